What follows belongs to an exercise in optimizing a design on an open flow for small area; a production flow would make more cautious choices. Where RTL was checked, it was by simulation tests only, not by an equivalence proof against the original. Order is by start time. A run may have started before the one above it ended, and the first run may already hold edits. Some runs may be left out. An edit can pass the tests and still lose a function that they never use. Function not checked in runs 3, 4 and 9: the RTL went through the layout flow alone. Power and IR drop assume default switching activity. The flow treats the clock pin as an ideal source, which a real chip does not have.

==> flow/run.sh <==
#!/bin/bash
# synth_recipe.tcl (not shown) runs the flow's synth.tcl, then flattens the netlist and writes it again
# the make line also repeats each setting of config.mk as NAME=value (left out here)
make -C /OpenROAD-flow-scripts/flow DESIGN_CONFIG=/design/flow/config.mk WORK_HOME=/design/flow/orfs CLKGATE_MAP_FILE= SYNTH_SCRIPT=/design/flow/synth_recipe.tcl finish
==> flow/config.mk <==
export PLATFORM = sky130hd
export DESIGN_NAME = rv_pipeline_top
export DESIGN_NICKNAME = rv_pipeline_top
export VERILOG_FILES = /design/flow/design.v
export SDC_FILE = /design/flow/constraint.sdc
export NUM_CORES = 4
export LEC_CHECK = 0
export CAP_MARGIN = 20
export CORE_MARGIN = 2
export CORE_UTILIZATION = 30
export PLACE_DENSITY = 0.38
export SLEW_MARGIN = 20
==> flow/constraint.sdc <==
create_clock -name core_clock -period 10.0 [get_ports {clk}]
set_input_delay 2.0000 -clock core_clock [delete_from_list [all_inputs] [get_ports {clk}]]
set_output_delay 2.0000 -clock core_clock [all_outputs]
set_load 0.01 [all_outputs]
==> flow/design.v <==
`default_nettype none
package rv_pkg;
  localparam int xlen = 32;
  typedef logic [xlen-1:0] word_t;
  typedef logic [4:0]      reg_addr_t;
  localparam word_t nop_instr = 32'h0000_0013;
  localparam logic [6:0] op_load    = 7'b0000011;
  localparam logic [6:0] op_store   = 7'b0100011;
  localparam logic [6:0] op_imm     = 7'b0010011;
  localparam logic [6:0] op_reg     = 7'b0110011;
  localparam logic [6:0] op_branch  = 7'b1100011;
  localparam logic [6:0] op_jal     = 7'b1101111;
  localparam logic [6:0] op_custom0 = 7'b0001011;
  localparam logic [2:0] f3_beq  = 3'b000;
  localparam logic [2:0] f3_bne  = 3'b001;
  localparam logic [2:0] f3_blt  = 3'b100;
  localparam logic [2:0] f3_bge  = 3'b101;
  localparam logic [2:0] f3_bltu = 3'b110;
  localparam logic [2:0] f3_bgeu = 3'b111;
  localparam logic [1:0] aluc_add   = 2'b00;
  localparam logic [1:0] aluc_sub   = 2'b01;
  localparam logic [1:0] aluc_funct = 2'b10;
  localparam logic [1:0] fwd_none = 2'b00;
  localparam logic [1:0] fwd_mem  = 2'b01;
  localparam logic [1:0] fwd_wb   = 2'b10;
  typedef enum logic [4:0] {
    alu_add, alu_sub, alu_and, alu_or, alu_xor,
    alu_slt, alu_sltu, alu_sll, alu_srl, alu_sra,
    alu_andn, alu_orn, alu_xnor, alu_min, alu_max,
    alu_minu, alu_maxu, alu_rol, alu_ror, alu_abs
  } alu_op_e;
  typedef struct packed {
    logic       reg_write;
    logic       mem_write;
    logic       mem_to_reg;
    logic       alu_src;
    logic       branch;
    logic       jump;
    logic [1:0] alu_op;
  } ctrl_t;
  typedef struct packed {
    ctrl_t      ctrl;
    word_t      pc;
    word_t      rs1_val;
    word_t      rs2_val;
    word_t      imm;
    reg_addr_t  rs1;
    reg_addr_t  rs2;
    reg_addr_t  rd;
    logic [2:0] funct3;
    logic [6:0] funct7;
    logic [6:0] opcode;
  } id_ex_t;
  typedef struct packed {
    logic      reg_write;
    logic      mem_write;
    logic      mem_to_reg;
    word_t     alu_out;
    word_t     store_data;
    reg_addr_t rd;
  } ex_mem_t;
  typedef struct packed {
    logic      we;
    reg_addr_t rd;
    word_t     value;
  } wb_bus_t;
endpackage
`default_nettype wire
`timescale 1ns/100ps
`default_nettype none
module fetch_stage (
  input  logic          clk,
  input  logic          reset,
  input  logic          stall,
  input  logic          redirect,
  input  rv_pkg::word_t target,
  input  rv_pkg::word_t instr,
  output rv_pkg::word_t pc,
  output rv_pkg::word_t if_id_pc,
  output rv_pkg::word_t if_id_instr
);
  rv_pkg::word_t pc_next;
  assign pc_next = redirect ? target : pc + 32'd4;
  always_ff @(posedge clk or posedge reset) begin
    if (reset) begin
      pc <= '0;
    end else if (redirect || !stall) begin
      pc <= pc_next;
    end
  end
  always_ff @(posedge clk or posedge reset) begin
    if (reset) begin
      if_id_pc    <= '0;
      if_id_instr <= rv_pkg::nop_instr;
    end else if (redirect) begin
      if_id_pc    <= '0;
      if_id_instr <= rv_pkg::nop_instr;
    end else if (!stall) begin
      if_id_pc    <= pc;
      if_id_instr <= instr;
    end
  end
endmodule
`default_nettype wire
`timescale 1ns/100ps
`default_nettype none
module reg_file (
  input  logic              clk,
  input  logic              reset,
  input  rv_pkg::reg_addr_t rs1,
  input  rv_pkg::reg_addr_t rs2,
  input  rv_pkg::wb_bus_t   wb,
  output rv_pkg::word_t     rs1_val,
  output rv_pkg::word_t     rs2_val
);
  rv_pkg::word_t regs [32];
  always_ff @(posedge clk or posedge reset) begin
    if (reset) begin
      for (int i = 0; i < 32; i++) begin
        regs[i] <= '0;
      end
    end else if (wb.we && wb.rd != 5'd0) begin
      regs[wb.rd] <= wb.value;
    end
  end
  always_comb begin
    if (rs1 == 5'd0) begin
      rs1_val = '0;
    end else if (wb.we && wb.rd == rs1) begin
      rs1_val = wb.value;
    end else begin
      rs1_val = regs[rs1];
    end
    if (rs2 == 5'd0) begin
      rs2_val = '0;
    end else if (wb.we && wb.rd == rs2) begin
      rs2_val = wb.value;
    end else begin
      rs2_val = regs[rs2];
    end
  end
endmodule
`default_nettype wire
`timescale 1ns/100ps
`default_nettype none
module decode_stage (
  input  logic              clk,
  input  logic              reset,
  input  rv_pkg::word_t     if_id_pc,
  input  rv_pkg::word_t     if_id_instr,
  input  logic              stall,
  input  logic              bubble,
  input  logic              redirect,
  input  rv_pkg::wb_bus_t   wb,
  output rv_pkg::id_ex_t    id_ex,
  output rv_pkg::reg_addr_t rs1_d,
  output rv_pkg::reg_addr_t rs2_d
);
  logic [6:0]     opcode;
  rv_pkg::ctrl_t  ctrl;
  rv_pkg::word_t  imm;
  rv_pkg::word_t  rs1_val;
  rv_pkg::word_t  rs2_val;
  rv_pkg::id_ex_t id_ex_d;
  assign opcode = if_id_instr[6:0];
  assign rs1_d  = if_id_instr[19:15];
  assign rs2_d  = if_id_instr[24:20];
  reg_file u_reg_file (
    .clk     (clk),
    .reset   (reset),
    .rs1     (rs1_d),
    .rs2     (rs2_d),
    .wb      (wb),
    .rs1_val (rs1_val),
    .rs2_val (rs2_val)
  );
  always_comb begin
    ctrl = '0;
    imm  = {{20{if_id_instr[31]}}, if_id_instr[31:20]};
    case (opcode)
      rv_pkg::op_load: begin
        ctrl.reg_write  = 1'b1;
        ctrl.mem_to_reg = 1'b1;
        ctrl.alu_src    = 1'b1;
        ctrl.alu_op     = rv_pkg::aluc_add;
      end
      rv_pkg::op_store: begin
        ctrl.mem_write = 1'b1;
        ctrl.alu_src   = 1'b1;
        ctrl.alu_op    = rv_pkg::aluc_add;
        imm = {{20{if_id_instr[31]}}, if_id_instr[31:25], if_id_instr[11:7]};
      end
      rv_pkg::op_imm: begin
        ctrl.reg_write = 1'b1;
        ctrl.alu_src   = 1'b1;
        ctrl.alu_op    = rv_pkg::aluc_funct;
      end
      rv_pkg::op_reg, rv_pkg::op_custom0: begin
        ctrl.reg_write = 1'b1;
        ctrl.alu_op    = rv_pkg::aluc_funct;
      end
      rv_pkg::op_branch: begin
        ctrl.branch = 1'b1;
        ctrl.alu_op = rv_pkg::aluc_sub;
        imm = {{20{if_id_instr[31]}}, if_id_instr[7], if_id_instr[30:25],
               if_id_instr[11:8], 1'b0};
      end
      rv_pkg::op_jal: begin
        ctrl.reg_write = 1'b1;
        ctrl.jump      = 1'b1;
        imm = {{12{if_id_instr[31]}}, if_id_instr[19:12], if_id_instr[20],
               if_id_instr[30:21], 1'b0};
      end
      default: begin
        ctrl = '0;
      end
    endcase
  end
  always_comb begin
    id_ex_d         = '0;
    id_ex_d.ctrl    = ctrl;
    id_ex_d.pc      = if_id_pc;
    id_ex_d.rs1_val = rs1_val;
    id_ex_d.rs2_val = rs2_val;
    id_ex_d.imm     = imm;
    id_ex_d.rs1     = rs1_d;
    id_ex_d.rs2     = rs2_d;
    id_ex_d.rd      = if_id_instr[11:7];
    id_ex_d.funct3  = if_id_instr[14:12];
    id_ex_d.funct7  = if_id_instr[31:25];
    id_ex_d.opcode  = opcode;
  end
  always_ff @(posedge clk or posedge reset) begin
    if (reset) begin
      id_ex <= '0;
    end else if (redirect || bubble) begin
      id_ex.ctrl <= '0;
    end else if (!stall) begin
      id_ex <= id_ex_d;
    end
  end
endmodule
`default_nettype wire
`timescale 1ns/100ps
`default_nettype none
module hazard_unit (
  input  rv_pkg::id_ex_t    id_ex,
  input  rv_pkg::reg_addr_t rs1_d,
  input  rv_pkg::reg_addr_t rs2_d,
  input  rv_pkg::ex_mem_t   ex_mem,
  input  rv_pkg::wb_bus_t   wb,
  output logic              stall,
  output logic              bubble,
  output logic [1:0]        fwd_a,
  output logic [1:0]        fwd_b
);
  logic load_use;
  logic mem_hit_a;
  logic mem_hit_b;
  logic wb_hit_a;
  logic wb_hit_b;
  assign load_use = id_ex.ctrl.mem_to_reg && id_ex.rd != 5'd0 &&
                    (id_ex.rd == rs1_d || id_ex.rd == rs2_d);
  assign stall  = load_use;
  assign bubble = load_use;
  assign mem_hit_a = ex_mem.reg_write && ex_mem.rd != 5'd0 && ex_mem.rd == id_ex.rs1;
  assign mem_hit_b = ex_mem.reg_write && ex_mem.rd != 5'd0 && ex_mem.rd == id_ex.rs2;
  assign wb_hit_a  = wb.we && wb.rd != 5'd0 && wb.rd == id_ex.rs1;
  assign wb_hit_b  = wb.we && wb.rd != 5'd0 && wb.rd == id_ex.rs2;
  assign fwd_a = mem_hit_a ? rv_pkg::fwd_mem : (wb_hit_a ? rv_pkg::fwd_wb : rv_pkg::fwd_none);
  assign fwd_b = mem_hit_b ? rv_pkg::fwd_mem : (wb_hit_b ? rv_pkg::fwd_wb : rv_pkg::fwd_none);
endmodule
`default_nettype wire
`timescale 1ns/100ps
`default_nettype none
module execute_stage (
  input  logic            clk,
  input  logic            reset,
  input  rv_pkg::id_ex_t  id_ex,
  input  logic [1:0]      fwd_a,
  input  logic [1:0]      fwd_b,
  input  rv_pkg::wb_bus_t wb,
  output rv_pkg::ex_mem_t ex_mem,
  output logic            redirect,
  output rv_pkg::word_t   target
);
  rv_pkg::word_t   op_a;
  rv_pkg::word_t   rs2_fwd;
  rv_pkg::word_t   op_b;
  rv_pkg::word_t   alu_out;
  rv_pkg::alu_op_e alu_sel;
  logic            taken;
  function automatic rv_pkg::alu_op_e alu_decode(input logic [1:0] cls,
                                                 input logic [2:0] f3,
                                                 input logic [6:0] f7,
                                                 input logic [6:0] opc);
    rv_pkg::alu_op_e sel;
    sel = rv_pkg::alu_add;
    if (opc == rv_pkg::op_custom0) begin
      case ({f7[1:0], f3})
        5'b00_000: sel = rv_pkg::alu_andn;
        5'b00_001: sel = rv_pkg::alu_orn;
        5'b00_010: sel = rv_pkg::alu_xnor;
        5'b01_000: sel = rv_pkg::alu_min;
        5'b01_001: sel = rv_pkg::alu_max;
        5'b01_010: sel = rv_pkg::alu_minu;
        5'b01_011: sel = rv_pkg::alu_maxu;
        5'b10_000: sel = rv_pkg::alu_rol;
        5'b10_001: sel = rv_pkg::alu_ror;
        5'b11_000: sel = rv_pkg::alu_abs;
        default:   sel = rv_pkg::alu_add;
      endcase
    end else if (cls == rv_pkg::aluc_sub) begin
      sel = rv_pkg::alu_sub;
    end else if (cls == rv_pkg::aluc_funct) begin
      case (f3)
        3'b000:  sel = (opc == rv_pkg::op_reg && f7[5]) ? rv_pkg::alu_sub : rv_pkg::alu_add;
        3'b001:  sel = rv_pkg::alu_sll;
        3'b010:  sel = rv_pkg::alu_slt;
        3'b011:  sel = rv_pkg::alu_sltu;
        3'b100:  sel = rv_pkg::alu_xor;
        3'b101:  sel = f7[5] ? rv_pkg::alu_sra : rv_pkg::alu_srl;
        3'b110:  sel = rv_pkg::alu_or;
        default: sel = rv_pkg::alu_and;
      endcase
    end
    alu_decode = sel;
  endfunction
  function automatic rv_pkg::word_t alu(input rv_pkg::word_t a, input rv_pkg::word_t b,
                                        input rv_pkg::alu_op_e sel);
    logic [63:0] dbl;
    logic [4:0]  sh;
    logic        lts;
    logic        ltu;
    dbl = {a, a};
    sh  = b[4:0];
    lts = $signed(a) < $signed(b);
    ltu = a < b;
    case (sel)
      rv_pkg::alu_add:  alu = a + b;
      rv_pkg::alu_sub:  alu = a - b;
      rv_pkg::alu_and:  alu = a & b;
      rv_pkg::alu_or:   alu = a | b;
      rv_pkg::alu_xor:  alu = a ^ b;
      rv_pkg::alu_slt:  alu = {31'd0, lts};
      rv_pkg::alu_sltu: alu = {31'd0, ltu};
      rv_pkg::alu_sll:  alu = a << sh;
      rv_pkg::alu_srl:  alu = a >> sh;
      rv_pkg::alu_sra:  alu = $signed(a) >>> sh;
      rv_pkg::alu_andn: alu = a & ~b;
      rv_pkg::alu_orn:  alu = a | ~b;
      rv_pkg::alu_xnor: alu = ~(a ^ b);
      rv_pkg::alu_min:  alu = lts ? a : b;
      rv_pkg::alu_max:  alu = lts ? b : a;
      rv_pkg::alu_minu: alu = ltu ? a : b;
      rv_pkg::alu_maxu: alu = ltu ? b : a;
      rv_pkg::alu_rol:  alu = dbl[63-sh -: 32];
      rv_pkg::alu_ror:  alu = dbl[sh +: 32];
      rv_pkg::alu_abs:  alu = a[31] ? -a : a;
      default:          alu = a + b;
    endcase
  endfunction
  always_comb begin
    case (fwd_a)
      rv_pkg::fwd_mem: op_a = ex_mem.alu_out;
      rv_pkg::fwd_wb:  op_a = wb.value;
      default:         op_a = id_ex.rs1_val;
    endcase
    case (fwd_b)
      rv_pkg::fwd_mem: rs2_fwd = ex_mem.alu_out;
      rv_pkg::fwd_wb:  rs2_fwd = wb.value;
      default:         rs2_fwd = id_ex.rs2_val;
    endcase
  end
  assign op_b    = id_ex.ctrl.alu_src ? id_ex.imm : rs2_fwd;
  assign alu_sel = alu_decode(id_ex.ctrl.alu_op, id_ex.funct3, id_ex.funct7, id_ex.opcode);
  assign alu_out = alu(op_a, op_b, alu_sel);
  always_comb begin
    case (id_ex.funct3)
      rv_pkg::f3_beq:  taken = op_a == rs2_fwd;
      rv_pkg::f3_bne:  taken = op_a != rs2_fwd;
      rv_pkg::f3_blt:  taken = $signed(op_a) < $signed(rs2_fwd);
      rv_pkg::f3_bge:  taken = $signed(op_a) >= $signed(rs2_fwd);
      rv_pkg::f3_bltu: taken = op_a < rs2_fwd;
      rv_pkg::f3_bgeu: taken = op_a >= rs2_fwd;
      default:         taken = 1'b0;
    endcase
  end
  assign redirect = (id_ex.ctrl.branch && taken) || id_ex.ctrl.jump;
  assign target   = id_ex.pc + id_ex.imm;
  always_ff @(posedge clk or posedge reset) begin
    if (reset) begin
      ex_mem <= '0;
    end else begin
      ex_mem.reg_write  <= id_ex.ctrl.reg_write;
      ex_mem.mem_write  <= id_ex.ctrl.mem_write;
      ex_mem.mem_to_reg <= id_ex.ctrl.mem_to_reg;
      ex_mem.alu_out    <= id_ex.ctrl.jump ? id_ex.pc + 32'd4 : alu_out;
      ex_mem.store_data <= rs2_fwd;
      ex_mem.rd         <= id_ex.rd;
    end
  end
endmodule
`default_nettype wire
`timescale 1ns/100ps
`default_nettype none
module writeback_stage (
  input  logic            clk,
  input  logic            reset,
  input  rv_pkg::ex_mem_t ex_mem,
  input  rv_pkg::word_t   read_data,
  output rv_pkg::wb_bus_t wb
);
  logic              reg_write_q;
  logic              mem_to_reg_q;
  rv_pkg::reg_addr_t rd_q;
  rv_pkg::word_t     alu_q;
  rv_pkg::word_t     load_q;
  always_ff @(posedge clk or posedge reset) begin
    if (reset) begin
      reg_write_q  <= 1'b0;
      mem_to_reg_q <= 1'b0;
      rd_q         <= '0;
    end else begin
      reg_write_q  <= ex_mem.reg_write;
      mem_to_reg_q <= ex_mem.mem_to_reg;
      rd_q         <= ex_mem.rd;
    end
  end
  always_ff @(posedge clk) begin
    alu_q  <= ex_mem.alu_out;
    load_q <= read_data;
  end
  assign wb.we    = reg_write_q && rd_q != 5'd0;
  assign wb.rd    = rd_q;
  assign wb.value = mem_to_reg_q ? load_q : alu_q;
endmodule
`default_nettype wire
`timescale 1ns/100ps
`default_nettype none
module rv_pipeline_top (
  input  logic          clk,
  input  logic          reset,
  input  rv_pkg::word_t instr,
  input  rv_pkg::word_t read_data,
  output rv_pkg::word_t pc,
  output logic          mem_write,
  output rv_pkg::word_t data_addr,
  output rv_pkg::word_t write_data
);
  rv_pkg::word_t     if_id_pc;
  rv_pkg::word_t     if_id_instr;
  rv_pkg::id_ex_t    id_ex;
  rv_pkg::ex_mem_t   ex_mem;
  rv_pkg::wb_bus_t   wb;
  rv_pkg::reg_addr_t rs1_d;
  rv_pkg::reg_addr_t rs2_d;
  rv_pkg::word_t     target;
  logic              redirect;
  logic              stall;
  logic              bubble;
  logic [1:0]        fwd_a;
  logic [1:0]        fwd_b;
  fetch_stage u_fetch (
    .clk         (clk),
    .reset       (reset),
    .stall       (stall),
    .redirect    (redirect),
    .target      (target),
    .instr       (instr),
    .pc          (pc),
    .if_id_pc    (if_id_pc),
    .if_id_instr (if_id_instr)
  );
  decode_stage u_decode (
    .clk         (clk),
    .reset       (reset),
    .if_id_pc    (if_id_pc),
    .if_id_instr (if_id_instr),
    .stall       (stall),
    .bubble      (bubble),
    .redirect    (redirect),
    .wb          (wb),
    .id_ex       (id_ex),
    .rs1_d       (rs1_d),
    .rs2_d       (rs2_d)
  );
  hazard_unit u_hazard (
    .id_ex  (id_ex),
    .rs1_d  (rs1_d),
    .rs2_d  (rs2_d),
    .ex_mem (ex_mem),
    .wb     (wb),
    .stall  (stall),
    .bubble (bubble),
    .fwd_a  (fwd_a),
    .fwd_b  (fwd_b)
  );
  execute_stage u_execute (
    .clk      (clk),
    .reset    (reset),
    .id_ex    (id_ex),
    .fwd_a    (fwd_a),
    .fwd_b    (fwd_b),
    .wb       (wb),
    .ex_mem   (ex_mem),
    .redirect (redirect),
    .target   (target)
  );
  writeback_stage u_writeback (
    .clk       (clk),
    .reset     (reset),
    .ex_mem    (ex_mem),
    .read_data (read_data),
    .wb        (wb)
  );
  assign mem_write  = ex_mem.mem_write;
  assign data_addr  = ex_mem.alu_out;
  assign write_data = ex_mem.store_data;
endmodule
`default_nettype wire
==> run notes, run 1 <==
- Max-Cap Viols: 0
- Initial DRC count: 12.8k
- Area Growth Syn to Fin: 16.0%
- Maximum buffer depth of the clock tree: 3
- Core Rows: 188
- Avg Cell Area, Syn: 8.58 µm²
- CTS buffer count: 171
- Pins Over Slew Limit: 0
- Via-per-instance ratio: 6.41
- Cells after Synth: 9264
- Cell type of the slowest stage on the worst timing path: sky130_fd_sc_hd__a21o_1
- Net count after synthesis: 9468
- Global-route usage over all layers: 36.4%
- Port Buffers: 162
- Wirelength, routed: 508000 µm
- Total Nets Final: 9283
- Root Buffer: sky130_fd_sc_hd__clkbuf_16
- Min Hold Slack: 0.325 ns
- Vias after detailed routing: 81.8k
- Die boundary width: 519 µm
- Skew-Pair Late Insertion Delay: 0.86 ns
- Largest fanout of any net on the critical path: 24
- Count of yosys warnings during synthesis: 6
- Core area: 263000 µm²
- Number of search-and-repair iterations in the first detailed-routing pass: 11
- First-pass GRT wire length: 685000 µm
- Normalized max-slew margin: 11.1%
- Post-cts sizing count: 0
- Die height: 519 µm
- TritonCTS clock tree: built
- Classification of the worst setup path: register to register
- Period minus WS final: 8.56 ns
- Number of antenna-violating nets in the routed design: 0
- CTS Hold Buffers Added: 0
- Leakage dissipation: 37.9 nW
- Via count of the first global-routing pass: 76.5k
- Arrival time of data at the critical path endpoint: 9.29 ns
- Main area contributors after synthesis: sky130_fd_sc_hd__dfrtp_1, sky130_fd_sc_hd__a21oi_1, sky130_fd_sc_hd__a22oi_1
- Portion of the post-synthesis area used by sequential elements: 43.0%
- Cell chain of the critical path: nor2_1, a211o_1, nor2_4, buf_4, o21ai_0, o21ai_0, mux2i_1, inv_1, ha_1, or4_1, nor3_1, o31ai_1, nand2_1, a21oi_1, o311ai_2, mux2i_1, a21o_1, a2111oi_0, a221oi_1
- Worst Setup Slack, final: 1.44 ns
- Slew at the pin with the worst max-slew slack: 1.32 ns
- Unrepaired setup endpoints after global routing: no
- Most used standard cell by instance count after synthesis: sky130_fd_sc_hd__dfrtp_1
- Total negative slack for setup checks: 0 ns
- Number of antenna violations at the first check in global routing: 43
- Asr flop ratio synth: 95.4%
- Worst-case hold path end point: u_execute.ex_mem[71]
- Overflow left after global routing: 0
- Number of stages on the worst hold path: 0
- Fraction of layout instances using a drive strength above 1: 10.7%
- EDFF count, synth: 0
- Number of storage elements in the synthesis netlist: 1380
- Startpoint class of the critical path: register
- Worst min-delay path category: register to register
- TritonCTS Sinks: 1380
- Delay contributed by the slowest stage of the critical path: 0.95 ns
- Fin util: 35.1%
- Placed wire-length estimate: 335000 µm
- Setup violation total in the final timing report: 0
- Result of the run: complete, no violations
- Final std cells w/o fill: 12.8k
- Highest Clock Rate: 117 MHz
- Gpl congestion: 1.04
- Starting density of the core: 30.2%
- Post-synth cell types: 111
- Die ar.: 269000 µm²
- Top_reg_cell synth: sky130_fd_sc_hd__dfrtp_1
- List of most frequent post-synthesis cells: sky130_fd_sc_hd__dfrtp_1, sky130_fd_sc_hd__nand2_1, sky130_fd_sc_hd__a21oi_1
- Sum of internal, switching and leakage power: 17.2 mW
- Average detailed-routed wire length per instance: 39.8 µm
- IR drop worst, VDD: 0.192 mV
- Post-route design area: 92200 µm²
- Number of design rule violations left after detail routing: 0
- Dpl cell area: 86000 µm²
- Share of the synthesized area in the top cell type: 41.3%
- Placed instance count: 12.4k
- Clock transition at the registers of the reported paths: 0.07 ns
- Cell type with the highest aggregate area in the netlist: sky130_fd_sc_hd__dfrtp_1
- Endpoint of the most critical register-to-register path: u_execute.ex_mem[55]
- Nature of the critical path endpoint: register
- CTS HTree Levels: 4
- Layout Skew: 0.0724 ns
- Maximum number of pins on one net before global-route repair: 151
- Source of the worst hold timing path: u_decode.id_ex[167]
- Post-CTS Setup Repair Bufs: 0
- Hold violation total from the final report: 0
- Final period util: 85.6%
- Worst reg-to-reg path cell count: 19
- Netlist Area Pre-Place: 79500 µm²
- Minimum setup slack after placement: 1.68 ns
- Data required time of the critical path: 10.73 ns
- Count of pins on the block boundary: 163
- Pwr dens: 186 nW/µm²
- Worst setup slack for register-to-register paths: 1.44 ns
- Start of the worst register-to-register path: u_writeback.rd_q[3]
[layout make-up]
class	count	area, µm²
well taps	3515	4400
diodes	22	55.1
repair buffers	518	4590
fillers	27300	171000
flip-flops and latches	1380	34200
inverters	119	453
clock buffers	246	4930
clock inverters	69	1050
multi-input cells	6889	42500
[registers in the layout, indices dropped and copies added, names as in the netlist]
signal,cells
u_decode.id_ex,149
u_decode.u_reg_file.regs,992
u_execute.ex_mem,72
u_fetch.if_id_instr,32
u_fetch.if_id_pc,32
u_fetch.pc,32
u_writeback.alu_q,32
u_writeback.load_q,32
u_writeback.mem_to_reg_q,1
u_writeback.rd_q,5
u_writeback.reg_write_q,1
[cell usage in the layout (no fill, tap or decap), drive strengths merged, types with 35 or more instances in the layout]
| cell | netlist | final |
|---|---|---|
| o21ai | 690 | 690 |
| a31oi | 45 | 45 |
| clkbuf | 687 | 246 |
| a21oi | 1016 | 1016 |
| dfxtp | 64 | 64 |
| nand2b | 35 | 35 |
| nand4 | 229 | 229 |
| o31ai | 121 | 121 |
| nand2 | 1019 | 1019 |
| a222oi | 65 | 65 |
| mux2i | 207 | 207 |
| a211oi | 66 | 66 |
| o22ai | 40 | 40 |
| clkdlybuf4s50 | 0 | 162 |
| nor3 | 300 | 300 |
| dfrtp | 1313 | 1313 |
| xnor2 | 146 | 146 |
| a221oi | 184 | 184 |
| a22oi | 582 | 582 |
| nor2 | 1010 | 1010 |
| mux2 | 59 | 59 |
| nor4 | 65 | 65 |
| nand3 | 193 | 193 |
| inv | 114 | 123 |
| buf | 189 | 356 |
| a22o | 152 | 152 |
| and3 | 37 | 37 |
| xor2 | 58 | 58 |
| o211ai | 38 | 38 |
| a21o | 39 | 39 |
| clkinv | 5 | 35 |
| ha | 135 | 135 |
[worst max path at each step]
stage	startpoint	end
after floorplan	reset	u_decode.id_ex[0]
after CTS	u_writeback.rd_q[3]	u_execute.ex_mem[55]
final	u_writeback.rd_q[3]	u_execute.ex_mem[55]
after detailed placement	u_writeback.rd_q[3]	u_execute.ex_mem[55]
after global routing	u_writeback.rd_q[3]	u_execute.ex_mem[55]
after global placement	u_writeback.rd_q[3]	u_execute.ex_mem[52]
[cells by family after synthesis]
logic type,synth area share [%]
muxes,3.53
xor gates and xnor gates,2.27
AOI/OAI and AO/OA,26.6
DFF,43.0
and+or+nand+nor,17.0
buffers and inverters,5.22
adders and majority gates,2.29
[where the power goes]
| part | internal, mW | leakage, nW | switching [mW] |
|---|---|---|---|
| registers | 6.00 | 18.4 | 0.607 |
| clock network | 3.95 | 2.91 | 2.84 |
| logic | 1.18 | 16.6 | 2.59 |
[metal layers]
layer	track usage [%]	vias to the layer above	wire length [µm]	part of all wire, %
met5	0	-	100	0.020
met4	16.6	18	26600	5.2
met3	11.1	1186	55800	11
met2	51.0	5497	206000	41
met1	50.9	41400	219000	43
li1	-	33700	-	-
[worst max-delay path: cells and delay by family, from the launching register on]
kind | cells | cell delay, ns
buf+inv | 2 | 0.36
fa+ha+maj | 1 | 0.49
compound gates | 9 | 3.85
mux | 2 | 0.98
flops | 1 | 0.57
simple gates | 5 | 2.20
==> inputs of run 2 (changes only) <==
==> flow/design.v (replaced) <==
`default_nettype none
package rv_pkg;
  localparam int xlen = 32;
  typedef logic [xlen-1:0] word_t;
  typedef logic [4:0]      reg_addr_t;
  localparam word_t nop_instr = 32'h0000_0013;
  localparam logic [6:0] op_load    = 7'b0000011;
  localparam logic [6:0] op_store   = 7'b0100011;
  localparam logic [6:0] op_imm     = 7'b0010011;
  localparam logic [6:0] op_reg     = 7'b0110011;
  localparam logic [6:0] op_branch  = 7'b1100011;
  localparam logic [6:0] op_jal     = 7'b1101111;
  localparam logic [6:0] op_custom0 = 7'b0001011;
  localparam logic [2:0] f3_beq  = 3'b000;
  localparam logic [2:0] f3_bne  = 3'b001;
  localparam logic [2:0] f3_blt  = 3'b100;
  localparam logic [2:0] f3_bge  = 3'b101;
  localparam logic [2:0] f3_bltu = 3'b110;
  localparam logic [2:0] f3_bgeu = 3'b111;
  localparam logic [1:0] aluc_add   = 2'b00;
  localparam logic [1:0] aluc_sub   = 2'b01;
  localparam logic [1:0] aluc_funct = 2'b10;
  localparam logic [1:0] fwd_none = 2'b00;
  localparam logic [1:0] fwd_mem  = 2'b01;
  localparam logic [1:0] fwd_wb   = 2'b10;
  typedef enum logic [4:0] {
    alu_add, alu_sub, alu_and, alu_or, alu_xor,
    alu_slt, alu_sltu, alu_sll, alu_srl, alu_sra,
    alu_andn, alu_orn, alu_xnor, alu_min, alu_max,
    alu_minu, alu_maxu, alu_rol, alu_ror, alu_abs
  } alu_op_e;
  typedef struct packed {
    logic       reg_write;
    logic       mem_write;
    logic       mem_to_reg;
    logic       alu_src;
    logic       branch;
    logic       jump;
    logic [1:0] alu_op;
  } ctrl_t;
  typedef struct packed {
    ctrl_t      ctrl;
    word_t      pc;
    word_t      rs1_val;
    word_t      rs2_val;
    word_t      imm;
    reg_addr_t  rs1;
    reg_addr_t  rs2;
    reg_addr_t  rd;
    logic [2:0] funct3;
    logic [6:0] funct7;
    logic [6:0] opcode;
  } id_ex_t;
  typedef struct packed {
    logic      reg_write;
    logic      mem_write;
    logic      mem_to_reg;
    word_t     alu_out;
    word_t     store_data;
    reg_addr_t rd;
  } ex_mem_t;
  typedef struct packed {
    logic      we;
    reg_addr_t rd;
    word_t     value;
  } wb_bus_t;
endpackage
`default_nettype wire
`timescale 1ns/100ps
`default_nettype none
module reg_file (
  input  logic       clk,
  input  logic [4:0] rs1,
  input  logic [4:0] rs2,
  input  logic [4:0] rd,
  input  logic       we,
  input  logic       clr,
  input  logic [7:0] wd,
  output logic [7:0] rs1_chunk,
  output logic [7:0] rs2_chunk
);
  logic [31:0] regs [32];
  assign regs[0] = '0;
  for (genvar i = 1; i < 32; i++) begin : g_reg
    logic wr;
    assign wr = clr || (we && rd == 5'(i));
    always_ff @(posedge clk) begin
      regs[i] <= {wr ? wd : regs[i][7:0], regs[i][31:8]};
    end
  end
  logic [4:0] ra;
  logic [4:0] rb;
  assign ra = clr ? 5'd0 : rs1;
  assign rb = clr ? 5'd0 : rs2;
  always_comb begin
    rs1_chunk = regs[ra][7:0];
    rs2_chunk = regs[rb][7:0];
  end
endmodule
`default_nettype wire
`timescale 1ns/100ps
`default_nettype none
module rv_pipeline_top (
  input  logic          clk,
  input  logic          reset,
  input  rv_pkg::word_t instr,
  input  rv_pkg::word_t read_data,
  output rv_pkg::word_t pc,
  output logic          mem_write,
  output rv_pkg::word_t data_addr,
  output rv_pkg::word_t write_data
);
  logic [1:0] ph;      
  logic       ps;      
  logic       clr;     
  always_ff @(posedge clk or posedge reset) begin
    if (reset) begin
      ph  <= 2'd0;
      ps  <= 1'b0;
      clr <= 1'b1;
    end else begin
      ph <= ph + 2'd1;
      if (ph == 2'd3) begin
        ps  <= ~ps;
        clr <= 1'b0;
      end
    end
  end
  logic last;
  assign last = ps && ph == 2'd3;
  logic [6:0] opc;
  logic [2:0] f3;
  logic [4:0] rs1, rs2, rd;
  logic [4:0] cf;
  logic       b30;
  assign opc = instr[6:0];
  assign f3  = instr[14:12];
  assign rd  = instr[11:7];
  assign rs1 = instr[19:15];
  assign rs2 = instr[24:20];
  assign cf  = {instr[26:25], instr[14:12]};
  assign b30 = instr[30];
  logic is_load, is_store, is_imm, is_op, is_cus, is_br, is_jal;
  assign is_load  = opc == rv_pkg::op_load;
  assign is_store = opc == rv_pkg::op_store;
  assign is_imm   = opc == rv_pkg::op_imm;
  assign is_op    = opc == rv_pkg::op_reg;
  assign is_cus   = opc == rv_pkg::op_custom0;
  assign is_br    = opc == rv_pkg::op_branch;
  assign is_jal   = opc == rv_pkg::op_jal;
  logic alu_f;    
  assign alu_f = is_imm || is_op;
  logic o_sub, o_and, o_or, o_xor, o_slt, o_sltu, o_sll, o_srx, o_sra;
  logic c_andn, c_orn, c_xnor, c_min, c_max, c_minu, c_maxu, c_rol, c_ror, c_abs;
  assign o_sub  = is_op && f3 == 3'b000 && b30;
  assign o_sll  = alu_f && f3 == 3'b001;
  assign o_slt  = alu_f && f3 == 3'b010;
  assign o_sltu = alu_f && f3 == 3'b011;
  assign o_xor  = alu_f && f3 == 3'b100;
  assign o_srx  = alu_f && f3 == 3'b101;
  assign o_sra  = o_srx && b30;
  assign o_or   = alu_f && f3 == 3'b110;
  assign o_and  = alu_f && f3 == 3'b111;
  assign c_andn = is_cus && cf == 5'b00_000;
  assign c_orn  = is_cus && cf == 5'b00_001;
  assign c_xnor = is_cus && cf == 5'b00_010;
  assign c_min  = is_cus && cf == 5'b01_000;
  assign c_max  = is_cus && cf == 5'b01_001;
  assign c_minu = is_cus && cf == 5'b01_010;
  assign c_maxu = is_cus && cf == 5'b01_011;
  assign c_rol  = is_cus && cf == 5'b10_000;
  assign c_ror  = is_cus && cf == 5'b10_001;
  assign c_abs  = is_cus && cf == 5'b11_000;
  logic k_shift, k_left, k_slt, k_mm, k_logic, k_sub_p1;
  assign k_shift  = o_sll || o_srx || c_rol || c_ror;
  assign k_left   = o_sll || c_rol;
  assign k_slt    = o_slt || o_sltu;
  assign k_mm     = c_min || c_max || c_minu || c_maxu;
  assign k_logic  = o_and || o_or || o_xor || c_andn || c_orn || c_xnor;
  assign k_sub_p1 = k_slt || k_mm || is_br;
  logic writes;
  assign writes = (is_imm || is_op || is_cus || is_load || is_jal) && rd != 5'd0;
  logic [31:0] t_q;      
  logic [31:0] da_q;     
  logic        cy_q;     
  logic        eq_q;     
  logic        flag_q;   
  logic [31:1] pc_q;
  logic [7:0] ra_c, rb_c, res;
  reg_file u_rf (
    .clk       (clk),
    .rs1       (rs1),
    .rs2       (rs2),
    .rd        (rd),
    .we        (ps && writes),
    .clr       (clr),
    .wd        (ps ? res : 8'd0),
    .rs1_chunk (ra_c),
    .rs2_chunk (rb_c)
  );
  logic [31:0] pc32;
  assign pc32 = {pc_q, 1'b0};
  logic [7:0] pc_c, rd_c;
  always_comb begin
    case (ph)
      2'd0: begin pc_c = pc32[7:0];   rd_c = read_data[7:0];   end
      2'd1: begin pc_c = pc32[15:8];  rd_c = read_data[15:8];  end
      2'd2: begin pc_c = pc32[23:16]; rd_c = read_data[23:16]; end
      default: begin pc_c = pc32[31:24]; rd_c = read_data[31:24]; end
    endcase
  end
  logic       sgn;
  logic [7:0] imm_c;
  assign sgn = instr[31];
  always_comb begin
    case (ph)
      2'd0: imm_c = {instr[27:25], is_store ? instr[11:7] : instr[24:20]};
      2'd1: imm_c = {{4{sgn}}, instr[31:28]};
      default: imm_c = {8{sgn}};
    endcase
  end
  logic [7:0] a_c, b_c;
  logic       inv_a, inv_b, cin0;
  always_comb begin
    a_c   = ra_c;
    b_c   = (is_imm || is_load || is_store) ? imm_c : rb_c;
    inv_a = 1'b0;
    inv_b = 1'b0;
    cin0  = 1'b0;
    if (!ps) begin
      if (k_shift) a_c = 8'd0;
      if (k_sub_p1) begin
        inv_b = 1'b1;
        cin0  = 1'b1;
      end
    end else begin
      if (is_load) begin
        a_c = rd_c;
        b_c = 8'd0;
      end
      if (is_jal) begin
        a_c = pc_c;
        b_c = (ph == 2'd0) ? 8'd4 : 8'd0;
      end
      if (o_sub) begin
        inv_b = 1'b1;
        cin0  = 1'b1;
      end
      if (c_andn || c_orn || c_xnor) inv_b = 1'b1;
      if (c_abs) begin
        b_c   = 8'd0;
        inv_a = flag_q;
        cin0  = flag_q;
      end
    end
  end
  logic [7:0] ai, bi, sum;
  logic       cin, cout;
  assign ai  = a_c ^ {8{inv_a}};
  assign bi  = b_c ^ {8{inv_b}};
  assign cin = (ph == 2'd0) ? cin0 : cy_q;
  assign {cout, sum} = {1'b0, ai} + {1'b0, bi} + {8'd0, cin};
  logic eq_all, lts, ltu, taken, flag_d;
  assign eq_all = (ph == 2'd0 || eq_q) && a_c == b_c;
  assign ltu    = ~cout;
  assign lts    = (a_c[7] != b_c[7]) ? a_c[7] : sum[7];
  always_comb begin
    case (f3)
      3'b000:  taken = eq_all;
      3'b001:  taken = ~eq_all;
      3'b100:  taken = lts;
      3'b101:  taken = ~lts;
      3'b110:  taken = ltu;
      3'b111:  taken = ~ltu;
      default: taken = 1'b0;
    endcase
    if (is_br)
      flag_d = taken;
    else if (o_sltu || c_minu || c_maxu)
      flag_d = ltu;
    else if (o_slt || c_min || c_max)
      flag_d = lts;
    else
      flag_d = ra_c[7];
  end
  logic [4:0]  s_amt, r_amt;
  logic [38:0] xw;
  logic [7:0]  rot, shres;
  assign s_amt = da_q[4:0];
  assign r_amt = k_left ? (5'd0 - s_amt) : s_amt;
  assign xw    = {t_q[6:0], t_q};
  assign rot   = xw[r_amt +: 8];
  always_comb begin
    for (int t = 0; t < 8; t++) begin
      logic [4:0] i;
      logic       ok;
      i  = {ph, 3'(t)};
      ok = 1'b1;
      if (o_sll) ok = i >= s_amt;
      if (o_srx) ok = (5'd31 - i) >= s_amt;
      shres[t] = ok ? rot[t] : (o_sra && flag_q);
    end
  end
  always_comb begin
    if (k_shift)
      res = shres;
    else if (k_slt)
      res = {7'd0, flag_q && ph == 2'd0};
    else if (k_mm)
      res = (flag_q ^ (c_max || c_maxu)) ? ra_c : rb_c;
    else if (o_and || c_andn)
      res = a_c & bi;
    else if (o_or || c_orn)
      res = a_c | bi;
    else if (o_xor || c_xnor)
      res = a_c ^ bi;
    else
      res = sum;
  end
  always_ff @(posedge clk) begin
    cy_q <= cout;
    eq_q <= eq_all;
    t_q  <= {is_store ? rb_c : ra_c, t_q[31:8]};
    if (!ps && ph == 2'd3) flag_q <= flag_d;
    if (!ps) da_q <= {sum, da_q[31:8]};
  end
  logic [31:0] imm_bj, off;
  assign imm_bj = is_jal ? {{12{instr[31]}}, instr[19:12], instr[20], instr[30:21], 1'b0}
                         : {{20{instr[31]}}, instr[7], instr[30:25], instr[11:8], 1'b0};
  assign off = (is_jal || (is_br && flag_q)) ? imm_bj : 32'd4;
  always_ff @(posedge clk or posedge reset) begin
    if (reset) begin
      pc_q <= '0;
    end else if (last) begin
      pc_q <= pc_q + off[31:1];
    end
  end
  assign pc         = pc32;
  assign mem_write  = is_store && ps && ph == 2'd0;
  assign data_addr  = da_q;
  assign write_data = t_q;
endmodule
`default_nettype wire
==> run 2 against run 1 <==
Global-route usage shrank 11 points. Still clean on timing, DRC and antenna. Largest cell class is now flip-flops and latches. Area after synthesis shrank 52%. Die area shrank 52%. Setup slack gained 0.32 ns. Synthesized cell count shrank 63%. Final cell count shrank 58%. First-iteration DRC count shrank 81%. Register-to-register slack gained 1.3 ns.
==> run notes, run 2 <==
- Number of search-and-repair iterations in the first detailed-routing pass: 8
- EDFF count, synth: 33
- Final std cells w/o fill: 5365
- Most common cell after layout, fill and taps aside: sky130_fd_sc_hd__dfxtp_1
- Largest Register: u_rf.regs
- Data required time of the critical path: 10.61 ns
- Multi-input combinational cell area: 14800 µm²
- Die boundary width: 359 µm
- Number of antenna violations at the first check in global routing: 19
- Asr flop ratio synth: 3.20%
- Clock transition at the registers of the reported paths: 0.06 ns
- CTS Hold Buffers Added: 0
- Post-cts sizing count: 0
- Top flop regs: u_rf.regs: 992 flops, da_q: 32 flops, t_q: 32 flops
- Cell type with the highest aggregate area in the netlist: sky130_fd_sc_hd__dfxtp_1
- Cell type of the slowest stage on the worst timing path: sky130_fd_sc_hd__clkdlybuf4s50_1
- Number of design rule violations left after detail routing: 0
- Largest fanout of any net on the critical path: 32
- Core Rows: 130
- Worst min-delay path category: register to register
- Starting density of the core: 30.2%
- Nature of the critical path endpoint: register
- Main area contributors after synthesis: sky130_fd_sc_hd__dfxtp_1, sky130_fd_sc_hd__mux2_2, sky130_fd_sc_hd__and3_1
- Final period util: 82.4%
- FILL cells: 12.3k
- Most numerous cell on the critical path: sky130_fd_sc_hd__o21ai_0
- Buf/Inv on CP: 3
- Core area: 125000 µm²
- Count of yosys warnings during synthesis: 3
- Fin util: 36.6%
- Classification of the worst setup path: primary input to register
- Maximum buffer depth of the clock tree: 3
- Maximum number of pins on one net before global-route repair: 63
- Average detailed-routed wire length per instance: 31.7 µm
- Pwr dens: 199 nW/µm²
- Cells after Synth: 3421
- Initial DRC count: 2404
- IR drop worst, VDD: 0.151 mV
- Avg Cell Area, Syn: 11.1 µm²
- Peak-usage layer in the global routing report: met2
- Min Hold Slack: 0.279 ns
- Global routing met3 resource utilization: 3.98%
- CTS HTree Levels: 3
- Via-per-instance ratio: 5.37
- Root Buffer: sky130_fd_sc_hd__clkbuf_16
- Global-route usage over all layers: 25.8%
- Vias after detailed routing: 28.8k
- Delay contributed by the slowest stage of the critical path: 0.91 ns
- Flip-flop count of the largest register after layout: 992
- Total Nets Final: 3751
- Port Buffers: 161
- Die height: 359 µm
- First-pass GRT wire length: 236000 µm
- CTS buffer count: 112
- Most used standard cell by instance count after synthesis: sky130_fd_sc_hd__dfxtp_1
- Source of the worst hold timing path: u_rf.regs[13][25]
- Count of pins on the block boundary: 163
- Share of the synthesized area in the top cell type: 54.2%
- Netlist Area Pre-Place: 37900 µm²
- Fraction of layout instances using a drive strength above 1: 14.4%
- Start of the worst register-to-register path: clr
- Slew at the pin with the worst max-slew slack: 1.13 ns
- List of most frequent post-synthesis cells: sky130_fd_sc_hd__dfxtp_1, sky130_fd_sc_hd__nand2_1, sky130_fd_sc_hd__and3_1
- Kind of cell with the highest combined delay on the critical path: compound AO/OA/AOI/OAI gates
- Placed wire-length estimate: 127000 µm
- Number of storage elements in the synthesis netlist: 1094
- Result of the run: complete, no violations
- Placed instance count: 5151
- Post-CTS Setup Repair Bufs: 0
- Portion of the post-synthesis area used by sequential elements: 59.2%
- Highest Clock Rate: 121 MHz
- Startpoint class of the critical path: primary input
- Overflow left after global routing: 0
- TritonCTS Sinks: 1094
- Period minus WS final: 8.24 ns
- Sequential cell area in the final layout: 22400 µm²
- Leakage dissipation: 18.7 nW
- Post-synth cell types: 109
- Gpl congestion: 0.977
- Met2 demand-to-capacity share in global routing: 42.0%
- Area Growth Syn to Fin: 21.3%
- Skew-Pair Late Insertion Delay: 0.76 ns
- Layout Skew: 0.0614 ns
- Unrepaired setup endpoints after global routing: no
- Total negative slack for setup checks: 0 ns
- Arrival time of data at the critical path endpoint: 8.85 ns
- Net count after synthesis: 3557
- Minimum setup slack after placement: 1.15 ns
- Commonest cells after routing, fill and taps aside: sky130_fd_sc_hd__dfxtp_1, sky130_fd_sc_hd__nand2_1, sky130_fd_sc_hd__and3_1, sky130_fd_sc_hd__nor2_1, sky130_fd_sc_hd__clkdlybuf4s50_1
- Top_reg_cell synth: sky130_fd_sc_hd__dfxtp_1
- Source of the critical timing path: instr[15]
- Setup violation total in the final timing report: 0
- Normalized max-slew margin: 23.8%
- Wirelength, routed: 170000 µm
- Worst Setup Slack, final: 1.76 ns
- Number of antenna-violating nets in the routed design: 0
- Cell chain of the critical path: clkdlybuf4s50_1, and4bb_1, buf_4, a32o_1, a221oi_1, nand4_1, nor2_1, o21ai_0, nand2_1, o21ai_0, fa_1, fa_1, nor2b_1, o21ai_0, a21boi_0, nor2_1, a211oi_1, a21oi_1, mux2i_1, a2bb2oi_1, o32ai_4, buf_4, mux2_1
- Max-Cap Viols: 0
- TritonCTS clock tree: built
- Via count of the first global-routing pass: 28.2k
- Hold violation total from the final report: 0
- Pins Over Slew Limit: 0
- Global-route met1 utilization: 34.2%
- Die ar.: 129000 µm²
-- run 2: logic make-up after synthesis --
family / count (synthesis) / share of synthesized area [%]
AOI/OAI and AO/OA: 760 / 14.0
xor gates and xnor gates: 46 / 1.11
adders and majority gates: 70 / 2.37
buffers and inverters: 247 / 2.68
DFF: 1094 / 59.2
muxes: 228 / 6.79
other: 1 / 0.00990
and+or+nand+nor: 975 / 13.8
-- run 2: power breakdown --
part           switching, mW  internal (mW)
sequential            0.0231           4.40
combinational          0.194          0.104
clock                   1.80           2.62
total                   2.01           7.12
-- run 2: layout make-up --
type	instances	share of cell area, %
multi-input cells	2080	32.1
inverters	43	0.351
clock inverters	42	1.47
well taps	1650	4.49
diodes	8	0.0436
repair buffers	284	5.52
clock buffers	164	7.19
flip-flops and latches	1094	48.8
-- run 2: final timing paths --
kind,to,slack (ns),cells after the start
max reg2reg,u_rf.regs[8][28],2.77,21
max,u_rf.regs[8][28],1.76,23
min in group asynchronous,ph[0],1.70,3
max in group asynchronous,ps,7.88,3
min reg2reg,u_rf.regs[13][17],0.28,0
min,u_rf.regs[13][17],0.28,0
-- run 2: per-stage QoR --
step | instance area, µm² | total power, mW
floorplan | 37900 | 4.63
global placement | 41900 | 4.81
detailed placement | 41900 | 4.81
CTS | 45900 | 9.25
global route | 45900 | 9.45
finish | 45900 | 9.14
-- run 2: per-layer routing --
metal / routed length, µm / up-vias / part of all wire (%)
li1: - / 12900 / -
met1: 76200 / 14600 / 45
met2: 78300 / 1049 / 46
met3: 8850 / 278 / 5.2
met4: 6540 / 14 / 3.8
met5: 95 / - / 0.056
==> inputs of run 3 (changes only) <==
--- a/flow/design.v
+++ b/flow/design.v
@@ -120,5 +120,5 @@
       clr <= 1'b1;
     end else begin
-      ph <= ph + 2'd1;
+      ph <= {ph[1] ^ ph[0], ~ph[0]};
       if (ph == 2'd3) begin
         ps  <= ~ps;
@@ -127,4 +127,14 @@
     end
   end
+  function automatic logic [8:0] add8(input logic [7:0] x, input logic [7:0] y, input logic c);
+    logic [7:0] o;
+    logic       k;
+    k = c;
+    for (int i = 0; i < 8; i++) begin
+      o[i] = x[i] ^ y[i] ^ k;
+      k    = (x[i] & y[i]) | (x[i] & k) | (y[i] & k);
+    end
+    add8 = {k, o};
+  endfunction
   logic last;
   assign last = ps && ph == 2'd3;
@@ -187,4 +197,7 @@
   logic        flag_q;   
   logic [31:1] pc_q;
+  logic        pcy_q;    
+  logic        pcout;
+  logic [7:0]  t_in;
   logic [7:0] ra_c, rb_c, res;
   reg_file u_rf (
@@ -229,5 +242,5 @@
     cin0  = 1'b0;
     if (!ps) begin
-      if (k_shift) a_c = 8'd0;
+      if (k_shift) b_c = 8'd0;
       if (k_sub_p1) begin
         inv_b = 1'b1;
@@ -235,8 +248,4 @@
       end
     end else begin
-      if (is_load) begin
-        a_c = rd_c;
-        b_c = 8'd0;
-      end
       if (is_jal) begin
         a_c = pc_c;
@@ -260,7 +269,7 @@
   assign bi  = b_c ^ {8{inv_b}};
   assign cin = (ph == 2'd0) ? cin0 : cy_q;
-  assign {cout, sum} = {1'b0, ai} + {1'b0, bi} + {8'd0, cin};
+  assign {cout, sum} = add8(ai, bi, cin);
   logic eq_all, lts, ltu, taken, flag_d;
-  assign eq_all = (ph == 2'd0 || eq_q) && a_c == b_c;
+  assign eq_all = (ph == 2'd0 || eq_q) && sum == 8'd0;
   assign ltu    = ~cout;
   assign lts    = (a_c[7] != b_c[7]) ? a_c[7] : sum[7];
@@ -285,18 +294,54 @@
   end
   logic [4:0]  s_amt, r_amt;
-  logic [38:0] xw;
-  logic [7:0]  rot, shres;
-  assign s_amt = da_q[4:0];
-  assign r_amt = k_left ? (5'd0 - s_amt) : s_amt;
-  assign xw    = {t_q[6:0], t_q};
-  assign rot   = xw[r_amt +: 8];
+  logic [1:0]  q;
+  logic [15:0] w0, w1, w2, w3;
+  logic [7:0]  rot, th, shres;
+  logic        gtl, eql, gtr, eqr;
+  assign s_amt = t_q[4:0];
+  assign r_amt = s_amt ^ {5{k_left}};
+  logic [1:0] q1;
+  assign q  = {r_amt[4] ^ ph[1] ^ (r_amt[3] & ph[0]), r_amt[3] ^ ph[0]};
+  assign q1 = {q[1] ^ q[0], ~q[0]};
   always_comb begin
+    case (q)
+      2'd0: w0[7:0] = da_q[7:0];
+      2'd1: w0[7:0] = da_q[15:8];
+      2'd2: w0[7:0] = da_q[23:16];
+      default: w0[7:0] = da_q[31:24];
+    endcase
+    case (q1)
+      2'd0: w0[15:8] = da_q[7:0];
+      2'd1: w0[15:8] = da_q[15:8];
+      2'd2: w0[15:8] = da_q[23:16];
+      default: w0[15:8] = da_q[31:24];
+    endcase
+  end
+  assign w1  = r_amt[2] ? {4'd0, w0[15:4]} : w0;
+  assign w2  = r_amt[1] ? {2'd0, w1[15:2]} : w1;
+  assign w3  = r_amt[0] ? {1'd0, w2[15:1]} : w2;
+  assign rot = k_left ? w3[8:1] : w3[7:0];
+  logic [1:0] sh, phr;
+  assign sh  = s_amt[4:3];
+  assign phr = ~ph;
+  assign eql = ph == sh;
+  assign eqr = phr == sh;
+  assign gtl = (ph[1] & ~sh[1]) | (ph[1] ~^ sh[1]) & ph[0] & ~sh[0];
+  assign gtr = (phr[1] & ~sh[1]) | (phr[1] ~^ sh[1]) & phr[0] & ~sh[0];
+  always_comb begin
+    case (s_amt[2:0])
+      3'd0: th = 8'hff;
+      3'd1: th = 8'hfe;
+      3'd2: th = 8'hfc;
+      3'd3: th = 8'hf8;
+      3'd4: th = 8'hf0;
+      3'd5: th = 8'he0;
+      3'd6: th = 8'hc0;
+      default: th = 8'h80;
+    endcase
     for (int t = 0; t < 8; t++) begin
-      logic [4:0] i;
-      logic       ok;
-      i  = {ph, 3'(t)};
+      logic ok;
       ok = 1'b1;
-      if (o_sll) ok = i >= s_amt;
-      if (o_srx) ok = (5'd31 - i) >= s_amt;
+      if (o_sll) ok = gtl || (eql && th[t]);
+      if (o_srx) ok = gtr || (eqr && th[7 - t]);
       shres[t] = ok ? rot[t] : (o_sra && flag_q);
     end
@@ -305,4 +350,6 @@
     if (k_shift)
       res = shres;
+    else if (is_load)
+      res = rd_c;
     else if (k_slt)
       res = {7'd0, flag_q && ph == 2'd0};
@@ -321,17 +368,38 @@
     cy_q <= cout;
     eq_q <= eq_all;
-    t_q  <= {is_store ? rb_c : ra_c, t_q[31:8]};
+    t_q  <= {t_in, t_q[31:8]};
+    pcy_q <= pcout;
     if (!ps && ph == 2'd3) flag_q <= flag_d;
     if (!ps) da_q <= {sum, da_q[31:8]};
   end
   logic [31:0] imm_bj, off;
+  logic [7:0]  off_c, nxt;
   assign imm_bj = is_jal ? {{12{instr[31]}}, instr[19:12], instr[20], instr[30:21], 1'b0}
                          : {{20{instr[31]}}, instr[7], instr[30:25], instr[11:8], 1'b0};
   assign off = (is_jal || (is_br && flag_q)) ? imm_bj : 32'd4;
+  always_comb begin
+    case (ph)
+      2'd0: off_c = off[7:0];
+      2'd1: off_c = off[15:8];
+      2'd2: off_c = off[23:16];
+      default: off_c = off[31:24];
+    endcase
+  end
+  assign {pcout, nxt} = add8(pc_c, off_c, ph != 2'd0 && pcy_q);
+  always_comb begin
+    if (ps)
+      t_in = nxt;
+    else if (k_shift && ph != 2'd0)
+      t_in = t_q[31:24];
+    else if (is_imm)
+      t_in = imm_c;
+    else
+      t_in = rb_c;
+  end
   always_ff @(posedge clk or posedge reset) begin
     if (reset) begin
       pc_q <= '0;
     end else if (last) begin
-      pc_q <= pc_q + off[31:1];
+      pc_q <= {nxt, t_q[31:9]};
     end
   end
--- a/flow/config.mk
+++ b/flow/config.mk
@@ -6,7 +6,8 @@
 export NUM_CORES = 4
 export LEC_CHECK = 0
-export CAP_MARGIN = 20
+export CAP_MARGIN = 0
 export CORE_MARGIN = 2
 export CORE_UTILIZATION = 30
+export CTS_BUF_LIST = sky130_fd_sc_hd__clkbuf_4
 export PLACE_DENSITY = 0.38
-export SLEW_MARGIN = 20
+export SLEW_MARGIN = 0
==> run 3 against run 2 <==
Register-to-register slack got worse by 1.2 ns. Final area fell by 5.1%. Die area is 3.9% lower. Core utilization fell by 0.32 points. Highest routed layer unchanged. Clock skew increased by 0.047 ns. Via count barely moved. Still clean on timing, DRC and antenna. Combinational power grew 7.7%. Sequential cell count rose by 1. Area after synthesis down 3.9%. Critical path type unchanged. Sequential power is essentially flat. Global-route usage decreased by 2.7 points.
==> run notes, run 3 <==
- Number of search-and-repair iterations in the first detailed-routing pass: 8
- Main area contributors after synthesis: sky130_fd_sc_hd__dfxtp_1, sky130_fd_sc_hd__nand3_1, sky130_fd_sc_hd__edfxtp_1
- Skew-Pair Late Insertion Delay: 1.24 ns
- Fraction of layout instances using a drive strength above 1: 18.2%
- IR drop worst, VDD: 0.118 mV
- Portion of the post-synthesis area used by sequential elements: 61.8%
- Die ar.: 124000 µm²
- Cell type with the highest aggregate area in the netlist: sky130_fd_sc_hd__dfxtp_1
- Share of total power in combinational logic: 3.8%
- Number of design rule violations left after detail routing: 0
- Final period util: 87.2%
- Count of yosys warnings during synthesis: 3
- TritonCTS clock tree: built
- First-pass GRT wire length: 209000 µm
- Sequential power share: 52.0%
- Placed wire-length estimate: 104000 µm
- Netlist Area Pre-Place: 36400 µm²
- Largest fanout of any net on the critical path: 31
- Pins Over Slew Limit: 0
- Maximum number of pins on one net before global-route repair: 80
- Switching power: 2.00 mW
- Arrival time of data at the critical path endpoint: 9.81 ns
- Fin util: 36.3%
- Vias after detailed routing: 28.8k
- Net count after synthesis: 3508
- Area Growth Syn to Fin: 19.8%
- Die boundary width: 352 µm
- Asr flop ratio synth: 3.20%
- Unrepaired setup endpoints after global routing: no
- Global-route usage over all layers: 23.1%
- Number of antenna-violating nets in the routed design: 0
- Most used standard cell by instance count after synthesis: sky130_fd_sc_hd__dfxtp_1
- Internal power component: 6.50 mW
- Via count of the first global-routing pass: 28.9k
- Maximum buffer depth of the clock tree: 4
- Max-Cap Viols: 0
- Switch share: 23.5%
- Number of storage elements in the synthesis netlist: 1095
- TritonCTS Sinks: 1095
- Setup violation total in the final timing report: 0
- Starting density of the core: 30.3%
- Most common cell after layout, fill and taps aside: sky130_fd_sc_hd__dfxtp_1
- Top_reg_cell synth: sky130_fd_sc_hd__dfxtp_1
- Commonest cells after routing, fill and taps aside: sky130_fd_sc_hd__dfxtp_1, sky130_fd_sc_hd__nand3_1, sky130_fd_sc_hd__clkbuf_4, sky130_fd_sc_hd__nand2_1, sky130_fd_sc_hd__clkdlybuf4s50_1
- Number of antenna violations at the first check in global routing: 4
- Clk pwr share: 44.2%
- Total negative slack for setup checks: 0 ns
- Final std cells w/o fill: 5516
- Largest Register: u_rf.regs
- Most numerous cell on the critical path: sky130_fd_sc_hd__fa_1
- Classification of the worst setup path: primary input to register
- Core area: 120000 µm²
- Post-synth cell types: 102
- CTS HTree Levels: 5
- Delay contributed by the slowest stage of the critical path: 0.62 ns
- Pwr dens: 195 nW/µm²
- Number of stages on the worst hold path: 0
- Share of the synthesized area in the top cell type: 56.0%
- EDFF count, synth: 41
- Startpoint class of the critical path: primary input
- Highest Clock Rate: 115 MHz
- Normalized max-slew margin: 11.0%
- Overflow left after global routing: 0
- Post-cts sizing count: 0
- Count of pins on the block boundary: 163
- Avg Cell Area, Syn: 10.7 µm²
- CTS buffer count: 306
- Root Buffer: sky130_fd_sc_hd__clkbuf_4
- Cell type of the slowest stage on the worst timing path: sky130_fd_sc_hd__nor4_1
- Period minus WS final: 8.72 ns
- Port Buffers: 161
- Worst reg-to-reg path cell count: 28
- Core Rows: 127
- Average detailed-routed wire length per instance: 26.6 µm
- Data required time of the critical path: 11.09 ns
- Die height: 352 µm
- Gpl congestion: 0.918
- List of most frequent post-synthesis cells: sky130_fd_sc_hd__dfxtp_1, sky130_fd_sc_hd__nand3_1, sky130_fd_sc_hd__nand2_1
- Via-per-instance ratio: 5.23
- Initial DRC count: 2837
- Nature of the critical path endpoint: register
- Wirelength, routed: 147000 µm
- Hold violation total from the final report: 0
- Placed instance count: 5032
- Layout Skew: 0.109 ns
- Cells after Synth: 3402
- FILL cells: 12.2k
- Flip-flop count of the largest register after layout: 992
- Clock transition at the registers of the reported paths: 0.06 ns
- CTS Hold Buffers Added: 0
- Total Nets Final: 3834
- Post-CTS Setup Repair Bufs: 0
- Top flop regs: u_rf.regs: 992 flops, da_q: 32 flops, t_q: 32 flops
- Leakage dissipation: 16.8 nW
- Sum of internal, switching and leakage power: 8.50 mW
- Slew at the pin with the worst max-slew slack: 1.33 ns
- Result of the run: complete, no violations
- Worst min-delay path category: register to register
## run 3: area by class of cell
type / instances / area, µm² / area share, %
Tap cell: 1612 / 2020 / 4.62
Multi-Input combinational cell: 1993 / 12800 / 29.4
Clock buffer: 416 / 3120 / 7.16
Sequential cell: 1095 / 22500 / 51.6
Timing Repair Buffer: 286 / 2600 / 5.96
Inverter: 46 / 173 / 0.396
Antenna cell: 2 / 5.00 / 0.0115
Clock inverter: 66 / 342 / 0.783
## run 3: logic make-up (layout without fill, tap and decap cells)
group | count (synthesis) | after routing | share of synthesized area, %
other cells | 1 | 3 | 0.0103
simple gates | 1124 | 1124 | 15.5
fa+ha+maj | 41 | 41 | 1.73
mux | 176 | 176 | 5.42
buf+inv | 314 | 814 | 3.60
xor+xnor | 26 | 26 | 0.705
flops | 1095 | 1095 | 61.8
compound gates | 625 | 625 | 11.2
## run 3: metrics by stage
| stage | cell area (µm²) | hold slack, ns | setup WS, ns |
|---|---|---|---|
| floorplan | 36400 | 0.310 | 1.13 |
| CTS | 43600 | 0.257 | 1.47 |
| global placement | 40100 | 0.309 | 0.0490 |
| detailed placement | 40100 | 0.312 | 0.143 |
| finish | 43600 | 0.257 | 1.28 |
| global route | 43600 | 0.231 | 0.850 |
## run 3: power by group through the flow
stage	sequential (mW)	combinational, mW	clock, mW
4_1_cts	4.42	0.318	3.93
6_report	4.42	0.322	3.75
5_1_grt	4.42	0.337	4.16
2_1_floorplan	4.51	0.154	0
3_3_place_gp	4.52	0.317	0
3_5_place_dp	4.52	0.317	0
## run 3: metal layers
metal	vias to the layer above	track usage, %	part of all wire, %
met5	-	0	0.0089
met4	2	8.94	3.4
met3	330	6.17	7.6
met2	1441	35.8	45
met1	14000	30.6	44
li1	13000	-	-
## run 3: path summary, 6_finish.rpt
| kind | to | from | slack [ns] |
|---|---|---|---|
| max | u_rf.regs[10][31] | instr[23] | 1.28 |
| min | u_rf.regs[27][8] | u_rf.regs[27][16] | 0.26 |
| max reg2reg | u_rf.regs[10][31] | clr | 1.57 |
| min reg2reg | u_rf.regs[27][8] | u_rf.regs[27][16] | 0.26 |
| max in group asynchronous | pc_q[19] | reset | 8.37 |
| min in group asynchronous | pc_q[1] | reset | 1.20 |
## run 3: worst max-delay path, delay by kind of cell
kind,cells,cell delay [ns]
XOR/XNOR,1,0.18
AND/OR/NAND/NOR,5,1.22
AO/OA/AOI/OAI,4,0.92
multiplexers,4,0.48
adder cells (fa/ha/maj),8,3.30
buffers and inverters,8,1.65
==> inputs of run 4 (changes only) <==
--- a/flow/config.mk
+++ b/flow/config.mk
@@ -6,8 +6,10 @@
 export NUM_CORES = 4
 export LEC_CHECK = 0
+export ABC_AREA = 1
+export ABC_CLOCK_PERIOD_IN_PS = 10000
 export CAP_MARGIN = 0
 export CORE_MARGIN = 2
-export CORE_UTILIZATION = 30
-export CTS_BUF_LIST = sky130_fd_sc_hd__clkbuf_4
-export PLACE_DENSITY = 0.38
+export CORE_UTILIZATION = 55
+export CTS_BUF_LIST = sky130_fd_sc_hd__clkbuf_4 sky130_fd_sc_hd__clkbuf_8
+export PLACE_DENSITY = 0.65
 export SLEW_MARGIN = 0
==> run 4 against run 3 <==
Synthesized cell count grew 15%. First-iteration DRC count is 37% higher. Critical endpoint is now u_rf.regs[7][31]. Largest cell class unchanged. Hold slack better by 0.041 ns.
==> run notes, run 4 <==
- Global-route usage over all layers: 43.3%
- Cells after Synth: 3904
- Skew-Pair Late Insertion Delay: 0.84 ns
- Slew at the pin with the worst max-slew slack: 1.31 ns
- Cell type of the slowest stage on the worst timing path: sky130_fd_sc_hd__nor2_1
- Highest Clock Rate: 112 MHz
- Period minus WS final: 8.92 ns
- Largest fanout of any net on the critical path: 18
- Clk pwr share: 43.8%
- Normalized max-slew margin: 12.2%
- CTS Hold Buffers Added: 0
- Core Rows: 93
- Placed wire-length estimate: 108000 µm
- Count of pins on the block boundary: 163
- Avg Cell Area, Syn: 9.26 µm²
- CTS HTree Levels: 4
- Count of yosys warnings during synthesis: 3
- Net count after synthesis: 4010
- Area Growth Syn to Fin: 17.5%
- Hold violation total from the final report: 0
- Internal power component: 6.71 mW
- Main area contributors after synthesis: sky130_fd_sc_hd__dfxtp_1, sky130_fd_sc_hd__nand2_1, sky130_fd_sc_hd__nand3_1
- Initial DRC count: 3884
- Startpoint class of the critical path: primary input
- Total negative slack for setup checks: 0 ns
- Asr flop ratio synth: 3.20%
- First-pass GRT wire length: 207000 µm
- Top flop regs: u_rf.regs: 992 flops, da_q: 32 flops, t_q: 32 flops
- Final period util: 89.2%
- TritonCTS clock tree: built
- Largest Register: u_rf.regs
- Switching power: 2.01 mW
- Pwr dens: 205 nW/µm²
- Pins Over Slew Limit: 0
- Nature of the critical path endpoint: register
- Starting density of the core: 55.9%
- Top_reg_cell synth: sky130_fd_sc_hd__dfxtp_1
- Number of antenna-violating nets in the routed design: 0
- Vias after detailed routing: 30.6k
- Overflow left after global routing: 0
- Most used standard cell by instance count after synthesis: sky130_fd_sc_hd__dfxtp_1
- Post-cts sizing count: 0
- Number of search-and-repair iterations in the first detailed-routing pass: 6
- Delay contributed by the slowest stage of the critical path: 0.60 ns
- Port Buffers: 161
- Number of antenna violations at the first check in global routing: 9
- Die boundary width: 260 µm
- Average detailed-routed wire length per instance: 28.5 µm
- Core area: 64700 µm²
- Classification of the worst setup path: primary input to register
- FILL cells: 4912
- IR drop worst, VDD: 0.198 mV
- EDFF count, synth: 41
- Most common cell after layout, fill and taps aside: sky130_fd_sc_hd__dfxtp_1
- TritonCTS Sinks: 1095
- Post-CTS Setup Repair Bufs: 0
- Via-per-instance ratio: 5.90
- Maximum buffer depth of the clock tree: 3
- Result of the run: complete, no violations
- Number of design rule violations left after detail routing: 0
- Global routing met3 resource utilization: 9.07%
- Clock transition at the registers of the reported paths: 0.06 ns
- Total Nets Final: 4317
- Portion of the post-synthesis area used by sequential elements: 62.3%
- Flip-flop count of the largest register after layout: 992
- Fin util: 65.7%
- Peak-usage layer in the global routing report: met2
- Min Hold Slack: 0.298 ns
- Global-route met1 utilization: 55.2%
- Gpl congestion: 1.11
- Sequential power share: 53.4%
- Switch share: 23.0%
- Die height: 260 µm
- Netlist Area Pre-Place: 36200 µm²
- Met2 demand-to-capacity share in global routing: 65.5%
- Root Buffer: sky130_fd_sc_hd__clkbuf_8
- Post-synth cell types: 64
- Arrival time of data at the critical path endpoint: 9.65 ns
- Share of total power in combinational logic: 2.8%
- Number of storage elements in the synthesis netlist: 1095
- Worst min-delay path category: register to register
- Commonest cells after routing, fill and taps aside: sky130_fd_sc_hd__dfxtp_1, sky130_fd_sc_hd__nand2_1, sky130_fd_sc_hd__nand3_1, sky130_fd_sc_hd__inv_1, sky130_fd_sc_hd__nor2_1
- Via count of the first global-routing pass: 29.8k
- Fraction of layout instances using a drive strength above 1: 11.7%
- Cell type with the highest aggregate area in the netlist: sky130_fd_sc_hd__dfxtp_1
- CTS buffer count: 155
- Data required time of the critical path: 10.72 ns
- Unrepaired setup endpoints after global routing: no
- Leakage dissipation: 18.6 nW
- Wirelength, routed: 148000 µm
- List of most frequent post-synthesis cells: sky130_fd_sc_hd__dfxtp_1, sky130_fd_sc_hd__nand2_1, sky130_fd_sc_hd__nand3_1
- Share of the synthesized area in the top cell type: 56.4%
- Maximum number of pins on one net before global-route repair: 49
- Max-Cap Viols: 0
- Setup violation total in the final timing report: 0
- Layout Skew: 0.0656 ns
- Die ar.: 67800 µm²
[run 4: cell types whose count changed after synthesis, sizes merged, moves of 67 or more]
cell	previous run	this run
a31oi	122	8
clkbuf	165	32
inv	42	445
mux2i	93	0
nand2	263	973
nand4	98	31
nor2	128	219
o22ai	6	148
[run 4: power groups by stage]
stage                     combinational (mW)  sequential (mW)  clock [mW]
after floorplan                        0.113             4.73           0
after global placement                 0.235             4.73           0
after detailed placement               0.236             4.75           0
after CTS                              0.238             4.66        3.83
after global routing                   0.256             4.67        4.00
final                                  0.244             4.66        3.82
[run 4: metrics by stage]
step / area (µm²) / cells / worst slack (ns) / power [mW]
after floorplan: 36200 / 3904 / 1.86 / 4.84
after global placement: 39000 / 4909 / 0.520 / 4.97
after detailed placement: 39000 / 4909 / 0.444 / 4.98
after CTS: 42500 / 5184 / 1.29 / 8.73
after global routing: 42500 / 5185 / 0.788 / 8.93
final: 42500 / 5191 / 1.08 / 8.72
[run 4: cell families after synthesis]
kind of cell,share of synthesized area (%)
multiplexers,0.436
AND/OR/NAND/NOR,20.7
adder cells (fa/ha/maj),1.72
AO/OA/AOI/OAI,7.57
flip-flops,62.3
other,0.0104
XOR/XNOR,0.637
buffers and inverters,6.67
[run 4: final cells by class]
class / count / area [µm²] / share of cell area [%]
clock buffers: 241 / 3050 / 7.18
inverters: 449 / 1690 / 3.97
clock inverters: 34 / 450 / 1.06
flip-flops and latches: 1095 / 22500 / 53.0
well taps: 855 / 1070 / 2.52
diodes: 7 / 17.5 / 0.0412
multi-input cells: 2252 / 11300 / 26.6
repair buffers: 258 / 2380 / 5.60
[run 4: final timing paths]
path,startpoint,to,slack [ns],depth (start not counted)
setup / recovery,instr[15],u_rf.regs[7][31],1.08,35
max in group asynchronous,reset,clr,8.01,3
hold reg to reg,u_rf.regs[19][25],u_rf.regs[19][17],0.30,0
min in group asynchronous,reset,pc_q[9],1.60,3
setup reg to reg,clr,u_rf.regs[7][31],1.90,33
hold / removal,u_rf.regs[19][25],u_rf.regs[19][17],0.30,0
[run 4: worst max-delay path, delay by kind of cell]
family | cells | cell delay, ns
adders and majority gates | 8 | 3.20
and+or+nand+nor | 13 | 2.04
buffers and inverters | 7 | 1.26
AOI/OAI and AO/OA | 6 | 0.98
xor gates and xnor gates | 1 | 0.13
[run 4: per-layer routing]
layer / wire length (µm) / vias up / share of wire (%)
met1: 57600 / 14800 / 39
met4: 11800 / 8 / 8.0
met2: 64400 / 2013 / 44
li1: - / 13300 / -
met5: 52 / - / 0.035
met3: 14200 / 523 / 9.6
==> inputs of run 5 (changes only) <==
--- a/flow/design.v
+++ b/flow/design.v
@@ -293,58 +293,34 @@
       flag_d = ra_c[7];
   end
-  logic [4:0]  s_amt, r_amt;
-  logic [1:0]  q;
-  logic [15:0] w0, w1, w2, w3;
-  logic [7:0]  rot, th, shres;
-  logic        gtl, eql, gtr, eqr;
+  logic [4:0]  s_amt;
+  logic [5:0]  sr;
+  logic [2:0]  c_lo, c_hi;
+  logic [7:0]  z_lo, z_hi, shres;
+  logic [15:0] zw;
+  logic        fill;
   assign s_amt = t_q[4:0];
-  assign r_amt = s_amt ^ {5{k_left}};
-  logic [1:0] q1;
-  assign q  = {r_amt[4] ^ ph[1] ^ (r_amt[3] & ph[0]), r_amt[3] ^ ph[0]};
-  assign q1 = {q[1] ^ q[0], ~q[0]};
-  always_comb begin
-    case (q)
-      2'd0: w0[7:0] = da_q[7:0];
-      2'd1: w0[7:0] = da_q[15:8];
-      2'd2: w0[7:0] = da_q[23:16];
-      default: w0[7:0] = da_q[31:24];
-    endcase
-    case (q1)
-      2'd0: w0[15:8] = da_q[7:0];
-      2'd1: w0[15:8] = da_q[15:8];
-      2'd2: w0[15:8] = da_q[23:16];
-      default: w0[15:8] = da_q[31:24];
-    endcase
-  end
-  assign w1  = r_amt[2] ? {4'd0, w0[15:4]} : w0;
-  assign w2  = r_amt[1] ? {2'd0, w1[15:2]} : w1;
-  assign w3  = r_amt[0] ? {1'd0, w2[15:1]} : w2;
-  assign rot = k_left ? w3[8:1] : w3[7:0];
-  logic [1:0] sh, phr;
-  assign sh  = s_amt[4:3];
-  assign phr = ~ph;
-  assign eql = ph == sh;
-  assign eqr = phr == sh;
-  assign gtl = (ph[1] & ~sh[1]) | (ph[1] ~^ sh[1]) & ph[0] & ~sh[0];
-  assign gtr = (phr[1] & ~sh[1]) | (phr[1] ~^ sh[1]) & phr[0] & ~sh[0];
-  always_comb begin
-    case (s_amt[2:0])
-      3'd0: th = 8'hff;
-      3'd1: th = 8'hfe;
-      3'd2: th = 8'hfc;
-      3'd3: th = 8'hf8;
-      3'd4: th = 8'hf0;
-      3'd5: th = 8'he0;
-      3'd6: th = 8'hc0;
-      default: th = 8'h80;
+  assign sr    = k_left ? (6'd32 - {1'b0, s_amt}) : {1'b0, s_amt};
+  assign c_lo  = {1'b0, ph} + sr[5:3];
+  assign c_hi  = c_lo + 3'd1;
+  assign fill  = o_sra && flag_q;
+  function automatic logic [7:0] zchunk(input logic [2:0] c, input logic [31:0] w,
+                                        input logic zero_lo, input logic fill_hi,
+                                        input logic fbit);
+    logic [7:0] x;
+    case (c[1:0])
+      2'd0: x = w[7:0];
+      2'd1: x = w[15:8];
+      2'd2: x = w[23:16];
+      default: x = w[31:24];
     endcase
-    for (int t = 0; t < 8; t++) begin
-      logic ok;
-      ok = 1'b1;
-      if (o_sll) ok = gtl || (eql && th[t]);
-      if (o_srx) ok = gtr || (eqr && th[7 - t]);
-      shres[t] = ok ? rot[t] : (o_sra && flag_q);
-    end
-  end
+    if (c[2])
+      zchunk = fill_hi ? {8{fbit}} : x;
+    else
+      zchunk = zero_lo ? 8'd0 : x;
+  endfunction
+  assign z_lo  = zchunk(c_lo, da_q, o_sll, o_srx, fill);
+  assign z_hi  = zchunk(c_hi, da_q, o_sll, o_srx, fill);
+  assign zw    = {z_hi, z_lo} >> sr[2:0];
+  assign shres = zw[7:0];
   always_comb begin
     if (k_shift)
==> flow/config.mk (replaced) <==
export PLATFORM = sky130hd
export DESIGN_NAME = rv_pipeline_top
export DESIGN_NICKNAME = rv_pipeline_top
export VERILOG_FILES = /design/flow/design.v
export SDC_FILE = /design/flow/constraint.sdc
export NUM_CORES = 4
export LEC_CHECK = 0
export CAP_MARGIN = 0
export CORE_MARGIN = 2
export CORE_UTILIZATION = 45
export CTS_BUF_LIST = sky130_fd_sc_hd__clkbuf_16
export CTS_CLUSTER_DIAMETER = 80
export CTS_CLUSTER_SIZE = 30
export PLACE_DENSITY = 0.55
export SLEW_MARGIN = 0
export SYNTH_HIERARCHICAL = 1
==> run 5 against run 4 <==
Clock power is 42% lower. Global-route usage shrank 12 points. Core utilization shrank 13 points. Area after synthesis decreased by 3.9%. Total power fell by 21%. Hold slack improved by 0.0063 ns. Clock skew is 0.0090 ns lower. Critical path type unchanged. Largest power group unchanged.
==> run notes, run 5 <==
- Arrival time of data at the critical path endpoint: 9.90 ns
- Normalized max-slew margin: 13.8%
- Maximum number of pins on one net before global-route repair: 36
- Post-CTS Setup Repair Bufs: 0
- Number of search-and-repair iterations in the first detailed-routing pass: 8
- Wirelength, routed: 125000 µm
- Cell type with the highest aggregate area in the netlist: sky130_fd_sc_hd__dfxtp_1
- List of most frequent post-synthesis cells: sky130_fd_sc_hd__dfxtp_1, sky130_fd_sc_hd__mux2_2, sky130_fd_sc_hd__clkbuf_1
- Asr flop ratio synth: 3.20%
- Leakage dissipation: 15.9 nW
- Most common cell after layout, fill and taps aside: sky130_fd_sc_hd__dfxtp_1
- Cell type of the slowest stage on the worst timing path: sky130_fd_sc_hd__clkdlybuf4s50_1
- Overflow left after global routing: 0
- Hold violation total from the final report: 0
- Nature of the critical path endpoint: register
- Number of antenna violations at the first check in global routing: 3
- Cells after Synth: 2680
- Unrepaired setup endpoints after global routing: no
- Number of storage elements in the synthesis netlist: 1095
- Global-route usage over all layers: 31.3%
- Most used standard cell by instance count after synthesis: sky130_fd_sc_hd__dfxtp_1
- Most numerous cell on the critical path: sky130_fd_sc_hd__fa_1
- Switch share: 21.5%
- Met3 WL: 6560 µm
- Top Metal Used: met5
- Skew-Pair Late Insertion Delay: 0.65 ns
- EDFF count, synth: 41
- Clock transition at the registers of the reported paths: 0.11 ns
- FILL cells: 6603
- Core area: 76200 µm²
- CTS Hold Buffers Added: 0
- Via-per-instance ratio: 5.73
- Min Hold Slack: 0.304 ns
- Placed instance count: 3876
- Worst reg-to-reg path cell count: 24
- Start of the worst register-to-register path: clr
- Multi-input combinational cell area: 11600 µm²
- Portion of the post-synthesis area used by sequential elements: 64.8%
- Flip-flop count of the largest register after layout: 992
- Classification of the worst setup path: primary input to register
- Die boundary width: 282 µm
- Share of total power in combinational logic: 4.1%
- Endpoint of the most critical register-to-register path: u_rf.regs[29][31]
- Period minus WS final: 9.36 ns
- Sum of internal, switching and leakage power: 6.90 mW
- Area Growth Syn to Fin: 14.8%
- Total negative slack for setup checks: 0 ns
- Worst Setup Slack, final: 0.636 ns
- Clk pwr share: 32.0%
- Data required time of the critical path: 10.54 ns
- Avg Cell Area, Syn: 13.0 µm²
- Max-Cap Viols: 0
- Post-cts sizing count: 0
- Result of the run: complete, no violations
- Kind of cell with the highest combined delay on the critical path: adder cells
- Gpl congestion: 1.03
- Die height: 282 µm
- Buf/Inv on CP: 5
- Layout Skew: 0.0567 ns
- Setup violation total in the final timing report: 0
- Fraction of layout instances using a drive strength above 1: 20.7%
- Critical path depth in cells: 25
- Starting density of the core: 45.6%
- Top flop regs: u_rf.regs: 992 flops, da_q: 32 flops, t_q: 32 flops
- Core Rows: 101
- Vias after detailed routing: 22.6k
- Met1 wire length: 52300 µm
- Final std cells w/o fill: 3939
- Netlist Area Pre-Place: 34700 µm²
- Initial DRC count: 2257
- Minimum setup slack after placement: 0.113 ns
- Delay contributed by the slowest stage of the critical path: 0.68 ns
- CTS HTree Levels: 2
- Largest fanout of any net on the critical path: 31
- Total Nets Final: 2999
- Sequential power share: 63.9%
- Slew at the pin with the worst max-slew slack: 1.29 ns
- Placed wire-length estimate: 96000 µm
- Internal power component: 5.41 mW
- Top_reg_cell synth: sky130_fd_sc_hd__dfxtp_1
- Count of pins on the block boundary: 163
- Number of design rule violations left after detail routing: 0
- Pwr dens: 173 nW/µm²
- Share of the synthesized area in the top cell type: 58.7%
- First-pass GRT wire length: 173000 µm
- Largest Register: u_rf.regs
- Post-synth cell types: 99
- Net count after synthesis: 2786
- Switching power: 1.49 mW
- Commonest cells after routing, fill and taps aside: sky130_fd_sc_hd__dfxtp_1, sky130_fd_sc_hd__mux2_2, sky130_fd_sc_hd__clkdlybuf4s50_1, sky130_fd_sc_hd__buf_4, sky130_fd_sc_hd__mux2i_1
- IR drop worst, VDD: 0.213 mV
- Worst min-delay path category: register to register
- TritonCTS clock tree: built
- Number of antenna-violating nets in the routed design: 0
- Critical path destination: u_rf.regs[29][31]
- Source of the critical timing path: instr[21]
- Maximum buffer depth of the clock tree: 3
- Via count of the first global-routing pass: 22.5k
- Count of yosys warnings during synthesis: 9
- TritonCTS Sinks: 1095
- CTS buffer count: 45
- Main area contributors after synthesis: sky130_fd_sc_hd__dfxtp_1, sky130_fd_sc_hd__mux2_2, sky130_fd_sc_hd__edfxtp_1
- Startpoint class of the critical path: primary input
- Sequential cell area in the final layout: 22500 µm²
- Port Buffers: 161
- Root Buffer: sky130_fd_sc_hd__clkbuf_16
- Pins Over Slew Limit: 0
- Final period util: 93.6%
- Die ar.: 79400 µm²
- Highest Clock Rate: 107 MHz
- Met2 wire length: 59800 µm
- Average detailed-routed wire length per instance: 31.8 µm
- Worst setup slack for register-to-register paths: 1.51 ns
run 5: cell type report:
| type | instances | share of cell area, % |
|---|---|---|
| repair buffers | 324 | 7.37 |
| multi-input cells | 1373 | 29.0 |
| inverters | 54 | 0.509 |
| well taps | 1030 | 3.23 |
| diodes | 3 | 0.0188 |
| clock buffers | 45 | 2.83 |
| clock inverters | 15 | 0.584 |
| flip-flops and latches | 1095 | 56.5 |
run 5: how the worst min path moves through the flow:
stage / start / to / slack, ns / cells past startpoint
6_report: u_rf.regs[13][12] / u_rf.regs[13][4] / 0.30 / 0
5_1_grt: u_rf.regs[13][12] / u_rf.regs[13][4] / 0.30 / 0
4_1_cts: u_rf.regs[13][12] / u_rf.regs[13][4] / 0.31 / 0
3_5_place_dp: u_rf.regs[10][9] / u_rf.regs[10][1] / 0.31 / 0
3_3_place_gp: u_rf.regs[24][20] / u_rf.regs[24][12] / 0.31 / 0
2_1_floorplan: u_rf.regs[10][8] / u_rf.regs[10][0] / 0.31 / 0
run 5: kinds of logic after synthesis:
logic type               share of synthesized area (%)
other                                           0.0108
buffers and inverters                             2.52
AO/OA/AOI/OAI                                     9.49
AND/OR/NAND/NOR                                   7.00
adder cells (fa/ha/maj)                           1.84
flip-flops                                        64.8
XOR/XNOR                                         0.728
multiplexers                                      13.6
run 5: per-module statistics from Yosys, one instance, submodules excluded:
module	flops+latches	cells inside	copies in the design	area (µm²)
rv_pipeline_top	103	764	1	7570
reg_file	992	1916	1	27200
run 5: layer usage:
metal | global-route usage (%) | vias to the layer above
li1 | - | 10100
met1 | 39.4 | 11400
met2 | 52.8 | 885
met3 | 4.42 | 260
met4 | 15.1 | 4
met5 | 0 | -
run 5: power by group through the flow:
stage          Combinational [mW]  Sequential, mW  Clock, mW
2_1_floorplan               0.128            4.51          0
3_3_place_gp                0.275            4.51          0
3_5_place_dp                0.275            4.51          0
4_1_cts                     0.277            4.41       2.27
5_1_grt                     0.293            4.41       2.41
6_report                    0.283            4.41       2.21
run 5: worst reg2reg max path: stages, from the launching register on:
cell and delay [ns]:
sky130_fd_sc_hd__dfstp_2 1.08, sky130_fd_sc_hd__buf_4 0.55, sky130_fd_sc_hd__nor4b_1 0.18, sky130_fd_sc_hd__and2_1 0.19, sky130_fd_sc_hd__a221o_1 0.35, sky130_fd_sc_hd__nor4_1 0.36, sky130_fd_sc_hd__nand4_1 0.26, sky130_fd_sc_hd__mux2i_1 0.30
sky130_fd_sc_hd__xnor2_1 0.12, sky130_fd_sc_hd__fa_1 0.41, sky130_fd_sc_hd__fa_1 0.47, sky130_fd_sc_hd__fa_1 0.48, sky130_fd_sc_hd__fa_1 0.48, sky130_fd_sc_hd__fa_1 0.47, sky130_fd_sc_hd__fa_1 0.46, sky130_fd_sc_hd__fa_1 0.48
sky130_fd_sc_hd__fa_1 0.60, sky130_fd_sc_hd__inv_1 0.07, sky130_fd_sc_hd__mux2i_1 0.12, sky130_fd_sc_hd__mux2i_1 0.09, sky130_fd_sc_hd__mux2i_1 0.13, sky130_fd_sc_hd__o21ai_0 0.09, sky130_fd_sc_hd__o211a_1 0.17, sky130_fd_sc_hd__buf_12 0.17
sky130_fd_sc_hd__mux2_2 0.35
run 5: stage by stage:
step,cell area (µm²),util (%)
final,39900,52.3
after global routing,39900,52.3
after CTS,39900,52.3
after detailed placement,38500,50.5
after global placement,38500,50.5
after floorplan,34700,-
==> inputs of run 6 (changes only) <==
--- a/flow/config.mk
+++ b/flow/config.mk
@@ -9,7 +9,7 @@
 export CORE_MARGIN = 2
 export CORE_UTILIZATION = 45
-export CTS_BUF_LIST = sky130_fd_sc_hd__clkbuf_16
-export CTS_CLUSTER_DIAMETER = 80
-export CTS_CLUSTER_SIZE = 30
+export CTS_BUF_LIST = sky130_fd_sc_hd__clkbuf_8
+export CTS_CLUSTER_DIAMETER = 60
+export CTS_CLUSTER_SIZE = 16
 export PLACE_DENSITY = 0.55
 export SLEW_MARGIN = 0
==> run 6 against run 5 <==
Largest cell class unchanged. Global-route usage is 0.30 points higher. First-iteration DRC count is 2.5% lower. Highest routed layer unchanged. Critical path depth stayed put. Final area is 0.29% higher. Maximum frequency is 1.1% higher. Clock power hardly changed. Combinational power hardly changed. Core utilization is 0.15 points higher. Sequential power hardly changed. Final cell count is 1.3% higher. Hold slack better by 0.016 ns. Via count is 1.6% higher.
==> run notes, run 6 <==
- Critical path destination: u_rf.regs[29][31]
- Core area: 76200 µm²
- Worst setup slack for register-to-register paths: 1.48 ns
- Share of the synthesized area in the top cell type: 58.7%
- Number of search-and-repair iterations in the first detailed-routing pass: 6
- Arrival time of data at the critical path endpoint: 9.88 ns
- IR drop worst, VDD: 0.137 mV
- Die boundary width: 282 µm
- Internal power component: 5.37 mW
- Number of antenna violations at the first check in global routing: 4
- CTS Hold Buffers Added: 0
- Worst min-delay path category: register to register
- List of most frequent post-synthesis cells: sky130_fd_sc_hd__dfxtp_1, sky130_fd_sc_hd__mux2_2, sky130_fd_sc_hd__clkbuf_1
- Switching power: 1.56 mW
- Maximum buffer depth of the clock tree: 3
- Main area contributors after synthesis: sky130_fd_sc_hd__dfxtp_1, sky130_fd_sc_hd__mux2_2, sky130_fd_sc_hd__edfxtp_1
- TritonCTS Sinks: 1095
- Portion of the post-synthesis area used by sequential elements: 64.8%
- Number of antenna-violating nets in the routed design: 0
- Pins Over Slew Limit: 0
- Pwr dens: 173 nW/µm²
- EDFF count, synth: 41
- Placed wire-length estimate: 96000 µm
- Most used standard cell by instance count after synthesis: sky130_fd_sc_hd__dfxtp_1
- Fin util: 52.5%
- Asr flop ratio synth: 3.20%
- Unrepaired setup endpoints after global routing: no
- Classification of the worst setup path: primary input to register
- Commonest cells after routing, fill and taps aside: sky130_fd_sc_hd__dfxtp_1, sky130_fd_sc_hd__mux2_2, sky130_fd_sc_hd__clkdlybuf4s50_1, sky130_fd_sc_hd__buf_4, sky130_fd_sc_hd__mux2i_1
- Total Nets Final: 3038
- Minimum setup slack after placement: 0.113 ns
- Worst Setup Slack, final: 0.740 ns
- Post-CTS Setup Repair Bufs: 0
- CTS HTree Levels: 3
- Worst reg-to-reg path cell count: 24
- CTS buffer count: 84
- Netlist Area Pre-Place: 34700 µm²
- Setup violation total in the final timing report: 0
- Wirelength, routed: 126000 µm
- Share of total power in combinational logic: 4.1%
- Via count of the first global-routing pass: 22.9k
- Slew at the pin with the worst max-slew slack: 1.26 ns
- Period minus WS final: 9.26 ns
- Port Buffers: 161
- Result of the run: complete, no violations
- Count of yosys warnings during synthesis: 9
- Fraction of layout instances using a drive strength above 1: 22.0%
- Cell type of the slowest stage on the worst timing path: sky130_fd_sc_hd__clkdlybuf4s50_1
- Critical path depth in cells: 25
- Count of pins on the block boundary: 163
- Highest Clock Rate: 108 MHz
- Skew-Pair Late Insertion Delay: 0.76 ns
- Number of storage elements in the synthesis netlist: 1095
- Largest Register: u_rf.regs
- Overflow left after global routing: 0
- Min Hold Slack: 0.320 ns
- Final period util: 92.6%
- Post-synth cell types: 99
- Average detailed-routed wire length per instance: 31.6 µm
- Delay contributed by the slowest stage of the critical path: 0.68 ns
- Switch share: 22.6%
- Starting density of the core: 45.6%
- Start of the worst register-to-register path: clr
- Cells after Synth: 2680
- Kind of cell with the highest combined delay on the critical path: adder cells
- Die ar.: 79400 µm²
- Core Rows: 101
- Buf/Inv on CP: 5
- Top_reg_cell synth: sky130_fd_sc_hd__dfxtp_1
- Most numerous cell on the critical path: sky130_fd_sc_hd__fa_1
- Area Growth Syn to Fin: 15.1%
- Maximum number of pins on one net before global-route repair: 36
- Initial DRC count: 2201
- Gpl congestion: 1.03
- Clock transition at the registers of the reported paths: 0.10 ns
- Hold violation total from the final report: 0
- TritonCTS clock tree: built
- Placed instance count: 3876
- Normalized max-slew margin: 16.1%
- Startpoint class of the critical path: primary input
- Post-cts sizing count: 0
- Flip-flop count of the largest register after layout: 992
- Clk pwr share: 32.3%
- Nature of the critical path endpoint: register
- Vias after detailed routing: 22.9k
- Cell type with the highest aggregate area in the netlist: sky130_fd_sc_hd__dfxtp_1
- Root Buffer: sky130_fd_sc_hd__clkbuf_8
- Sequential power share: 63.6%
- Data required time of the critical path: 10.62 ns
- Most common cell after layout, fill and taps aside: sky130_fd_sc_hd__dfxtp_1
- Avg Cell Area, Syn: 13.0 µm²
- FILL cells: 6592
- Net count after synthesis: 2786
- Max-Cap Viols: 0
- Top flop regs: u_rf.regs: 992 flops, da_q: 32 flops, t_q: 32 flops
- Final std cells w/o fill: 3992
- Layout Skew: 0.0586 ns
- Global-route usage over all layers: 31.6%
- Total negative slack for setup checks: 0 ns
- Source of the critical timing path: instr[21]
- Largest fanout of any net on the critical path: 31
- Leakage dissipation: 16.0 nW
- Die height: 282 µm
- Number of design rule violations left after detail routing: 0
- Endpoint of the most critical register-to-register path: u_rf.regs[29][31]
- Via-per-instance ratio: 5.75
- First-pass GRT wire length: 175000 µm
run 6: cell counts after synthesis:
Identical to the previous run, type by type.
run 6: through the flow:
stage / area (µm²) / power (mW)
2_1_floorplan: 34700 / 4.63
3_3_place_gp: 38500 / 4.78
3_5_place_dp: 38500 / 4.78
4_1_cts: 40000 / 6.99
5_1_grt: 40000 / 7.16
6_report: 40000 / 6.93
run 6: cell families (layout without fill, tap and decap cells):
group | Yosys count | count (layout) | synth area share, %
compound gates | 452 | 452 | 9.49
xor+xnor | 28 | 28 | 0.728
fa+ha+maj | 41 | 41 | 1.84
buf+inv | 212 | 492 | 2.52
flops | 1095 | 1095 | 64.8
mux | 413 | 413 | 13.6
other cells | 1 | 3 | 0.0108
simple gates | 438 | 438 | 7.00
run 6: worst reg2reg max path, stage by stage, from the launching register on:
cell and delay [ns]:
sky130_fd_sc_hd__dfstp_2 1.08, sky130_fd_sc_hd__buf_4 0.55, sky130_fd_sc_hd__nor4b_1 0.12, sky130_fd_sc_hd__buf_4 0.18, sky130_fd_sc_hd__and2_0 0.23, sky130_fd_sc_hd__a221oi_1 0.52
sky130_fd_sc_hd__nand4_1 0.30, sky130_fd_sc_hd__mux2i_1 0.30, sky130_fd_sc_hd__xnor2_1 0.12, sky130_fd_sc_hd__fa_1 0.41, sky130_fd_sc_hd__fa_1 0.47, sky130_fd_sc_hd__fa_1 0.48
sky130_fd_sc_hd__fa_1 0.48, sky130_fd_sc_hd__fa_1 0.47, sky130_fd_sc_hd__fa_1 0.46, sky130_fd_sc_hd__fa_1 0.48, sky130_fd_sc_hd__fa_1 0.60, sky130_fd_sc_hd__inv_1 0.07
sky130_fd_sc_hd__mux2i_1 0.12, sky130_fd_sc_hd__mux2i_1 0.08, sky130_fd_sc_hd__mux2i_1 0.13, sky130_fd_sc_hd__o21ai_0 0.08, sky130_fd_sc_hd__o211a_1 0.17, sky130_fd_sc_hd__buf_12 0.17
sky130_fd_sc_hd__mux2_2 0.35
run 6: how the worst min path moves through the flow:
| stage | end | from | slack, ns | cells after the start |
|---|---|---|---|---|
| 2_1_floorplan | u_rf.regs[10][0] | u_rf.regs[10][8] | 0.31 | 0 |
| 3_3_place_gp | u_rf.regs[24][12] | u_rf.regs[24][20] | 0.31 | 0 |
| 3_5_place_dp | u_rf.regs[10][1] | u_rf.regs[10][9] | 0.31 | 0 |
| 4_1_cts | u_rf.regs[29][18] | u_rf.regs[29][26] | 0.31 | 0 |
| 5_1_grt | u_rf.regs[31][20] | u_rf.regs[31][28] | 0.30 | 0 |
| 6_report | u_rf.regs[20][6] | u_rf.regs[20][14] | 0.32 | 0 |
run 6: area by class of cell:
class | count | area, µm² | area share [%]
Clock inverter | 27 | 280 | 0.701
Tap cell | 1030 | 1290 | 3.22
Timing Repair Buffer | 324 | 2940 | 7.35
Clock buffer | 87 | 1200 | 3.00
Antenna cell | 2 | 5.00 | 0.0125
Multi-Input combinational cell | 1373 | 11600 | 28.9
Inverter | 54 | 203 | 0.507
Sequential cell | 1095 | 22500 | 56.3
run 6: layer usage:
layer  up-vias  GRT usage [%]  wire, µm
met5         -              0        11
met4         2           15.1      6670
met3       276           5.03      6780
met2       941           53.5     60500
met1     11600           39.4     52300
li1      10200              -         -
run 6: power by group through the flow:
stage / registers [mW] / clock network, mW / logic [mW]
after floorplan: 4.51 / 0 / 0.128
after global placement: 4.51 / 0 / 0.275
after detailed placement: 4.51 / 0 / 0.275
after CTS: 4.40 / 2.31 / 0.277
after global routing: 4.41 / 2.46 / 0.293
final: 4.40 / 2.24 / 0.284
run 6: Yosys stat by module, one instance, submodules excluded:
module / cell area, µm² / times used / cells / flip-flops and latches
reg_file: 27200 / 1 / 1916 / 992
rv_pipeline_top: 7570 / 1 / 764 / 103
==> inputs of run 7 (changes only) <==
==> flow/flow/run.sh (new file) <==
#!/bin/bash
set -o pipefail
cp standard.sh standard.sh.txt 2>/dev/null
export BUFFER_PORTS_ARGS="-buffer_cell sky130_fd_sc_hd__buf_1"
export CTS_ARGS="-sink_clustering_enable -repair_clock_nets -dont_use_dummy_load -buf_list sky130_fd_sc_hd__clkbuf_16 -sink_clustering_size 30 -sink_clustering_max_diameter 80"
bash standard.sh > standard.log 2>&1
==> flow/standard.sh (new file) <==
#!/bin/bash
# synth_recipe.tcl (not shown) runs the flow's synth.tcl, then flattens the netlist and writes it again
# the make line also repeats each setting of config.mk as NAME=value (left out here)
make -C /OpenROAD-flow-scripts/flow DESIGN_CONFIG=/design/flow/config.mk WORK_HOME=/design/flow/orfs CLKGATE_MAP_FILE= SYNTH_SCRIPT=/design/flow/synth_recipe.tcl "${@:-finish}"
--- a/flow/config.mk
+++ b/flow/config.mk
@@ -9,7 +9,7 @@
 export CORE_MARGIN = 2
 export CORE_UTILIZATION = 45
-export CTS_BUF_LIST = sky130_fd_sc_hd__clkbuf_8
-export CTS_CLUSTER_DIAMETER = 60
-export CTS_CLUSTER_SIZE = 16
+export CTS_BUF_LIST = sky130_fd_sc_hd__clkbuf_16
+export CTS_CLUSTER_DIAMETER = 80
+export CTS_CLUSTER_SIZE = 30
 export PLACE_DENSITY = 0.55
 export SLEW_MARGIN = 0
removed: flow/run.sh
==> run 7 against run 6 <==
Still clean on timing, DRC and antenna. Die area unchanged. Maximum frequency down 0.69%. Sequential power about the same. Critical path depth down 1. Routed wire length down 1.3%. Setup slack worse by 0.065 ns. Critical path type unchanged. Largest cell class unchanged.
==> run notes, run 7 <==
- Result of the run: complete, no violations
- Via count of the first global-routing pass: 22.1k
- Most used standard cell by instance count after synthesis: sky130_fd_sc_hd__dfxtp_1
- Arrival time of data at the critical path endpoint: 9.81 ns
- Number of antenna violations at the first check in global routing: 6
- Root Buffer: sky130_fd_sc_hd__clkbuf_16
- Total negative slack for setup checks: 0 ns
- Setup violation total in the final timing report: 0
- Area Growth Syn to Fin: 10.8%
- Pwr dens: 175 nW/µm²
- Core area: 76200 µm²
- IR drop worst, VDD: 0.171 mV
- Count of yosys warnings during synthesis: 9
- Placed wire-length estimate: 95800 µm
- Number of search-and-repair iterations in the first detailed-routing pass: 7
- Maximum number of pins on one net before global-route repair: 36
- Share of the synthesized area in the top cell type: 58.7%
- CTS HTree Levels: 2
- Data required time of the critical path: 10.49 ns
- Pins Over Slew Limit: 0
- Average detailed-routed wire length per instance: 31.9 µm
- Post-cts sizing count: 0
- Net count after synthesis: 2786
- Starting density of the core: 45.6%
- Most common cell after layout, fill and taps aside: sky130_fd_sc_hd__dfxtp_1
- Top_reg_cell synth: sky130_fd_sc_hd__dfxtp_1
- Final period util: 93.3%
- Portion of the post-synthesis area used by sequential elements: 64.8%
- Main area contributors after synthesis: sky130_fd_sc_hd__dfxtp_1, sky130_fd_sc_hd__mux2_2, sky130_fd_sc_hd__edfxtp_1
- Fraction of layout instances using a drive strength above 1: 19.8%
- Avg Cell Area, Syn: 13.0 µm²
- Cell type with the highest aggregate area in the netlist: sky130_fd_sc_hd__dfxtp_1
- Highest Clock Rate: 107 MHz
- Nature of the critical path endpoint: register
- Commonest cells after routing, fill and taps aside: sky130_fd_sc_hd__dfxtp_1, sky130_fd_sc_hd__mux2_2, sky130_fd_sc_hd__buf_1, sky130_fd_sc_hd__buf_4, sky130_fd_sc_hd__mux2i_1
- Core Rows: 101
- Gpl congestion: 1.00
- Startpoint class of the critical path: primary input
- Maximum buffer depth of the clock tree: 3
- Largest fanout of any net on the critical path: 16
- Number of storage elements in the synthesis netlist: 1095
- Leakage dissipation: 15.3 nW
- Asr flop ratio synth: 3.20%
- Count of pins on the block boundary: 163
- Sum of internal, switching and leakage power: 6.75 mW
- Flip-flop count of the largest register after layout: 992
- Die boundary width: 282 µm
- Placed instance count: 3855
- Worst min-delay path category: register to register
- List of most frequent post-synthesis cells: sky130_fd_sc_hd__dfxtp_1, sky130_fd_sc_hd__mux2_2, sky130_fd_sc_hd__clkbuf_1
- Unrepaired setup endpoints after global routing: no
- TritonCTS clock tree: built
- Top flop regs: u_rf.regs: 992 flops, da_q: 32 flops, t_q: 32 flops
- Max-Cap Viols: 0
- Cells after Synth: 2680
- Classification of the worst setup path: primary input to register
- Normalized max-slew margin: 18.4%
- Global-route usage over all layers: 31.1%
- EDFF count, synth: 41
- First-pass GRT wire length: 172000 µm
- Post-CTS Setup Repair Bufs: 0
- Clock transition at the registers of the reported paths: 0.10 ns
- Die ar.: 79400 µm²
- Post-synth cell types: 99
- Wirelength, routed: 125000 µm
- Netlist Area Pre-Place: 34700 µm²
- Post-route design area: 38500 µm²
- Port Buffers: 161
- Worst Setup Slack, final: 0.675 ns
- CTS buffer count: 48
- TritonCTS Sinks: 1095
- Overflow left after global routing: 0
- Min Hold Slack: 0.251 ns
- Skew-Pair Late Insertion Delay: 0.63 ns
- Number of design rule violations left after detail routing: 0
- Vias after detailed routing: 22.6k
- Period minus WS final: 9.33 ns
- Fin util: 50.5%
- Slew at the pin with the worst max-slew slack: 1.22 ns
- Final std cells w/o fill: 3907
- Minimum setup slack after placement: 0.183 ns
- Layout Skew: 0.0884 ns
- Via-per-instance ratio: 5.78
- Total Nets Final: 2981
- Hold violation total from the final report: 0
- Largest Register: u_rf.regs
- Die height: 282 µm
- CTS Hold Buffers Added: 0
- Initial DRC count: 2268
- Dpl cell area: 37300 µm²
- Number of antenna-violating nets in the routed design: 0
run 7: modules after synthesis (local to each module, per instance):
module           cells  cell area (µm²)  copies in the design
reg_file          1916            27200                     1
rv_pipeline_top    764             7570                     1
run 7: logic make-up (layout without fill, tap and decap cells):
kind of cell | after synthesis | after routing | share of synthesized area (%)
and+or+nand+nor | 438 | 438 | 7.00
other | 1 | 5 | 0.0108
DFF | 1095 | 1095 | 64.8
buffers and inverters | 212 | 405 | 2.52
muxes | 413 | 413 | 13.6
AOI/OAI and AO/OA | 452 | 452 | 9.49
adders and majority gates | 41 | 41 | 1.84
xor gates and xnor gates | 28 | 28 | 0.728
run 7: worst paths after layout:
check                           slack (ns)              start  cells after the start               end
worst max-delay path                  0.67          instr[20]                     24  u_rf.regs[7][30]
worst min-delay path                  0.25  u_rf.regs[28][15]                      0  u_rf.regs[28][7]
worst max register to register        1.07                clr                     23  u_rf.regs[7][30]
worst min register to register        0.25  u_rf.regs[28][15]                      0  u_rf.regs[28][7]
max in group asynchronous             8.18              reset                      3               clr
min in group asynchronous             1.46              reset                      3           pc_q[4]
run 7: critical path, stage by stage:
cell	delay [ns]
sky130_fd_sc_hd__buf_1	0.53
sky130_fd_sc_hd__nor4_2	0.19
sky130_fd_sc_hd__and2_1	0.23
sky130_fd_sc_hd__a22oi_1	0.19
sky130_fd_sc_hd__nand4_1	0.14
sky130_fd_sc_hd__or4_1	0.64
sky130_fd_sc_hd__o211ai_1	0.27
sky130_fd_sc_hd__xor2_1	0.23
sky130_fd_sc_hd__inv_1	0.11
sky130_fd_sc_hd__fa_1	0.43
sky130_fd_sc_hd__fa_1	0.48
sky130_fd_sc_hd__fa_1	0.47
sky130_fd_sc_hd__fa_1	0.47
sky130_fd_sc_hd__fa_1	0.46
sky130_fd_sc_hd__fa_1	0.46
sky130_fd_sc_hd__fa_1	0.52
sky130_fd_sc_hd__inv_1	0.09
sky130_fd_sc_hd__mux2_1	0.12
sky130_fd_sc_hd__o21ai_1	0.06
sky130_fd_sc_hd__a221oi_1	0.28
sky130_fd_sc_hd__o21ai_0	0.20
sky130_fd_sc_hd__a221oi_4	0.79
sky130_fd_sc_hd__buf_12	0.24
sky130_fd_sc_hd__mux2_2	0.16
run 7: report_power, final:
group / total (mW) / switching, mW / internal (mW)
Sequential: 4.41 / 0.0111 / 4.40
Combinational: 0.246 / 0.163 / 0.0827
Clock: 2.10 / 1.24 / 0.860
Total: 6.75 / 1.41 / 5.34
run 7: layer usage:
layer	part of all wire [%]	track usage (%)
met5	0.043	0
met4	5.3	14.5
met3	5.6	4.76
met1	42	39.9
met2	47	51.6
run 7: area by class of cell:
type | count | area [µm²]
multi-input combinational | 1373 | 11500
inverter | 54 | 203
timing repair buffer | 303 | 1740
sequential | 1095 | 22500
antenna | 4 | 10.0
tap | 1030 | 1290
fill | 6711 | 37700
clock buffer | 48 | 1200
==> inputs of run 8 (changes only) <==
==> flow/flow/run.sh (replaced) <==
#!/bin/bash
# The standard layout (standard.sh: standard synthesis, floorplan, place,
# CTS, route), with two changes: ports are buffered with buf_1 instead of the
# resizer's default pick, and CTS inserts no dummy loads.
set -o pipefail
export BUFFER_PORTS_ARGS="-buffer_cell sky130_fd_sc_hd__buf_1"
export CTS_ARGS="-sink_clustering_enable -repair_clock_nets -dont_use_dummy_load -buf_list sky130_fd_sc_hd__clkbuf_16 -sink_clustering_size 30 -sink_clustering_max_diameter 80"
bash standard.sh > standard.log 2>&1
==> run 8 against run 7 <==
Global-route usage unchanged. Combinational power is essentially flat. Via count is the same. Setup slack is the same. Non-clock buffer count is the same. First-iteration DRC count stayed put. Maximum frequency did not move. Highest routed layer unchanged. Hold slack stayed put. Still clean. Sequential cell count unchanged. Total power stayed put.
==> run notes, run 8 <==
- Result of the run: complete, no violations
- Cell chain of the critical path: buf_1, nor4_2, and2_1, a22oi_1, nand4_1, or4_1, o211ai_1, xor2_1, inv_1, fa_1, fa_1, fa_1, fa_1, fa_1, fa_1, fa_1, inv_1, mux2_1, o21ai_1, a221oi_1, o21ai_0, a221oi_4, buf_12, mux2_2
- Sum of internal, switching and leakage power: 6.75 mW
- Pwr dens: 175 nW/µm²
- Die height: 282 µm
- Avg Cell Area, Syn: 13.0 µm²
- Maximum buffer depth of the clock tree: 3
- Endpoint of the most critical register-to-register path: u_rf.regs[7][30]
- EDFF count, synth: 41
- Flip-flop count of the largest register after layout: 992
- Total Nets Final: 2981
- Worst setup slack for register-to-register paths: 1.07 ns
- Port Buffers: 161
- Share of the synthesized area in the top cell type: 58.7%
- Synthesized-area fraction occupied by adder cells: 1.84%
- CTS buffer count: 48
- Setup violation total in the final timing report: 0
- Worst-case hold path end point: u_rf.regs[28][7]
- Normalized max-slew margin: 18.4%
- Slew at the pin with the worst max-slew slack: 1.22 ns
- Number of search-and-repair iterations in the first detailed-routing pass: 7
- Post-cts sizing count: 0
- TritonCTS clock tree: built
- Simple-gate share of the synthesized area: 7.00%
- Wirelength, routed: 125000 µm
- Compound-cell area share of the yosys netlist: 9.49%
- First-pass GRT wire length: 172000 µm
- Skew-Pair Late Insertion Delay: 0.63 ns
- Main area contributors after synthesis: sky130_fd_sc_hd__dfxtp_1, sky130_fd_sc_hd__mux2_2, sky130_fd_sc_hd__edfxtp_1
- Asr flop ratio synth: 3.20%
- Net count after synthesis: 2786
- Gpl congestion: 1.00
- Global-route usage over all layers: 31.1%
- Vias after detailed routing: 22.6k
- Peak-usage layer in the global routing report: met2
- Max-Cap Viols: 0
- Initial DRC count: 2268
- Most used standard cell by instance count after synthesis: sky130_fd_sc_hd__dfxtp_1
- Count of pins on the block boundary: 163
- Pins Over Slew Limit: 0
- Number of storage elements in the synthesis netlist: 1095
- Arrival time of data at the critical path endpoint: 9.81 ns
- Total negative slack for setup checks: 0 ns
- Commonest cells after routing, fill and taps aside: sky130_fd_sc_hd__dfxtp_1, sky130_fd_sc_hd__mux2_2, sky130_fd_sc_hd__buf_1, sky130_fd_sc_hd__buf_4, sky130_fd_sc_hd__mux2i_1
- Cell type of the slowest stage on the worst timing path: sky130_fd_sc_hd__a221oi_4
- Post-CTS Setup Repair Bufs: 0
- Core area: 76200 µm²
- Root Buffer: sky130_fd_sc_hd__clkbuf_16
- Starting density of the core: 45.6%
- Nature of the critical path endpoint: register
- Top flop regs: u_rf.regs: 992 flops, da_q: 32 flops, t_q: 32 flops
- Count of yosys warnings during synthesis: 9
- CTS HTree Levels: 2
- Largest fanout of any net on the critical path: 16
- Highest Clock Rate: 107 MHz
- Hold violation total from the final report: 0
- IR drop worst, VDD: 0.171 mV
- Unrepaired setup endpoints after global routing: no
- Number of antenna-violating nets in the routed design: 0
- Data required time of the critical path: 10.49 ns
- Netlist Area Pre-Place: 34700 µm²
- CTS Hold Buffers Added: 0
- Number of stages on the worst hold path: 0
- Number of design rule violations left after detail routing: 0
- Most common cell after layout, fill and taps aside: sky130_fd_sc_hd__dfxtp_1
- Top_reg_cell synth: sky130_fd_sc_hd__dfxtp_1
- Final period util: 93.3%
- Fraction of layout instances using a drive strength above 1: 19.8%
- Cell type with the highest aggregate area in the netlist: sky130_fd_sc_hd__dfxtp_1
- Overflow left after global routing: 0
- Cells after Synth: 2680
- Via-per-instance ratio: 5.78
- Global routing met3 resource utilization: 4.76%
- Post-synth cell types: 99
- Mux cell area share after synthesis: 13.6%
- Start of the worst register-to-register path: clr
- Clock transition at the registers of the reported paths: 0.10 ns
- Layout Skew: 0.0884 ns
- Leakage dissipation: 15.3 nW
- Source of the worst hold timing path: u_rf.regs[28][15]
- Number of antenna violations at the first check in global routing: 6
- FILL cells: 6711
- Most numerous cell on the critical path: sky130_fd_sc_hd__fa_1
- Largest Register: u_rf.regs
- Maximum number of pins on one net before global-route repair: 36
- Global-route met1 utilization: 39.9%
- Portion of the post-synthesis area used by sequential elements: 64.8%
- TritonCTS Sinks: 1095
- Met2 demand-to-capacity share in global routing: 51.6%
- Worst reg-to-reg path cell count: 23
- Die boundary width: 282 µm
- Period minus WS final: 9.33 ns
- Placed wire-length estimate: 95800 µm
- Delay contributed by the slowest stage of the critical path: 0.79 ns
- Worst min-delay path category: register to register
- Combinational family with the most area after synthesis: multiplexers
- Xor/xnor share of the synthesized area: 0.728%
- Core Rows: 101
- Via count of the first global-routing pass: 22.1k
- List of most frequent post-synthesis cells: sky130_fd_sc_hd__dfxtp_1, sky130_fd_sc_hd__mux2_2, sky130_fd_sc_hd__clkbuf_1
- Die ar.: 79400 µm²
- Startpoint class of the critical path: primary input
- Area Growth Syn to Fin: 10.8%
- Classification of the worst setup path: primary input to register
- Average detailed-routed wire length per instance: 31.9 µm
run 8: cell counts in the layout (fill, tap and decap cells not counted):
Identical to the previous run, type by type.
run 8: cells by family (layout without fill, tap and decap cells):
kind of cell / after synthesis / in the layout
mux: 413 / 413
xor+xnor: 28 / 28
other cells: 1 / 5
fa+ha+maj: 41 / 41
flops: 1095 / 1095
simple gates: 438 / 438
compound gates: 452 / 452
buf+inv: 212 / 405
run 8: where the power goes:
part / leakage, nW / total, mW / switching, mW / internal, mW
Clock: 0.592 / 2.10 / 1.24 / 0.860
Sequential: 9.13 / 4.41 / 0.0111 / 4.40
Combinational: 5.59 / 0.246 / 0.163 / 0.0827
run 8: final cells by class:
type | instances | area [µm²] | share of cell area, %
multi-input combinational | 1373 | 11500 | 30.0
timing repair buffer | 303 | 1740 | 4.52
tap | 1030 | 1290 | 3.35
clock buffer | 48 | 1200 | 3.12
inverter | 54 | 203 | 0.527
sequential | 1095 | 22500 | 58.5
antenna | 4 | 10.0 | 0.0260
run 8: critical path: cells and delay by family:
kind                     cells  cell delay (ns)
AND/OR/NAND/NOR              4             1.20
multiplexers                 2             0.28
buffers and inverters        4             0.97
XOR/XNOR                     1             0.23
AO/OA/AOI/OAI                6             1.79
adder cells (fa/ha/maj)      7             3.29
run 8: worst max path at each step:
stage,start,slack [ns],end,cells past startpoint
2_1_floorplan,instr[23],1.11,u_rf.regs[10][31],27
3_3_place_gp,instr[20],0.18,u_rf.regs[10][30],24
3_5_place_dp,instr[20],0.18,u_rf.regs[16][30],24
4_1_cts,instr[20],0.73,u_rf.regs[7][30],24
5_1_grt,instr[20],0.25,u_rf.regs[7][30],24
6_report,instr[20],0.67,u_rf.regs[7][30],24
run 8: modules after synthesis (local to each module, per instance):
module	cell area, µm²	times used	cells inside
rv_pipeline_top	7570	1	764
reg_file	27200	1	1916
run 8: through the flow:
stage / utilization (%) / instances / hold slack [ns] / setup WS, ns / cell area, µm²
after detailed placement: 48.9 / 3855 / 0.312 / 0.183 / 37300
final: 50.5 / 3907 / 0.251 / 0.675 / 38500
after global placement: 48.9 / 3855 / 0.310 / 0.180 / 37300
after floorplan: - / 2680 / 0.310 / 1.11 / 34700
after global routing: 50.5 / 3903 / 0.241 / 0.248 / 38500
after CTS: 50.5 / 3903 / 0.246 / 0.733 / 38500
run 8: metal layers:
layer | wire [µm] | up-vias
met1 | 52300 | 11400
li1 | - | 10000
met5 | 54 | -
met3 | 6980 | 289
met4 | 6660 | 8
met2 | 58600 | 922
==> inputs of run 9 (changes only) <==
--- a/flow/design.v
+++ b/flow/design.v
@@ -82,18 +82,24 @@
   logic [31:0] regs [32];
   assign regs[0] = '0;
+  logic [7:0] wd_q;
+  logic [4:0] rd_q;
+  logic       we_q;
+  logic       clr_q;
+  always_ff @(posedge clk) begin
+    wd_q  <= wd;
+    rd_q  <= rd;
+    we_q  <= we;
+    clr_q <= clr;
+  end
   for (genvar i = 1; i < 32; i++) begin : g_reg
     logic wr;
-    assign wr = clr || (we && rd == 5'(i));
+    assign wr = clr_q || (we_q && rd_q == 5'(i));
     always_ff @(posedge clk) begin
-      regs[i] <= {wr ? wd : regs[i][7:0], regs[i][31:8]};
+      regs[i] <= {regs[i][7:0], wr ? wd_q : regs[i][31:24], regs[i][23:8]};
     end
   end
-  logic [4:0] ra;
-  logic [4:0] rb;
-  assign ra = clr ? 5'd0 : rs1;
-  assign rb = clr ? 5'd0 : rs2;
   always_comb begin
-    rs1_chunk = regs[ra][7:0];
-    rs2_chunk = regs[rb][7:0];
+    rs1_chunk = clr ? 8'd0 : regs[rs1][7:0];
+    rs2_chunk = clr ? 8'd0 : regs[rs2][7:0];
   end
 endmodule
@@ -323,21 +329,23 @@
   assign zw    = {z_hi, z_lo} >> sr[2:0];
   assign shres = zw[7:0];
+  logic [7:0] res_o;
+  logic       use_sum;
+  assign use_sum = !(k_shift || is_load || k_slt || k_mm || k_logic);
   always_comb begin
     if (k_shift)
-      res = shres;
+      res_o = shres;
     else if (is_load)
-      res = rd_c;
+      res_o = rd_c;
     else if (k_slt)
-      res = {7'd0, flag_q && ph == 2'd0};
+      res_o = {7'd0, flag_q && ph == 2'd0};
     else if (k_mm)
-      res = (flag_q ^ (c_max || c_maxu)) ? ra_c : rb_c;
+      res_o = (flag_q ^ (c_max || c_maxu)) ? ra_c : rb_c;
     else if (o_and || c_andn)
-      res = a_c & bi;
+      res_o = a_c & bi;
     else if (o_or || c_orn)
-      res = a_c | bi;
-    else if (o_xor || c_xnor)
-      res = a_c ^ bi;
+      res_o = a_c | bi;
     else
-      res = sum;
+      res_o = a_c ^ bi;
+    res = use_sum ? sum : res_o;
   end
   always_ff @(posedge clk) begin
==> run 9 against run 8 <==
Still clean on timing, DRC and antenna. Global-route usage increased by 3.1 points. Count of clock-buffer cells in the layout decreased by 2. Maximum frequency increased by 6.8%. Largest cell class unchanged.
==> run notes, run 9 <==
- Normalized max-slew margin: 1.85%
- Fraction of layout instances using a drive strength above 1: 18.6%
- Final period util: 87.3%
- Area Growth Syn to Fin: 8.76%
- Most numerous cell on the critical path: sky130_fd_sc_hd__fa_1
- First-pass GRT wire length: 196000 µm
- Most common cell after layout, fill and taps aside: sky130_fd_sc_hd__dfxtp_1
- Kind of cell with the highest combined delay on the critical path: adder cells
- Initial DRC count: 2407
- Dpl cell area: 38300 µm²
- Avg Cell Area, Syn: 12.5 µm²
- Overflow left after global routing: 0
- Starting density of the core: 45.3%
- Final std cells w/o fill: 4121
- Top_reg_cell synth: sky130_fd_sc_hd__dfxtp_1
- Net count after synthesis: 3010
- Maximum buffer depth of the clock tree: 3
- Startpoint class of the critical path: primary input
- Vias after detailed routing: 24.7k
- Root Buffer: sky130_fd_sc_hd__clkbuf_16
- CTS buffer count: 46
- Min Hold Slack: 0.284 ns
- Placed wire-length estimate: 112000 µm
- Die ar.: 82900 µm²
- Number of antenna violations at the first check in global routing: 10
- Skew-Pair Late Insertion Delay: 0.66 ns
- Fin util: 49.2%
- Core Rows: 104
- EDFF count, synth: 41
- Worst min-delay path category: register to register
- Core area: 80200 µm²
- Number of search-and-repair iterations in the first detailed-routing pass: 8
- IR drop worst, VDD: 0.163 mV
- Netlist Area Pre-Place: 36300 µm²
- TritonCTS clock tree: built
- Slew at the pin with the worst max-slew slack: 1.47 ns
- Asr flop ratio synth: 3.15%
- Data required time of the critical path: 10.30 ns
- FILL cells: 7114
- Post-synth cell types: 110
- Post-CTS Setup Repair Bufs: 0
- Clk pwr share: 30.2%
- Max-Cap Viols: 0
- Sequential power share: 65.3%
- Largest fanout of any net on the critical path: 25
- Number of design rule violations left after detail routing: 0
- Pins Over Slew Limit: 0
- Die height: 288 µm
- Count of yosys warnings during synthesis: 9
- Pwr dens: 174 nW/µm²
- Buf/Inv on CP: 5
- Gpl congestion: 1.04
- Via-per-instance ratio: 5.99
- Count of pins on the block boundary: 163
- Unrepaired setup endpoints after global routing: no
- CTS Hold Buffers Added: 0
- Internal power component: 5.39 mW
- Most used standard cell by instance count after synthesis: sky130_fd_sc_hd__dfxtp_1
- List of most frequent post-synthesis cells: sky130_fd_sc_hd__dfxtp_1, sky130_fd_sc_hd__mux2_2, sky130_fd_sc_hd__nand3_1
- Number of antenna-violating nets in the routed design: 0
- Switching power: 1.48 mW
- Portion of the post-synthesis area used by sequential elements: 62.9%
- Via count of the first global-routing pass: 23.8k
- Commonest cells after routing, fill and taps aside: sky130_fd_sc_hd__dfxtp_1, sky130_fd_sc_hd__mux2_2, sky130_fd_sc_hd__buf_1, sky130_fd_sc_hd__nand3_1, sky130_fd_sc_hd__buf_4
- Post-cts sizing count: 0
- Total Nets Final: 3155
- Period minus WS final: 8.73 ns
- Global-route usage over all layers: 34.2%
- TritonCTS Sinks: 1110
- Leakage dissipation: 15.7 nW
- Number of storage elements in the synthesis netlist: 1110
- Total negative slack for setup checks: 0 ns
- Result of the run: complete, no violations
- Average detailed-routed wire length per instance: 34.9 µm
- Highest Clock Rate: 114 MHz
- Delay contributed by the slowest stage of the critical path: 0.47 ns
- Setup violation total in the final timing report: 0
- Cell type of the slowest stage on the worst timing path: sky130_fd_sc_hd__fa_1
- Wirelength, routed: 144000 µm
- Cell type with the highest aggregate area in the netlist: sky130_fd_sc_hd__dfxtp_1
- Main area contributors after synthesis: sky130_fd_sc_hd__dfxtp_1, sky130_fd_sc_hd__mux2_2, sky130_fd_sc_hd__edfxtp_1
- Largest Register: u_rf.regs
- Share of the synthesized area in the top cell type: 57.0%
- Cells after Synth: 2904
- Hold violation total from the final report: 0
- CTS HTree Levels: 2
- Maximum number of pins on one net before global-route repair: 37
- Share of total power in combinational logic: 4.6%
- Placed instance count: 4061
- Switch share: 21.6%
- Port Buffers: 161
- Layout Skew: 0.107 ns
- Classification of the worst setup path: primary input to register
- Top flop regs: u_rf.regs: 992 flops, da_q: 32 flops, t_q: 32 flops
- Die boundary width: 288 µm
- Arrival time of data at the critical path endpoint: 9.04 ns
- Post-route design area: 39500 µm²
- Nature of the critical path endpoint: register
- Clock transition at the registers of the reported paths: 0.11 ns
- Flip-flop count of the largest register after layout: 992
==> run 9: cell types whose count changed after synthesis, moves of 18 or more <==
cell                       change
sky130_fd_sc_hd__a21oi_1      -20
sky130_fd_sc_hd__clkbuf_1     -21
sky130_fd_sc_hd__buf_2        +32
sky130_fd_sc_hd__a21oi_2      +30
sky130_fd_sc_hd__nand3_1      +78
sky130_fd_sc_hd__nor2_1       +26
sky130_fd_sc_hd__nand2_1      +18
sky130_fd_sc_hd__a22oi_1      -18
==> run 9: power by group through the flow <==
| stage | Sequential, mW | Combinational [mW] | Clock, mW |
|---|---|---|---|
| 6_report | 4.49 | 0.314 | 2.07 |
| 3_5_place_dp | 4.59 | 0.304 | 0 |
| 3_3_place_gp | 4.59 | 0.306 | 0 |
| 2_1_floorplan | 4.58 | 0.174 | 0 |
| 4_1_cts | 4.49 | 0.305 | 2.12 |
| 5_1_grt | 4.49 | 0.328 | 2.26 |
==> run 9: layout make-up <==
class | instances | area, µm² | share of cell area, %
clock buffers | 46 | 1150 | 2.92
diodes | 14 | 35.0 | 0.0888
flip-flops and latches | 1110 | 22800 | 57.8
well taps | 1060 | 1330 | 3.36
inverters | 51 | 191 | 0.485
repair buffers | 272 | 1480 | 3.74
multi-input cells | 1568 | 12500 | 31.6
==> run 9: cell families (layout without fill, tap and decap cells) <==
logic type,count (synthesis),count (layout),synth area share [%]
multiplexers,402,402,12.6
other,1,15,0.0103
flip-flops,1110,1110,62.9
adder cells (fa/ha/maj),41,41,1.76
XOR/XNOR,29,29,0.759
buffers and inverters,226,369,2.83
AND/OR/NAND/NOR,620,620,9.41
AO/OA/AOI/OAI,475,475,9.79
==> run 9: layer usage <==
metal / GRT usage, % / share of wire, %
met1: 43.2 / 41
met2: 55.0 / 45
met3: 5.99 / 6.9
met4: 20.0 / 7.1
met5: 0 / 0.026
==> run 9: worst paths after layout <==
kind / start / endpoint / slack (ns) / cells past startpoint
max reg2reg: ph[1] / flag_q / 2.73 / 23
min in group asynchronous: reset / pc_q[13] / 1.46 / 3
max in group asynchronous: reset / clr / 8.18 / 3
min reg2reg: u_rf.regs[24][20] / u_rf.regs[24][12] / 0.28 / 0
min: u_rf.regs[24][20] / u_rf.regs[24][12] / 0.28 / 0
max: instr[22] / flag_q / 1.27 / 28
==> run 9: worst register-to-register path, cell delays in order (launching register included) <==
cell	delay [ns]
sky130_fd_sc_hd__dfrtp_1	0.44
sky130_fd_sc_hd__inv_1	0.21
sky130_fd_sc_hd__ha_1	0.55
sky130_fd_sc_hd__buf_4	0.32
sky130_fd_sc_hd__a22oi_1	0.11
sky130_fd_sc_hd__o21ai_0	0.53
sky130_fd_sc_hd__mux2i_1	0.26
sky130_fd_sc_hd__xnor2_1	0.20
sky130_fd_sc_hd__fa_1	0.43
sky130_fd_sc_hd__fa_1	0.47
sky130_fd_sc_hd__fa_1	0.46
sky130_fd_sc_hd__fa_1	0.46
sky130_fd_sc_hd__fa_1	0.46
sky130_fd_sc_hd__fa_1	0.45
sky130_fd_sc_hd__inv_1	0.09
sky130_fd_sc_hd__fa_1	0.21
sky130_fd_sc_hd__fa_1	0.44
sky130_fd_sc_hd__nor2_1	0.13
sky130_fd_sc_hd__o2111ai_1	0.10
sky130_fd_sc_hd__nor2_1	0.20
sky130_fd_sc_hd__xnor2_1	0.14
sky130_fd_sc_hd__nor3_1	0.06
sky130_fd_sc_hd__mux2i_1	0.16
sky130_fd_sc_hd__o21ai_1	0.07
==> run 9: Yosys stat by module, one instance, submodules excluded <==
module	area, µm²	times used	cells	flops+latches
reg_file	28500	1	2094	1007
rv_pipeline_top	7780	1	810	103
==> run 9: per-stage QoR <==
| stage | setup slack (ns) | power, mW |
|---|---|---|
| final | 1.27 | 6.87 |
| after global routing | 1.00 | 7.08 |
| after CTS | 1.42 | 6.91 |
| after detailed placement | 0.885 | 4.89 |
| after global placement | 0.826 | 4.89 |
| after floorplan | 1.76 | 4.76 |
==> inputs of run 10 (changes only) <==
--- a/flow/design.v
+++ b/flow/design.v
@@ -82,19 +82,9 @@
   logic [31:0] regs [32];
   assign regs[0] = '0;
-  logic [7:0] wd_q;
-  logic [4:0] rd_q;
-  logic       we_q;
-  logic       clr_q;
-  always_ff @(posedge clk) begin
-    wd_q  <= wd;
-    rd_q  <= rd;
-    we_q  <= we;
-    clr_q <= clr;
-  end
   for (genvar i = 1; i < 32; i++) begin : g_reg
     logic wr;
-    assign wr = clr_q || (we_q && rd_q == 5'(i));
+    assign wr = clr || (we && rd == 5'(i));
     always_ff @(posedge clk) begin
-      regs[i] <= {regs[i][7:0], wr ? wd_q : regs[i][31:24], regs[i][23:8]};
+      regs[i] <= {wr ? wd : regs[i][7:0], regs[i][31:8]};
     end
   end
--- a/flow/config.mk
+++ b/flow/config.mk
@@ -8,9 +8,10 @@
 export CAP_MARGIN = 0
 export CORE_MARGIN = 2
-export CORE_UTILIZATION = 45
+export CORE_UTILIZATION = 60
 export CTS_BUF_LIST = sky130_fd_sc_hd__clkbuf_16
 export CTS_CLUSTER_DIAMETER = 80
 export CTS_CLUSTER_SIZE = 30
-export PLACE_DENSITY = 0.55
+export GPL_TIMING_DRIVEN = 0
+export PLACE_DENSITY = 0.7
 export SLEW_MARGIN = 0
 export SYNTH_HIERARCHICAL = 1
==> run 10 against run 9 <==
Setup slack lost 1.1 ns. Largest power group unchanged. Die area shrank 28%. Routed wire length fell by 7.5%. The layout now fails its checks (capacitance limit, slew limit). Register-to-register slack got worse by 1.2 ns. Clock skew increased by 0.016 ns. Critical path depth decreased by 5. Final area shrank 4.0%. Sequential share of layout area is 1.6 points higher. Sequential cell count is 15 lower. Final cell count fell by 9.7%.
==> run notes, run 10 <==
- Skew-Pair Late Insertion Delay: 0.67 ns
- Via-per-instance ratio: 6.61
- Flip-flop count of the largest register after layout: 992
- First-pass GRT wire length: 184000 µm
- Period minus WS final: 9.85 ns
- Die ar.: 60100 µm²
- Global-route usage over all layers: 43.7%
- Buf/Inv on CP: 5
- Average detailed-routed wire length per instance: 35.8 µm
- Layout Skew: 0.123 ns
- Share of the synthesized area in the top cell type: 58.5%
- Kind of cell with the highest combined delay on the critical path: adder cells
- TritonCTS clock tree: built
- Initial DRC count: 3283
- Pins Over Slew Limit: 18
- Setup violation total in the final timing report: 0
- Number of antenna violations at the first check in global routing: 2
- Fraction of layout instances using a drive strength above 1: 17.4%
- Number of design rule violations left after detail routing: 0
- Fin util: 65.8%
- Vias after detailed routing: 24.6k
- Count of yosys warnings during synthesis: 9
- Total Nets Final: 3064
- Normalized max-slew margin: -0.799%
- Cell type of the slowest stage on the worst timing path: sky130_fd_sc_hd__nor2_1
- Most used standard cell by instance count after synthesis: sky130_fd_sc_hd__dfxtp_1
- Die height: 245 µm
- Combinational family with the most area after synthesis: multiplexers
- Wirelength, routed: 133000 µm
- Max-Cap Viols: 3
- Pwr dens: 178 nW/µm²
- Data required time of the critical path: 10.48 ns
- Netlist Area Pre-Place: 34900 µm²
- CTS buffer count: 45
- Number of storage elements in the synthesis netlist: 1095
- Final std cells w/o fill: 3723
- Most common cell after layout, fill and taps aside: sky130_fd_sc_hd__dfxtp_1
- Root Buffer: sky130_fd_sc_hd__clkbuf_16
- Via count of the first global-routing pass: 24.5k
- Post-synth cell types: 103
- List of most frequent post-synthesis cells: sky130_fd_sc_hd__dfxtp_1, sky130_fd_sc_hd__mux2_2, sky130_fd_sc_hd__a22oi_1
- Final period util: 98.5%
- TritonCTS Sinks: 1095
- Synthesized-area fraction occupied by adder cells: 1.83%
- CTS HTree Levels: 2
- Overflow left after global routing: 0
- Top_reg_cell synth: sky130_fd_sc_hd__dfxtp_1
- Placed instance count: 3663
- Xor/xnor share of the synthesized area: 0.789%
- Starting density of the core: 60.6%
- FILL cells: 4086
- Clock transition at the registers of the reported paths: 0.11 ns
- IR drop worst, VDD: 0.202 mV
- Maximum buffer depth of the clock tree: 3
- EDFF count, synth: 41
- Net count after synthesis: 2842
- Worst min-delay path category: register to register
- Core area: 57600 µm²
- Cell type with the highest aggregate area in the netlist: sky130_fd_sc_hd__dfxtp_1
- Core Rows: 88
- Slew at the pin with the worst max-slew slack: 1.51 ns
- Die boundary width: 245 µm
- Layout check faults: capacitance limit, slew limit
- Simple-gate share of the synthesized area: 7.75%
- Placed wire-length estimate: 97200 µm
- Arrival time of data at the critical path endpoint: 10.33 ns
- Delay contributed by the slowest stage of the critical path: 1.13 ns
- Largest Register: u_rf.regs
- CTS Hold Buffers Added: 0
- Asr flop ratio synth: 3.20%
- Portion of the post-synthesis area used by sequential elements: 64.5%
- Maximum number of pins on one net before global-route repair: 36
- Unrepaired setup endpoints after global routing: no
- Main area contributors after synthesis: sky130_fd_sc_hd__dfxtp_1, sky130_fd_sc_hd__mux2_2, sky130_fd_sc_hd__edfxtp_1
- Nature of the critical path endpoint: register
- Top flop regs: u_rf.regs: 992 flops, da_q: 32 flops, t_q: 32 flops
- Compound-cell area share of the yosys netlist: 10.7%
- Leakage dissipation: 15.0 nW
- Gpl congestion: 1.05
- Port Buffers: 159
- Number of antenna-violating nets in the routed design: 0
- Count of pins on the block boundary: 163
- Startpoint class of the critical path: primary input
- Classification of the worst setup path: primary input to register
- Most numerous cell on the critical path: sky130_fd_sc_hd__fa_1
- Cell chain of the critical path: buf_1, buf_4, or3b_1, nor2_1, a221o_1, nor3_1, a31oi_1, mux2i_1, xnor2_1, fa_1, fa_1, fa_1, fa_1, fa_1, inv_1, fa_1, fa_1, inv_1, o32ai_1, a22oi_1, nand2_1, clkbuf_1, mux2_1
- Commonest cells after routing, fill and taps aside: sky130_fd_sc_hd__dfxtp_1, sky130_fd_sc_hd__mux2_2, sky130_fd_sc_hd__buf_1, sky130_fd_sc_hd__a22oi_1, sky130_fd_sc_hd__nand2_1
- Hold violation total from the final report: 0
- Result of the run: failed layout checks
- Mux cell area share after synthesis: 12.0%
- Highest Clock Rate: 102 MHz
- Avg Cell Area, Syn: 12.7 µm²
- Cells after Synth: 2736
- Area Growth Syn to Fin: 8.67%
- Number of search-and-repair iterations in the first detailed-routing pass: 11
- Largest fanout of any net on the critical path: 10
-- run 10: area by class of cell --
type                    count  area [µm²]  share of cell area [%]
diodes                      2        5.00                  0.0132
plain buffers             132         629                    1.66
clock buffers              45        1130                    2.97
inverters                  50         188                   0.495
multi-input cells        1458       11700                    30.9
flip-flops and latches   1095       22500                    59.4
well taps                 765         957                    2.53
repair buffers            176         763                    2.01
-- run 10: worst register-to-register path, cell delays in order (launching register included) --
cell	delay (ns)
sky130_fd_sc_hd__dfrtp_1	0.45
sky130_fd_sc_hd__inv_1	0.22
sky130_fd_sc_hd__ha_1	0.29
sky130_fd_sc_hd__clkbuf_1	0.56
sky130_fd_sc_hd__buf_1	0.70
sky130_fd_sc_hd__a21oi_1	0.15
sky130_fd_sc_hd__a21oi_1	0.29
sky130_fd_sc_hd__a211oi_1	0.18
sky130_fd_sc_hd__xor2_1	0.30
sky130_fd_sc_hd__inv_1	0.13
sky130_fd_sc_hd__fa_1	0.44
sky130_fd_sc_hd__fa_1	0.47
sky130_fd_sc_hd__fa_1	0.46
sky130_fd_sc_hd__fa_1	0.47
sky130_fd_sc_hd__fa_1	0.46
sky130_fd_sc_hd__fa_1	0.44
sky130_fd_sc_hd__inv_1	0.10
sky130_fd_sc_hd__fa_1	0.25
sky130_fd_sc_hd__fa_1	0.52
sky130_fd_sc_hd__inv_1	0.14
sky130_fd_sc_hd__o32ai_1	0.13
sky130_fd_sc_hd__a22oi_1	0.18
sky130_fd_sc_hd__nand2_1	0.30
sky130_fd_sc_hd__clkbuf_1	0.35
sky130_fd_sc_hd__mux2_1	0.38
-- run 10: through the flow --
step	cell area [µm²]	TNS [ns]	hold WS [ns]	setup slack (ns)	power (mW)
floorplan	34900	0	0.310	1.76	4.64
detailed placement	36500	-70.49	0.312	-1.05	4.74
global route	37900	0	0.278	0.0488	6.87
finish	37900	0	0.268	0.151	6.73
global placement	36400	-62.09	0.310	-0.993	4.74
CTS	37700	0	0.272	0.0349	6.71
-- run 10: logic make-up (layout without fill, tap and decap cells) --
family / count (synthesis) / in the layout
compound gates: 508 / 508
xor+xnor: 29 / 29
fa+ha+maj: 41 / 41
buf+inv: 183 / 403
flops: 1095 / 1095
mux: 366 / 366
other cells: 1 / 3
simple gates: 513 / 513
-- run 10: power by group --
part	switching [mW]	leakage, nW	internal [mW]
Sequential	0.0126	9.14	4.40
Combinational	0.181	5.26	0.0739
Clock	1.26	0.555	0.812
Total	1.45	15.0	5.28
-- run 10: modules after synthesis, one instance, submodules excluded --
module,flip-flops and latches,times used
reg_file,992,1
rv_pipeline_top,103,1
-- run 10: metal layers --
metal | share of wire, % | track usage (%) | vias to the layer above | wire length (µm)
met3 | 9.4 | 11.3 | 613 | 12500
li1 | - | - | 10300 | -
met2 | 45 | 69.6 | 1678 | 59900
met1 | 36 | 51.0 | 12000 | 48400
met5 | 0 | 0 | - | 0
met4 | 9.4 | 32.5 | 0 | 12500
-- run 10: final timing paths --
| kind | from | end | slack, ns | depth (start not counted) |
|---|---|---|---|---|
| worst max-delay path | instr[18] | u_rf.regs[7][31] | 0.15 | 23 |
| worst min register to register | u_rf.regs[10][12] | u_rf.regs[10][4] | 0.27 | 0 |
| min in group asynchronous | reset | pc_q[9] | 1.53 | 2 |
| worst min-delay path | u_rf.regs[10][12] | u_rf.regs[10][4] | 0.27 | 0 |
| worst max register to register | ph[1] | u_rf.regs[7][31] | 1.54 | 24 |
| max in group asynchronous | reset | pc_q[28] | 7.98 | 2 |
-- run 10: timing repair --
item / in CTS / in global routing
cloned: 0 / 0
gates resized for setup: 16 / 29
pin swaps: 0 / 5
endpoints found under the setup margin: 63 / 63
setup buffers: 0 / 14
==> inputs of run 11 (changes only) <==
--- a/flow/config.mk
+++ b/flow/config.mk
@@ -8,10 +8,9 @@
 export CAP_MARGIN = 0
 export CORE_MARGIN = 2
-export CORE_UTILIZATION = 60
+export CORE_UTILIZATION = 45
 export CTS_BUF_LIST = sky130_fd_sc_hd__clkbuf_16
 export CTS_CLUSTER_DIAMETER = 80
 export CTS_CLUSTER_SIZE = 30
-export GPL_TIMING_DRIVEN = 0
-export PLACE_DENSITY = 0.7
+export PLACE_DENSITY = 0.55
 export SLEW_MARGIN = 0
 export SYNTH_HIERARCHICAL = 1
==> run 11 against run 10 <==
The run now finishes clean. Clock power hardly changed. Die area increased by 33%. Maximum frequency grew 8.8%. Final area is 1.1% higher. Critical path type unchanged. Setup slack gained 0.79 ns. Critical path depth increased by 2. Hold slack better by 0.014 ns. Non-clock buffer count is 22 lower. Count of clock-buffer cells in the layout up 1.
==> run notes, run 11 <==
- Dpl cell area: 37100 µm²
- Top flop regs: u_rf.regs: 992 flops, da_q: 32 flops, t_q: 32 flops
- Portion of the post-synthesis area used by sequential elements: 64.5%
- Average detailed-routed wire length per instance: 32.6 µm
- Port Buffers: 161
- Switch share: 20.7%
- Max-Cap Viols: 0
- Normalized max-slew margin: 17.6%
- Wirelength, routed: 130000 µm
- Share of the synthesized area in the top cell type: 58.5%
- EDFF count, synth: 41
- Overflow left after global routing: 0
- Clk pwr share: 30.5%
- Flip-flop count of the largest register after layout: 992
- Share of total power in combinational logic: 3.5%
- Hold violation total from the final report: 0
- CTS HTree Levels: 2
- Worst min-delay path category: register to register
- Layout Skew: 0.0829 ns
- Starting density of the core: 45.2%
- Vias after detailed routing: 23.3k
- Clock transition at the registers of the reported paths: 0.11 ns
- Unrepaired setup endpoints after global routing: no
- Die boundary width: 282 µm
- Period minus WS final: 9.06 ns
- Net count after synthesis: 2842
- Final period util: 90.6%
- Global-route usage over all layers: 32.1%
- Sequential power share: 65.9%
- Number of storage elements in the synthesis netlist: 1095
- Gpl congestion: 1.05
- Setup violation total in the final timing report: 0
- Root Buffer: sky130_fd_sc_hd__clkbuf_16
- Count of pins on the block boundary: 163
- Number of search-and-repair iterations in the first detailed-routing pass: 6
- Count of yosys warnings during synthesis: 9
- Leakage dissipation: 15.2 nW
- Commonest cells after routing, fill and taps aside: sky130_fd_sc_hd__dfxtp_1, sky130_fd_sc_hd__mux2_2, sky130_fd_sc_hd__buf_1, sky130_fd_sc_hd__a22oi_1, sky130_fd_sc_hd__buf_4
- TritonCTS clock tree: built
- Via-per-instance ratio: 5.85
- Total Nets Final: 3043
- Number of antenna-violating nets in the routed design: 0
- Pwr dens: 175 nW/µm²
- Placed wire-length estimate: 99700 µm
- Cells after Synth: 2736
- Post-route design area: 38300 µm²
- Die ar.: 79700 µm²
- Startpoint class of the critical path: primary input
- CTS buffer count: 46
- TritonCTS Sinks: 1095
- Core Rows: 102
- Fraction of layout instances using a drive strength above 1: 18.7%
- Post-synth cell types: 103
- Data required time of the critical path: 10.42 ns
- List of most frequent post-synthesis cells: sky130_fd_sc_hd__dfxtp_1, sky130_fd_sc_hd__mux2_2, sky130_fd_sc_hd__a22oi_1
- FILL cells: 6882
- Main area contributors after synthesis: sky130_fd_sc_hd__dfxtp_1, sky130_fd_sc_hd__mux2_2, sky130_fd_sc_hd__edfxtp_1
- Slew at the pin with the worst max-slew slack: 1.23 ns
- Total negative slack for setup checks: 0 ns
- Worst reg-to-reg path cell count: 25
- Die height: 282 µm
- Initial DRC count: 2628
- Via count of the first global-routing pass: 22.3k
- Most common cell after layout, fill and taps aside: sky130_fd_sc_hd__dfxtp_1
- Result of the run: complete, no violations
- IR drop worst, VDD: 0.159 mV
- Core area: 77100 µm²
- Highest Clock Rate: 110 MHz
- Asr flop ratio synth: 3.20%
- Maximum buffer depth of the clock tree: 3
- Number of stages on the worst hold path: 0
- Post-cts sizing count: 0
- Cell type with the highest aggregate area in the netlist: sky130_fd_sc_hd__dfxtp_1
- Switching power: 1.39 mW
- Post-CTS Setup Repair Bufs: 0
- Largest Register: u_rf.regs
- Nature of the critical path endpoint: register
- Top_reg_cell synth: sky130_fd_sc_hd__dfxtp_1
- Internal power component: 5.30 mW
- Avg Cell Area, Syn: 12.7 µm²
- Number of antenna violations at the first check in global routing: 5
- Skew-Pair Late Insertion Delay: 0.62 ns
- Area Growth Syn to Fin: 9.83%
- Arrival time of data at the critical path endpoint: 9.48 ns
- Classification of the worst setup path: primary input to register
- Maximum number of pins on one net before global-route repair: 40
- Most used standard cell by instance count after synthesis: sky130_fd_sc_hd__dfxtp_1
- Number of design rule violations left after detail routing: 0
- First-pass GRT wire length: 177000 µm
- CTS Hold Buffers Added: 0
- Netlist Area Pre-Place: 34900 µm²
- Largest fanout of any net on the critical path: 31
- Pins Over Slew Limit: 0
-- run 11: cell counts after synthesis --
No cell type changed its count.
-- run 11: kinds of logic after synthesis --
kind of cell / share of synthesized area [%]
buf+inv: 2.35
other cells: 0.0108
flops: 64.5
mux: 12.0
fa+ha+maj: 1.83
simple gates: 7.75
compound gates: 10.7
xor+xnor: 0.789
-- run 11: Yosys stat by module (local to each module, per instance) --
module | flip-flops and latches | copies in the design
rv_pipeline_top | 103 | 1
reg_file | 992 | 1
-- run 11: metrics by stage --
step           util (%)  hold WS, ns  total power, mW  worst slack [ns]  std cells
5_1_grt            49.7        0.275             6.90             0.895       3975
2_1_floorplan         -        0.310             4.64              1.76       2736
4_1_cts            49.7        0.283             6.73              1.27       3975
3_3_place_gp       48.2        0.310             4.74             0.790       3929
6_report           49.7        0.282             6.69             0.944       3976
3_5_place_dp       48.2        0.312             4.74             0.696       3929
-- run 11: path summary, 6_finish.rpt --
| path | to | start | slack, ns |
|---|---|---|---|
| max | u_rf.regs[11][31] | instr[15] | 0.94 |
| min | u_rf.regs[11][23] | u_rf.regs[11][31] | 0.28 |
| max reg2reg | u_rf.regs[11][31] | ph[1] | 2.46 |
| min reg2reg | u_rf.regs[11][23] | u_rf.regs[11][31] | 0.28 |
| max in group asynchronous | pc_q[15] | reset | 8.13 |
| min in group asynchronous | pc_q[5] | reset | 1.48 |
-- run 11: routing by layer --
layer	global-route usage, %	part of all wire [%]	up-vias
met4	15.0	5.6	4
met5	0	0.017	-
met1	40.6	41	11600
li1	-	-	10200
met2	54.4	47	1124
met3	4.15	6.2	322
-- run 11: layout make-up --
cell class / instances / area (µm²) / share of cell area [%]
diodes: 1 / 2.50 / 0.00653
inverters: 50 / 188 / 0.490
repair buffers: 286 / 1560 / 4.06
well taps: 1040 / 1300 / 3.40
flip-flops and latches: 1095 / 22500 / 58.8
multi-input cells: 1458 / 11600 / 30.3
clock buffers: 46 / 1150 / 3.01
-- run 11: worst max-delay path, cell delays in order --
cell                       delay (ns)
sky130_fd_sc_hd__buf_1           0.40
sky130_fd_sc_hd__buf_4           0.35
sky130_fd_sc_hd__nand2_1         0.12
sky130_fd_sc_hd__nor4_1          0.74
sky130_fd_sc_hd__a32oi_1         0.20
sky130_fd_sc_hd__nand4_1         0.20
sky130_fd_sc_hd__a211oi_1        0.06
sky130_fd_sc_hd__a31oi_1         0.45
sky130_fd_sc_hd__mux2i_1         0.26
sky130_fd_sc_hd__xnor2_1         0.20
sky130_fd_sc_hd__fa_1            0.43
sky130_fd_sc_hd__fa_1            0.47
sky130_fd_sc_hd__fa_1            0.48
sky130_fd_sc_hd__fa_1            0.46
sky130_fd_sc_hd__fa_1            0.47
sky130_fd_sc_hd__fa_1            0.43
sky130_fd_sc_hd__inv_1           0.09
sky130_fd_sc_hd__fa_1            0.21
sky130_fd_sc_hd__fa_1            0.44
sky130_fd_sc_hd__inv_1           0.10
sky130_fd_sc_hd__o32ai_1         0.08
sky130_fd_sc_hd__a22oi_1         0.16
sky130_fd_sc_hd__nand2_1         0.08
sky130_fd_sc_hd__buf_4           0.26
sky130_fd_sc_hd__mux2_1          0.32
-- run 11: power by group through the flow --
stage | Sequential (mW) | Clock, mW | Combinational (mW)
after CTS | 4.41 | 2.10 | 0.231
after floorplan | 4.51 | 0 | 0.132
after global routing | 4.41 | 2.24 | 0.248
after global placement | 4.51 | 0 | 0.229
final | 4.41 | 2.04 | 0.237
after detailed placement | 4.51 | 0 | 0.229
==> inputs of run 12 (changes only) <==
==> flow/run.sh (new file) <==
#!/bin/bash
# synth_recipe.tcl (not shown) runs the flow's synth.tcl, then flattens the netlist and writes it again
# the make line also repeats each setting of config.mk as NAME=value (left out here)
make -C /OpenROAD-flow-scripts/flow DESIGN_CONFIG=/design/flow/config.mk WORK_HOME=/design/flow/orfs CLKGATE_MAP_FILE= SYNTH_SCRIPT=/design/flow/synth_recipe.tcl finish
removed: flow/flow/run.sh
removed: flow/standard.sh
==> run 12 against run 11 <==
Still clean on timing, DRC and antenna. Total power rose by 3.3%. Critical path depth down 2. Setup slack improved by 0.15 ns. Clock skew fell by 0.044 ns. Routed wire length hardly changed. Non-clock buffer count grew 3. Area after synthesis is the same. Global-route usage is essentially flat. Combinational power is 13% higher. Maximum frequency up 1.7%. Die area stayed put. First-iteration DRC count fell by 19%. Critical endpoint is now u_rf.regs[23][31]. Largest power group unchanged.
==> run notes, run 12 <==
- Main area contributors after synthesis: sky130_fd_sc_hd__dfxtp_1, sky130_fd_sc_hd__mux2_2, sky130_fd_sc_hd__edfxtp_1
- Delay contributed by the slowest stage of the critical path: 0.81 ns
- TritonCTS Sinks: 1095
- Normalized max-slew margin: 5.17%
- Pins Over Slew Limit: 0
- Starting density of the core: 45.2%
- Classification of the worst setup path: primary input to register
- CTS Hold Buffers Added: 0
- CTS buffer count: 46
- Cell type of the slowest stage on the worst timing path: sky130_fd_sc_hd__clkdlybuf4s50_1
- Highest Clock Rate: 112 MHz
- TritonCTS clock tree: built
- Worst setup slack for register-to-register paths: 2.61 ns
- Count of pins on the block boundary: 163
- Clk pwr share: 32.3%
- Area Growth Syn to Fin: 13.6%
- Cell chain of the critical path: clkdlybuf4s50_1, buf_4, nand2_1, nor2_2, a222oi_1, a31oi_1, mux2i_1, xnor2_1, fa_1, fa_1, fa_1, fa_1, fa_1, fa_1, inv_1, fa_1, fa_1, inv_1, o32ai_1, a22oi_1, nand2_1, buf_4, mux2_1
- Global-route usage over all layers: 32.1%
- Net count after synthesis: 2842
- Number of search-and-repair iterations in the first detailed-routing pass: 6
- Initial DRC count: 2128
- Top flop regs: u_rf.regs: 992 flops, da_q: 32 flops, t_q: 32 flops
- Core area: 77100 µm²
- Die height: 282 µm
- Period minus WS final: 8.90 ns
- Unrepaired setup endpoints after global routing: no
- Top_reg_cell synth: sky130_fd_sc_hd__dfxtp_1
- Final period util: 89.0%
- Overflow left after global routing: 0
- Most common cell after layout, fill and taps aside: sky130_fd_sc_hd__dfxtp_1
- Cells after Synth: 2736
- Number of storage elements in the synthesis netlist: 1095
- EDFF count, synth: 41
- Post-CTS Setup Repair Bufs: 0
- Switching power: 1.52 mW
- Source of the critical timing path: instr[15]
- Switch share: 22.0%
- Kind of cell with the highest combined delay on the critical path: adder cells
- Portion of the post-synthesis area used by sequential elements: 64.5%
- Cell type with the highest aggregate area in the netlist: sky130_fd_sc_hd__dfxtp_1
- Sequential power share: 63.8%
- Share of total power in combinational logic: 3.9%
- Total negative slack for setup checks: 0 ns
- Post-synth cell types: 103
- Root Buffer: sky130_fd_sc_hd__clkbuf_16
- Fraction of layout instances using a drive strength above 1: 19.2%
- Commonest cells after routing, fill and taps aside: sky130_fd_sc_hd__dfxtp_1, sky130_fd_sc_hd__mux2_2, sky130_fd_sc_hd__clkdlybuf4s50_1, sky130_fd_sc_hd__a22oi_1, sky130_fd_sc_hd__buf_4
- Fin util: 51.4%
- Maximum number of pins on one net before global-route repair: 37
- Share of the synthesized area in the top cell type: 58.5%
- Buf/Inv on CP: 5
- Largest Register: u_rf.regs
- Mux cell area share after synthesis: 12.0%
- IR drop worst, VDD: 0.194 mV
- CTS HTree Levels: 2
- Worst Setup Slack, final: 1.10 ns
- First-pass GRT wire length: 177000 µm
- Sum of internal, switching and leakage power: 6.91 mW
- Netlist Area Pre-Place: 34900 µm²
- Total Nets Final: 3046
- Result of the run: complete, no violations
- Number of antenna violations at the first check in global routing: 3
- Die ar.: 79700 µm²
- Start of the worst register-to-register path: ph[0]
- Xor/xnor share of the synthesized area: 0.789%
- Core Rows: 102
- Count of yosys warnings during synthesis: 9
- Pwr dens: 174 nW/µm²
- Avg Cell Area, Syn: 12.7 µm²
- Max-Cap Viols: 0
- Via count of the first global-routing pass: 22.7k
- Most numerous cell on the critical path: sky130_fd_sc_hd__fa_1
- Wirelength, routed: 130000 µm
- Leakage dissipation: 15.8 nW
- Skew-Pair Late Insertion Delay: 0.66 ns
- Flip-flop count of the largest register after layout: 992
- Asr flop ratio synth: 3.20%
- Minimum setup slack after placement: 0.508 ns
- Post-cts sizing count: 0
- Gpl congestion: 1.03
- Average detailed-routed wire length per instance: 32.4 µm
- Arrival time of data at the critical path endpoint: 9.44 ns
- Hold violation total from the final report: 0
- Clock transition at the registers of the reported paths: 0.11 ns
- Source of the worst hold timing path: u_rf.regs[26][25]
- Simple-gate share of the synthesized area: 7.75%
- Startpoint class of the critical path: primary input
- Internal power component: 5.39 mW
- Port Buffers: 161
- Setup violation total in the final timing report: 0
- Min Hold Slack: 0.318 ns
- Largest fanout of any net on the critical path: 31
- Combinational family with the most area after synthesis: multiplexers
- Synthesized-area fraction occupied by adder cells: 1.83%
- Vias after detailed routing: 23.0k
- Compound-cell area share of the yosys netlist: 10.7%
- Maximum buffer depth of the clock tree: 3
- Most used standard cell by instance count after synthesis: sky130_fd_sc_hd__dfxtp_1
- Number of antenna-violating nets in the routed design: 0
- Die boundary width: 282 µm
- Worst min-delay path category: register to register
- Via-per-instance ratio: 5.75
- Nature of the critical path endpoint: register
- List of most frequent post-synthesis cells: sky130_fd_sc_hd__dfxtp_1, sky130_fd_sc_hd__mux2_2, sky130_fd_sc_hd__a22oi_1
- Layout Skew: 0.0391 ns
- Data required time of the critical path: 10.54 ns
- Number of design rule violations left after detail routing: 0
- Slew at the pin with the worst max-slew slack: 1.42 ns
- Placed wire-length estimate: 98500 µm
[run 12: changes by cell type in the layout (fill, tap and decap cells not counted), moves of 2 or more]
cell                              change
sky130_fd_sc_hd__buf_1              -160
sky130_fd_sc_hd__buf_12               +3
sky130_fd_sc_hd__clkdlybuf4s50_1    +160
sky130_fd_sc_hd__clkinv_16            +3
sky130_fd_sc_hd__diode_2              +2
sky130_fd_sc_hd__inv_1                +4
sky130_fd_sc_hd__inv_16               +2
sky130_fd_sc_hd__inv_6                +2
sky130_fd_sc_hd__inv_8                +3
[run 12: metrics by stage]
stage / instances / area [µm²]
after global routing: 3996 / 39600
after floorplan: 2736 / 34900
after CTS: 3996 / 39600
after global placement: 3932 / 38200
final: 3999 / 39600
after detailed placement: 3932 / 38200
[run 12: worst reg2reg max path, stage by stage (launching register included)]
cell	delay, ns
sky130_fd_sc_hd__dfrtp_1	0.54
sky130_fd_sc_hd__inv_1	0.17
sky130_fd_sc_hd__ha_1	0.79
sky130_fd_sc_hd__a22oi_1	0.25
sky130_fd_sc_hd__o21ai_0	0.59
sky130_fd_sc_hd__mux2i_1	0.27
sky130_fd_sc_hd__xnor2_1	0.20
sky130_fd_sc_hd__fa_1	0.41
sky130_fd_sc_hd__fa_1	0.48
sky130_fd_sc_hd__fa_1	0.46
sky130_fd_sc_hd__fa_1	0.46
sky130_fd_sc_hd__fa_1	0.46
sky130_fd_sc_hd__fa_1	0.43
sky130_fd_sc_hd__inv_1	0.09
sky130_fd_sc_hd__fa_1	0.21
sky130_fd_sc_hd__fa_1	0.44
sky130_fd_sc_hd__inv_1	0.11
sky130_fd_sc_hd__o32ai_1	0.07
sky130_fd_sc_hd__a22oi_1	0.17
sky130_fd_sc_hd__nand2_1	0.08
sky130_fd_sc_hd__buf_4	0.26
sky130_fd_sc_hd__mux2_1	0.34
[run 12: modules after synthesis (local to each module, per instance)]
module | cells inside | times used | area, µm²
rv_pipeline_top | 810 | 1 | 7780
reg_file | 1926 | 1 | 27100
[run 12: path summary, 6_finish.rpt]
path / endpoint / depth (start not counted)
min in group asynchronous: pc_q[10] / 3
worst max register to register: u_rf.regs[23][31] / 21
worst min register to register: u_rf.regs[26][17] / 0
worst min-delay path: u_rf.regs[26][17] / 0
max in group asynchronous: clr / 3
worst max-delay path: u_rf.regs[23][31] / 23
[run 12: power by group through the flow]
stage / sequential [mW] / combinational (mW) / clock [mW]
final: 4.41 / 0.268 / 2.23
after global routing: 4.41 / 0.281 / 2.42
after CTS: 4.41 / 0.263 / 2.27
after detailed placement: 4.51 / 0.261 / 0
after global placement: 4.51 / 0.262 / 0
after floorplan: 4.51 / 0.132 / 0
[run 12: layout make-up]
class | instances | area (µm²)
Clock inverter | 18 | 238
Clock buffer | 46 | 1150
Fill cell | 6783 | 37500
Sequential cell | 1095 | 22500
Multi-Input combinational cell | 1458 | 11600
Antenna cell | 3 | 7.51
Inverter | 50 | 188
Timing Repair Buffer | 289 | 2620
Tap cell | 1040 | 1300
[run 12: logic make-up (layout without fill, tap and decap cells)]
| group | after synthesis | after routing |
|---|---|---|
| flops | 1095 | 1095 |
| simple gates | 513 | 513 |
| xor+xnor | 29 | 29 |
| mux | 366 | 366 |
| compound gates | 508 | 508 |
| other cells | 1 | 4 |
| fa+ha+maj | 41 | 41 |
| buf+inv | 183 | 403 |
[run 12: metal layers]
layer / GRT usage [%] / share of wire, % / vias up / wire length [µm]
met5: 0 / 0.010 / - / 13
met3: 4.81 / 5.6 / 303 / 7300
met2: 54.0 / 47 / 980 / 61500
li1: - / - / 10200 / -
met4: 17.2 / 6.1 / 2 / 7930
met1: 39.7 / 41 / 11500 / 52900
==> inputs of run 13 (changes only) <==
==> flow/flow/run.sh (new file) <==
#!/bin/bash
# The standard layout (standard.sh: standard synthesis, floorplan, place,
# CTS, route), with two changes: ports are buffered with buf_1 instead of the
# resizer's default pick, and CTS inserts no dummy loads.
set -o pipefail
export BUFFER_PORTS_ARGS="-buffer_cell sky130_fd_sc_hd__buf_1"
export CTS_ARGS="-sink_clustering_enable -repair_clock_nets -dont_use_dummy_load -buf_list sky130_fd_sc_hd__clkbuf_16 -sink_clustering_size 34 -sink_clustering_max_diameter 85"
bash standard.sh > standard.log 2>&1
==> flow/standard.sh (new file) <==
#!/bin/bash
# synth_recipe.tcl (not shown) runs the flow's synth.tcl, then flattens the netlist and writes it again
# the make line also repeats each setting of config.mk as NAME=value (left out here)
make -C /OpenROAD-flow-scripts/flow DESIGN_CONFIG=/design/flow/config.mk WORK_HOME=/design/flow/orfs CLKGATE_MAP_FILE= SYNTH_SCRIPT=/design/flow/synth_recipe.tcl "${@:-finish}"
removed: flow/run.sh
==> run 13 against run 12 <==
Sequential cell count is the same. Count of clock-buffer cells in the layout fell by 4. Maximum frequency down 1.3%. Critical path type unchanged. Largest cell class unchanged.
==> run notes, run 13 <==
- Total Nets Final: 3039
- Kind of cell with the highest combined delay on the critical path: adder cells
- Via count of the first global-routing pass: 22.3k
- Pins Over Slew Limit: 0
- Max-Cap Viols: 0
- Number of storage elements in the synthesis netlist: 1095
- Data required time of the critical path: 10.44 ns
- Pwr dens: 174 nW/µm²
- Root Buffer: sky130_fd_sc_hd__clkbuf_16
- Netlist Area Pre-Place: 34900 µm²
- Maximum number of pins on one net before global-route repair: 40
- Normalized max-slew margin: 17.1%
- Unrepaired setup endpoints after global routing: no
- Maximum buffer depth of the clock tree: 3
- Flip-flop count of the largest register after layout: 992
- Number of antenna-violating nets in the routed design: 0
- Layout Skew: 0.118 ns
- Post-cts sizing count: 0
- Asr flop ratio synth: 3.20%
- Fraction of layout instances using a drive strength above 1: 18.6%
- Cells after Synth: 2736
- Gpl congestion: 1.05
- CTS buffer count: 42
- Post-synth cell types: 103
- Core area: 77100 µm²
- Cell type of the slowest stage on the worst timing path: sky130_fd_sc_hd__nor4_1
- Buf/Inv on CP: 5
- Count of yosys warnings during synthesis: 9
- Number of design rule violations left after detail routing: 0
- Clock transition at the registers of the reported paths: 0.11 ns
- Highest Clock Rate: 111 MHz
- Worst min-delay path category: register to register
- Post-CTS Setup Repair Bufs: 0
- Cell type with the highest aggregate area in the netlist: sky130_fd_sc_hd__dfxtp_1
- Overflow left after global routing: 0
- EDFF count, synth: 41
- Commonest cells after routing, fill and taps aside: sky130_fd_sc_hd__dfxtp_1, sky130_fd_sc_hd__mux2_2, sky130_fd_sc_hd__buf_1, sky130_fd_sc_hd__a22oi_1, sky130_fd_sc_hd__buf_4
- Die ar.: 79700 µm²
- Delay contributed by the slowest stage of the critical path: 0.73 ns
- Final period util: 90.2%
- Result of the run: complete, no violations
- Top flop regs: u_rf.regs: 992 flops, da_q: 32 flops, t_q: 32 flops
- Setup violation total in the final timing report: 0
- Min Hold Slack: 0.244 ns
- CTS Hold Buffers Added: 0
- Leakage dissipation: 15.1 nW
- Arrival time of data at the critical path endpoint: 9.46 ns
- Hold violation total from the final report: 0
- Largest fanout of any net on the critical path: 31
- Avg Cell Area, Syn: 12.7 µm²
- Top_reg_cell synth: sky130_fd_sc_hd__dfxtp_1
- Port Buffers: 161
- Area Growth Syn to Fin: 9.55%
- Placed wire-length estimate: 99700 µm
- Die height: 282 µm
- Most used standard cell by instance count after synthesis: sky130_fd_sc_hd__dfxtp_1
- Wirelength, routed: 130000 µm
- Startpoint class of the critical path: primary input
- Vias after detailed routing: 23.2k
- Core Rows: 102
- Number of search-and-repair iterations in the first detailed-routing pass: 6
- Die boundary width: 282 µm
- Starting density of the core: 45.2%
- Most common cell after layout, fill and taps aside: sky130_fd_sc_hd__dfxtp_1
- Average detailed-routed wire length per instance: 32.7 µm
- TritonCTS Sinks: 1095
- Global-route usage over all layers: 32.1%
- Period minus WS final: 9.02 ns
- Count of pins on the block boundary: 163
- First-pass GRT wire length: 177000 µm
- Classification of the worst setup path: primary input to register
- Initial DRC count: 2294
- IR drop worst, VDD: 0.149 mV
- Slew at the pin with the worst max-slew slack: 1.24 ns
- List of most frequent post-synthesis cells: sky130_fd_sc_hd__dfxtp_1, sky130_fd_sc_hd__mux2_2, sky130_fd_sc_hd__a22oi_1
- Net count after synthesis: 2842
- Largest Register: u_rf.regs
- TritonCTS clock tree: built
- Skew-Pair Late Insertion Delay: 0.65 ns
- CTS HTree Levels: 2
- FILL cells: 6896
- Main area contributors after synthesis: sky130_fd_sc_hd__dfxtp_1, sky130_fd_sc_hd__mux2_2, sky130_fd_sc_hd__edfxtp_1
- Most numerous cell on the critical path: sky130_fd_sc_hd__fa_1
- Number of antenna violations at the first check in global routing: 4
- Portion of the post-synthesis area used by sequential elements: 64.5%
- Via-per-instance ratio: 5.84
- Nature of the critical path endpoint: register
- Share of the synthesized area in the top cell type: 58.5%
- Total negative slack for setup checks: 0 ns
==> run 13: cell counts after synthesis <==
No cell type changed its count.
==> run 13: area by class of cell <==
cell class / count / area [µm²] / share of cell area (%)
antenna: 1 / 2.50 / 0.00655
inverter: 50 / 188 / 0.491
timing repair buffer: 286 / 1560 / 4.07
sequential: 1095 / 22500 / 58.9
tap: 1040 / 1300 / 3.41
clock buffer: 42 / 1050 / 2.75
multi-input combinational: 1458 / 11600 / 30.3
==> run 13: cell families (layout without fill, tap and decap cells) <==
group	Yosys count	after routing	share of synthesized area, %
flops	1095	1095	64.5
mux	366	366	12.0
fa+ha+maj	41	41	1.83
xor+xnor	29	29	0.789
other cells	1	2	0.0108
simple gates	513	513	7.75
buf+inv	183	378	2.35
compound gates	508	508	10.7
==> run 13: layer usage <==
layer  up-vias  share of wire (%)  track usage, %
met3       329                6.3            5.14
met2      1077                 47            53.8
met1     11600                 41            40.0
met4         4                6.0            16.5
met5         -              0.017               0
li1      10200                  -               -
==> run 13: final timing paths <==
| kind | startpoint | end | slack (ns) | cells after the start |
|---|---|---|---|---|
| setup / recovery | instr[15] | u_rf.regs[11][31] | 0.98 | 25 |
| hold / removal | u_rf.regs[15][30] | u_rf.regs[15][22] | 0.24 | 0 |
| setup reg to reg | ph[1] | u_rf.regs[11][31] | 2.40 | 25 |
| hold reg to reg | u_rf.regs[15][30] | u_rf.regs[15][22] | 0.24 | 0 |
| max in group asynchronous | reset | pc_q[15] | 8.13 | 3 |
| min in group asynchronous | reset | pc_q[13] | 1.46 | 3 |
==> run 13: metrics by stage <==
stage / power (mW) / area [µm²] / util [%] / worst slack, ns / instances
after global placement: 4.74 / 37100 / 48.2 / 0.790 / 3929
after floorplan: 4.64 / 34900 / - / 1.76 / 2736
final: 6.63 / 38200 / 49.6 / 0.984 / 3972
after CTS: 6.66 / 38200 / 49.6 / 1.28 / 3971
after detailed placement: 4.74 / 37100 / 48.2 / 0.696 / 3929
after global routing: 6.83 / 38200 / 49.6 / 0.903 / 3971
==> run 13: power by group <==
part           switching (mW)  leakage, nW  internal [mW]
Sequential             0.0112         9.14           4.40
Combinational           0.161         5.49         0.0762
Clock                    1.22        0.518          0.760
Total                    1.39         15.1           5.23
==> run 13: modules after synthesis (local to each module, per instance) <==
| module | cells | flip-flops and latches | cell area (µm²) |
|---|---|---|---|
| reg_file | 1926 | 992 | 27100 |
| rv_pipeline_top | 810 | 103 | 7780 |
==> inputs of run 14 (changes only) <==
--- a/flow/config.mk
+++ b/flow/config.mk
@@ -8,9 +8,9 @@
 export CAP_MARGIN = 0
 export CORE_MARGIN = 2
-export CORE_UTILIZATION = 45
+export CORE_UTILIZATION = 52
 export CTS_BUF_LIST = sky130_fd_sc_hd__clkbuf_16
 export CTS_CLUSTER_DIAMETER = 80
 export CTS_CLUSTER_SIZE = 30
-export PLACE_DENSITY = 0.55
+export PLACE_DENSITY = 0.62
 export SLEW_MARGIN = 0
 export SYNTH_HIERARCHICAL = 1
==> run 14 against run 13 <==
Register-to-register slack gained 0.43 ns. Area after synthesis is the same. Count of clock-buffer cells in the layout shrank 1. Critical path depth grew 1. Setup slack lost 0.094 ns. Final area shrank 0.62%. Largest power group unchanged.
==> run notes, run 14 <==
- Switch share: 21.0%
- Number of stages on the worst hold path: 0
- Total Nets Final: 3037
- Hold violation total from the final report: 0
- Number of search-and-repair iterations in the first detailed-routing pass: 6
- Most common cell after layout, fill and taps aside: sky130_fd_sc_hd__dfxtp_1
- Largest Register: u_rf.regs
- Post-CTS Setup Repair Bufs: 0
- Nature of the critical path endpoint: register
- Pwr dens: 174 nW/µm²
- Post-synth cell types: 103
- IR drop worst, VDD: 0.176 mV
- Worst min-delay path category: register to register
- Classification of the worst setup path: primary input to register
- Global-route met1 utilization: 44.6%
- Max-Cap Viols: 0
- Area Growth Syn to Fin: 8.87%
- Netlist Area Pre-Place: 34900 µm²
- Asr flop ratio synth: 3.20%
- Period minus WS final: 9.11 ns
- Sequential power share: 66.7%
- Flip-flop count of the largest register after layout: 992
- Dpl cell area: 36900 µm²
- Share of total power in combinational logic: 3.6%
- CTS HTree Levels: 2
- Starting density of the core: 52.8%
- Data required time of the critical path: 10.46 ns
- Slew at the pin with the worst max-slew slack: 1.34 ns
- Peak-usage layer in the global routing report: met2
- Average detailed-routed wire length per instance: 33.4 µm
- List of most frequent post-synthesis cells: sky130_fd_sc_hd__dfxtp_1, sky130_fd_sc_hd__mux2_2, sky130_fd_sc_hd__a22oi_1
- Overflow left after global routing: 0
- Die boundary width: 263 µm
- Startpoint class of the critical path: primary input
- Core Rows: 94
- Core area: 66100 µm²
- Internal power component: 5.22 mW
- First-pass GRT wire length: 175000 µm
- Number of design rule violations left after detail routing: 0
- Largest fanout of any net on the critical path: 31
- Avg Cell Area, Syn: 12.7 µm²
- Share of the synthesized area in the top cell type: 58.5%
- Top flop regs: u_rf.regs: 992 flops, da_q: 32 flops, t_q: 32 flops
- Post-cts sizing count: 0
- Port Buffers: 161
- Number of storage elements in the synthesis netlist: 1095
- Clk pwr share: 29.7%
- Count of yosys warnings during synthesis: 9
- Total negative slack for setup checks: 0 ns
- Net count after synthesis: 2842
- Worst reg-to-reg path cell count: 19
- Cell type with the highest aggregate area in the netlist: sky130_fd_sc_hd__dfxtp_1
- Global-route usage over all layers: 35.9%
- Commonest cells after routing, fill and taps aside: sky130_fd_sc_hd__dfxtp_1, sky130_fd_sc_hd__mux2_2, sky130_fd_sc_hd__buf_1, sky130_fd_sc_hd__a22oi_1
- Wirelength, routed: 127000 µm
- Arrival time of data at the critical path endpoint: 9.57 ns
- CTS Hold Buffers Added: 0
- Layout Skew: 0.0792 ns
- Die height: 263 µm
- Main area contributors after synthesis: sky130_fd_sc_hd__dfxtp_1, sky130_fd_sc_hd__mux2_2, sky130_fd_sc_hd__edfxtp_1
- Number of antenna violations at the first check in global routing: 7
- Delay contributed by the slowest stage of the critical path: 0.83 ns
- Root Buffer: sky130_fd_sc_hd__clkbuf_16
- Highest Clock Rate: 110 MHz
- Maximum number of pins on one net before global-route repair: 37
- Portion of the post-synthesis area used by sequential elements: 64.5%
- Maximum buffer depth of the clock tree: 3
- Final period util: 91.1%
- CTS buffer count: 41
- Clock transition at the registers of the reported paths: 0.12 ns
- Switching power: 1.39 mW
- Initial DRC count: 2674
- Top_reg_cell synth: sky130_fd_sc_hd__dfxtp_1
- Via-per-instance ratio: 6.21
- Global routing met3 resource utilization: 5.43%
- Cells after Synth: 2736
- Leakage dissipation: 15.1 nW
- Most used standard cell by instance count after synthesis: sky130_fd_sc_hd__dfxtp_1
- TritonCTS Sinks: 1095
- Met2 demand-to-capacity share in global routing: 59.4%
- Pins Over Slew Limit: 0
- Number of antenna-violating nets in the routed design: 0
- EDFF count, synth: 41
- Vias after detailed routing: 23.6k
- Count of pins on the block boundary: 163
- Most numerous cell on the critical path: sky130_fd_sc_hd__fa_1
- Via count of the first global-routing pass: 22.8k
- TritonCTS clock tree: built
- Result of the run: complete, no violations
- Gpl congestion: 1.08
- Die ar.: 69100 µm²
- Post-route design area: 38000 µm²
- Placed wire-length estimate: 96500 µm
- Normalized max-slew margin: 10.9%
- Setup violation total in the final timing report: 0
- Cell type of the slowest stage on the worst timing path: sky130_fd_sc_hd__buf_1
- Skew-Pair Late Insertion Delay: 0.64 ns
- Unrepaired setup endpoints after global routing: no
- Fraction of layout instances using a drive strength above 1: 18.6%
[run 14: cell type report]
| cell class | instances | area, µm² |
|---|---|---|
| Tap cell | 864 | 1080 |
| Fill cell | 5364 | 28100 |
| Inverter | 50 | 188 |
| Multi-Input combinational cell | 1458 | 11600 |
| Antenna cell | 2 | 5.00 |
| Clock buffer | 41 | 1030 |
| Sequential cell | 1095 | 22500 |
| Timing Repair Buffer | 285 | 1560 |
[run 14: path summary, 6_finish.rpt]
kind | slack, ns | to | start
setup / recovery | 0.89 | u_rf.regs[24][31] | instr[23]
hold / removal | 0.27 | u_rf.regs[10][6] | u_rf.regs[10][14]
setup reg to reg | 2.83 | u_rf.regs[24][31] | ph[0]
hold reg to reg | 0.27 | u_rf.regs[10][6] | u_rf.regs[10][14]
max in group asynchronous | 8.18 | clr | reset
min in group asynchronous | 1.46 | pc_q[10] | reset
[run 14: power groups by stage]
stage,clock network [mW],logic [mW],registers [mW]
after global routing,2.13,0.248,4.41
final,1.96,0.238,4.41
after detailed placement,0,0.228,4.51
after global placement,0,0.227,4.51
after floorplan,0,0.132,4.51
after CTS,1.98,0.230,4.41
[run 14: per-module statistics from Yosys (local to each module, per instance)]
module / cell area [µm²] / flip-flops and latches / cells
reg_file: 27100 / 992 / 1926
rv_pipeline_top: 7780 / 103 / 810
[run 14: per-stage QoR]
stage | utilization (%) | power, mW | setup WS [ns] | std cells | hold WS [ns]
after floorplan | - | 4.64 | 1.76 | 2736 | 0.310
after global placement | 55.9 | 4.73 | 0.656 | 3752 | 0.310
after detailed placement | 55.9 | 4.74 | 0.535 | 3752 | 0.312
after CTS | 57.4 | 6.62 | 1.18 | 3793 | 0.279
after global routing | 57.4 | 6.79 | 0.711 | 3793 | 0.275
final | 57.4 | 6.61 | 0.890 | 3795 | 0.274
[run 14: routing by layer]
metal | wire length (µm) | vias to the layer above
li1 | - | 10200
met1 | 50400 | 11700
met2 | 58900 | 1260
met3 | 8280 | 361
met4 | 9220 | 4
met5 | 23 | -
[run 14: logic make-up (layout without fill, tap and decap cells)]
logic type                 after synthesis  count (layout)  synth area share, %
other                                    1               3               0.0108
muxes                                  366             366                 12.0
buffers and inverters                  183             376                 2.35
and+or+nand+nor                        513             513                 7.75
adders and majority gates               41              41                 1.83
xor gates and xnor gates                29              29                0.789
AOI/OAI and AO/OA                      508             508                 10.7
DFF                                   1095            1095                 64.5
[run 14: critical path: cells and delay by family]
kind | cells | cell delay, ns
adder cells (fa/ha/maj) | 7 | 2.92
buffers and inverters | 6 | 1.58
AND/OR/NAND/NOR | 5 | 1.33
AO/OA/AOI/OAI | 6 | 1.11
multiplexers | 1 | 0.31
XOR/XNOR | 1 | 0.25
==> inputs of run 15 (changes only) <==
--- a/flow/flow/run.sh
+++ b/flow/flow/run.sh
@@ -5,4 +5,5 @@
 set -o pipefail
 export BUFFER_PORTS_ARGS="-buffer_cell sky130_fd_sc_hd__buf_1"
+export GPL_KEEP_OVERFLOW=0
 export CTS_ARGS="-sink_clustering_enable -repair_clock_nets -dont_use_dummy_load -buf_list sky130_fd_sc_hd__clkbuf_16 -sink_clustering_size 34 -sink_clustering_max_diameter 85"
 bash standard.sh > standard.log 2>&1
--- a/flow/config.mk
+++ b/flow/config.mk
@@ -8,9 +8,9 @@
 export CAP_MARGIN = 0
 export CORE_MARGIN = 2
-export CORE_UTILIZATION = 52
+export CORE_UTILIZATION = 45
 export CTS_BUF_LIST = sky130_fd_sc_hd__clkbuf_16
 export CTS_CLUSTER_DIAMETER = 80
 export CTS_CLUSTER_SIZE = 30
-export PLACE_DENSITY = 0.62
+export PLACE_DENSITY = 0.55
 export SLEW_MARGIN = 0
 export SYNTH_HIERARCHICAL = 1
==> run 15 against run 14 <==
Now fails the layout checks on capacitance limit, slew limit. Routed wire length down 2.0%. Setup slack worse by 0.68 ns. Clock skew up 0.013 ns. Critical path depth down 4. Final cell count up 1.9%. Die area up 15%. Area after synthesis unchanged. Via count down 3.2%. Final area down 0.87%. Synthesized cell count unchanged. Clock power about the same. Sequential cell count unchanged. Critical endpoint is now u_rf.regs[10][30].
==> run notes, run 15 <==
- Number of storage elements in the synthesis netlist: 1095
- Hold violation total from the final report: 0
- Post-synth cell types: 103
- Initial DRC count: 2449
- Worst min-delay path category: register to register
- FILL cells: 7001
- Number of antenna violations at the first check in global routing: 4
- Post-route design area: 37600 µm²
- Root Buffer: sky130_fd_sc_hd__clkbuf_16
- Result of the run: failed layout checks
- TritonCTS clock tree: built
- Die ar.: 79700 µm²
- Final period util: 97.8%
- Maximum buffer depth of the clock tree: 3
- Via count of the first global-routing pass: 21.8k
- Count of pins on the block boundary: 163
- Placed instance count: 3818
- Dpl cell area: 36500 µm²
- Sum of internal, switching and leakage power: 6.62 mW
- Cell type with the highest aggregate area in the netlist: sky130_fd_sc_hd__dfxtp_1
- Pins Over Slew Limit: 2
- Startpoint class of the critical path: primary input
- Starting density of the core: 45.2%
- Cells after Synth: 2736
- Number of search-and-repair iterations in the first detailed-routing pass: 6
- IR drop worst, VDD: 0.170 mV
- Final std cells w/o fill: 3868
- Wirelength, routed: 124000 µm
- EDFF count, synth: 41
- Core Rows: 102
- Delay contributed by the slowest stage of the critical path: 0.69 ns
- Flip-flop count of the largest register after layout: 992
- Pwr dens: 176 nW/µm²
- CTS Hold Buffers Added: 0
- Netlist Area Pre-Place: 34900 µm²
- First-pass GRT wire length: 172000 µm
- Die height: 282 µm
- Period minus WS final: 9.78 ns
- Area Growth Syn to Fin: 7.92%
- Top flop regs: u_rf.regs: 992 flops, da_q: 32 flops, t_q: 32 flops
- Classification of the worst setup path: primary input to register
- Worst Setup Slack, final: 0.215 ns
- Buf/Inv on CP: 4
- TritonCTS Sinks: 1095
- Net count after synthesis: 2842
- Min Hold Slack: 0.251 ns
- Via-per-instance ratio: 5.89
- CTS HTree Levels: 2
- Most used standard cell by instance count after synthesis: sky130_fd_sc_hd__dfxtp_1
- Kind of cell with the highest combined delay on the critical path: adder cells
- Unrepaired setup endpoints after global routing: no
- Die boundary width: 282 µm
- Total Nets Final: 2933
- Leakage dissipation: 14.7 nW
- Cell chain of the critical path: buf_2, nand2b_1, nor2_2, a22oi_1, and4_1, a31oi_1, mux2i_1, xnor2_1, fa_1, fa_1, fa_1, fa_1, fa_1, fa_1, inv_1, fa_1, o221ai_1, a21boi_0, o211ai_1, buf_4, buf_4, mux2_2
- Fraction of layout instances using a drive strength above 1: 16.5%
- Clock transition at the registers of the reported paths: 0.12 ns
- Vias after detailed routing: 22.8k
- Average detailed-routed wire length per instance: 32.2 µm
- Largest Register: u_rf.regs
- Number of design rule violations left after detail routing: 0
- Asr flop ratio synth: 3.20%
- Portion of the post-synthesis area used by sequential elements: 64.5%
- Global-route usage over all layers: 30.9%
- Main area contributors after synthesis: sky130_fd_sc_hd__dfxtp_1, sky130_fd_sc_hd__mux2_2, sky130_fd_sc_hd__edfxtp_1
- Minimum setup slack after placement: -1.25 ns
- Layout Skew: 0.0919 ns
- Commonest cells after routing, fill and taps aside: sky130_fd_sc_hd__dfxtp_1, sky130_fd_sc_hd__mux2_2, sky130_fd_sc_hd__buf_1, sky130_fd_sc_hd__a22oi_1, sky130_fd_sc_hd__nor2_1
- Cell type of the slowest stage on the worst timing path: sky130_fd_sc_hd__nor2_2
- Overflow left after global routing: 0
- Number of antenna-violating nets in the routed design: 0
- Data required time of the critical path: 10.51 ns
- Slew at the pin with the worst max-slew slack: 1.51 ns
- Layout check faults: capacitance limit, slew limit
- Nature of the critical path endpoint: register
- Share of the synthesized area in the top cell type: 58.5%
- Arrival time of data at the critical path endpoint: 10.30 ns
- Largest fanout of any net on the critical path: 28
- Most numerous cell on the critical path: sky130_fd_sc_hd__fa_1
- Setup violation total in the final timing report: 0
- Port Buffers: 161
- Max-Cap Viols: 1
- Placed wire-length estimate: 96300 µm
- Core area: 77100 µm²
- Maximum number of pins on one net before global-route repair: 42
- Most common cell after layout, fill and taps aside: sky130_fd_sc_hd__dfxtp_1
- Normalized max-slew margin: -3.35%
- List of most frequent post-synthesis cells: sky130_fd_sc_hd__dfxtp_1, sky130_fd_sc_hd__mux2_2, sky130_fd_sc_hd__a22oi_1
- CTS buffer count: 43
- Top_reg_cell synth: sky130_fd_sc_hd__dfxtp_1
- Skew-Pair Late Insertion Delay: 0.63 ns
- Avg Cell Area, Syn: 12.7 µm²
- Worst setup slack for register-to-register paths: 1.83 ns
- Highest Clock Rate: 102 MHz
- Gpl congestion: 1.01
- Count of yosys warnings during synthesis: 9
run 15: cell counts after synthesis:
Identical to the previous run, type by type.
run 15: kinds of logic (layout without fill, tap and decap cells):
| logic type | after synthesis | after routing | synth area share, % |
|---|---|---|---|
| flip-flops | 1095 | 1095 | 64.5 |
| XOR/XNOR | 29 | 29 | 0.789 |
| AND/OR/NAND/NOR | 513 | 513 | 7.75 |
| multiplexers | 366 | 366 | 12.0 |
| buffers and inverters | 183 | 272 | 2.35 |
| other | 1 | 4 | 0.0108 |
| AO/OA/AOI/OAI | 508 | 508 | 10.7 |
| adder cells (fa/ha/maj) | 41 | 41 | 1.83 |
run 15: path summary, 6_finish.rpt:
check / startpoint / endpoint / depth (start not counted)
hold reg to reg: u_rf.regs[21][22] / u_rf.regs[21][14] / 0
max in group asynchronous: reset / pc_q[15] / 2
setup reg to reg: ph[1] / u_rf.regs[10][30] / 23
hold / removal: u_rf.regs[21][22] / u_rf.regs[21][14] / 0
min in group asynchronous: reset / pc_q[5] / 2
setup / recovery: instr[19] / u_rf.regs[10][30] / 22
run 15: power by group:
part	internal, mW	switching [mW]	total [mW]
Sequential	4.40	0.0118	4.41
Clock	0.777	1.22	1.99
Combinational	0.0640	0.153	0.217
Total	5.24	1.38	6.62
run 15: routing by layer:
metal | GRT usage [%] | share of wire [%] | vias up | wire, µm
li1 | - | - | 10000 | -
met1 | 39.1 | 41 | 11400 | 50800
met2 | 51.3 | 47 | 1071 | 58300
met3 | 4.25 | 6.0 | 323 | 7450
met4 | 16.5 | 6.4 | 0 | 7920
met5 | 0 | 0 | - | 0
run 15: final cells by class:
class / instances / area [µm²] / area share (%)
antenna: 3 / 7.51 / 0.0199
clock buffer: 43 / 1080 / 2.86
inverter: 50 / 188 / 0.499
multi-input combinational: 1458 / 11700 / 31.0
sequential: 1095 / 22500 / 59.8
tap: 1040 / 1300 / 3.46
timing repair buffer: 179 / 898 / 2.39
run 15: modules after synthesis (local to each module, per instance):
module           cells inside  flops+latches  times used
reg_file                 1926            992           1
rv_pipeline_top           810            103           1
run 15: what timing repair did:
action | in CTS | in global routing
pin swaps | 0 | 1
gates resized for setup | 7 | 12
setup buffers | 0 | 4
gates cloned | 0 | 0
endpoints found under the setup margin | 42 | 63
run 15: stage by stage:
| step | util [%] | TNS (ns) |
|---|---|---|
| 6_report | 48.8 | 0 |
| 5_1_grt | 48.8 | 0 |
| 4_1_cts | 48.7 | 0 |
| 3_5_place_dp | 47.3 | -59.09 |
| 3_3_place_gp | 46.9 | -616.63 |
| 2_1_floorplan | - | 0 |
run 15: worst reg2reg max path, delay by kind of cell (launching register included):
kind | cells | cell delay (ns)
multiplexers | 1 | 0.29
buffers and inverters | 6 | 1.32
AO/OA/AOI/OAI | 7 | 1.74
XOR/XNOR | 1 | 0.25
flip-flops | 1 | 0.42
adder cells (fa/ha/maj) | 8 | 4.08
==> inputs of run 16 (changes only) <==
--- a/flow/config.mk
+++ b/flow/config.mk
@@ -6,5 +6,5 @@
 export NUM_CORES = 4
 export LEC_CHECK = 0
-export CAP_MARGIN = 0
+export CAP_MARGIN = 10
 export CORE_MARGIN = 2
 export CORE_UTILIZATION = 45
@@ -13,4 +13,5 @@
 export CTS_CLUSTER_SIZE = 30
 export PLACE_DENSITY = 0.55
-export SLEW_MARGIN = 0
+export SETUP_SLACK_MARGIN = 0.2
+export SLEW_MARGIN = 10
 export SYNTH_HIERARCHICAL = 1
==> run 16 against run 15 <==
Setup slack better by 0.16 ns. Clock power about the same. Synthesized cell count stayed put. The run now finishes clean. Hold slack better by 0.016 ns. Critical path depth fell by 1. Sequential cell count unchanged. Via count fell by 0.14%. Core utilization rose by 0.20 points.
==> run notes, run 16 <==
- Port Buffers: 161
- Most used standard cell by instance count after synthesis: sky130_fd_sc_hd__dfxtp_1
- Flip-flop count of the largest register after layout: 992
- Core Rows: 102
- Post-route design area: 37800 µm²
- Worst reg-to-reg path cell count: 23
- Main area contributors after synthesis: sky130_fd_sc_hd__dfxtp_1, sky130_fd_sc_hd__mux2_2, sky130_fd_sc_hd__edfxtp_1
- Overflow left after global routing: 0
- Net count after synthesis: 2842
- Share of the synthesized area in the top cell type: 58.5%
- Via count of the first global-routing pass: 21.8k
- Area Growth Syn to Fin: 8.35%
- Count of pins on the block boundary: 163
- Pins Over Slew Limit: 0
- Cell type with the highest aggregate area in the netlist: sky130_fd_sc_hd__dfxtp_1
- Layout Skew: 0.0814 ns
- Number of antenna-violating nets in the routed design: 0
- Pwr dens: 175 nW/µm²
- Commonest cells after routing, fill and taps aside: sky130_fd_sc_hd__dfxtp_1, sky130_fd_sc_hd__mux2_2, sky130_fd_sc_hd__a22oi_1, sky130_fd_sc_hd__buf_1, sky130_fd_sc_hd__nor2_1
- Unrepaired setup endpoints after global routing: no
- First-pass GRT wire length: 171000 µm
- Skew-Pair Late Insertion Delay: 0.62 ns
- Highest Clock Rate: 104 MHz
- Initial DRC count: 2152
- Arrival time of data at the critical path endpoint: 10.07 ns
- Global-route usage over all layers: 30.7%
- Maximum buffer depth of the clock tree: 3
- Largest fanout of any net on the critical path: 28
- Maximum number of pins on one net before global-route repair: 41
- CTS Hold Buffers Added: 0
- Cells after Synth: 2736
- Wirelength, routed: 124000 µm
- Final period util: 96.3%
- Hold violation total from the final report: 0
- Setup violation total in the final timing report: 0
- Die boundary width: 282 µm
- Die height: 282 µm
- Max-Cap Viols: 0
- Largest Register: u_rf.regs
- Asr flop ratio synth: 3.20%
- Slew at the pin with the worst max-slew slack: 1.40 ns
- Minimum setup slack after placement: -1.11 ns
- Result of the run: complete, no violations
- Most common cell after layout, fill and taps aside: sky130_fd_sc_hd__dfxtp_1
- CTS HTree Levels: 2
- Count of yosys warnings during synthesis: 9
- Endpoint of the most critical register-to-register path: u_rf.regs[10][30]
- EDFF count, synth: 41
- Via-per-instance ratio: 5.88
- Netlist Area Pre-Place: 34900 µm²
- Number of search-and-repair iterations in the first detailed-routing pass: 6
- Clock transition at the registers of the reported paths: 0.11 ns
- Starting density of the core: 45.2%
- TritonCTS Sinks: 1095
- Leakage dissipation: 14.7 nW
- Data required time of the critical path: 10.45 ns
- Critical path destination: u_rf.regs[10][30]
- Startpoint class of the critical path: primary input
- Worst setup slack for register-to-register paths: 1.87 ns
- IR drop worst, VDD: 0.162 mV
- Portion of the post-synthesis area used by sequential elements: 64.5%
- Top flop regs: u_rf.regs: 992 flops, da_q: 32 flops, t_q: 32 flops
- TritonCTS clock tree: built
- Number of storage elements in the synthesis netlist: 1095
- Average detailed-routed wire length per instance: 32.0 µm
- Sum of internal, switching and leakage power: 6.62 mW
- Source of the critical timing path: instr[19]
- Period minus WS final: 9.63 ns
- Inserted Diodes: 0
- Avg Cell Area, Syn: 12.7 µm²
- Number of antenna violations at the first check in global routing: 2
- Worst Setup Slack, final: 0.374 ns
- Gpl congestion: 1.01
- Root Buffer: sky130_fd_sc_hd__clkbuf_16
- List of most frequent post-synthesis cells: sky130_fd_sc_hd__dfxtp_1, sky130_fd_sc_hd__mux2_2, sky130_fd_sc_hd__a22oi_1
- Nature of the critical path endpoint: register
- Die ar.: 79700 µm²
- Normalized max-slew margin: 6.13%
- Worst min-delay path category: register to register
- Total Nets Final: 2939
- Placed wire-length estimate: 96500 µm
- Top_reg_cell synth: sky130_fd_sc_hd__dfxtp_1
- Vias after detailed routing: 22.8k
- Fraction of layout instances using a drive strength above 1: 17.1%
- Post-synth cell types: 103
- Core area: 77100 µm²
- Dpl cell area: 36600 µm²
- Start of the worst register-to-register path: ph[1]
- Number of design rule violations left after detail routing: 0
- CTS buffer count: 43
- Classification of the worst setup path: primary input to register
-- run 16: cell counts after synthesis --
No cell type changed its count.
-- run 16: per-module statistics from Yosys (local to each module, per instance) --
module,cell area (µm²),cells inside,flip-flops and latches,times used
reg_file,27100,1926,992,1
rv_pipeline_top,7780,810,103,1
-- run 16: where the power goes --
group	leakage, nW	internal [mW]	switching (mW)
logic	5.06	0.0650	0.154
registers	9.14	4.40	0.0120
clock network	0.530	0.777	1.21
-- run 16: routing by layer --
| metal | global-route usage [%] | wire length, µm | vias to the layer above |
|---|---|---|---|
| met5 | 0 | 15 | - |
| met4 | 15.0 | 7170 | 2 |
| met3 | 4.45 | 7060 | 292 |
| met2 | 52.0 | 58900 | 1019 |
| met1 | 38.5 | 50900 | 11400 |
| li1 | - | - | 10000 |
-- run 16: worst max-delay path: stages --
cell and delay (ns):
sky130_fd_sc_hd__buf_2 0.59, sky130_fd_sc_hd__nand2_2 0.54, sky130_fd_sc_hd__nor2_2 0.64, sky130_fd_sc_hd__a222oi_1 0.27, sky130_fd_sc_hd__a31oi_1 0.62, sky130_fd_sc_hd__mux2i_1 0.30, sky130_fd_sc_hd__xnor2_1 0.21, sky130_fd_sc_hd__fa_1 0.41
sky130_fd_sc_hd__fa_1 0.46, sky130_fd_sc_hd__fa_1 0.47, sky130_fd_sc_hd__fa_1 0.46, sky130_fd_sc_hd__fa_1 0.47, sky130_fd_sc_hd__fa_1 0.42, sky130_fd_sc_hd__inv_1 0.09, sky130_fd_sc_hd__fa_1 0.45, sky130_fd_sc_hd__o221ai_1 0.19
sky130_fd_sc_hd__a21boi_0 0.26, sky130_fd_sc_hd__o211ai_1 0.38, sky130_fd_sc_hd__buf_4 0.32, sky130_fd_sc_hd__buf_4 0.18, sky130_fd_sc_hd__mux2_2 0.27
-- run 16: what timing repair did --
item,4_1_cts,5_1_grt
setup buffers,0,4
pin swaps,0,1
resized for setup,5,24
setup endpoints to repair,54,56
-- run 16: cell families (layout without fill, tap and decap cells) --
logic type / after synthesis / count (layout) / share of synthesized area (%)
flip-flops: 1095 / 1095 / 64.5
AND/OR/NAND/NOR: 513 / 513 / 7.75
AO/OA/AOI/OAI: 508 / 508 / 10.7
multiplexers: 366 / 366 / 12.0
buffers and inverters: 183 / 278 / 2.35
adder cells (fa/ha/maj): 41 / 41 / 1.83
XOR/XNOR: 29 / 29 / 0.789
other: 1 / 1 / 0.0108
-- run 16: worst min path at each step --
stage          slack, ns         startpoint  cells past startpoint           endpoint
2_1_floorplan       0.31   u_rf.regs[10][8]                      0   u_rf.regs[10][0]
3_3_place_gp        0.31  u_rf.regs[26][22]                      0  u_rf.regs[26][14]
3_5_place_dp        0.31   u_rf.regs[10][9]                      0   u_rf.regs[10][1]
4_1_cts             0.27  u_rf.regs[28][27]                      0  u_rf.regs[28][19]
5_1_grt             0.26  u_rf.regs[28][27]                      0  u_rf.regs[28][19]
6_report            0.27  u_rf.regs[28][27]                      0  u_rf.regs[28][19]
-- run 16: through the flow --
stage | hold WS [ns] | cells | util (%) | TNS, ns
2_1_floorplan | 0.310 | 2736 | - | 0
3_3_place_gp | 0.310 | 3804 | 46.9 | -616.63
3_5_place_dp | 0.312 | 3824 | 47.4 | -50.59
4_1_cts | 0.266 | 3867 | 48.9 | 0
5_1_grt | 0.262 | 3871 | 49.0 | 0
6_report | 0.267 | 3871 | 49.0 | 0
-- run 16: layout make-up --
cell class	count	area, µm²
multi-input cells	1458	11700
flip-flops and latches	1095	22500
repair buffers	185	1010
fillers	6949	39300
clock buffers	43	1080
inverters	50	188
well taps	1040	1300
==> inputs of run 17 (changes only) <==
--- a/flow/design.v
+++ b/flow/design.v
@@ -133,4 +133,14 @@
     add8 = {k, o};
   endfunction
+  function automatic logic [4:0] add4(input logic [3:0] x, input logic [3:0] y, input logic c);
+    logic [3:0] o;
+    logic       k;
+    k = c;
+    for (int i = 0; i < 4; i++) begin
+      o[i] = x[i] ^ y[i] ^ k;
+      k    = (x[i] & y[i]) | (x[i] & k) | (y[i] & k);
+    end
+    add4 = {k, o};
+  endfunction
   logic last;
   assign last = ps && ph == 2'd3;
@@ -265,5 +275,9 @@
   assign bi  = b_c ^ {8{inv_b}};
   assign cin = (ph == 2'd0) ? cin0 : cy_q;
-  assign {cout, sum} = add8(ai, bi, cin);
+  logic [4:0] lo_s, hi_s0, hi_s1;
+  assign lo_s  = add4(ai[3:0], bi[3:0], cin);
+  assign hi_s0 = add4(ai[7:4], bi[7:4], 1'b0);
+  assign hi_s1 = add4(ai[7:4], bi[7:4], 1'b1);
+  assign {cout, sum} = {lo_s[4] ? hi_s1 : hi_s0, lo_s[3:0]};
   logic eq_all, lts, ltu, taken, flag_d;
   assign eq_all = (ph == 2'd0 || eq_q) && sum == 8'd0;
--- a/flow/config.mk
+++ b/flow/config.mk
@@ -13,5 +13,4 @@
 export CTS_CLUSTER_SIZE = 30
 export PLACE_DENSITY = 0.55
-export SETUP_SLACK_MARGIN = 0.2
 export SLEW_MARGIN = 10
 export SYNTH_HIERARCHICAL = 1
==> run 17 against run 16 <==
Highest routed layer unchanged. Die area down 1.2%. Combinational power down 7%. Count of clock-buffer cells in the layout down 1. Maximum frequency decreased by 0.67%. Critical path depth grew 4. Sequential share of layout area grew 0.92 points. Via count decreased by 1.8%. Global-route usage rose by 1.2 points.
==> run notes, run 17 <==
- Vias after detailed routing: 22.3k
- Placed wire-length estimate: 99000 µm
- Pins Over Slew Limit: 0
- IR drop worst, VDD: 0.150 mV
- Final period util: 96.9%
- Inserted Diodes: 0
- Unrepaired setup endpoints after global routing: no
- Starting density of the core: 45.4%
- Nature of the critical path endpoint: register
- Worst Setup Slack, final: 0.309 ns
- Main area contributors after synthesis: sky130_fd_sc_hd__dfxtp_1, sky130_fd_sc_hd__mux2_2, sky130_fd_sc_hd__edfxtp_1
- Max-Cap Viols: 0
- CTS HTree Levels: 2
- Number of antenna-violating nets in the routed design: 0
- Number of storage elements in the synthesis netlist: 1095
- Average detailed-routed wire length per instance: 33.6 µm
- Met3 WL: 6030 µm
- Number of antenna violations at the first check in global routing: 2
- Highest Clock Rate: 103 MHz
- Maximum buffer depth of the clock tree: 3
- TritonCTS clock tree: built
- Data required time of the critical path: 10.55 ns
- Core Rows: 101
- Met2 wire length: 60700 µm
- Classification of the worst setup path: primary input to register
- Via-per-instance ratio: 5.90
- FILL cells: 6716
- Leakage dissipation: 14.7 nW
- Die ar.: 78800 µm²
- Source of the worst hold timing path: u_rf.regs[12][26]
- Portion of the post-synthesis area used by sequential elements: 65.3%
- Maximum number of pins on one net before global-route repair: 40
- Number of design rule violations left after detail routing: 0
- Delay contributed by the slowest stage of the critical path: 0.98 ns
- Pwr dens: 177 nW/µm²
- Source of the critical timing path: instr[15]
- Start of the worst register-to-register path: ph[1]
- Commonest cells after routing, fill and taps aside: sky130_fd_sc_hd__dfxtp_1, sky130_fd_sc_hd__mux2_2, sky130_fd_sc_hd__buf_1, sky130_fd_sc_hd__a22oi_1, sky130_fd_sc_hd__nand2_1
- Wirelength, routed: 127000 µm
- Count of pins on the block boundary: 163
- TritonCTS Sinks: 1095
- Top_reg_cell synth: sky130_fd_sc_hd__dfxtp_1
- Skew-Pair Late Insertion Delay: 0.63 ns
- Minimum setup slack after placement: -0.464 ns
- Clock transition at the registers of the reported paths: 0.12 ns
- Port Buffers: 161
- Area Growth Syn to Fin: 8.00%
- Period minus WS final: 9.69 ns
- Gpl congestion: 0.992
- First-pass GRT wire length: 174000 µm
- Result of the run: complete, no violations
- Slew at the pin with the worst max-slew slack: 1.30 ns
- Initial DRC count: 2248
- Fraction of layout instances using a drive strength above 1: 16.1%
- Avg Cell Area, Syn: 12.7 µm²
- Net count after synthesis: 2811
- Top flop regs: u_rf.regs: 992 flops, da_q: 32 flops, t_q: 32 flops
- Most common cell after layout, fill and taps aside: sky130_fd_sc_hd__dfxtp_1
- Root Buffer: sky130_fd_sc_hd__clkbuf_16
- Post-cts sizing count: 0
- Top Metal Used: met5
- EDFF count, synth: 41
- Cell type of the slowest stage on the worst timing path: sky130_fd_sc_hd__nor2_1
- Worst min-delay path category: register to register
- Via count of the first global-routing pass: 21.9k
- CTS Hold Buffers Added: 0
- Core area: 75800 µm²
- Largest fanout of any net on the critical path: 27
- Startpoint class of the critical path: primary input
- Buf/Inv on CP: 7
- Cells after Synth: 2704
- Fin util: 49.1%
- Normalized max-slew margin: 13.3%
- Layout Skew: 0.0933 ns
- Die height: 281 µm
- Netlist Area Pre-Place: 34500 µm²
- Setup violation total in the final timing report: 0
- Cell type with the highest aggregate area in the netlist: sky130_fd_sc_hd__dfxtp_1
- Largest Register: u_rf.regs
- Number of search-and-repair iterations in the first detailed-routing pass: 7
- List of most frequent post-synthesis cells: sky130_fd_sc_hd__dfxtp_1, sky130_fd_sc_hd__mux2_2, sky130_fd_sc_hd__a22oi_1
- Hold violation total from the final report: 0
- Total Nets Final: 2917
- Arrival time of data at the critical path endpoint: 10.24 ns
- CTS buffer count: 42
- Die boundary width: 281 µm
- Most numerous cell on the critical path: sky130_fd_sc_hd__buf_2
- Asr flop ratio synth: 3.20%
- Flip-flop count of the largest register after layout: 992
- Kind of cell with the highest combined delay on the critical path: buffers and inverters
- Met1 wire length: 52700 µm
- Count of yosys warnings during synthesis: 9
- Most used standard cell by instance count after synthesis: sky130_fd_sc_hd__dfxtp_1
- Post-synth cell types: 98
- Overflow left after global routing: 0
- Post-CTS Setup Repair Bufs: 0
- Share of the synthesized area in the top cell type: 59.2%
- Global-route usage over all layers: 31.9%
## run 17: cell types whose count changed in the layout (fill, tap and decap cells not counted), sizes merged, moves of 8 or more
cell    before  now
nor3        36   28
nor4        25   14
o21ai       54   64
a21oi       95  105
nor2       139  129
nand2      109  138
a211oi      20   12
## run 17: final timing paths
kind / slack, ns / depth (start not counted) / end
min: 0.26 / 0 / u_rf.regs[12][18]
max in group asynchronous: 7.94 / 2 / ps
min reg2reg: 0.26 / 0 / u_rf.regs[12][18]
max reg2reg: 2.22 / 26 / u_rf.regs[17][30]
min in group asynchronous: 1.51 / 2 / pc_q[11]
max: 0.31 / 25 / u_rf.regs[17][30]
## run 17: modules after synthesis, one instance, submodules excluded
module / copies in the design / cell area [µm²]
rv_pipeline_top: 1 / 7360
reg_file: 1 / 27100
## run 17: cell type report
class	instances	area, µm²	area share, %
Sequential cell	1095	22500	60.5
Multi-Input combinational cell	1439	11300	30.5
Tap cell	978	1220	3.29
Clock buffer	42	1050	2.82
Timing Repair Buffer	185	920	2.47
Inverter	47	178	0.477
## run 17: cell families after synthesis
group           share of synthesized area [%]
fa+ha+maj                                1.77
compound gates                           10.7
flops                                    65.3
other cells                            0.0109
buf+inv                                  2.18
mux                                      11.8
simple gates                             7.47
xor+xnor                                0.784
## run 17: where the power goes
| group | switching, mW | total (mW) | leakage (nW) | internal, mW |
|---|---|---|---|---|
| Combinational | 0.145 | 0.203 | 5.01 | 0.0589 |
| Clock | 1.22 | 1.98 | 0.518 | 0.760 |
| Sequential | 0.0134 | 4.41 | 9.13 | 4.40 |
| Total | 1.38 | 6.59 | 14.7 | 5.22 |
## run 17: routing by layer
metal	track usage (%)	vias up
met5	0	-
met4	16.5	2
met3	4.19	272
met2	53.9	880
met1	40.0	11300
li1	-	9884
## run 17: stage by stage
step                TNS [ns]  power [mW]  instances  area, µm²  hold WS [ns]
floorplan                  0        4.63       2704      34500         0.310
global placement     -855.84        4.70       3720      35700         0.310
detailed placement     -3.91        4.71       3743      36100         0.312
CTS                        0        6.63       3785      37200         0.261
global route               0        6.78       3786      37200         0.264
finish                     0        6.59       3786      37200         0.255
==> inputs of run 18 (changes only) <==
--- a/flow/flow/run.sh
+++ b/flow/flow/run.sh
@@ -5,5 +5,4 @@
 set -o pipefail
 export BUFFER_PORTS_ARGS="-buffer_cell sky130_fd_sc_hd__buf_1"
-export GPL_KEEP_OVERFLOW=0
 export CTS_ARGS="-sink_clustering_enable -repair_clock_nets -dont_use_dummy_load -buf_list sky130_fd_sc_hd__clkbuf_16 -sink_clustering_size 34 -sink_clustering_max_diameter 85"
 bash standard.sh > standard.log 2>&1
--- a/flow/config.mk
+++ b/flow/config.mk
@@ -6,5 +6,5 @@
 export NUM_CORES = 4
 export LEC_CHECK = 0
-export CAP_MARGIN = 10
+export CAP_MARGIN = 0
 export CORE_MARGIN = 2
 export CORE_UTILIZATION = 45
@@ -13,4 +13,4 @@
 export CTS_CLUSTER_SIZE = 30
 export PLACE_DENSITY = 0.55
-export SLEW_MARGIN = 10
+export SLEW_MARGIN = 0
 export SYNTH_HIERARCHICAL = 1
==> run 18 against run 17 <==
Clock power fell by 2%. Clock skew is 0.027 ns higher. Sequential power about the same. Register-to-register slack better by 0.97 ns. Non-clock buffer count rose by 76. Final cell count grew 2.1%. Synthesized cell count is the same.
==> run notes, run 18 <==
- Result of the run: complete, no violations
- Gpl congestion: 1.05
- Starting density of the core: 45.4%
- FILL cells: 6700
- Core area: 75800 µm²
- Die height: 281 µm
- Slew at the pin with the worst max-slew slack: 1.26 ns
- Total negative slack for setup checks: 0 ns
- Wirelength, routed: 130000 µm
- Count of pins on the block boundary: 163
- Die ar.: 78800 µm²
- Global-route usage over all layers: 32.6%
- Overflow left after global routing: 0
- Cells after Synth: 2704
- Nature of the critical path endpoint: register
- CTS HTree Levels: 2
- Total Nets Final: 2992
- Minimum setup slack after placement: 1.08 ns
- Worst Setup Slack, final: 1.41 ns
- Post-cts sizing count: 0
- Via count of the first global-routing pass: 22.1k
- Placed wire-length estimate: 101000 µm
- Sequential cell area in the final layout: 22500 µm²
- Die boundary width: 281 µm
- Pins Over Slew Limit: 0
- EDFF count, synth: 41
- Most used standard cell by instance count after synthesis: sky130_fd_sc_hd__dfxtp_1
- Max-Cap Viols: 0
- Initial DRC count: 2359
- Skew-Pair Late Insertion Delay: 0.64 ns
- Multi-input combinational cell area: 11300 µm²
- Unrepaired setup endpoints after global routing: no
- Flip-flop count of the largest register after layout: 992
- Largest Register: u_rf.regs
- Average detailed-routed wire length per instance: 33.7 µm
- Core Rows: 101
- IR drop worst, VDD: 0.185 mV
- Startpoint class of the critical path: primary input
- Period minus WS final: 8.59 ns
- Cell type with the highest aggregate area in the netlist: sky130_fd_sc_hd__dfxtp_1
- Min Hold Slack: 0.244 ns
- Number of antenna-violating nets in the routed design: 0
- Via-per-instance ratio: 5.84
- Share of the synthesized area in the top cell type: 59.2%
- Final period util: 85.9%
- Maximum buffer depth of the clock tree: 3
- Data required time of the critical path: 10.46 ns
- Number of antenna violations at the first check in global routing: 4
- Maximum number of pins on one net before global-route repair: 39
- Worst min-delay path category: register to register
- Area Growth Syn to Fin: 9.15%
- Root Buffer: sky130_fd_sc_hd__clkbuf_16
- Port Buffers: 161
- Largest fanout of any net on the critical path: 31
- Leakage dissipation: 15.0 nW
- Asr flop ratio synth: 3.20%
- Count of yosys warnings during synthesis: 9
- Layout Skew: 0.120 ns
- Vias after detailed routing: 22.6k
- Top_reg_cell synth: sky130_fd_sc_hd__dfxtp_1
- Post-CTS Setup Repair Bufs: 0
- List of most frequent post-synthesis cells: sky130_fd_sc_hd__dfxtp_1, sky130_fd_sc_hd__mux2_2, sky130_fd_sc_hd__a22oi_1
- Number of search-and-repair iterations in the first detailed-routing pass: 5
- Portion of the post-synthesis area used by sequential elements: 65.3%
- Clock transition at the registers of the reported paths: 0.12 ns
- Pwr dens: 175 nW/µm²
- Net count after synthesis: 2811
- Worst setup slack for register-to-register paths: 3.19 ns
- CTS buffer count: 41
- Most common cell after layout, fill and taps aside: sky130_fd_sc_hd__dfxtp_1
- Post-synth cell types: 98
- Normalized max-slew margin: 15.8%
- Classification of the worst setup path: primary input to register
- Avg Cell Area, Syn: 12.7 µm²
- Fraction of layout instances using a drive strength above 1: 17.7%
- CTS Hold Buffers Added: 0
- Top flop regs: u_rf.regs: 992 flops, da_q: 32 flops, t_q: 32 flops
- Commonest cells after routing, fill and taps aside: sky130_fd_sc_hd__dfxtp_1, sky130_fd_sc_hd__mux2_2, sky130_fd_sc_hd__buf_1, sky130_fd_sc_hd__a22oi_1, sky130_fd_sc_hd__nand2_1
- Netlist Area Pre-Place: 34500 µm²
- Number of storage elements in the synthesis netlist: 1095
- TritonCTS clock tree: built
- Hold violation total from the final report: 0
- Main area contributors after synthesis: sky130_fd_sc_hd__dfxtp_1, sky130_fd_sc_hd__mux2_2, sky130_fd_sc_hd__edfxtp_1
- First-pass GRT wire length: 178000 µm
- Arrival time of data at the critical path endpoint: 9.06 ns
- Setup violation total in the final timing report: 0
- Number of design rule violations left after detail routing: 0
- TritonCTS Sinks: 1095
- Highest Clock Rate: 116 MHz
[run 18: cell count changes in the layout (fill, tap and decap cells not counted), sizes merged]
cell    delta
buf       +76
diode      +5
clkbuf     -1
[run 18: cells by family (layout without fill, tap and decap cells)]
family	Yosys count	count (layout)	synth area share, %
compound gates	509	509	10.7
mux	358	358	11.8
xor+xnor	30	30	0.784
buf+inv	170	349	2.18
fa+ha+maj	41	41	1.77
other cells	1	6	0.0109
flops	1095	1095	65.3
simple gates	500	500	7.47
[run 18: modules after synthesis (local to each module, per instance)]
| module | flops+latches | cells | area, µm² | copies in the design |
|---|---|---|---|---|
| reg_file | 992 | 1926 | 27100 | 1 |
| rv_pipeline_top | 103 | 778 | 7360 | 1 |
[run 18: critical path, stage by stage]
cell and delay (ns):
sky130_fd_sc_hd__buf_1 0.61, sky130_fd_sc_hd__buf_4 0.33, sky130_fd_sc_hd__or3b_1 0.34, sky130_fd_sc_hd__nor2_1 0.11
sky130_fd_sc_hd__a22oi_1 0.18, sky130_fd_sc_hd__nand4_1 0.19, sky130_fd_sc_hd__nor4_1 0.68, sky130_fd_sc_hd__a21oi_1 0.28
sky130_fd_sc_hd__nor2_1 0.15, sky130_fd_sc_hd__a221oi_1 0.06, sky130_fd_sc_hd__xor2_1 0.22, sky130_fd_sc_hd__inv_1 0.12
sky130_fd_sc_hd__fa_1 0.45, sky130_fd_sc_hd__fa_1 0.47, sky130_fd_sc_hd__fa_1 0.45, sky130_fd_sc_hd__inv_1 0.09
sky130_fd_sc_hd__fa_1 0.22, sky130_fd_sc_hd__mux2i_1 0.29, sky130_fd_sc_hd__nand2_1 0.14, sky130_fd_sc_hd__nand2_1 0.10
sky130_fd_sc_hd__o221ai_2 0.17, sky130_fd_sc_hd__xor2_2 0.32, sky130_fd_sc_hd__nand2_1 0.09, sky130_fd_sc_hd__a211o_1 0.28
sky130_fd_sc_hd__o221ai_2 0.07, sky130_fd_sc_hd__buf_4 0.38, sky130_fd_sc_hd__mux2_2 0.23
[run 18: metal layers]
metal	global-route usage [%]	part of all wire (%)	routed length, µm	vias up
li1	-	-	-	10000
met1	40.3	41	53600	11400
met2	55.1	47	61600	888
met3	4.46	5.0	6460	286
met4	18.2	6.6	8540	4
met5	0	0.025	33	-
[run 18: power breakdown]
part,switching [mW],internal (mW)
logic,0.151,0.0693
clock network,1.20,0.743
registers,0.0123,4.40
[run 18: path summary, 6_finish.rpt]
kind                                   from                end  cells past startpoint
min in group asynchronous             reset                 ps                      3
setup reg to reg                      ph[1]  u_rf.regs[29][31]                     24
max in group asynchronous             reset                clr                      3
setup / recovery                  instr[23]  u_rf.regs[29][31]                     27
hold / removal             u_rf.regs[8][31]   u_rf.regs[8][23]                      0
hold reg to reg            u_rf.regs[8][31]   u_rf.regs[8][23]                      0
[run 18: stage by stage]
stage | instance area, µm² | utilization, % | power (mW) | cells
6_report | 37600 | 49.6 | 6.57 | 3866
3_5_place_dp | 36600 | 48.2 | 4.72 | 3820
5_1_grt | 37600 | 49.6 | 6.77 | 3861
3_3_place_gp | 36600 | 48.2 | 4.72 | 3820
4_1_cts | 37600 | 49.6 | 6.61 | 3861
2_1_floorplan | 34500 | - | 4.63 | 2704
[run 18: final cells by class]
cell class	instances	share of cell area (%)
multi-input cells	1439	30.0
diodes	5	0.0333
inverters	47	0.469
clock buffers	41	2.73
well taps	978	3.25
flip-flops and latches	1095	59.8
repair buffers	261	3.67
==> inputs of run 19 (changes only) <==
==> flow/flow/run.sh (replaced) <==
#!/bin/bash
# The standard layout (standard.sh: standard synthesis, floorplan, place,
# CTS, route, each step logging to orfs/logs), with three changes: ports are
# buffered with buf_1 instead of the resizer's default pick, timing-driven
# global placement does not keep its trial buffering (the later repair steps
# fix what is left), and CTS inserts no dummy loads.
set -o pipefail
export BUFFER_PORTS_ARGS="-buffer_cell sky130_fd_sc_hd__buf_1"
export GPL_KEEP_OVERFLOW=0
export CTS_ARGS="-sink_clustering_enable -repair_clock_nets -dont_use_dummy_load -buf_list sky130_fd_sc_hd__clkbuf_16 -sink_clustering_size 30 -sink_clustering_max_diameter 80"
bash standard.sh > standard.log 2>&1
--- a/flow/config.mk
+++ b/flow/config.mk
@@ -6,5 +6,5 @@
 export NUM_CORES = 4
 export LEC_CHECK = 0
-export CAP_MARGIN = 0
+export CAP_MARGIN = 10
 export CORE_MARGIN = 2
 export CORE_UTILIZATION = 45
@@ -13,4 +13,5 @@
 export CTS_CLUSTER_SIZE = 30
 export PLACE_DENSITY = 0.55
-export SLEW_MARGIN = 0
+export SETUP_SLACK_MARGIN = 0.2
+export SLEW_MARGIN = 10
 export SYNTH_HIERARCHICAL = 1
==> run 19 against run 18 <==
Clock power rose by 5%. Critical path type unchanged. Sequential share of layout area rose by 0.49 points. Largest power group unchanged. First-iteration DRC count fell by 17%. Die area did not move. Critical path depth fell by 2. Setup slack got worse by 0.97 ns. Global-route usage fell by 0.81 points.
==> run notes, run 19 <==
- Clk pwr share: 30.6%
- Switching power: 1.38 mW
- Overflow left after global routing: 0
- Via-per-instance ratio: 5.88
- Maximum number of pins on one net before global-route repair: 40
- Max-Cap Viols: 0
- Wirelength, routed: 127000 µm
- Share of the synthesized area in the top cell type: 59.2%
- Top_reg_cell synth: sky130_fd_sc_hd__dfxtp_1
- Placed instance count: 3743
- Commonest cells after routing, fill and taps aside: sky130_fd_sc_hd__dfxtp_1, sky130_fd_sc_hd__mux2_2, sky130_fd_sc_hd__buf_1, sky130_fd_sc_hd__a22oi_1, sky130_fd_sc_hd__nand2_1
- IR drop worst, VDD: 0.151 mV
- Starting density of the core: 45.4%
- Placed wire-length estimate: 99000 µm
- Number of antenna violations at the first check in global routing: 4
- Arrival time of data at the critical path endpoint: 10.10 ns
- TritonCTS clock tree: built
- Largest fanout of any net on the critical path: 27
- Skew-Pair Late Insertion Delay: 0.61 ns
- Cells after Synth: 2704
- Initial DRC count: 1963
- Number of antenna-violating nets in the routed design: 0
- Asr flop ratio synth: 3.20%
- Avg Cell Area, Syn: 12.7 µm²
- Die ar.: 78800 µm²
- Startpoint class of the critical path: primary input
- Result of the run: complete, no violations
- CTS HTree Levels: 2
- Final period util: 95.6%
- Net count after synthesis: 2811
- Hold violation total from the final report: 0
- TritonCTS Sinks: 1095
- Flip-flop count of the largest register after layout: 992
- Normalized max-slew margin: 11.9%
- Nature of the critical path endpoint: register
- Leakage dissipation: 14.7 nW
- Classification of the worst setup path: primary input to register
- Period minus WS final: 9.56 ns
- Portion of the post-synthesis area used by sequential elements: 65.3%
- CTS buffer count: 45
- First-pass GRT wire length: 174000 µm
- Sequential power share: 66.4%
- Root Buffer: sky130_fd_sc_hd__clkbuf_16
- Slew at the pin with the worst max-slew slack: 1.32 ns
- Setup violation total in the final timing report: 0
- Clock transition at the registers of the reported paths: 0.10 ns
- Number of storage elements in the synthesis netlist: 1095
- Final std cells w/o fill: 3790
- Fraction of layout instances using a drive strength above 1: 16.5%
- Average detailed-routed wire length per instance: 33.6 µm
- Cell type with the highest aggregate area in the netlist: sky130_fd_sc_hd__dfxtp_1
- Number of search-and-repair iterations in the first detailed-routing pass: 7
- Main area contributors after synthesis: sky130_fd_sc_hd__dfxtp_1, sky130_fd_sc_hd__mux2_2, sky130_fd_sc_hd__edfxtp_1
- Min Hold Slack: 0.268 ns
- Internal power component: 5.27 mW
- Count of pins on the block boundary: 163
- Layout Skew: 0.0791 ns
- Core Rows: 101
- Die boundary width: 281 µm
- Unrepaired setup endpoints after global routing: no
- List of most frequent post-synthesis cells: sky130_fd_sc_hd__dfxtp_1, sky130_fd_sc_hd__mux2_2, sky130_fd_sc_hd__a22oi_1
- Count of yosys warnings during synthesis: 9
- Sum of internal, switching and leakage power: 6.65 mW
- Number of design rule violations left after detail routing: 0
- Switch share: 20.7%
- EDFF count, synth: 41
- Post-synth cell types: 98
- Share of total power in combinational logic: 3.1%
- Worst min-delay path category: register to register
- Port Buffers: 161
- Fin util: 49.2%
- Most common cell after layout, fill and taps aside: sky130_fd_sc_hd__dfxtp_1
- Pwr dens: 178 nW/µm²
- Highest Clock Rate: 105 MHz
- Netlist Area Pre-Place: 34500 µm²
- Top flop regs: u_rf.regs: 992 flops, da_q: 32 flops, t_q: 32 flops
- Core area: 75800 µm²
- Most used standard cell by instance count after synthesis: sky130_fd_sc_hd__dfxtp_1
- Vias after detailed routing: 22.3k
- Area Growth Syn to Fin: 8.28%
- Pins Over Slew Limit: 0
- Via count of the first global-routing pass: 22.0k
- Die height: 281 µm
- Total Nets Final: 2920
- Data required time of the critical path: 10.54 ns
- Largest Register: u_rf.regs
- Gpl congestion: 0.992
- Global-route usage over all layers: 31.8%
- Maximum buffer depth of the clock tree: 3
## run 19: cell types whose count changed in the layout (fill, tap and decap cells not counted), moves of 3 or more
cell,before,now
sky130_fd_sc_hd__nor2_2,14,19
sky130_fd_sc_hd__buf_2,0,14
sky130_fd_sc_hd__buf_8,0,7
sky130_fd_sc_hd__buf_4,98,6
sky130_fd_sc_hd__buf_1,160,151
sky130_fd_sc_hd__nor3_2,1,5
sky130_fd_sc_hd__diode_2,5,1
sky130_fd_sc_hd__clkbuf_16,41,45
sky130_fd_sc_hd__buf_12,2,5
sky130_fd_sc_hd__nor3_1,26,22
sky130_fd_sc_hd__nor2_1,114,109
## run 19: final timing paths
path,slack (ns),start,end,cells past startpoint
hold reg to reg,0.27,u_rf.regs[4][15],u_rf.regs[4][7],0
hold / removal,0.27,u_rf.regs[4][15],u_rf.regs[4][7],0
setup / recovery,0.44,instr[15],u_rf.regs[17][30],25
setup reg to reg,2.15,ph[1],u_rf.regs[17][30],26
max in group asynchronous,7.93,reset,ps,2
min in group asynchronous,1.51,reset,pc_q[22],2
## run 19: cell families after synthesis
logic type / after synthesis / synth area share, %
AOI/OAI and AO/OA: 509 / 10.7
and+or+nand+nor: 500 / 7.47
DFF: 1095 / 65.3
buffers and inverters: 170 / 2.18
other: 1 / 0.0109
xor gates and xnor gates: 30 / 0.784
muxes: 358 / 11.8
adders and majority gates: 41 / 1.77
## run 19: per-stage QoR
| step | setup TNS, ns | worst slack, ns | instance area [µm²] |
|---|---|---|---|
| after CTS | 0 | 0.290 | 37300 |
| after floorplan | 0 | 2.37 | 34500 |
| after global placement | -855.84 | -10.42 | 35700 |
| after global routing | 0 | 0.233 | 37300 |
| after detailed placement | -3.91 | -0.464 | 36100 |
| final | 0 | 0.439 | 37300 |
## run 19: power by group through the flow
stage	logic [mW]	registers [mW]	clock network, mW
2_1_floorplan	0.116	4.51	0
3_3_place_gp	0.194	4.51	0
3_5_place_dp	0.199	4.51	0
4_1_cts	0.200	4.41	2.07
5_1_grt	0.215	4.41	2.21
6_report	0.205	4.41	2.03
## run 19: worst max-delay path, stage by stage
cell                        delay [ns]
sky130_fd_sc_hd__buf_2            0.65
sky130_fd_sc_hd__nand2b_1         0.61
sky130_fd_sc_hd__nor2_2           0.72
sky130_fd_sc_hd__a22oi_1          0.19
sky130_fd_sc_hd__and4_1           0.26
sky130_fd_sc_hd__a31oi_1          0.56
sky130_fd_sc_hd__mux2i_1          0.26
sky130_fd_sc_hd__xor2_1           0.21
sky130_fd_sc_hd__fa_1             0.42
sky130_fd_sc_hd__fa_1             0.48
sky130_fd_sc_hd__fa_1             0.43
sky130_fd_sc_hd__inv_1            0.09
sky130_fd_sc_hd__fa_1             0.23
sky130_fd_sc_hd__mux2i_1          0.28
sky130_fd_sc_hd__nand2_1          0.13
sky130_fd_sc_hd__o31ai_1          0.10
sky130_fd_sc_hd__xnor2_1          0.27
sky130_fd_sc_hd__o21ai_0          0.21
sky130_fd_sc_hd__a2111oi_2        0.46
sky130_fd_sc_hd__buf_2            0.32
sky130_fd_sc_hd__buf_2            0.24
sky130_fd_sc_hd__buf_2            0.23
sky130_fd_sc_hd__buf_2            0.23
sky130_fd_sc_hd__buf_2            0.23
sky130_fd_sc_hd__mux2_2           0.17
## run 19: repair_timing
item                                    4_1_cts  5_1_grt
hold buffers                                  0        0
resized for setup                             2        7
setup buffers                                 0        0
endpoints found under the hold margin         0        0
endpoints found under the setup margin        6       17
## run 19: per-module statistics from Yosys, one instance, submodules excluded
module,cells,cell area [µm²],copies in the design
rv_pipeline_top,778,7360,1
reg_file,1926,27100,1
## run 19: routing by layer
| metal | up-vias | global-route usage, % | part of all wire (%) |
|---|---|---|---|
| met5 | - | 0 | 0.027 |
| met4 | 4 | 16.2 | 5.9 |
| met3 | 256 | 4.16 | 4.9 |
| met2 | 865 | 54.1 | 48 |
| met1 | 11300 | 39.7 | 41 |
| li1 | 9889 | - | - |
## run 19: cell type report
cell class	count	area, µm²
sequential	1095	22500
fill	6703	38500
antenna	1	2.50
multi-input combinational	1439	11300
tap	978	1220
clock buffer	45	1130
inverter	47	178
timing repair buffer	185	920

-- what the ideal ports hide --
No port has a modelled driver above. Below, the same layouts with a new extraction and two added sets of constraints. Step 1 (the two cells are an assumption about what drives the block):
set clk [get_ports {clk}]
set_driving_cell -lib_cell sky130_fd_sc_hd__clkbuf_16 $clk
set_driving_cell -lib_cell sky130_fd_sc_hd__buf_2 [delete_from_list [all_inputs] $clk]
Step 2, shift: input delay + t, output delay - t, t = (earliest + latest rising clock arrival at the registers) / 2. This alone moves slack from input paths to output paths. Three values: no drivers, after step 1, after step 2; two values: the first two.
| run | shift t [ns] | slack for setup (ns) | worst data-port slew with drivers (ns) | pins driven straight from the clock port |
|---|---|---|---|---|
| run 1 | 0.922 | 1.440 / 1.440 / 1.440 | 0.06 | 1 |
| run 2 | 0.814 | 1.761 / 1.787 / 0.973 | 0.08 | 1 |
| run 3 | 1.246 | 1.281 / 1.279 / 0.034 | 0.07 | 1 |
| run 4 | 0.874 | 1.077 / 1.029 / 0.155 | 0.13 | 1 |
| run 5 | 0.685 | 0.636 / 0.656 / -0.029 | 0.06 | 1 |
| run 6 | 0.791 | 0.740 / 0.748 / -0.044 | 0.06 | 1 |
| run 7 | 0.660 | 0.675 / 0.706 / 0.046 | 0.10 | 1 |
| run 8 | 0.660 | 0.675 / 0.706 / 0.046 | 0.10 | 1 |
| run 9 | 0.674 | 1.266 / 1.296 / 0.622 | 0.10 | 1 |
| run 10 | 0.672 | 0.151 / 0.187 / -0.485 | 0.05 | 1 |
| run 11 | 0.646 | 0.944 / 0.972 / 0.325 | 0.11 | 1 |
| run 12 | 0.697 | 1.099 / 1.128 / 0.431 | 0.07 | 1 |
| run 13 | 0.662 | 0.984 / 1.010 / 0.348 | 0.11 | 1 |
| run 14 | 0.672 | 0.890 / 0.928 / 0.256 | 0.09 | 1 |
| run 15 | 0.652 | 0.215 / 0.258 / -0.394 | 0.05 | 1 |
| run 16 | 0.645 | 0.374 / 0.397 / -0.248 | 0.05 | 1 |
| run 17 | 0.654 | 0.309 / 0.356 / -0.299 | 0.04 | 1 |
| run 18 | 0.651 | 1.405 / 1.392 / 0.741 | 0.10 | 1 |
| run 19 | 0.641 | 0.439 / 0.483 / -0.158 | 0.04 | 1 |
For run 3, which loses most, drivers alone change the setup slack by -0.002 ns; drivers and shift together by -1.247 ns.
